Context: an optimization exercise on an open-source flow, tuned for small area, a short achievable clock period and few clock cycles per item. The choices shown serve that exercise and are no tape-out recipe. The RTL was checked by simulation tests, not by an equivalence proof against the original design. Order is by start time. A run may have started before the one above it ended, and the first run may already hold edits. Some runs may be left out. An edit can pass the tests and still lose a function that they never use.

`config.mk`:
```
export PLATFORM = sky130hd
export DESIGN_NAME = sha256_stream_core
export DESIGN_NICKNAME = sha256_stream_core
export VERILOG_FILES = /design/flow/design.v
export SDC_FILE = /design/flow/constraint.sdc
export NUM_CORES = 4
export LEC_CHECK = 0
export CAP_MARGIN = 20
export CORE_MARGIN = 2
export CORE_UTILIZATION = 40
export SLEW_MARGIN = 20
```
`constraint.sdc`:
```
create_clock -name core_clock -period 11.0 [get_ports {clk}]
set_input_delay 2.2000 -clock core_clock [delete_from_list [all_inputs] [get_ports {clk}]]
set_output_delay 2.2000 -clock core_clock [all_outputs]
set_load 0.01 [all_outputs]
```
`design.v`:
```
package sha256_pkg;
  localparam int BLOCK_W = 512;
  localparam int HASH_W  = 256;
  localparam logic [HASH_W-1:0] SHA256_IV =
    256'h6a09e667_bb67ae85_3c6ef372_a54ff53a_510e527f_9b05688c_1f83d9ab_5be0cd19;
  typedef enum logic [1:0] {
    IDLE   = 2'd0,
    RUN    = 2'd1,
    DRAIN  = 2'd2,
    DIGEST = 2'd3
  } ctrl_state_e;
endpackage
module sha256_stream_core (
  input  logic         clk,
  input  logic         rst_n,
  input  logic         blk_valid,
  output logic         blk_ready,
  input  logic [511:0] blk_data,
  input  logic         blk_first,
  input  logic         blk_last,
  output logic         digest_valid,
  input  logic         digest_ready,
  output logic [255:0] digest,
  output logic         error,
  output logic [15:0]  block_count
);
  localparam logic [255:0] IV = sha256_pkg::SHA256_IV;
  function automatic logic [31:0] kconst(input logic [5:0] i);
    case (i)
      6'd0:  kconst = 32'h428a2f98; 6'd1:  kconst = 32'h71374491; 6'd2:  kconst = 32'hb5c0fbcf; 6'd3:  kconst = 32'he9b5dba5;
      6'd4:  kconst = 32'h3956c25b; 6'd5:  kconst = 32'h59f111f1; 6'd6:  kconst = 32'h923f82a4; 6'd7:  kconst = 32'hab1c5ed5;
      6'd8:  kconst = 32'hd807aa98; 6'd9:  kconst = 32'h12835b01; 6'd10: kconst = 32'h243185be; 6'd11: kconst = 32'h550c7dc3;
      6'd12: kconst = 32'h72be5d74; 6'd13: kconst = 32'h80deb1fe; 6'd14: kconst = 32'h9bdc06a7; 6'd15: kconst = 32'hc19bf174;
      6'd16: kconst = 32'he49b69c1; 6'd17: kconst = 32'hefbe4786; 6'd18: kconst = 32'h0fc19dc6; 6'd19: kconst = 32'h240ca1cc;
      6'd20: kconst = 32'h2de92c6f; 6'd21: kconst = 32'h4a7484aa; 6'd22: kconst = 32'h5cb0a9dc; 6'd23: kconst = 32'h76f988da;
      6'd24: kconst = 32'h983e5152; 6'd25: kconst = 32'ha831c66d; 6'd26: kconst = 32'hb00327c8; 6'd27: kconst = 32'hbf597fc7;
      6'd28: kconst = 32'hc6e00bf3; 6'd29: kconst = 32'hd5a79147; 6'd30: kconst = 32'h06ca6351; 6'd31: kconst = 32'h14292967;
      6'd32: kconst = 32'h27b70a85; 6'd33: kconst = 32'h2e1b2138; 6'd34: kconst = 32'h4d2c6dfc; 6'd35: kconst = 32'h53380d13;
      6'd36: kconst = 32'h650a7354; 6'd37: kconst = 32'h766a0abb; 6'd38: kconst = 32'h81c2c92e; 6'd39: kconst = 32'h92722c85;
      6'd40: kconst = 32'ha2bfe8a1; 6'd41: kconst = 32'ha81a664b; 6'd42: kconst = 32'hc24b8b70; 6'd43: kconst = 32'hc76c51a3;
      6'd44: kconst = 32'hd192e819; 6'd45: kconst = 32'hd6990624; 6'd46: kconst = 32'hf40e3585; 6'd47: kconst = 32'h106aa070;
      6'd48: kconst = 32'h19a4c116; 6'd49: kconst = 32'h1e376c08; 6'd50: kconst = 32'h2748774c; 6'd51: kconst = 32'h34b0bcb5;
      6'd52: kconst = 32'h391c0cb3; 6'd53: kconst = 32'h4ed8aa4a; 6'd54: kconst = 32'h5b9cca4f; 6'd55: kconst = 32'h682e6ff3;
      6'd56: kconst = 32'h748f82ee; 6'd57: kconst = 32'h78a5636f; 6'd58: kconst = 32'h84c87814; 6'd59: kconst = 32'h8cc70208;
      6'd60: kconst = 32'h90befffa; 6'd61: kconst = 32'ha4506ceb; 6'd62: kconst = 32'hbef9a3f7; default: kconst = 32'hc67178f2;
    endcase
  endfunction
  logic        run;         
  logic [5:0]  rnd;         
  logic        loaded;      
  logic        pend_ff;     
  logic        dig_pend;    
  logic        chain_ok;    
  logic        nf, nl;      
  logic        cf, cl;      
  logic        cerr;        
  logic        ff_iv;       
  logic [15:0] cnt;
  logic        err;
  logic last_rnd, do_ff, start, chain_eff, use_iv, accept;
  assign last_rnd  = run & (rnd == 6'd63);
  assign do_ff     = pend_ff & ~dig_pend;
  assign start     = loaded & ~run & (~pend_ff | ~dig_pend);
  assign blk_ready = ~loaded & (run ? (last_rnd & ~dig_pend) : ~(pend_ff & dig_pend));
  assign accept    = blk_valid & blk_ready;
  assign chain_eff = pend_ff ? ~cl : chain_ok;
  assign use_iv    = nf | ~chain_eff;
  assign digest_valid = dig_pend;
  assign error        = err;
  assign block_count  = cnt;
  always_ff @(posedge clk or negedge rst_n) begin
    if (!rst_n) begin
      run <= 1'b0; rnd <= '0; loaded <= 1'b0; pend_ff <= 1'b0; dig_pend <= 1'b0;
      chain_ok <= 1'b0; nf <= 1'b0; nl <= 1'b0; cf <= 1'b0; cl <= 1'b0;
      cerr <= 1'b0; ff_iv <= 1'b0; cnt <= '0; err <= 1'b0;
    end else begin
      if (accept) begin
        loaded <= 1'b1;
        nf     <= blk_first;
        nl     <= blk_last;
      end else if (start) begin
        loaded <= 1'b0;
      end
      if (start) begin
        run   <= 1'b1;
        rnd   <= '0;
        cf    <= nf;
        cl    <= nl;
        cerr  <= ~nf & ~chain_eff;
        ff_iv <= use_iv;
      end else if (run) begin
        rnd <= rnd + 6'd1;
        if (rnd == 6'd63) run <= 1'b0;
      end
      if (last_rnd)   pend_ff <= 1'b1;
      else if (do_ff) pend_ff <= 1'b0;
      if (do_ff) begin
        chain_ok <= ~cl;
        dig_pend <= cl;
        err      <= cf ? 1'b0 : (err | cerr);
        if (cf)                 cnt <= 16'd1;
        else if (cnt != '1)     cnt <= cnt + 16'd1;
      end else if (dig_pend & digest_ready) begin
        dig_pend <= 1'b0;
      end
    end
  end
  logic [31:0] w [16];
  logic [31:0] a, b, c, d, e, f, g, h;
  logic [31:0] p, q;           
  logic [255:0] hreg;
  assign digest = hreg;
  logic [31:0] sm0, sm1, w_new;
  assign sm0   = {w[1][6:0], w[1][31:7]} ^ {w[1][17:0], w[1][31:18]} ^ (w[1] >> 3);
  assign sm1   = {w[14][16:0], w[14][31:17]} ^ {w[14][18:0], w[14][31:19]} ^ (w[14] >> 10);
  assign w_new = sm1 + w[9] + sm0 + w[0];
  always_ff @(posedge clk) begin
    if (blk_ready) begin
      for (int i = 0; i < 16; i++) w[i] <= blk_data[511-32*i -: 32];
    end else begin
      for (int i = 0; i < 15; i++) w[i] <= w[i+1];
      w[15] <= w_new;
    end
  end
  logic [31:0] bs0, bs1, ch, maj, e_new, a_new, k_next, p_run, q_run;
  assign bs1   = {e[5:0], e[31:6]} ^ {e[10:0], e[31:11]} ^ {e[24:0], e[31:25]};
  assign ch    = (e & f) ^ (~e & g);
  assign bs0   = {a[1:0], a[31:2]} ^ {a[12:0], a[31:13]} ^ {a[21:0], a[31:22]};
  assign maj   = (a & b) ^ (a & c) ^ (b & c);
  assign e_new = bs1 + ch + q;
  assign a_new = bs1 + ch + p + bs0 + maj;
  assign k_next = kconst(rnd + 6'd1);
  assign p_run = g + k_next + w[0];
  assign q_run = c + g + k_next + w[0];
  logic [255:0] ffbase, hnew, init;
  logic [31:0]  xh, yh, xd, yd, p_pre, q_pre;
  assign ffbase = ff_iv ? IV : hreg;
  for (genvar i = 0; i < 8; i++) begin : g_ff
    logic [31:0] v;
    assign v = (i == 0) ? a : (i == 1) ? b : (i == 2) ? c : (i == 3) ? d :
               (i == 4) ? e : (i == 5) ? f : (i == 6) ? g : h;
    assign hnew[255-32*i -: 32] = ffbase[255-32*i -: 32] + v;
  end
  assign init = use_iv ? IV : (pend_ff ? hnew : hreg);
  logic [255:0] xbase;
  assign xbase = use_iv ? IV : (pend_ff ? ffbase : hreg);
  assign xh    = xbase[31:0];
  assign yh    = (pend_ff & ~use_iv) ? h : 32'd0;
  assign xd    = xbase[159:128];
  assign yd    = (pend_ff & ~use_iv) ? d : 32'd0;
  assign p_pre = xh + yh + 32'h428a2f98 + w[0];
  assign q_pre = xd + yd + xh + yh + 32'h428a2f98 + w[0];
  always_ff @(posedge clk) begin
    if (run) begin
      h <= g; g <= f; f <= e; e <= e_new;
      d <= c; c <= b; b <= a; a <= a_new;
    end else if (start) begin
      {a, b, c, d, e, f, g, h} <= init;
    end
    p <= run ? p_run : p_pre;
    q <= run ? q_run : q_pre;
    if (do_ff) hreg <= hnew;
  end
endmodule
```
`run.sh`:
```
#!/bin/bash
# synth_recipe.tcl (not shown) runs the flow's synth.tcl, then flattens the netlist and writes it again
# the make line also repeats each setting of config.mk as NAME=value (left out here)
make -C /OpenROAD-flow-scripts/flow DESIGN_CONFIG=/design/flow/config.mk WORK_HOME=/design/flow/orfs CLKGATE_MAP_FILE= SYNTH_SCRIPT=/design/flow/synth_recipe.tcl finish
```
==> results.toml, run 1 <==
[run_status]
status = "no timing/DRC/antenna violations"

[clock_network]
root_buffer = "clkbuf_16"
max-clock-path-buffers = 3
post-cts-setup-buffers = 0
cts_tree = "done"
path_clk_slew_ns = 0.06
ctsHoldBuffers = 0
htree_levels = 4
clk_latency_ns = 0.84
ctsResizeCount = 0
cts.sinks = 1122
numCtsBuffers = 137

[setup_path]
crit_path_end = "q[29]$_DFF_P_"
crit_slowest_cell = "dfrtp_2"
crit_buf_inv = 6
start_kind = "register"
worstPathArrival_ns = 9.06
path_delay_family = "compound AO/OA/AOI/OAI gates"
worst-path-stages = 28
reg2reg_depth = 28
r2r-end = "q[29]$_DFF_P_"
end_kind = "register"
cpMostUsedCell = "inv_1"
cp-startpoint = "rnd[0]$_DFFE_PN0P_"
ff2ff_setup_slack_ns = 2.61
path_max_fanout = 60
reg2reg_from = "rnd[0]$_DFFE_PN0P_"
crit_path_max_incr_delay_ns = 1.01
crit_required_ns = 11.67
criticalPathCategory = "reg -> reg"

[timing]
hold_ws_ns = 0.452
finalCritPeriodShare = 0.763
worst_slew_pin_slew_ns = 1.24
hold_viol_final = 0
slew_viol_final = 0
fin_crit_ns = 8.39
max_freq_ghz = 0.119
rsz0062_at_grt = "no"
setup_viol = 0
tns_ns = 0
finClkSkew_ns = 0.0817
worst_slack_ns = 2.61
max_slew_margin = 0.165

[global_route]
grt_pass1_vias = 66891
grt_overflow_total = 0
grt_pass1_wl_um = 488000
antenna_found_initial = 35
track_usage = 0.329
grt_max_degree = 172

[routing]
wl_um = 349000
num_vias = 67508
viasPerCell = 5.78
dr.pass1.iters = 8
drtIter0Drc = 7012
remaining_drc_errors = 0
drt-wirelength-per-cell_um = 29.8
antenna_left = 0

[synth]
synth_edf_count = 512
synthesis.area_um2 = 81400
yosysMostFrequentCell = "inv_1"
avgSynthCellArea_um2 = 9.89
yosysTopAreaCellShare = 0.189
async_reset_ff_frac = 0.0303
synthFlopType = "dfxtp_1"
ys_types = 104
yosysTopAreaCell = "edfxtp_1"
yosys-top-cells-count = "620 x inv_1, 576 x dfxtp_1, 570 x ha_1, 523 x xnor2_1, 519 x nand2_1"
yosysWarnings = 2
synth_seq_area_share = 0.341
ys_ff_latch = 1122
synth.net_count = 9671
synth_cells = 8231
synth_area_leaders = "edfxtp_1 19%, dfxtp_1 14%, ha_1 8.8%"

[final_layout]
syn2layout_area_growth_pct = 19.1
final_cells = 11687
nets = 10323
drive_gt1_frac = 0.118

[placement]
gp_congestion = 0.996
io_buffers = 792
hpwlAfterDp_um = 279000
placedCellCount = 11416
dp_slack_ns = 2.80

[floorplanning]
core-area_um2 = 202000
die_x_um = 455
row_count = 165
die-area_um2 = 207000
io_pins = 793
initial_core_util = 0.403
die_h_um = 455

[worst_hold_path]
hp-class = "reg -> reg"
hold_depth = 1

[job]
drv_cap = 0
==> how the worst min path moves through the flow <==
| stage | slack, ns | startpoint | endpoint |
|---|---|---|---|
| CTS | 0.45 | w[4][22]$_DFF_P_ | w[3][22]$_DFF_P_ |
| global placement | 0.44 | w[15][19]$_DFF_P_ | w[14][19]$_DFF_P_ |
| global route | 0.46 | w[4][0]$_DFF_P_ | w[3][0]$_DFF_P_ |
| floorplan | 0.43 | w[2][31]$_DFF_P_ | w[1][31]$_DFF_P_ |
| finish | 0.45 | w[3][27]$_DFF_P_ | w[2][27]$_DFF_P_ |
| detailed placement | 0.44 | w[5][27]$_DFF_P_ | w[4][27]$_DFF_P_ |
==> stage by stage <==
| step | util | instance area (um^2) |
|---|---|---|
| CTS | 0.479 | 97000 |
| global placement | 0.456 | 92200 |
| floorplan | - | 81400 |
| finish | 0.480 | 97000 |
| detailed placement | 0.456 | 92200 |
| global route | 0.480 | 97000 |
==> layer usage <==
metal	global-route usage	share of wire
met1	0.405	0.40
met2	0.525	0.46
met3	0.0656	0.075
met4	0.216	0.074
met5	0	0.00024
==> layout make-up <==
type | instances | area [um^2]
diodes | 23 | 57.6
clock buffers | 191 | 3930
clock inverters | 57 | 813
fillers | 19028 | 105000
inverters | 623 | 2360
multi-input cells | 6118 | 50100
flip-flops and latches | 1122 | 27800
well taps | 2672 | 3340
repair buffers | 881 | 8690
==> flip-flops by register name, indices dropped and copies added, names as in the netlist, 6 cells and up <==
signal and cells:
w 512, hreg 256, a 32, b 32, c 32, d 32, e 32, f 32
g 32, h 32, p 32, q 32, cnt 16, rnd 6
==> kinds of logic (layout without fill, tap and decap cells) <==
group / Yosys count / count (layout) / synth area share
AO/OA/AOI/OAI: 2001 / 2001 / 0.163
XOR/XNOR: 705 / 705 / 0.0759
adder cells (fa/ha/maj): 953 / 953 / 0.178
buffers and inverters: 991 / 1752 / 0.0457
flip-flops: 1122 / 1122 / 0.341
multiplexers: 674 / 674 / 0.0908
other: 0 / 23 / 0
AND/OR/NAND/NOR: 1785 / 1785 / 0.106
==> worst register-to-register path: cells and delay by family, from the launching register on <==
kind / cells / cell delay (ns)
DFF: 1 / 1.01
adders and majority gates: 6 / 2.63
AOI/OAI and AO/OA: 11 / 2.63
and+or+nand+nor: 3 / 0.55
muxes: 1 / 0.10
xor gates and xnor gates: 1 / 0.17
buffers and inverters: 6 / 1.18
==> placed cells by master, fill, tap and decap left out, types with 92 or more instances in the layout <==
cell,synthesis,final
nor2b_1,157,157
a21oi_1,500,500
clkbuf_16,0,142
a21o_1,254,254
dfxtp_1,576,576
nor3_1,97,96
o21ai_0,389,386
mux2_2,501,501
nand2_1,519,517
xor2_1,181,180
inv_1,620,618
xnor2_1,523,519
ha_1,570,569
or2_2,163,163
fa_1,352,352
mux2i_1,171,170
edfxtp_1,512,512
clkdlybuf4s50_1,0,791
nor2_1,435,432
nand3_1,92,92
Testbench counts, summed over its fixed seeds: cycles 124,824, blocks 1,920.
Power of run 1 is not shown: the default activity estimate is doubtful for this run.
==> inputs of run 2 (changes only) <==
--- a/design.v
+++ b/design.v
@@ -47,8 +47,11 @@
   endfunction
   logic        run;         
   logic [5:0]  rnd;         
+  logic [1:0]  ph;          
   logic        loaded;      
   logic        pend_ff;     
+  logic        inc;         
+  logic        sf_act;      
   logic        dig_pend;    
   logic        chain_ok;    
   logic        nf, nl;      
@@ -57,11 +60,14 @@
   logic        ff_iv;       
   logic [15:0] cnt;
   logic        err;
-  logic last_rnd, do_ff, start, chain_eff, use_iv, accept;
-  assign last_rnd  = run & (rnd == 6'd63);
-  assign do_ff     = pend_ff & ~dig_pend;
-  assign start     = loaded & ~run & (~pend_ff | ~dig_pend);
-  assign blk_ready = ~loaded & (run ? (last_rnd & ~dig_pend) : ~(pend_ff & dig_pend));
+  logic late, fast_word, slow_word, do_word, fin, start, chain_eff, use_iv, accept;
+  assign late      = run & (rnd[5:2] == 4'hf) & (ph != 2'd0);            
+  assign fast_word = late & ((rnd[1:0] == 2'd1) ? ~dig_pend : inc);
+  assign slow_word = pend_ff & ~inc & ~dig_pend & ((ph == 2'd0) | sf_act);
+  assign do_word   = fast_word | (pend_ff & inc) | slow_word;
+  assign fin       = pend_ff & (inc | (slow_word & (ph == 2'd3)));
+  assign start     = loaded & ~run & (~pend_ff | fin);
+  assign blk_ready = ~loaded & (run ? ((rnd == 6'd63) & inc) : (~pend_ff | fin));
   assign accept    = blk_valid & blk_ready;
   assign chain_eff = pend_ff ? ~cl : chain_ok;
   assign use_iv    = nf | ~chain_eff;
@@ -70,7 +76,8 @@
   assign block_count  = cnt;
   always_ff @(posedge clk or negedge rst_n) begin
     if (!rst_n) begin
-      run <= 1'b0; rnd <= '0; loaded <= 1'b0; pend_ff <= 1'b0; dig_pend <= 1'b0;
+      run <= 1'b0; rnd <= 6'd63; ph <= '0; loaded <= 1'b0; pend_ff <= 1'b0;
+      inc <= 1'b0; sf_act <= 1'b0; dig_pend <= 1'b0;
       chain_ok <= 1'b0; nf <= 1'b0; nl <= 1'b0; cf <= 1'b0; cl <= 1'b0;
       cerr <= 1'b0; ff_iv <= 1'b0; cnt <= '0; err <= 1'b0;
     end else begin
@@ -81,6 +88,7 @@
       end else if (start) begin
         loaded <= 1'b0;
       end
+      ph <= start ? 2'd0 : ph + 2'd1;
       if (start) begin
         run   <= 1'b1;
         rnd   <= '0;
@@ -89,17 +97,19 @@
         cerr  <= ~nf & ~chain_eff;
         ff_iv <= use_iv;
       end else if (run) begin
-        rnd <= rnd + 6'd1;
         if (rnd == 6'd63) run <= 1'b0;
+        else              rnd <= rnd + 6'd1;
       end
-      if (last_rnd)   pend_ff <= 1'b1;
-      else if (do_ff) pend_ff <= 1'b0;
-      if (do_ff) begin
+      if (run & (rnd == 6'd61)) inc <= ~dig_pend;
+      sf_act <= slow_word & (ph != 2'd3);
+      if (run & (rnd == 6'd63)) pend_ff <= 1'b1;
+      else if (fin)             pend_ff <= 1'b0;
+      if (fin) begin
         chain_ok <= ~cl;
         dig_pend <= cl;
         err      <= cf ? 1'b0 : (err | cerr);
-        if (cf)                 cnt <= 16'd1;
-        else if (cnt != '1)     cnt <= cnt + 16'd1;
+        if (cf)             cnt <= 16'd1;
+        else if (cnt != '1) cnt <= cnt + 16'd1;
       end else if (dig_pend & digest_ready) begin
         dig_pend <= 1'b0;
       end
@@ -107,9 +117,11 @@
   end
   logic [31:0] w [16];
   logic [31:0] a, b, c, d, e, f, g, h;
-  logic [31:0] p, q;           
-  logic [255:0] hreg;
-  assign digest = hreg;
+  logic [31:0] ps, pc;         
+  logic [31:0] hw [8];         
+  for (genvar i = 0; i < 8; i++) begin : g_dig
+    assign digest[255-32*i -: 32] = hw[i];
+  end
   logic [31:0] sm0, sm1, w_new;
   assign sm0   = {w[1][6:0], w[1][31:7]} ^ {w[1][17:0], w[1][31:18]} ^ (w[1] >> 3);
   assign sm1   = {w[14][16:0], w[14][31:17]} ^ {w[14][18:0], w[14][31:19]} ^ (w[14] >> 10);
@@ -122,43 +134,58 @@
       w[15] <= w_new;
     end
   end
-  logic [31:0] bs0, bs1, ch, maj, e_new, a_new, k_next, p_run, q_run;
-  assign bs1   = {e[5:0], e[31:6]} ^ {e[10:0], e[31:11]} ^ {e[24:0], e[31:25]};
-  assign ch    = (e & f) ^ (~e & g);
-  assign bs0   = {a[1:0], a[31:2]} ^ {a[12:0], a[31:13]} ^ {a[21:0], a[31:22]};
-  assign maj   = (a & b) ^ (a & c) ^ (b & c);
-  assign e_new = bs1 + ch + q;
-  assign a_new = bs1 + ch + p + bs0 + maj;
-  assign k_next = kconst(rnd + 6'd1);
-  assign p_run = g + k_next + w[0];
-  assign q_run = c + g + k_next + w[0];
-  logic [255:0] ffbase, hnew, init;
-  logic [31:0]  xh, yh, xd, yd, p_pre, q_pre;
-  assign ffbase = ff_iv ? IV : hreg;
-  for (genvar i = 0; i < 8; i++) begin : g_ff
-    logic [31:0] v;
-    assign v = (i == 0) ? a : (i == 1) ? b : (i == 2) ? c : (i == 3) ? d :
-               (i == 4) ? e : (i == 5) ? f : (i == 6) ? g : h;
-    assign hnew[255-32*i -: 32] = ffbase[255-32*i -: 32] + v;
-  end
-  assign init = use_iv ? IV : (pend_ff ? hnew : hreg);
-  logic [255:0] xbase;
-  assign xbase = use_iv ? IV : (pend_ff ? ffbase : hreg);
-  assign xh    = xbase[31:0];
-  assign yh    = (pend_ff & ~use_iv) ? h : 32'd0;
-  assign xd    = xbase[159:128];
-  assign yd    = (pend_ff & ~use_iv) ? d : 32'd0;
-  assign p_pre = xh + yh + 32'h428a2f98 + w[0];
-  assign q_pre = xd + yd + xh + yh + 32'h428a2f98 + w[0];
+  function automatic logic [31:0] fa_s(input logic [31:0] x, input logic [31:0] y, input logic [31:0] z);
+    fa_s = x ^ y ^ z;
+  endfunction
+  function automatic logic [31:0] fa_c(input logic [31:0] x, input logic [31:0] y, input logic [31:0] z);
+    fa_c = {(x[30:0] & y[30:0]) | (x[30:0] & z[30:0]) | (y[30:0] & z[30:0]), 1'b0};
+  endfunction
+  logic [31:0] bs0, bs1, ch, maj, e_new, a_new;
+  logic [31:0] s1, c1, s2, c2, s3, c3, s4, c4, s5, c5;
+  assign bs1 = {e[5:0], e[31:6]} ^ {e[10:0], e[31:11]} ^ {e[24:0], e[31:25]};
+  assign ch  = (e & f) | (~e & g);
+  assign bs0 = {a[1:0], a[31:2]} ^ {a[12:0], a[31:13]} ^ {a[21:0], a[31:22]};
+  assign maj = (a & (b | c)) | (b & c);
+  assign s1 = fa_s(ps, pc, ch);   assign c1 = fa_c(ps, pc, ch);
+  assign s4 = fa_s(s1, c1, d);    assign c4 = fa_c(s1, c1, d);
+  assign e_new = s4 + c4 + bs1;
+  assign s2 = fa_s(bs1, bs0, maj); assign c2 = fa_c(bs1, bs0, maj);
+  assign s3 = fa_s(s1, c1, s2);   assign c3 = fa_c(s1, c1, s2);
+  assign s5 = fa_s(s3, c3, c2);   assign c5 = fa_c(s3, c3, c2);
+  assign a_new = s5 + c5;
+  logic [31:0] px, kn;
+  assign kn = kconst(rnd + 6'd1);
+  assign px = run ? g : (use_iv ? IV[31:0] : hw[7]);
+  logic [1:0]  tgt;
+  logic [31:0] ba, be, suma, sume;
+  assign tgt  = 2'd0 - ph;
+  assign ba   = ff_iv ? IV[255-32*tgt -: 32] : hw[tgt];
+  assign be   = ff_iv ? IV[127-32*tgt -: 32] : hw[4+tgt];
+  assign suma = ba + a;
+  assign sume = be + e;
+  logic [31:0] ia, ie;
+  assign ia = use_iv ? IV[255:224] : (pend_ff ? suma : hw[0]);
+  assign ie = use_iv ? IV[127:96]  : (pend_ff ? sume : hw[4]);
   always_ff @(posedge clk) begin
     if (run) begin
-      h <= g; g <= f; f <= e; e <= e_new;
-      d <= c; c <= b; b <= a; a <= a_new;
+      a <= a_new; e <= e_new;
     end else if (start) begin
-      {a, b, c, d, e, f, g, h} <= init;
+      a <= ia; e <= ie;
+    end else begin
+      a <= d; e <= h;
     end
-    p <= run ? p_run : p_pre;
-    q <= run ? q_run : q_pre;
-    if (do_ff) hreg <= hnew;
+    if (start) begin
+      {b, c, d} <= use_iv ? IV[223:128] : {hw[1], hw[2], hw[3]};
+      {f, g, h} <= use_iv ? IV[95:0]    : {hw[5], hw[6], hw[7]};
+    end else begin
+      b <= a; c <= b; d <= c;
+      f <= e; g <= f; h <= g;
+    end
+    ps <= fa_s(px, kn, w[0]);
+    pc <= fa_c(px, kn, w[0]);
+    if (do_word) begin
+      hw[tgt]   <= suma;
+      hw[4+tgt] <= sume;
+    end
   end
 endmodule
==> run 2 against run 1 <==
Against the previous run: critical path depth fell by 19; sequential share of layout area rose by 5.2 points; worst setup slack improved by 1.5 ns; still clean; clock skew fell by 0.0052 ns; critical path type is now reg -> out.
==> results.toml, run 2 <==
[run_status]
status = "no timing/DRC/antenna violations"

[final_layout]
largest_reg_flops = 512
final_cell_mix = "2117 x nand2_1, 831 x dfxtp_1, 791 x clkdlybuf4s50_1"
final_cells = 9695
drive_gt1_frac = 0.0566
nets = 8524
layout_commonest_cell = "nand2_1"
biggestRegsByFlops = "w x512, hw x256"
regMostFlops = "w"
syn2layout_area_growth_pct = 23.3

[synth]
synthesis.area_um2 = 60700
yosysMostFrequentCell = "nand2_1"
async_reset_ff_frac = 0.0338
yosysTopAreaCell = "dfxtp_1"
yosysTopAreaCellShare = 0.274
synth_cells = 6960
avgSynthCellArea_um2 = 8.73
ys_types = 88
ys_ff_latch = 1125
synthFlopType = "dfxtp_1"
synth_area_leaders = "dfxtp_1 27%, nand2_1 13%, edfxtp_1 13%"
yosys-top-cells-count = "2120 x nand2_1, 831 x dfxtp_1, 513 x inv_1, 408 x o21ai_0, 326 x clkbuf_1"
synth.net_count = 7942
yosysWarnings = 2
synth_edf_count = 256
synth_seq_area_share = 0.416

[timing]
fin_crit_ns = 6.91
finClkSkew_ns = 0.0765
worst_slew_pin_slew_ns = 1.19
slew_viol_final = 0
max_slew_margin = 0.193
setup_viol = 0
rsz0062_at_grt = "no"
max_freq_ghz = 0.145
hold_ws_ns = 0.412
finalCritPeriodShare = 0.628
tns_ns = 0
hold_viol_final = 0

[global_route]
met1_usage = 0.398
grt_pass1_vias = 51467
antenna_found_initial = 47
track_usage = 0.331
top_usage_layer = "met2"
grt_pass1_wl_um = 372000
use_met2 = 0.549
grt_max_degree = 200
grt_overflow_total = 0
grt.met3_usage = 0.0653

[floorplanning]
die_h_um = 394
die-area_um2 = 155000
initial_core_util = 0.401
row_count = 143
die_x_um = 394
core-area_um2 = 151000
io_pins = 793

[clock_network]
cts.sinks = 1125
path_clk_slew_ns = 0.06
ctsResizeCount = 0
clk_latency_ns = 0.81
htree_levels = 3
max-clock-path-buffers = 3
post-cts-setup-buffers = 0
cts_tree = "done"
ctsHoldBuffers = 0
numCtsBuffers = 120
root_buffer = "clkbuf_16"

[routing]
num_vias = 53082
wl_um = 265000
drtIter0Drc = 5383
drt-wirelength-per-cell_um = 27.3
dr.pass1.iters = 6
viasPerCell = 5.48
antenna_left = 0
remaining_drc_errors = 0

[job]
drv_cap = 0

[worst_hold_path]
hold_depth = 2
hp-class = "reg -> reg"

[setup_path]
path_max_fanout = 94
criticalPathCategory = "reg -> out"
start_kind = "register"
reg2reg_depth = 15
worstPathArrival_ns = 4.71
crit_required_ns = 8.80
end_kind = "output port"

[placement]
placedCellCount = 9450
io_buffers = 792
hpwlAfterDp_um = 206000
gp_congestion = 1.04
run 2: cell types whose count changed after synthesis, sizes merged, moves of 107 or more:
| cell | previous run | this run |
|---|---|---|
| nand2 | 519 | 2120 |
| mux2 | 501 | 45 |
| ha | 570 | 186 |
| edfxtp | 512 | 256 |
| dfxtp | 576 | 831 |
| xnor2 | 524 | 294 |
| a21oi | 501 | 275 |
| nor2 | 435 | 228 |
| or2 | 163 | 7 |
| a21o | 254 | 99 |
| nor2b | 157 | 16 |
| mux2i | 171 | 32 |
| inv | 620 | 513 |
run 2: stage by stage:
| step | worst slack [ns] | cell area (um^2) | utilization |
|---|---|---|---|
| finish | 4.09 | 74900 | 0.495 |
| CTS | 4.13 | 74800 | 0.494 |
| global route | 3.98 | 74900 | 0.495 |
| detailed placement | 4.65 | 70400 | 0.465 |
| floorplan | 4.24 | 60700 | - |
| global placement | 4.71 | 70400 | 0.465 |
run 2: worst paths after layout:
kind                            slack, ns           endpoint         startpoint
min in group asynchronous            1.51    ph[0]$_DFF_PN0_              rst_n
worst min register to register       0.41  w[12][31]$_DFF_P_  w[13][31]$_DFF_P_
max in group asynchronous            8.87      run$_DFF_PN0_              rst_n
worst min-delay path                 0.41  w[12][31]$_DFF_P_  w[13][31]$_DFF_P_
worst max register to register       4.41      a[28]$_DFF_P_    ph[0]$_DFF_PN0_
worst max-delay path                 4.09          blk_ready    ph[0]$_DFF_PN0_
run 2: final cells by class:
| class | instances | area [um^2] |
|---|---|---|
| antenna | 16 | 40.0 |
| clock buffer | 162 | 3360 |
| clock inverter | 67 | 1050 |
| fill | 14500 | 76500 |
| inverter | 516 | 1940 |
| multi-input combinational | 4914 | 32100 |
| sequential | 1125 | 25300 |
| tap | 2030 | 2540 |
| timing repair buffer | 865 | 8520 |
run 2: worst max-delay path: stages, from the launching register on:
cell,delay (ns)
dfrtp_4,0.58
inv_1,0.67
ha_1,0.47
o21ba_2,0.23
and2_1,0.17
o21ai_0,0.18
nand2_1,0.22
nand2_4,0.22
inv_8,0.45
clkdlybuf4s50_1,0.65
run 2: layer usage:
layer | wire length, um | vias up
li1 | - | 24098
met1 | 100000 | 25673
met2 | 125000 | 2606
met3 | 20700 | 661
met4 | 18900 | 44
met5 | 295 | -
run 2: cell families after synthesis:
logic type                 share of synthesized area
buffers and inverters                         0.0576
adders and majority gates                      0.130
and+or+nand+nor                                0.180
AOI/OAI and AO/OA                              0.124
xor gates and xnor gates                      0.0578
DFF                                            0.416
muxes                                         0.0344
Testbench counts for the RTL of run 2, summed over its fixed seeds: cycles 124,824, blocks 1,920.
Power of run 2 is not shown: default switching activity piles up to over one toggle a cycle in this logic, so the estimate is an artifact.
==> inputs of run 3 (changes only) <==
==> design.v (replaced) <==
package sha256_pkg;
  localparam int BLOCK_W = 512;
  localparam int HASH_W  = 256;
  localparam logic [HASH_W-1:0] SHA256_IV =
    256'h6a09e667_bb67ae85_3c6ef372_a54ff53a_510e527f_9b05688c_1f83d9ab_5be0cd19;
  typedef enum logic [1:0] {
    IDLE   = 2'd0,
    RUN    = 2'd1,
    DRAIN  = 2'd2,
    DIGEST = 2'd3
  } ctrl_state_e;
endpackage
module sha256_stream_core (
  input  logic         clk,
  input  logic         rst_n,
  input  logic         blk_valid,
  output logic         blk_ready,
  input  logic [511:0] blk_data,
  input  logic         blk_first,
  input  logic         blk_last,
  output logic         digest_valid,
  input  logic         digest_ready,
  output logic [255:0] digest,
  output logic         error,
  output logic [15:0]  block_count
);
  localparam logic [255:0] IV = sha256_pkg::SHA256_IV;
  function automatic logic [31:0] kconst(input logic [5:0] i);
    case (i)
      6'd0:  kconst = 32'h428a2f98; 6'd1:  kconst = 32'h71374491; 6'd2:  kconst = 32'hb5c0fbcf; 6'd3:  kconst = 32'he9b5dba5;
      6'd4:  kconst = 32'h3956c25b; 6'd5:  kconst = 32'h59f111f1; 6'd6:  kconst = 32'h923f82a4; 6'd7:  kconst = 32'hab1c5ed5;
      6'd8:  kconst = 32'hd807aa98; 6'd9:  kconst = 32'h12835b01; 6'd10: kconst = 32'h243185be; 6'd11: kconst = 32'h550c7dc3;
      6'd12: kconst = 32'h72be5d74; 6'd13: kconst = 32'h80deb1fe; 6'd14: kconst = 32'h9bdc06a7; 6'd15: kconst = 32'hc19bf174;
      6'd16: kconst = 32'he49b69c1; 6'd17: kconst = 32'hefbe4786; 6'd18: kconst = 32'h0fc19dc6; 6'd19: kconst = 32'h240ca1cc;
      6'd20: kconst = 32'h2de92c6f; 6'd21: kconst = 32'h4a7484aa; 6'd22: kconst = 32'h5cb0a9dc; 6'd23: kconst = 32'h76f988da;
      6'd24: kconst = 32'h983e5152; 6'd25: kconst = 32'ha831c66d; 6'd26: kconst = 32'hb00327c8; 6'd27: kconst = 32'hbf597fc7;
      6'd28: kconst = 32'hc6e00bf3; 6'd29: kconst = 32'hd5a79147; 6'd30: kconst = 32'h06ca6351; 6'd31: kconst = 32'h14292967;
      6'd32: kconst = 32'h27b70a85; 6'd33: kconst = 32'h2e1b2138; 6'd34: kconst = 32'h4d2c6dfc; 6'd35: kconst = 32'h53380d13;
      6'd36: kconst = 32'h650a7354; 6'd37: kconst = 32'h766a0abb; 6'd38: kconst = 32'h81c2c92e; 6'd39: kconst = 32'h92722c85;
      6'd40: kconst = 32'ha2bfe8a1; 6'd41: kconst = 32'ha81a664b; 6'd42: kconst = 32'hc24b8b70; 6'd43: kconst = 32'hc76c51a3;
      6'd44: kconst = 32'hd192e819; 6'd45: kconst = 32'hd6990624; 6'd46: kconst = 32'hf40e3585; 6'd47: kconst = 32'h106aa070;
      6'd48: kconst = 32'h19a4c116; 6'd49: kconst = 32'h1e376c08; 6'd50: kconst = 32'h2748774c; 6'd51: kconst = 32'h34b0bcb5;
      6'd52: kconst = 32'h391c0cb3; 6'd53: kconst = 32'h4ed8aa4a; 6'd54: kconst = 32'h5b9cca4f; 6'd55: kconst = 32'h682e6ff3;
      6'd56: kconst = 32'h748f82ee; 6'd57: kconst = 32'h78a5636f; 6'd58: kconst = 32'h84c87814; 6'd59: kconst = 32'h8cc70208;
      6'd60: kconst = 32'h90befffa; 6'd61: kconst = 32'ha4506ceb; 6'd62: kconst = 32'hbef9a3f7; default: kconst = 32'hc67178f2;
    endcase
  endfunction
  function automatic logic [31:0] ivw(input logic [2:0] i);
    ivw = IV[255-32*i -: 32];
  endfunction
  logic        pre3, pre2, pre1;   
  logic        run;                
  logic [5:0]  rnd;
  logic        tail;               
  logic [1:0]  ph;                 
  logic [3:0]  ph1;                
  logic        uiv;                
  logic [5:0]  kc;                 
  logic        inc;                
  logic        pend;               
  logic [1:0]  sc;                 
  logic        dig_pend;           
  logic        chain_ok;           
  logic        nf, nl;             
  logic        cf, cl;             
  logic        cerr;               
  logic        ff_iv;              
  logic [15:0] cnt;
  logic        err;
  logic late, sl, we_e, we_a, fin, busy, accept, c_act, chain_eff, use_iv, run_e;
  assign late      = run & (rnd[5:2] == 4'hf);                            
  assign sl        = pend & ~dig_pend;
  assign we_e      = (late & ((ph == 2'd0) ? ~dig_pend : inc)) | sl;
  assign we_a      = (late & (ph != 2'd0) & inc) | (tail & inc) | sl;
  assign fin       = (tail & inc) | (sl & (sc == 2'd3));
  assign busy      = pre3 | pre2 | pre1;
  assign blk_ready = ~busy & (run  ? ((rnd[5:2] == 4'hf) & (ph != 2'd0) & inc) :
                              tail ? inc :
                              pend ? (sl & (sc == 2'd3)) : 1'b1);
  assign accept    = blk_valid & blk_ready;
  assign c_act     = run | tail | pend;
  assign chain_eff = c_act ? ~cl : chain_ok;
  assign use_iv    = nf | ~chain_eff;    
  assign run_e     = pre1 | (run & ~(rnd == 6'd63));
  assign digest_valid = dig_pend;
  assign error        = err;
  assign block_count  = cnt;
  always_ff @(posedge clk or negedge rst_n) begin
    if (!rst_n) begin
      pre3 <= 1'b0; pre2 <= 1'b0; pre1 <= 1'b0; run <= 1'b0; rnd <= '0; tail <= 1'b0;
      ph <= '0; ph1 <= 4'b0001; uiv <= 1'b0; kc <= '0; inc <= 1'b0; pend <= 1'b0; sc <= '0; dig_pend <= 1'b0;
      chain_ok <= 1'b0; nf <= 1'b0; nl <= 1'b0; cf <= 1'b0; cl <= 1'b0;
      cerr <= 1'b0; ff_iv <= 1'b0; cnt <= '0; err <= 1'b0;
    end else begin
      pre3 <= accept;
      pre2 <= pre3;
      pre1 <= pre2;
      kc   <= blk_ready ? 6'd0 : kc + 6'd1;
      ph   <= pre1 ? 2'd0 : ph + 2'd1;
      ph1  <= pre1 ? 4'b0001 : {ph1[2:0], ph1[3]};
      if (pre3) uiv <= use_iv;
      tail <= run & (rnd == 6'd63);
      if (accept) begin
        nf <= blk_first;
        nl <= blk_last;
      end
      if (pre1) begin
        run   <= 1'b1;
        rnd   <= '0;
        cf    <= nf;
        cl    <= nl;
        cerr  <= ~nf & ~chain_eff;
        ff_iv <= uiv;
      end else if (run) begin
        rnd <= rnd + 6'd1;
        if (rnd == 6'd63) run <= 1'b0;
      end
      if (run & (rnd == 6'd60)) inc <= ~dig_pend;
      if (tail & ~inc) pend <= 1'b1;
      else if (fin)    pend <= 1'b0;
      sc <= sl ? sc + 2'd1 : 2'd0;
      if (fin) begin
        chain_ok <= ~cl;
        dig_pend <= cl;
        err      <= cf ? 1'b0 : (err | cerr);
        if (cf)             cnt <= 16'd1;
        else if (cnt != '1) cnt <= cnt + 16'd1;
      end else if (dig_pend & digest_ready) begin
        dig_pend <= 1'b0;
      end
    end
  end
  logic [31:0] w [16];
  logic [31:0] a0, a1, a2, a3;       
  logic [31:0] e0, e1, e2, e3;       
  logic [31:0] t1, p, q, kw;         
  logic [31:0] kr;                   
  logic [31:0] hw [8];               
  for (genvar i = 0; i < 8; i++) begin : g_dig
    assign digest[255-32*i -: 32] = hw[i];
  end
  logic [31:0] sm0, sm1, w_new;
  assign sm0   = {w[1][6:0], w[1][31:7]} ^ {w[1][17:0], w[1][31:18]} ^ (w[1] >> 3);
  assign sm1   = {w[14][16:0], w[14][31:17]} ^ {w[14][18:0], w[14][31:19]} ^ (w[14] >> 10);
  logic [31:0] ws1, wc1;
  assign ws1   = fa_s(w[0], w[9], sm0);
  assign wc1   = fa_c(w[0], w[9], sm0);
  assign w_new = fa_s(ws1, wc1, sm1) + fa_c(ws1, wc1, sm1);
  always_ff @(posedge clk) begin
    if (blk_ready) begin
      for (int i = 0; i < 16; i++) w[i] <= blk_data[511-32*i -: 32];
    end else begin
      for (int i = 0; i < 15; i++) w[i] <= w[i+1];
      w[15] <= w_new;
    end
  end
  logic [31:0] be, ba, sum_e, sum_a;
  always_comb begin
    be = '0;
    ba = '0;
    for (int k = 0; k < 4; k++) begin
      be = be | ({32{ph1[k]}} & (ff_iv ? ivw(3'(7 - k)) : hw[7 - k]));
      ba = ba | ({32{ph1[k]}} & (ff_iv ? ivw(3'((4 - k) % 4)) : hw[(4 - k) % 4]));
    end
  end
  assign sum_e = be + e0;
  assign sum_a = ba + a0;
  logic [31:0] init [8];
  for (genvar i = 0; i < 8; i++) begin : g_init
    if (i == 0) begin : g_a
      assign init[i] = uiv ? ivw(i) : ((we_a & ph1[0]) ? sum_a : hw[i]);
    end else if (i == 4) begin : g_e
      assign init[i] = uiv ? ivw(i) : ((we_e & ph1[3]) ? sum_e : hw[i]);
    end else begin : g_o
      assign init[i] = uiv ? ivw(i) : hw[i];
    end
  end
  function automatic logic [31:0] fa_s(input logic [31:0] x, input logic [31:0] y, input logic [31:0] z);
    fa_s = x ^ y ^ z;
  endfunction
  function automatic logic [31:0] fa_c(input logic [31:0] x, input logic [31:0] y, input logic [31:0] z);
    fa_c = {(x[30:0] & y[30:0]) | (x[30:0] & z[30:0]) | (y[30:0] & z[30:0]), 1'b0};
  endfunction
  logic [31:0] bs0, bs1, ch, maj, a_new, e_new, t1_new, hsel, dsel;
  assign bs1    = {e0[5:0], e0[31:6]} ^ {e0[10:0], e0[31:11]} ^ {e0[24:0], e0[31:25]};
  assign ch     = (e0 & e1) | (~e0 & e2);
  assign bs0    = {a0[1:0], a0[31:2]} ^ {a0[12:0], a0[31:13]} ^ {a0[21:0], a0[31:22]};
  assign maj    = (a0 & (a1 | a2)) | (a1 & a2);
  assign a_new  = fa_s(bs0, maj, t1) + fa_c(bs0, maj, t1);
  assign t1_new = fa_s(bs1, ch, p) + fa_c(bs1, ch, p);
  assign e_new  = fa_s(bs1, ch, q) + fa_c(bs1, ch, q);
  assign hsel   = pre2 ? init[7] : e2;
  assign dsel   = pre2 ? init[3] : (pre1 ? init[2] : a1);
  always_ff @(posedge clk) begin
    kr <= blk_ready ? kconst(6'd0) : kconst(kc + 6'd1);
    kw <= kr + w[0];
    p  <= hsel + kw;
    q  <= fa_s(hsel, kw, dsel) + fa_c(hsel, kw, dsel);
    t1 <= t1_new;
    e0 <= run_e ? e_new : (pre2 ? init[4] : e3);
    e1 <= pre2 ? init[5] : e0;
    e2 <= pre2 ? init[6] : e1;
    e3 <= e2;
    a0 <= run ? a_new : (pre1 ? init[0] : a3);
    a1 <= pre1 ? init[1] : a0;
    a2 <= pre1 ? init[2] : a1;
    a3 <= a2;
    for (int k = 0; k < 4; k++) begin
      if (we_e & ph1[k]) hw[7 - k]       <= sum_e;
      if (we_a & ph1[k]) hw[(4 - k) % 4] <= sum_a;
    end
  end
endmodule
==> run 3 against run 2 <==
Against the previous run: register-to-register slack gained 0.48 ns; final area grew 4.5%; sequential cell count grew 112; global-route usage shrank 1.0 points; non-clock buffer count shrank 7; largest cell class unchanged; via count grew 4.5%; highest routed layer unchanged.
==> results.toml, run 3 <==
[timing]
hold_viol_final = 0
slew_viol_final = 0
max_freq_ghz = 0.164
worst_slew_pin_slew_ns = 1.18
finalCritPeriodShare = 0.556
rsz0062_at_grt = "no"
fin_crit_ns = 6.11
tns_ns = 0
setup_viol = 0
finClkSkew_ns = 0.0331
max_slew_margin = 0.211

[synth]
synth_edf_count = 192
ys_ff_latch = 1237
synth.net_count = 8220
yosysTopAreaCellShare = 0.310
yosysMostFrequentCell = "nand2_1"
yosysWarnings = 4
synth_area_leaders = "dfxtp_1 31%, nand2_1 11%, edfxtp_1 9.0%"
ys_types = 104
async_reset_ff_frac = 0.0428
synth_cells = 7206
yosys-top-cells-count = "1878 x nand2_1, 992 x dfxtp_1, 388 x xnor2_1, 374 x inv_1, 361 x a21oi_1"
avgSynthCellArea_um2 = 8.88
synthesis.area_um2 = 64000
yosysTopAreaCell = "dfxtp_1"
synth_seq_area_share = 0.421
synthFlopType = "dfxtp_1"

[setup_path]
worstPathArrival_ns = 6.82
end_kind = "register"
r2r-end = "q[31]$_DFF_P_"
path_max_fanout = 39
ff2ff_setup_slack_ns = 4.89
reg2reg_from = "pre2$_DFF_PN0_"
criticalPathCategory = "reg -> reg"
start_kind = "register"
crit_required_ns = 11.71
reg2reg_depth = 17

[placement]
io_buffers = 792
hpwlAfterDp_um = 211000
placedCellCount = 9737
gp_congestion = 0.982

[worst_hold_path]
hp-class = "reg -> reg"
hold_depth = 0
min_from = "a2[19]$_DFF_P_"
holdPathEnd = "a3[19]$_DFF_P_"

[final_layout]
largest_reg_flops = 512
final_cells = 9992
drive_gt1_frac = 0.0473
syn2layout_area_growth_pct = 22.4
layout_commonest_cell = "nand2_1"
nets = 8818
biggestRegsByFlops = "w x512, hw x256"
fin_util = 0.494
final_cell_mix = "1877 x nand2_1, 992 x dfxtp_1, 791 x clkdlybuf4s50_1"
regMostFlops = "w"

[floorplanning]
row_count = 146
die-area_um2 = 163000
initial_core_util = 0.403
io_pins = 793
core-area_um2 = 159000
die_x_um = 404
die_h_um = 404

[clock_network]
path_clk_slew_ns = 0.06
cts.sinks = 1237
ctsHoldBuffers = 0
ctsResizeCount = 0
post-cts-setup-buffers = 0
root_buffer = "clkbuf_16"
numCtsBuffers = 137
cts_tree = "done"
htree_levels = 4
clk_latency_ns = 0.80
max-clock-path-buffers = 3

[run_status]
status = "no timing/DRC/antenna violations"

[global_route]
grt_max_degree = 250
grt_overflow_total = 0
antenna_found_initial = 21
grt_pass1_wl_um = 382000
track_usage = 0.321
grt_pass1_vias = 54566

[routing]
wl_um = 269000
antenna_left = 0
num_vias = 55487
drtIter0Drc = 5635
drt-wirelength-per-cell_um = 26.9
dr.pass1.iters = 9
viasPerCell = 5.55
remaining_drc_errors = 0

[job]
drv_cap = 0
[run 3: worst max path at each step]
| stage | slack [ns] | start | endpoint | depth (start not counted) |
|---|---|---|---|---|
| floorplan | 6.59 | pre2$_DFF_PN0_ | q[25]$_DFF_P_ | 19 |
| global placement | 5.06 | pre2$_DFF_PN0_ | q[31]$_DFF_P_ | 17 |
| detailed placement | 5.04 | pre2$_DFF_PN0_ | q[31]$_DFF_P_ | 17 |
| CTS | 4.84 | run$_DFF_PN0_ | blk_ready | 6 |
| global route | 4.66 | pre2$_DFF_PN0_ | q[31]$_DFF_P_ | 17 |
| finish | 4.89 | pre2$_DFF_PN0_ | q[31]$_DFF_P_ | 17 |
[run 3: cell type report]
type / instances / area [um^2]
Fill cell: 15042 / 80300
Multi-Input combinational cell: 5192 / 34100
Sequential cell: 1237 / 27000
Timing Repair Buffer: 858 / 8470
Clock buffer: 184 / 3800
Tap cell: 2072 / 2590
Inverter: 378 / 1430
Clock inverter: 62 / 873
Antenna cell: 9 / 22.5
[run 3: worst max-delay path, stage by stage, from the launching register on]
cell and delay (ns):
dfrtp_4 0.61, buf_4 0.33, inv_2 0.75, buf_4 0.59, a22o_1 0.33, fa_1 0.44
ha_1 0.26, fa_1 0.46, a21o_1 0.18, a21oi_1 0.42, o21a_1 0.20, o2111ai_1 0.22
nand3_1 0.16, a211oi_1 0.10, nor3_1 0.39, o21ai_0 0.19, a21oi_1 0.20, xnor2_1 0.13
[run 3: metal layers]
layer	global-route usage	routed length [um]	part of all wire	vias up
met5	0	138	0.00051	-
met4	0.151	14300	0.053	20
met3	0.0615	21000	0.078	553
met2	0.538	128000	0.48	2599
met1	0.396	105000	0.39	26656
li1	-	-	-	25659
[run 3: stage by stage]
step / hold WS, ns / area [um^2] / worst slack [ns]
floorplan: 0.331 / 64000 / 6.59
global placement: 0.339 / 73600 / 5.06
detailed placement: 0.343 / 73600 / 5.04
CTS: 0.354 / 78300 / 4.84
global route: 0.357 / 78300 / 4.66
finish: 0.354 / 78300 / 4.89
[run 3: logic make-up (layout without fill, tap and decap cells)]
logic type | after synthesis | after routing | share of synthesized area
AND/OR/NAND/NOR | 2537 | 2537 | 0.163
AO/OA/AOI/OAI | 1552 | 1552 | 0.163
flip-flops | 1237 | 1237 | 0.421
buffers and inverters | 777 | 1482 | 0.0473
XOR/XNOR | 530 | 530 | 0.0727
adder cells (fa/ha/maj) | 516 | 516 | 0.123
multiplexers | 57 | 57 | 0.00962
other | 0 | 9 | 0
Testbench counts for the RTL of run 3, summed over its fixed seeds: cycles 124,840, blocks 1,920.
Power of run 3 is left out for the same reason.
==> inputs of run 4 (changes only) <==
--- a/config.mk
+++ b/config.mk
@@ -7,5 +7,6 @@
 export LEC_CHECK = 0
 export CAP_MARGIN = 20
 export CORE_MARGIN = 2
-export CORE_UTILIZATION = 40
+export CORE_UTILIZATION = 55
+export SETUP_SLACK_MARGIN = 5
 export SLEW_MARGIN = 20
==> run 4 against run 3 <==
Against the previous run: die area decreased by 27%; routed wire length decreased by 5.1%; sequential cell count unchanged; final area is 0.75% lower; register-to-register slack improved by 0.48 ns; highest routed layer unchanged.
==> results.toml, run 4 <==
[run_status]
status = "no timing/DRC/antenna violations"

[floorplanning]
die_h_um = 345
initial_core_util = 0.553
io_pins = 793
die_x_um = 345
die-area_um2 = 119000
row_count = 125
core-area_um2 = 116000

[final_layout]
nets = 8826
layout_commonest_cell = "nand2_1"
syn2layout_area_growth_pct = 21.4
final_cell_mix = "1877 x nand2_1, 992 x dfxtp_1, 791 x clkdlybuf4s50_1"
biggestRegsByFlops = "w x512, hw x256"
largest_reg_flops = 512
regMostFlops = "w"
drive_gt1_frac = 0.0491
final_cells = 9461
post-route-cell-area_um2 = 77700

[synth]
yosys-top-cells-count = "1878 x nand2_1, 992 x dfxtp_1, 388 x xnor2_1, 374 x inv_1, 361 x a21oi_1"
synthesis.area_um2 = 64000
synthFlopType = "dfxtp_1"
avgSynthCellArea_um2 = 8.88
ys_ff_latch = 1237
yosysTopAreaCellShare = 0.310
synth_edf_count = 192
async_reset_ff_frac = 0.0428
yosysMostFrequentCell = "nand2_1"
yosysTopAreaCell = "dfxtp_1"
synth_seq_area_share = 0.421
yosysWarnings = 4
ys_types = 104
synth_area_leaders = "dfxtp_1 31%, nand2_1 11%, edfxtp_1 9.0%"
synth.net_count = 8220
synth_cells = 7206

[routing]
viasPerCell = 6.08
drt-wirelength-per-cell_um = 26.9
remaining_drc_errors = 0
drtIter0Drc = 7302
dr.pass1.iters = 10
wl_um = 255000
antenna_left = 0
num_vias = 57489

[setup_path]
reg2reg_from = "ph1[3]$_DFF_PN0_"
start_kind = "register"
crit_path_end = "blk_ready"
end_kind = "output port"
path_max_fanout = 92
crit_required_ns = 8.80
worstPathArrival_ns = 3.64
criticalPathCategory = "reg -> out"
cp-startpoint = "pre1$_DFF_PN0_"
ff2ff_setup_slack_ns = 5.37
r2r-end = "a0[26]$_DFF_P_"
reg2reg_depth = 17

[global_route]
grt_max_degree = 116
grt.met3_usage = 0.103
top_usage_layer = "met2"
antenna_found_initial = 20
track_usage = 0.414
grt_overflow_total = 0
use_met2 = 0.664
met1_usage = 0.492
grt_pass1_wl_um = 366000
grt_pass1_vias = 55473

[clock_network]
root_buffer = "clkbuf_16"
numCtsBuffers = 136
path_clk_slew_ns = 0.06
clk_latency_ns = 0.78
ctsHoldBuffers = 0
cts_tree = "done"
htree_levels = 4
max-clock-path-buffers = 3
cts.sinks = 1237

[job]
drv_cap = 0

[placement]
hpwlAfterDp_um = 197000
gp_congestion = 1.08
dp_slack_ns = 5.54
placedCellCount = 9198
io_buffers = 792
placed_cell_area_um2 = 72900

[timing]
finClkSkew_ns = 0.0462
fin_crit_ns = 5.84
hold_viol_final = 0
tns_ns = 0
setup_viol = 0
worst_slew_pin_slew_ns = 1.08
finalCritPeriodShare = 0.531
rsz0062_at_grt = "no"
worst_slack_ns = 5.16
max_slew_margin = 0.269
slew_viol_final = 0
max_freq_ghz = 0.171

[worst_hold_path]
hp-class = "reg -> reg"
-- run 4: cell count changes in the layout (fill, tap and decap cells not counted), moves of 4 or more --
cell / previous run / this run
clkbuf_1: 30 / 26
buf_12: 4 / 0
clkinv_4: 5 / 9
clkbuf_8: 15 / 25
buf_4: 62 / 74
-- run 4: layout make-up --
type | count | area [um^2]
Antenna cell | 11 | 27.5
Clock buffer | 192 | 3950
Fill cell | 9492 | 38100
Clock inverter | 60 | 790
Tap cell | 1524 | 1910
Inverter | 378 | 1440
Timing Repair Buffer | 867 | 8490
Sequential cell | 1237 | 27000
Multi-Input combinational cell | 5192 | 34100
-- run 4: worst min-delay path by stage --
stage / startpoint / to / depth (start not counted)
floorplan: e2[2]$_DFF_P_ / e3[2]$_DFF_P_ / 0
global placement: e2[2]$_DFF_P_ / e3[2]$_DFF_P_ / 0
detailed placement: e2[2]$_DFF_P_ / e3[2]$_DFF_P_ / 0
CTS: a2[5]$_DFF_P_ / a3[5]$_DFF_P_ / 0
global route: a2[5]$_DFF_P_ / a3[5]$_DFF_P_ / 0
finish: a2[5]$_DFF_P_ / a3[5]$_DFF_P_ / 0
-- run 4: worst max-delay path: stages, from the launching register on --
cell             delay, ns
dfrtp_2               0.65
nor3_1                0.57
nand2_4               0.54
inv_16                0.46
clkdlybuf4s50_1       0.62
-- run 4: logic make-up (layout without fill, tap and decap cells) --
kind of cell    count (synthesis)  in the layout  share of synthesized area
simple gates                 2537           2537                      0.163
flops                        1237           1237                      0.421
other cells                     0             11                          0
xor+xnor                      530            530                     0.0727
mux                            57             57                    0.00962
fa+ha+maj                     516            516                      0.123
buf+inv                       777           1497                     0.0473
compound gates               1552           1552                      0.163
-- run 4: per-stage QoR --
step            util  hold WS (ns)
6_report       0.671         0.337
3_3_place_gp   0.630         0.338
4_1_cts        0.671         0.344
5_1_grt        0.671         0.348
2_1_floorplan      -         0.331
3_5_place_dp   0.630         0.342
-- run 4: per-layer routing --
metal	part of all wire	wire length, um
met2	0.45	115000
met4	0.081	20600
met5	0.00038	97
met1	0.36	91900
met3	0.11	27500
-- run 4: timing repair --
item | 4_1_cts | 5_1_grt
resized for setup | 1 | 1
setup buffers | 0 | 0
setup endpoints to repair | 1 | 1
Power of run 4 is left out for the same reason.
==> inputs of run 5 (changes only) <==
--- a/design.v
+++ b/design.v
@@ -68,15 +68,38 @@
   logic [15:0] cnt;
   logic        err;
   logic late, sl, we_e, we_a, fin, busy, accept, c_act, chain_eff, use_iv, run_e;
+  logic rdy;                       
+  logic       run_d, tail_d, inc_d, pend_d, dig_d, rdy_d;
+  logic [5:0] rnd_d;
+  logic [1:0] ph_d, sc_d;
+  always_comb begin
+    tail_d = run & (rnd == 6'd63);
+    run_d  = run;
+    rnd_d  = rnd;
+    if (pre1) begin
+      run_d = 1'b1;
+      rnd_d = '0;
+    end else if (run) begin
+      rnd_d = rnd + 6'd1;
+      if (rnd == 6'd63) run_d = 1'b0;
+    end
+    ph_d   = pre1 ? 2'd0 : ph + 2'd1;
+    inc_d  = (run & (rnd == 6'd60)) ? ~dig_pend : inc;
+    pend_d = (tail & ~inc) ? 1'b1 : (fin ? 1'b0 : pend);
+    sc_d   = sl ? sc + 2'd1 : 2'd0;
+    dig_d  = fin ? cl : (dig_pend & ~digest_ready);
+    rdy_d  = ~(accept | pre3 | pre2) &
+             (run_d  ? ((rnd_d[5:2] == 4'hf) & (ph_d != 2'd0) & inc_d) :
+              tail_d ? inc_d :
+              pend_d ? (~dig_d & (sc_d == 2'd3)) : 1'b1);
+  end
+  assign blk_ready = rdy;
   assign late      = run & (rnd[5:2] == 4'hf);                            
   assign sl        = pend & ~dig_pend;
   assign we_e      = (late & ((ph == 2'd0) ? ~dig_pend : inc)) | sl;
   assign we_a      = (late & (ph != 2'd0) & inc) | (tail & inc) | sl;
   assign fin       = (tail & inc) | (sl & (sc == 2'd3));
   assign busy      = pre3 | pre2 | pre1;
-  assign blk_ready = ~busy & (run  ? ((rnd[5:2] == 4'hf) & (ph != 2'd0) & inc) :
-                              tail ? inc :
-                              pend ? (sl & (sc == 2'd3)) : 1'b1);
   assign accept    = blk_valid & blk_ready;
   assign c_act     = run | tail | pend;
   assign chain_eff = c_act ? ~cl : chain_ok;
@@ -87,7 +110,7 @@
   assign block_count  = cnt;
   always_ff @(posedge clk or negedge rst_n) begin
     if (!rst_n) begin
-      pre3 <= 1'b0; pre2 <= 1'b0; pre1 <= 1'b0; run <= 1'b0; rnd <= '0; tail <= 1'b0;
+      rdy <= 1'b1; pre3 <= 1'b0; pre2 <= 1'b0; pre1 <= 1'b0; run <= 1'b0; rnd <= '0; tail <= 1'b0;
       ph <= '0; ph1 <= 4'b0001; uiv <= 1'b0; kc <= '0; inc <= 1'b0; pend <= 1'b0; sc <= '0; dig_pend <= 1'b0;
       chain_ok <= 1'b0; nf <= 1'b0; nl <= 1'b0; cf <= 1'b0; cl <= 1'b0;
       cerr <= 1'b0; ff_iv <= 1'b0; cnt <= '0; err <= 1'b0;
@@ -96,37 +119,32 @@
       pre2 <= pre3;
       pre1 <= pre2;
       kc   <= blk_ready ? 6'd0 : kc + 6'd1;
-      ph   <= pre1 ? 2'd0 : ph + 2'd1;
+      rdy  <= rdy_d;
+      ph   <= ph_d;
       ph1  <= pre1 ? 4'b0001 : {ph1[2:0], ph1[3]};
       if (pre3) uiv <= use_iv;
-      tail <= run & (rnd == 6'd63);
+      tail <= tail_d;
+      run  <= run_d;
+      rnd  <= rnd_d;
+      inc  <= inc_d;
+      pend <= pend_d;
+      sc   <= sc_d;
+      dig_pend <= dig_d;
       if (accept) begin
         nf <= blk_first;
         nl <= blk_last;
       end
       if (pre1) begin
-        run   <= 1'b1;
-        rnd   <= '0;
         cf    <= nf;
         cl    <= nl;
         cerr  <= ~nf & ~chain_eff;
         ff_iv <= uiv;
-      end else if (run) begin
-        rnd <= rnd + 6'd1;
-        if (rnd == 6'd63) run <= 1'b0;
       end
-      if (run & (rnd == 6'd60)) inc <= ~dig_pend;
-      if (tail & ~inc) pend <= 1'b1;
-      else if (fin)    pend <= 1'b0;
-      sc <= sl ? sc + 2'd1 : 2'd0;
       if (fin) begin
         chain_ok <= ~cl;
-        dig_pend <= cl;
         err      <= cf ? 1'b0 : (err | cerr);
         if (cf)             cnt <= 16'd1;
         else if (cnt != '1) cnt <= cnt + 16'd1;
-      end else if (dig_pend & digest_ready) begin
-        dig_pend <= 1'b0;
       end
     end
   end
@@ -134,6 +152,7 @@
   logic [31:0] a0, a1, a2, a3;       
   logic [31:0] e0, e1, e2, e3;       
   logic [31:0] t1, p, q, kw;         
+  logic [31:0] dq;                   
   logic [31:0] kr;                   
   logic [31:0] hw [8];               
   for (genvar i = 0; i < 8; i++) begin : g_dig
@@ -181,7 +200,7 @@
   function automatic logic [31:0] fa_c(input logic [31:0] x, input logic [31:0] y, input logic [31:0] z);
     fa_c = {(x[30:0] & y[30:0]) | (x[30:0] & z[30:0]) | (y[30:0] & z[30:0]), 1'b0};
   endfunction
-  logic [31:0] bs0, bs1, ch, maj, a_new, e_new, t1_new, hsel, dsel;
+  logic [31:0] bs0, bs1, ch, maj, a_new, e_new, t1_new;
   assign bs1    = {e0[5:0], e0[31:6]} ^ {e0[10:0], e0[31:11]} ^ {e0[24:0], e0[31:25]};
   assign ch     = (e0 & e1) | (~e0 & e2);
   assign bs0    = {a0[1:0], a0[31:2]} ^ {a0[12:0], a0[31:13]} ^ {a0[21:0], a0[31:22]};
@@ -189,17 +208,19 @@
   assign a_new  = fa_s(bs0, maj, t1) + fa_c(bs0, maj, t1);
   assign t1_new = fa_s(bs1, ch, p) + fa_c(bs1, ch, p);
   assign e_new  = fa_s(bs1, ch, q) + fa_c(bs1, ch, q);
-  assign hsel   = pre2 ? init[7] : e2;
-  assign dsel   = pre2 ? init[3] : (pre1 ? init[2] : a1);
+  logic [31:0] h7_pre, h3_pre;
+  assign h7_pre = use_iv ? ivw(7) : hw[7];
+  assign h3_pre = use_iv ? ivw(3) : hw[3];
   always_ff @(posedge clk) begin
     kr <= blk_ready ? kconst(6'd0) : kconst(kc + 6'd1);
     kw <= kr + w[0];
-    p  <= hsel + kw;
-    q  <= fa_s(hsel, kw, dsel) + fa_c(hsel, kw, dsel);
+    p  <= e2 + kw;
+    q  <= fa_s(e2, kw, dq) + fa_c(e2, kw, dq);
+    dq <= pre3 ? h3_pre : (pre2 ? init[2] : (pre1 ? init[1] : a0));
     t1 <= t1_new;
     e0 <= run_e ? e_new : (pre2 ? init[4] : e3);
     e1 <= pre2 ? init[5] : e0;
-    e2 <= pre2 ? init[6] : e1;
+    e2 <= pre3 ? h7_pre : (pre2 ? init[6] : e1);
     e3 <= e2;
     a0 <= run ? a_new : (pre1 ? init[0] : a3);
     a1 <= pre1 ? init[1] : a0;
==> flow/run.sh (new file) <==
#!/bin/bash
# Layout flow: the standard ORFS flow (standard.sh, unchanged synthesis),
# with plain buffers on the ports instead of delay cells and a tighter setup
# margin for ORFS's timing repair. The make output goes to flow_make.log here;
# each ORFS step keeps its own log under orfs/logs/.
set -euo pipefail
bash standard.sh \
  "BUFFER_PORTS_ARGS=-buffer_cell sky130_fd_sc_hd__buf_2" \
  SETUP_SLACK_MARGIN=7 \
  finish > flow_make.log 2>&1
==> standard.sh (new file) <==
#!/bin/bash
# synth_recipe.tcl (not shown) runs the flow's synth.tcl, then flattens the netlist and writes it again
# the make line also repeats each setting of config.mk as NAME=value (left out here)
make -C /OpenROAD-flow-scripts/flow DESIGN_CONFIG=/design/flow/config.mk WORK_HOME=/design/flow/orfs CLKGATE_MAP_FILE= SYNTH_SCRIPT=/design/flow/synth_recipe.tcl "${@:-finish}"
--- a/config.mk
+++ b/config.mk
@@ -7,6 +7,5 @@
 export LEC_CHECK = 0
 export CAP_MARGIN = 20
 export CORE_MARGIN = 2
-export CORE_UTILIZATION = 55
-export SETUP_SLACK_MARGIN = 5
+export CORE_UTILIZATION = 40
 export SLEW_MARGIN = 20
removed: run.sh
==> run 5 against run 4 <==
Against the previous run: register-to-register slack gained 1.3 ns; die area up 39%; first-iteration DRC count fell by 25%; final cell count up 1.7%; routed wire length up 7.8%; largest cell class unchanged; clock skew is 0.048 ns higher; non-clock buffer count up 203.
==> results.toml, run 5 <==
[final_layout]
biggestRegsByFlops = "w x512, hw x256"
syn2layout_area_growth_pct = 24.5
layout_commonest_cell = "dfxtp_1"
drive_gt1_frac = 0.306
largest_reg_flops = 512
final_cell_mix = "951 x dfxtp_1, 792 x buf_2, 498 x mux2_2"
regMostFlops = "w"
post-route-cell-area_um2 = 81000
nets = 8326
fill_cells = 15173

[synth]
synthesis.area_um2 = 65100
async_reset_ff_frac = 0.0425
synth_seq_area_share = 0.424
ys_types = 90
synth_comb_area_leader = "compound AO/OA/AOI/OAI gates"
synth-simple-area-share = 0.0885
synth_edf_count = 192
yosysTopAreaCell = "dfxtp_1"
synth_area_leaders = "dfxtp_1 32%, edfxtp_1 8.9%, mux2_2 8.8%"
avgSynthCellArea_um2 = 10.1
synth_compound_area_frac = 0.161
synth_xor_area_frac = 0.0702
synth.net_count = 7464
synth_cells = 6450
yosys-top-cells-count = "1024 x dfxtp_1, 509 x mux2_2, 446 x a21oi_1, 444 x nand2_1, 386 x o21ai_0"
yosys-mux-area-fraction = 0.0937
synth_fa_ha_area_frac = 0.121
yosysTopAreaCellShare = 0.315
yosysWarnings = 4
synthFlopType = "dfxtp_1"
yosysMostFrequentCell = "dfxtp_1"
ys_ff_latch = 1270

[routing]
wl_um = 275000
drt-wirelength-per-cell_um = 28.6
num_vias = 54575
remaining_drc_errors = 0
viasPerCell = 5.67
dr.pass1.iters = 7
drtIter0Drc = 5448
antenna_left = 0

[timing]
finalCritPeriodShare = 0.393
finClkSkew_ns = 0.0937
max_slew_margin = 0.211
max_freq_ghz = 0.232
fin_crit_ns = 4.32
tns_ns = 0
hold_viol_final = 0
setup_viol = 0
worst_slack_ns = 6.68
rsz0062_at_grt = "yes"
slew_viol_final = 0
worst_slew_pin_slew_ns = 1.18

[setup_path]
cp_cell_sequence = "buf_16 > buf_8 > a222oi_1 > o21ai_1 > ha_1 > o211ai_1 > a21oi_4 > o211ai_1 > o21ai_1 > buf_4 > a211o_1 > or2_4 > buf_6 > a311oi_4 > o31ai_4 > a311oi_2 > a21oi_1"
criticalPathCategory = "reg -> reg"
crit_slowest_cell = "dfstp_4"
crit_required_ns = 11.69
end_kind = "register"
worstPathArrival_ns = 5.01
path_delay_family = "compound AO/OA/AOI/OAI gates"
crit_path_max_incr_delay_ns = 0.51
crit_buf_inv = 4
path_max_fanout = 7
start_kind = "register"

[placement]
placed_cell_area_um2 = 71100
dp_slack_ns = 5.31
io_buffers = 792
hpwlAfterDp_um = 210000
gp_congestion = 1.00

[clock_network]
cts_tree = "done"
numCtsBuffers = 146
path_clk_slew_ns = 0.06
cts.sinks = 1270
clk_latency_ns = 0.85
root_buffer = "clkbuf_16"
max-clock-path-buffers = 3
ctsHoldBuffers = 0
htree_levels = 4

[floorplanning]
io_pins = 793
row_count = 148
die-area_um2 = 166000
core-area_um2 = 162000
die_x_um = 407
initial_core_util = 0.401
die_h_um = 407

[global_route]
grt_overflow_total = 0
antenna_found_initial = 67
grt_max_degree = 194
grt_pass1_vias = 53277
track_usage = 0.319
grt_pass1_wl_um = 384000

[worst_hold_path]
hp-class = "reg -> reg"

[job]
drv_cap = 0

[run_status]
status = "no timing/DRC/antenna violations"
==> run 5: cell count changes after synthesis, sizes merged, moves of 38 or more <==
cell,delta
a21oi,+81
o21ai,+48
clkbuf,-38
a22o,-69
nand2,-1434
mux2,+487
o22a,-92
nor2,+132
==> run 5: logic make-up (layout without fill, tap and decap cells) <==
logic type / count (synthesis) / count (layout)
adder cells (fa/ha/maj): 515 / 515
XOR/XNOR: 521 / 521
multiplexers: 544 / 544
buffers and inverters: 719 / 1704
AO/OA/AOI/OAI: 1612 / 1612
flip-flops: 1270 / 1270
AND/OR/NAND/NOR: 1269 / 1269
other: 0 / 16
==> run 5: cell type report <==
type | instances | area [um^2] | area share
clock buffers | 217 | 4160 | 0.0513
inverters | 363 | 1370 | 0.0170
diodes | 16 | 40.0 | 0.000494
repair buffers | 1070 | 6650 | 0.0821
flip-flops and latches | 1270 | 27800 | 0.343
multi-input cells | 4461 | 37300 | 0.460
well taps | 2175 | 2720 | 0.0336
clock inverters | 54 | 958 | 0.0118
==> run 5: metrics by stage <==
| step | util | hold WS (ns) | instances |
|---|---|---|---|
| after detailed placement | 0.439 | 0.347 | 9134 |
| after global routing | 0.499 | 0.340 | 9618 |
| after CTS | 0.488 | 0.325 | 9526 |
| after global placement | 0.439 | 0.341 | 9134 |
| after floorplan | - | 0.333 | 6450 |
| final | 0.499 | 0.339 | 9626 |
==> run 5: metal layers <==
| layer | global-route usage | share of wire |
|---|---|---|
| met5 | 0 | 0.0018 |
| met4 | 0.146 | 0.055 |
| met3 | 0.0718 | 0.080 |
| met2 | 0.540 | 0.48 |
| met1 | 0.385 | 0.39 |
==> run 5: timing repair <==
item | CTS | global route
setup buffers | 114 | 83
setup endpoints to repair | 317 | 123
pin swaps | 132 | 162
gates cloned | 7 | 0
resized for setup | 390 | 248
==> run 5: final timing paths <==
check	start	endpoint	slack (ns)	cells after the start
setup / recovery	ph1[0]$_DFF_PN1_	a0[26]$_DFF_P_	6.68	17
hold / removal	a2[16]$_DFF_P_	a3[16]$_DFF_P_	0.34	0
setup reg to reg	ph1[0]$_DFF_PN1_	a0[26]$_DFF_P_	6.68	17
hold reg to reg	a2[16]$_DFF_P_	a3[16]$_DFF_P_	0.34	0
max in group asynchronous	rst_n	pre1$_DFF_PN0_	8.84	2
min in group asynchronous	rst_n	rnd[0]$_DFFE_PN0P_	1.55	2
==> run 5: worst reg2reg max path: cells and delay by family, from the launching register on <==
kind	cells	cell delay (ns)
buffers and inverters	4	0.63
and+or+nand+nor	1	0.28
adders and majority gates	1	0.33
DFF	1	0.51
AOI/OAI and AO/OA	11	2.45
Testbench counts for the RTL of run 5, summed over its fixed seeds: cycles 124,840, blocks 1,920.
Power of run 5 is left out for the same reason.
==> inputs of run 6 (changes only) <==
--- a/design.v
+++ b/design.v
@@ -69,6 +69,8 @@
   logic        err;
   logic late, sl, we_e, we_a, fin, busy, accept, c_act, chain_eff, use_iv, run_e;
   logic rdy;                       
+  logic [3:0] ph1_d;
+  assign ph1_d = pre1 ? 4'b0001 : {ph1[2:0], ph1[3]};
   logic       run_d, tail_d, inc_d, pend_d, dig_d, rdy_d;
   logic [5:0] rnd_d;
   logic [1:0] ph_d, sc_d;
@@ -121,7 +123,7 @@
       kc   <= blk_ready ? 6'd0 : kc + 6'd1;
       rdy  <= rdy_d;
       ph   <= ph_d;
-      ph1  <= pre1 ? 4'b0001 : {ph1[2:0], ph1[3]};
+      ph1  <= ph1_d;
       if (pre3) uiv <= use_iv;
       tail <= tail_d;
       run  <= run_d;
@@ -148,7 +150,6 @@
       end
     end
   end
-  logic [31:0] w [16];
   logic [31:0] a0, a1, a2, a3;       
   logic [31:0] e0, e1, e2, e3;       
   logic [31:0] t1, p, q, kw;         
@@ -158,32 +159,46 @@
   for (genvar i = 0; i < 8; i++) begin : g_dig
     assign digest[255-32*i -: 32] = hw[i];
   end
-  logic [31:0] sm0, sm1, w_new;
+  function automatic logic [31:0] fa_s(input logic [31:0] x, input logic [31:0] y, input logic [31:0] z);
+    fa_s = x ^ y ^ z;
+  endfunction
+  function automatic logic [31:0] fa_c(input logic [31:0] x, input logic [31:0] y, input logic [31:0] z);
+    fa_c = {(x[30:0] & y[30:0]) | (x[30:0] & z[30:0]) | (y[30:0] & z[30:0]), 1'b0};
+  endfunction
+  logic [31:0] w [15];
+  logic [31:0] wx;
+  logic        wfirst;             
+  logic [31:0] sm0, sm1, w_new, x_new;
   assign sm0   = {w[1][6:0], w[1][31:7]} ^ {w[1][17:0], w[1][31:18]} ^ (w[1] >> 3);
-  assign sm1   = {w[14][16:0], w[14][31:17]} ^ {w[14][18:0], w[14][31:19]} ^ (w[14] >> 10);
-  logic [31:0] ws1, wc1;
-  assign ws1   = fa_s(w[0], w[9], sm0);
-  assign wc1   = fa_c(w[0], w[9], sm0);
-  assign w_new = fa_s(ws1, wc1, sm1) + fa_c(ws1, wc1, sm1);
+  assign sm1   = {w[13][16:0], w[13][31:17]} ^ {w[13][18:0], w[13][31:19]} ^ (w[13] >> 10);
+  assign x_new = fa_s(w[0], w[9], sm0) + fa_c(w[0], w[9], sm0);
+  assign w_new = (wfirst ? 32'd0 : sm1) + wx;
   always_ff @(posedge clk) begin
+    wfirst <= blk_ready;
     if (blk_ready) begin
-      for (int i = 0; i < 16; i++) w[i] <= blk_data[511-32*i -: 32];
+      for (int i = 0; i < 15; i++) w[i] <= blk_data[511-32*i -: 32];
+      wx <= blk_data[31:0];
     end else begin
-      for (int i = 0; i < 15; i++) w[i] <= w[i+1];
-      w[15] <= w_new;
-    end
-  end
-  logic [31:0] be, ba, sum_e, sum_a;
-  always_comb begin
-    be = '0;
-    ba = '0;
+      for (int i = 0; i < 14; i++) w[i] <= w[i+1];
+      w[14] <= w_new;
+      wx    <= x_new;
+    end
+  end
+  logic [31:0] bq_e, bq_a, sum_e, sum_a;
+  logic        ffiv_d;
+  assign ffiv_d = pre1 ? uiv : ff_iv;
+  always_ff @(posedge clk) begin
+    bq_e <= '0;
+    bq_a <= '0;
     for (int k = 0; k < 4; k++) begin
-      be = be | ({32{ph1[k]}} & (ff_iv ? ivw(3'(7 - k)) : hw[7 - k]));
-      ba = ba | ({32{ph1[k]}} & (ff_iv ? ivw(3'((4 - k) % 4)) : hw[(4 - k) % 4]));
-    end
-  end
-  assign sum_e = be + e0;
-  assign sum_a = ba + a0;
+      if (ph1_d[k]) begin
+        bq_e <= ffiv_d ? ivw(3'(7 - k)) : hw[7 - k];
+        bq_a <= ffiv_d ? ivw(3'((4 - k) % 4)) : hw[(4 - k) % 4];
+      end
+    end
+  end
+  assign sum_e = bq_e + e0;
+  assign sum_a = bq_a + a0;
   logic [31:0] init [8];
   for (genvar i = 0; i < 8; i++) begin : g_init
     if (i == 0) begin : g_a
@@ -194,12 +209,6 @@
       assign init[i] = uiv ? ivw(i) : hw[i];
     end
   end
-  function automatic logic [31:0] fa_s(input logic [31:0] x, input logic [31:0] y, input logic [31:0] z);
-    fa_s = x ^ y ^ z;
-  endfunction
-  function automatic logic [31:0] fa_c(input logic [31:0] x, input logic [31:0] y, input logic [31:0] z);
-    fa_c = {(x[30:0] & y[30:0]) | (x[30:0] & z[30:0]) | (y[30:0] & z[30:0]), 1'b0};
-  endfunction
   logic [31:0] bs0, bs1, ch, maj, a_new, e_new, t1_new;
   assign bs1    = {e0[5:0], e0[31:6]} ^ {e0[10:0], e0[31:11]} ^ {e0[24:0], e0[31:25]};
   assign ch     = (e0 & e1) | (~e0 & e2);
==> run 6 against run 5 <==
Against the previous run: still clean on timing, DRC and antenna; maximum frequency is 8.0% higher; sequential share of layout area is 1.8 points higher; die area is 3.8% higher; clock skew is 0.040 ns lower; via count is 3.8% higher; critical path depth stayed put; utilization is 1.9 points lower; hold slack better by 0.018 ns.
==> results.toml, run 6 <==
[run_status]
status = "no timing/DRC/antenna violations"

[setup_path]
ff2ff_setup_slack_ns = 7.00
crit_slowest_cell = "fa_1"
cp_cell_sequence = "xnor2_4 > xnor2_2 > inv_1 > fa_1 > inv_1 > ha_1 > a21o_1 > a21oi_2 > or3_4 > a21oi_4 > o31ai_4 > a21oi_2 > o211ai_1 > nand2_1 > a221oi_2 > xor2_1 > o22ai_1"
r2r-end = "e0[30]$_DFF_P_"
criticalPathCategory = "reg -> reg"
crit_required_ns = 11.67
crit_buf_inv = 2
start_kind = "register"
worstPathArrival_ns = 4.67
crit_path_max_incr_delay_ns = 0.58
reg2reg_depth = 17
path_delay_family = "compound AO/OA/AOI/OAI gates"
path_max_fanout = 4
end_kind = "register"
reg2reg_from = "e0[27]$_DFF_P_"

[timing]
slew_viol_final = 0
max_freq_ghz = 0.250
finClkSkew_ns = 0.0541
fin_crit_ns = 4.00
hold_viol_final = 0
finalCritPeriodShare = 0.364
worst_slew_pin_slew_ns = 1.22
max_slew_margin = 0.184
setup_viol = 0
worst_slack_ns = 7.00
tns_ns = 0
rsz0062_at_grt = "yes"
hold_ws_ns = 0.357

[clock_network]
clk_latency_ns = 0.84
numCtsBuffers = 149
root_buffer = "clkbuf_16"
htree_levels = 4
max-clock-path-buffers = 3
path_clk_slew_ns = 0.06
cts_tree = "done"
ctsHoldBuffers = 0
cts.sinks = 1335

[synth]
avgSynthCellArea_um2 = 9.75
synth_edf_count = 192
synthesis.area_um2 = 67600
async_reset_ff_frac = 0.0404
yosysMostFrequentCell = "dfxtp_1"
yosys-top-cells-count = "1089 x dfxtp_1, 532 x nand2_1, 514 x inv_1, 460 x nor2_1, 449 x mux2_2"
yosysTopAreaCell = "dfxtp_1"
synth.net_count = 7937
ys_ff_latch = 1335
ys_types = 92
synth_cells = 6926
synthFlopType = "dfxtp_1"
yosysWarnings = 4
yosysTopAreaCellShare = 0.323
synth_area_leaders = "dfxtp_1 32%, edfxtp_1 8.5%, mux2_2 7.5%"
synth_seq_area_share = 0.428

[routing]
drtIter0Drc = 5261
wirelength_met1_um = 109000
antenna_left = 0
wl_um = 282000
top_layer_used = "met5"
remaining_drc_errors = 0
drt-wirelength-per-cell_um = 28.2
viasPerCell = 5.67
wl_met2_um = 133000
dr_wl_met3_um = 22600
num_vias = 56676
dr.pass1.iters = 8

[worst_hold_path]
hold_depth = 0
hp-class = "reg -> reg"
min_from = "a2[27]$_DFF_P_"
holdPathEnd = "a3[27]$_DFF_P_"

[final_layout]
syn2layout_area_growth_pct = 19.2
biggestRegsByFlops = "w x480, hw x256"
regMostFlops = "w"
fin_util = 0.481
nets = 8666
final_cell_mix = "1016 x dfxtp_1, 791 x buf_2, 528 x nand2_1"
layout_commonest_cell = "dfxtp_1"
largest_reg_flops = 480
drive_gt1_frac = 0.247
fill_cells = 15832

[global_route]
antenna_found_initial = 39
grt_max_degree = 174
grt_pass1_vias = 55117
track_usage = 0.316
grt_overflow_total = 0
grt_pass1_wl_um = 396000

[placement]
hpwlAfterDp_um = 220000
io_buffers = 792
gp_congestion = 1.00
dp_slack_ns = 6.19

[floorplanning]
row_count = 150
die-area_um2 = 172000
die_h_um = 415
die_x_um = 415
initial_core_util = 0.404
core-area_um2 = 167000
io_pins = 793

[job]
drv_cap = 0
[run 6: logic make-up (layout without fill, tap and decap cells)]
kind of cell	count (synthesis)	count (layout)	synth area share
buf+inv	870	1726	0.0485
flops	1335	1335	0.428
xor+xnor	530	530	0.0687
fa+ha+maj	503	503	0.111
simple gates	1482	1482	0.0986
other cells	0	17	0
compound gates	1715	1715	0.164
mux	491	491	0.0815
[run 6: area by class of cell]
cell class | count | area, um^2 | share of cell area
clock inverters | 76 | 1030 | 0.0129
inverters | 522 | 1960 | 0.0244
flip-flops and latches | 1335 | 29100 | 0.361
clock buffers | 202 | 4220 | 0.0524
multi-input cells | 4721 | 36400 | 0.452
diodes | 17 | 42.5 | 0.000528
well taps | 2204 | 2760 | 0.0343
repair buffers | 926 | 5060 | 0.0628
[run 6: worst max-delay path by stage]
stage	to	start	depth (start not counted)	slack (ns)
floorplan	t1[31]$_DFF_P_	e0[12]$_DFF_P_	18	7.04
global placement	e0[30]$_DFF_P_	e0[27]$_DFF_P_	17	6.17
detailed placement	e0[31]$_DFF_P_	e0[26]$_DFF_P_	18	6.19
CTS	e0[30]$_DFF_P_	e0[0]$_DFF_P_	13	6.86
global route	e0[30]$_DFF_P_	e0[27]$_DFF_P_	17	6.85
finish	e0[30]$_DFF_P_	e0[27]$_DFF_P_	17	7.00
[run 6: stage by stage]
stage | cells | cell area, um^2
floorplan | 6926 | 67600
global placement | 9649 | 73700
detailed placement | 9651 | 73800
CTS | 9948 | 79600
global route | 9991 | 80500
finish | 10003 | 80500
[run 6: repair_timing]
action	in CTS	in global routing
cloned	0	0
setup buffers	19	38
resized for setup	126	154
endpoints found under the setup margin	160	84
pin swaps	25	72
[run 6: per-layer routing]
metal / up-vias / global-route usage
met1: 27497 / 0.383
met2: 2862 / 0.528
met3: 616 / 0.0662
met4: 42 / 0.168
li1: 25659 / -
met5: - / 0
Testbench counts for the RTL of run 6, summed over its fixed seeds: cycles 124,840, blocks 1,920.
Power of run 6 is left out for the same reason.
==> inputs of run 7 (changes only) <==
==> flow/run.sh (replaced) <==
#!/bin/bash
# Layout flow: the standard ORFS flow (standard.sh, unchanged synthesis)
# with three changes to how the layout is made:
#  - plain buf_1 port buffers instead of delay cells (every port still gets
#    its own buffer; timing repair may upsize them);
#  - clock tree with larger sink clusters and no dummy loads;
#  - a tighter setup margin for ORFS's timing repair steps.
# The make output goes to flow_make.log here; each ORFS step keeps its own
# log under orfs/logs/.
set -euo pipefail
bash standard.sh \
  "BUFFER_PORTS_ARGS=-buffer_cell sky130_fd_sc_hd__buf_1" \
  "CTS_ARGS=-sink_clustering_enable -repair_clock_nets -sink_clustering_size 25 -sink_clustering_max_diameter 80 -dont_use_dummy_load" \
  SETUP_SLACK_MARGIN=7.5 \
  finish > flow_make.log 2>&1
==> run 7 against run 6 <==
Against the previous run: still clean; hold slack worse by 0.015 ns; sequential share of layout area down 0.45 points; sequential cell count unchanged; final area up 2.1%; first-iteration DRC count up 5.2%; utilization up 1.0 points; final cell count up 2.1%; synthesized cell count unchanged; critical path depth up 1; via count up 2.1%; synthesized area unchanged; die area unchanged; critical endpoint is now t1[29]$_DFF_P_.
==> results.toml, run 7 <==
[synth]
synthFlopType = "dfxtp_1"
synth-simple-area-share = 0.0986
synth.net_count = 7937
yosys-top-cells-count = "1089 x dfxtp_1, 532 x nand2_1, 514 x inv_1, 460 x nor2_1, 449 x mux2_2"
avgSynthCellArea_um2 = 9.75
synth_seq_area_share = 0.428
yosysMostFrequentCell = "dfxtp_1"
synth_fa_ha_area_frac = 0.111
yosys-mux-area-fraction = 0.0815
yosysTopAreaCellShare = 0.323
ys_ff_latch = 1335
synth_edf_count = 192
synth_area_leaders = "dfxtp_1 32%, edfxtp_1 8.5%, mux2_2 7.5%"
ys_types = 92
async_reset_ff_frac = 0.0404
synth_cells = 6926
synth_compound_area_frac = 0.164
synth_xor_area_frac = 0.0687
synthesis.area_um2 = 67600
yosysWarnings = 4
synth_comb_area_leader = "compound AO/OA/AOI/OAI gates"
yosysTopAreaCell = "dfxtp_1"

[worst_hold_path]
min_from = "a2[10]$_DFF_P_"
holdPathEnd = "a3[10]$_DFF_P_"
hold_depth = 0
hp-class = "reg -> reg"

[setup_path]
worstPathArrival_ns = 4.49
ff2ff_setup_slack_ns = 7.08
start_kind = "register"
crit_required_ns = 11.57
r2r-end = "t1[29]$_DFF_P_"
reg2reg_from = "e0[26]$_DFF_P_"
reg2reg_depth = 18
end_kind = "register"
criticalPathCategory = "reg -> reg"
path_max_fanout = 3

[job]
drv_cap = 0

[placement]
gp_congestion = 0.991
io_buffers = 792
hpwlAfterDp_um = 218000
dp_slack_ns = 6.28

[final_layout]
largest_reg_flops = 480
nets = 9011
final_cell_mix = "925 x dfxtp_1, 621 x buf_1, 521 x nand2_1"
syn2layout_area_growth_pct = 21.7
drive_gt1_frac = 0.238
layout_commonest_cell = "dfxtp_1"
fill_cells = 15655
regMostFlops = "w"
biggestRegsByFlops = "w x480, hw x256"

[floorplanning]
initial_core_util = 0.404
row_count = 150
die-area_um2 = 172000
core-area_um2 = 167000
die_h_um = 415
die_x_um = 415
io_pins = 793

[timing]
worst_slew_pin_slew_ns = 1.22
finalCritPeriodShare = 0.356
fin_crit_ns = 3.92
worst_slack_ns = 7.08
max_freq_ghz = 0.255
finClkSkew_ns = 0.0946
slew_viol_final = 0
tns_ns = 0
setup_viol = 0
hold_ws_ns = 0.343
max_slew_margin = 0.188
rsz0062_at_grt = "yes"
hold_viol_final = 0

[routing]
drt-wirelength-per-cell_um = 27.8
num_vias = 57892
wl_um = 284000
remaining_drc_errors = 0
dr.pass1.iters = 9
antenna_left = 0
drtIter0Drc = 5535
viasPerCell = 5.67

[global_route]
grt_pass1_vias = 56427
grt_max_degree = 168
track_usage = 0.315
grt_overflow_total = 0
grt_pass1_wl_um = 398000
antenna_found_initial = 24

[clock_network]
path_clk_slew_ns = 0.10
clk_latency_ns = 0.74
ctsHoldBuffers = 0
htree_levels = 3
root_buffer = "clkbuf_16"
cts.sinks = 1335
numCtsBuffers = 87
cts_tree = "done"
max-clock-path-buffers = 3

[run_status]
status = "no timing/DRC/antenna violations"
## run 7: area by class of cell
type | instances | area [um^2] | share of cell area
inverter | 522 | 1980 | 0.0240
sequential | 1335 | 29300 | 0.357
clock buffer | 87 | 2180 | 0.0265
tap | 2204 | 2760 | 0.0335
antenna | 8 | 20.0 | 0.000243
multi-input combinational | 4721 | 38300 | 0.466
timing repair buffer | 1333 | 7660 | 0.0932
## run 7: through the flow
stage	std cells	utilization	instance area [um^2]
after floorplan	6926	-	67800
after global placement	9653	0.436	72900
after detailed placement	9653	0.436	72900
after CTS	10062	0.475	79600
after global routing	10205	0.491	82200
final	10210	0.491	82200
## run 7: kinds of logic (layout without fill, tap and decap cells)
kind of cell    count (synthesis)  count (layout)
other cells                     0               8
mux                           491             491
buf+inv                       870            1942
xor+xnor                      530             530
simple gates                 1482            1482
flops                        1335            1335
fa+ha+maj                     503             503
compound gates               1715            1715
## run 7: worst max path at each step
stage / startpoint / endpoint / slack (ns) / cells after the start
after floorplan: e0[12]$_DFF_P_ / t1[31]$_DFF_P_ / 7.41 / 18
after global placement: w[1][18]$_DFF_P_ / wx[30]$_DFF_P_ / 6.25 / 14
after detailed placement: w[1][18]$_DFF_P_ / wx[30]$_DFF_P_ / 6.28 / 14
after CTS: w[1][4]$_DFF_P_ / wx[23]$_DFF_P_ / 6.94 / 18
after global routing: e0[26]$_DFF_P_ / t1[31]$_DFF_P_ / 6.94 / 17
final: e0[26]$_DFF_P_ / t1[29]$_DFF_P_ / 7.08 / 18
## run 7: worst max-delay path: stages, from the launching register on
cell and delay (ns):
dfxtp_4 0.39, xor2_4 0.20, xnor2_2 0.16, fa_1 0.49, inv_1 0.04, ha_2 0.18, fa_2 0.34, a21o_1 0.18
a21oi_2 0.21, o21a_1 0.19, o211ai_1 0.13, a211oi_2 0.28, a21oi_2 0.13, a41oi_4 0.26, buf_4 0.16, o21ai_2 0.05
and2_1 0.16, o21ai_1 0.12, a21oi_1 0.08
## run 7: what timing repair did
item / in CTS / in global routing
gates resized for setup: 601 / 418
pin swaps: 158 / 191
cloned: 0 / 0
setup buffers: 322 / 139
endpoints found under the setup margin: 692 / 306
## run 7: layer usage
metal,track usage,vias up,part of all wire
li1,-,26149,-
met1,0.375,28004,0.38
met2,0.539,3050,0.48
met3,0.0584,673,0.082
met4,0.166,16,0.064
met5,0,-,0.00057
Power of run 7 is left out for the same reason.
==> inputs of run 8 (changes only) <==
--- a/design.v
+++ b/design.v
@@ -55,7 +55,7 @@
   logic [1:0]  ph;                 
   logic [3:0]  ph1;                
   logic        uiv;                
-  logic [5:0]  kc;                 
+  logic [5:0]  kn;                 
   logic        inc;                
   logic        pend;               
   logic [1:0]  sc;                 
@@ -113,14 +113,14 @@
   always_ff @(posedge clk or negedge rst_n) begin
     if (!rst_n) begin
       rdy <= 1'b1; pre3 <= 1'b0; pre2 <= 1'b0; pre1 <= 1'b0; run <= 1'b0; rnd <= '0; tail <= 1'b0;
-      ph <= '0; ph1 <= 4'b0001; uiv <= 1'b0; kc <= '0; inc <= 1'b0; pend <= 1'b0; sc <= '0; dig_pend <= 1'b0;
+      ph <= '0; ph1 <= 4'b0001; uiv <= 1'b0; kn <= '0; inc <= 1'b0; pend <= 1'b0; sc <= '0; dig_pend <= 1'b0;
       chain_ok <= 1'b0; nf <= 1'b0; nl <= 1'b0; cf <= 1'b0; cl <= 1'b0;
       cerr <= 1'b0; ff_iv <= 1'b0; cnt <= '0; err <= 1'b0;
     end else begin
       pre3 <= accept;
       pre2 <= pre3;
       pre1 <= pre2;
-      kc   <= blk_ready ? 6'd0 : kc + 6'd1;
+      kn   <= blk_ready ? 6'd1 : kn + 6'd1;
       rdy  <= rdy_d;
       ph   <= ph_d;
       ph1  <= ph1_d;
@@ -221,7 +221,7 @@
   assign h7_pre = use_iv ? ivw(7) : hw[7];
   assign h3_pre = use_iv ? ivw(3) : hw[3];
   always_ff @(posedge clk) begin
-    kr <= blk_ready ? kconst(6'd0) : kconst(kc + 6'd1);
+    kr <= blk_ready ? kconst(6'd0) : kconst(kn);
     kw <= kr + w[0];
     p  <= e2 + kw;
     q  <= fa_s(e2, kw, dq) + fa_c(e2, kw, dq);
--- a/flow/run.sh
+++ b/flow/run.sh
@@ -11,5 +11,5 @@
 bash standard.sh \
   "BUFFER_PORTS_ARGS=-buffer_cell sky130_fd_sc_hd__buf_1" \
   "CTS_ARGS=-sink_clustering_enable -repair_clock_nets -sink_clustering_size 25 -sink_clustering_max_diameter 80 -dont_use_dummy_load" \
-  SETUP_SLACK_MARGIN=7.5 \
+  SETUP_SLACK_MARGIN=7 \
   finish > flow_make.log 2>&1
==> run 8 against run 7 <==
Against the previous run: register-to-register slack better by 0.04 ns; global-route usage decreased by 0.65 points; still clean; critical path depth is 7 lower; final cell count is 3.4% lower; non-clock buffer count is 454 lower; utilization decreased by 4.0 points; clock skew rose by 0.014 ns; critical path type unchanged; clock-buffer cell count is 1 higher.
==> results.toml, run 8 <==
[synth]
synthesis.area_um2 = 68400
synth_edf_count = 192
yosysMostFrequentCell = "dfxtp_1"
yosysWarnings = 4
yosys-top-cells-count = "1089 x dfxtp_1, 511 x nand2_1, 505 x inv_1, 494 x o21ai_0, 450 x mux2_2"
ys_ff_latch = 1335
synth.net_count = 8050
synth_cells = 7040
synth_area_leaders = "dfxtp_1 32%, edfxtp_1 8.4%, mux2_2 7.4%"
yosysTopAreaCellShare = 0.319
avgSynthCellArea_um2 = 9.71
synthFlopType = "dfxtp_1"
async_reset_ff_frac = 0.0404
ys_types = 99
synth_seq_area_share = 0.423
yosysTopAreaCell = "dfxtp_1"

[clock_network]
root_buffer = "clkbuf_16"
cts.sinks = 1335
numCtsBuffers = 88
clk_latency_ns = 0.78
path_clk_slew_ns = 0.09
htree_levels = 3
ctsHoldBuffers = 0
max-clock-path-buffers = 3
cts_tree = "done"

[setup_path]
start_kind = "register"
criticalPathCategory = "reg -> reg"
worstPathArrival_ns = 4.45
crit_required_ns = 11.57
reg2reg_depth = 11
end_kind = "register"
path_max_fanout = 5

[floorplanning]
die_h_um = 417
die-area_um2 = 174000
initial_core_util = 0.403
io_pins = 793
die_x_um = 417
row_count = 151
core-area_um2 = 170000

[global_route]
grt_pass1_wl_um = 391000
grt_pass1_vias = 54694
track_usage = 0.309
grt_overflow_total = 0
grt_max_degree = 211
antenna_found_initial = 37

[final_layout]
largest_reg_flops = 480
seq_area_um2 = 29100
nets = 8651
fill_cells = 16505
syn2layout_area_growth_pct = 12.0
multiInputGateArea_um2 = 36900
regMostFlops = "w"
layout_commonest_cell = "dfxtp_1"
final_cell_mix = "1010 x dfxtp_1, 790 x buf_1, 507 x nand2_1"
drive_gt1_frac = 0.121
biggestRegsByFlops = "w x480, hw x256"

[timing]
slew_viol_final = 0
hold_viol_final = 0
rsz0062_at_grt = "yes"
max_slew_margin = 0.151
tns_ns = 0
worst_slew_pin_slew_ns = 1.27
fin_crit_ns = 3.88
finClkSkew_ns = 0.109
max_freq_ghz = 0.258
finalCritPeriodShare = 0.353
setup_viol = 0

[routing]
dr.pass1.iters = 6
wl_um = 278000
viasPerCell = 5.72
num_vias = 56477
drtIter0Drc = 5927
antenna_left = 0
remaining_drc_errors = 0
drt-wirelength-per-cell_um = 28.2

[placement]
hpwlAfterDp_um = 222000
io_buffers = 792
gp_congestion = 0.986

[worst_hold_path]
hp-class = "reg -> reg"
hold_depth = 0

[job]
drv_cap = 0

[run_status]
status = "no timing/DRC/antenna violations"
[run 8: per-stage QoR]
| step | util | setup slack [ns] | hold slack (ns) | instance area, um^2 | instances |
|---|---|---|---|---|---|
| after floorplan | - | 7.21 | 0.333 | 68400 | 7040 |
| after global placement | 0.432 | 6.44 | 0.342 | 73300 | 9746 |
| after detailed placement | 0.432 | 6.42 | 0.348 | 73300 | 9746 |
| after CTS | 0.449 | 7.00 | 0.354 | 76100 | 9845 |
| after global routing | 0.452 | 6.89 | 0.361 | 76600 | 9862 |
| final | 0.452 | 7.12 | 0.352 | 76600 | 9866 |
[run 8: routing by layer]
| metal | vias up | GRT usage | part of all wire |
|---|---|---|---|
| met1 | 27327 | 0.389 | 0.40 |
| met5 | - | 0 | 0.00072 |
| met4 | 30 | 0.139 | 0.053 |
| met3 | 519 | 0.0579 | 0.081 |
| met2 | 2790 | 0.513 | 0.47 |
| li1 | 25811 | - | - |
[run 8: repair_timing]
action                     CTS  global route
pin swaps                   27            31
setup buffers               11            12
setup endpoints to repair  321           332
resized for setup          132           107
[run 8: final cells by class]
cell class,instances,share of cell area
inverter,511,0.0250
antenna,9,0.000294
clock buffer,88,0.0287
multi-input combinational,4826,0.482
sequential,1335,0.380
timing repair buffer,879,0.0479
tap,2218,0.0362
[run 8: final timing paths]
kind,from,to,slack [ns]
worst max-delay path,e0[5]$_DFF_P_,e0[25]$_DFF_P_,7.12
worst min-delay path,a2[7]$_DFF_P_,a3[7]$_DFF_P_,0.35
worst min register to register,a2[7]$_DFF_P_,a3[7]$_DFF_P_,0.35
worst max register to register,e0[5]$_DFF_P_,e0[25]$_DFF_P_,7.12
max in group asynchronous,rst_n,kn[2]$_DFF_PN0_,8.49
min in group asynchronous,rst_n,ff_iv$_DFF_PN0_,1.56
[run 8: worst max-delay path, cell delays in order (launching register included)]
cell and delay (ns):
dfxtp_4 0.37, buf_4 0.18, ha_1 0.36, o21ai_1 0.29, nor3_1 0.12, a21oi_1 0.29
a311oi_1 0.29, a21o_1 0.30, a2111oi_1 0.80, o31ai_1 0.27, a221oi_1 0.37, a21oi_1 0.07
[run 8: cells by family after synthesis]
family / share of synthesized area
AO/OA/AOI/OAI: 0.172
AND/OR/NAND/NOR: 0.101
flip-flops: 0.423
buffers and inverters: 0.0485
XOR/XNOR: 0.0656
adder cells (fa/ha/maj): 0.110
multiplexers: 0.0804
Testbench counts for the RTL of run 8, summed over its fixed seeds: cycles 124,840, blocks 1,920.
Power of run 8 is left out for the same reason.
==> inputs of run 9 (changes only) <==
--- a/design.v
+++ b/design.v
@@ -48,7 +48,7 @@
   function automatic logic [31:0] ivw(input logic [2:0] i);
     ivw = IV[255-32*i -: 32];
   endfunction
-  logic        pre3, pre2, pre1;   
+  logic        pre2, pre1;         
   logic        run;                
   logic [5:0]  rnd;
   logic        tail;               
@@ -90,10 +90,10 @@
     pend_d = (tail & ~inc) ? 1'b1 : (fin ? 1'b0 : pend);
     sc_d   = sl ? sc + 2'd1 : 2'd0;
     dig_d  = fin ? cl : (dig_pend & ~digest_ready);
-    rdy_d  = ~(accept | pre3 | pre2) &
-             (run_d  ? ((rnd_d[5:2] == 4'hf) & (ph_d != 2'd0) & inc_d) :
+    rdy_d  = ~(accept | pre2) &
+             (run_d  ? ((rnd_d[5:1] == 5'h1f) & inc_d) :
               tail_d ? inc_d :
-              pend_d ? (~dig_d & (sc_d == 2'd3)) : 1'b1);
+              ~pend_d);
   end
   assign blk_ready = rdy;
   assign late      = run & (rnd[5:2] == 4'hf);                            
@@ -101,30 +101,28 @@
   assign we_e      = (late & ((ph == 2'd0) ? ~dig_pend : inc)) | sl;
   assign we_a      = (late & (ph != 2'd0) & inc) | (tail & inc) | sl;
   assign fin       = (tail & inc) | (sl & (sc == 2'd3));
-  assign busy      = pre3 | pre2 | pre1;
+  assign busy      = pre2 | pre1;
   assign accept    = blk_valid & blk_ready;
   assign c_act     = run | tail | pend;
   assign chain_eff = c_act ? ~cl : chain_ok;
-  assign use_iv    = nf | ~chain_eff;    
+  assign use_iv    = blk_first | ~chain_eff;    
   assign run_e     = pre1 | (run & ~(rnd == 6'd63));
   assign digest_valid = dig_pend;
   assign error        = err;
   assign block_count  = cnt;
   always_ff @(posedge clk or negedge rst_n) begin
     if (!rst_n) begin
-      rdy <= 1'b1; pre3 <= 1'b0; pre2 <= 1'b0; pre1 <= 1'b0; run <= 1'b0; rnd <= '0; tail <= 1'b0;
+      rdy <= 1'b1; pre2 <= 1'b0; pre1 <= 1'b0; run <= 1'b0; rnd <= '0; tail <= 1'b0;
       ph <= '0; ph1 <= 4'b0001; uiv <= 1'b0; kn <= '0; inc <= 1'b0; pend <= 1'b0; sc <= '0; dig_pend <= 1'b0;
       chain_ok <= 1'b0; nf <= 1'b0; nl <= 1'b0; cf <= 1'b0; cl <= 1'b0;
       cerr <= 1'b0; ff_iv <= 1'b0; cnt <= '0; err <= 1'b0;
     end else begin
-      pre3 <= accept;
-      pre2 <= pre3;
+      pre2 <= accept;
       pre1 <= pre2;
       kn   <= blk_ready ? 6'd1 : kn + 6'd1;
       rdy  <= rdy_d;
       ph   <= ph_d;
       ph1  <= ph1_d;
-      if (pre3) uiv <= use_iv;
       tail <= tail_d;
       run  <= run_d;
       rnd  <= rnd_d;
@@ -133,6 +131,7 @@
       sc   <= sc_d;
       dig_pend <= dig_d;
       if (accept) begin
+        uiv <= use_iv;
         nf <= blk_first;
         nl <= blk_last;
       end
@@ -152,7 +151,7 @@
   end
   logic [31:0] a0, a1, a2, a3;       
   logic [31:0] e0, e1, e2, e3;       
-  logic [31:0] t1, p, q, kw;         
+  logic [31:0] t1, p, q;             
   logic [31:0] dq;                   
   logic [31:0] kr;                   
   logic [31:0] hw [8];               
@@ -217,19 +216,20 @@
   assign a_new  = fa_s(bs0, maj, t1) + fa_c(bs0, maj, t1);
   assign t1_new = fa_s(bs1, ch, p) + fa_c(bs1, ch, p);
   assign e_new  = fa_s(bs1, ch, q) + fa_c(bs1, ch, q);
-  logic [31:0] h7_pre, h3_pre;
+  logic [31:0] h7_pre, h3_pre, ps, pc;
+  assign ps = fa_s(e2, kr, w[0]);
+  assign pc = fa_c(e2, kr, w[0]);
   assign h7_pre = use_iv ? ivw(7) : hw[7];
   assign h3_pre = use_iv ? ivw(3) : hw[3];
   always_ff @(posedge clk) begin
     kr <= blk_ready ? kconst(6'd0) : kconst(kn);
-    kw <= kr + w[0];
-    p  <= e2 + kw;
-    q  <= fa_s(e2, kw, dq) + fa_c(e2, kw, dq);
-    dq <= pre3 ? h3_pre : (pre2 ? init[2] : (pre1 ? init[1] : a0));
+    p  <= ps + pc;
+    q  <= fa_s(ps, pc, dq) + fa_c(ps, pc, dq);
+    dq <= blk_ready ? h3_pre : (pre2 ? init[2] : (pre1 ? init[1] : a0));
     t1 <= t1_new;
     e0 <= run_e ? e_new : (pre2 ? init[4] : e3);
     e1 <= pre2 ? init[5] : e0;
-    e2 <= pre3 ? h7_pre : (pre2 ? init[6] : e1);
+    e2 <= blk_ready ? h7_pre : (pre2 ? init[6] : e1);
     e3 <= e2;
     a0 <= run ? a_new : (pre1 ? init[0] : a3);
     a1 <= pre1 ? init[1] : a0;
--- a/flow/run.sh
+++ b/flow/run.sh
@@ -11,5 +11,5 @@
 bash standard.sh \
   "BUFFER_PORTS_ARGS=-buffer_cell sky130_fd_sc_hd__buf_1" \
   "CTS_ARGS=-sink_clustering_enable -repair_clock_nets -sink_clustering_size 25 -sink_clustering_max_diameter 80 -dont_use_dummy_load" \
-  SETUP_SLACK_MARGIN=7 \
+  SETUP_SLACK_MARGIN=7.3 \
   finish > flow_make.log 2>&1
--- a/config.mk
+++ b/config.mk
@@ -7,5 +7,6 @@
 export LEC_CHECK = 0
 export CAP_MARGIN = 20
 export CORE_MARGIN = 2
-export CORE_UTILIZATION = 40
+export CORE_UTILIZATION = 55
+export PLACE_DENSITY = 0.7
 export SLEW_MARGIN = 20
==> run 9 against run 8 <==
Against the previous run: critical path depth is 4 higher; clock-buffer cell count is 16 lower; worst setup slack worse by 0.099 ns; routed wire length is 5.0% lower; sequential cell count is 33 lower; global-route usage is 9.8 points higher; sequential share of layout area is 0.61 points lower; largest cell class unchanged.
==> results.toml, run 9 <==
[run_status]
status = "no timing/DRC/antenna violations"

[final_layout]
syn2layout_area_growth_pct = 15.0
final_cells = 9147
nets = 8522
regMostFlops = "w"
final_cell_mix = "944 x dfxtp_1, 787 x buf_1, 501 x nand2_1"
largest_reg_flops = 480
layout_commonest_cell = "dfxtp_1"
drive_gt1_frac = 0.172
biggestRegsByFlops = "w x480, hw x256"
post-route-cell-area_um2 = 76400

[global_route]
grt_pass1_wl_um = 364000
antenna_found_initial = 41
track_usage = 0.407
grt_overflow_total = 0
top_usage_layer = "met2"
grt_pass1_vias = 52494
grt_max_degree = 198
use_met2 = 0.624
met1_usage = 0.541
grt.met3_usage = 0.0966

[routing]
wl_um = 264000
viasPerCell = 6.18
remaining_drc_errors = 0
drtIter0Drc = 6823
num_vias = 56496
drt-wirelength-per-cell_um = 28.9
dr.pass1.iters = 9
antenna_left = 0

[setup_path]
crit_required_ns = 11.62
end_kind = "register"
criticalPathCategory = "reg -> reg"
path_max_fanout = 6
start_kind = "register"
worstPathArrival_ns = 4.60

[synth]
yosysTopAreaCell = "dfxtp_1"
ys_ff_latch = 1302
yosysWarnings = 4
synthesis.area_um2 = 66400
avgSynthCellArea_um2 = 9.80
yosysMostFrequentCell = "dfxtp_1"
yosys-top-cells-count = "1057 x dfxtp_1, 508 x nand2_1, 459 x mux2_2, 458 x inv_1, 455 x nor2_1"
async_reset_ff_frac = 0.0407
ys_types = 87
synth_seq_area_share = 0.425
yosysTopAreaCellShare = 0.319
synth_area_leaders = "dfxtp_1 32%, edfxtp_1 8.7%, mux2_2 7.8%"
synthFlopType = "dfxtp_1"
synth_edf_count = 192
synth_cells = 6779
synth.net_count = 7787

[clock_network]
cts.sinks = 1302
htree_levels = 3
cts_tree = "done"
clk_latency_ns = 0.72
path_clk_slew_ns = 0.10
numCtsBuffers = 72
max-clock-path-buffers = 3
root_buffer = "clkbuf_16"

[timing]
max_freq_ghz = 0.251
tns_ns = 0
setup_viol = 0
finalCritPeriodShare = 0.362
max_slew_margin = 0.245
hold_viol_final = 0
finClkSkew_ns = 0.0859
fin_crit_ns = 3.98
worst_slew_pin_slew_ns = 1.13
worst_slack_ns = 7.02
rsz0062_at_grt = "yes"
slew_viol_final = 0

[floorplanning]
core-area_um2 = 120000
die-area_um2 = 124000
io_pins = 793
die_h_um = 352
row_count = 127
die_x_um = 352
initial_core_util = 0.555

[placement]
gp_congestion = 1.03
hpwlAfterDp_um = 203000
io_buffers = 792
placedCellCount = 8881
placed_cell_area_um2 = 70700
dp_slack_ns = 6.60

[worst_hold_path]
hp-class = "reg -> reg"

[job]
drv_cap = 0
==> run 9: cell types whose count changed after synthesis, moves of 21 or more <==
cell	before	now
a21oi_1	445	407
and2_1	51	30
and3_1	60	36
clkbuf_1	317	342
dfxtp_1	1089	1057
fa_1	165	194
ha_1	327	296
inv_1	505	458
nor2_1	424	455
o21ai_0	494	444
o21ai_1	30	7
==> run 9: area by class of cell <==
class | instances | area (um^2)
tap | 1612 | 2020
inverter | 467 | 1760
multi-input combinational | 4641 | 37300
timing repair buffer | 1030 | 4880
sequential | 1302 | 28600
antenna | 23 | 57.6
fill | 10038 | 43400
clock buffer | 72 | 1800
==> run 9: kinds of logic (layout without fill, tap and decap cells) <==
group	after synthesis	in the layout	synth area share
compound gates	1657	1657	0.159
xor+xnor	516	516	0.0680
fa+ha+maj	500	500	0.116
buf+inv	836	1569	0.0473
flops	1302	1302	0.425
mux	509	509	0.0861
other cells	0	23	0
simple gates	1459	1459	0.0990
==> run 9: repair_timing <==
action	in CTS	in global routing
gates resized for setup	360	236
pin swaps	111	151
hold buffers	0	0
endpoints found under the setup margin	374	182
setup buffers	93	78
==> run 9: critical path, cell delays in order (launching register included) <==
cell and delay (ns):
dfxtp_4 0.41, xnor2_2 0.19, xnor2_2 0.29, fa_1 0.51
ha_4 0.31, o21ai_0 0.11, o21ai_1 0.21, or4b_4 0.52
o211ai_4 0.14, a221oi_2 0.10, a211o_1 0.39, buf_6 0.15
buf_6 0.11, o21bai_1 0.16, a21oi_2 0.08, xnor2_1 0.20
==> run 9: routing by layer <==
metal	up-vias	share of wire
li1	24964	-
met1	27608	0.40
met2	3161	0.45
met3	737	0.10
met4	26	0.055
met5	-	0.00065
==> run 9: path summary, 6_finish.rpt <==
check                                     from                   to  slack (ns)  cells past startpoint
max in group asynchronous                rst_n       pre2$_DFF_PN0_        8.60                      2
worst min register to register   a2[0]$_DFF_P_        a3[0]$_DFF_P_        0.36                      0
worst max-delay path            e0[29]$_DFF_P_       t1[24]$_DFF_P_        7.02                     15
worst max register to register  e0[29]$_DFF_P_       t1[24]$_DFF_P_        7.02                     15
min in group asynchronous                rst_n  cnt[11]$_DFFE_PN0P_        1.69                      2
worst min-delay path             a2[0]$_DFF_P_        a3[0]$_DFF_P_        0.36                      0
==> run 9: stage by stage <==
step | hold slack, ns | util
finish | 0.362 | 0.638
global route | 0.372 | 0.638
CTS | 0.356 | 0.623
detailed placement | 0.346 | 0.590
global placement | 0.341 | 0.590
floorplan | 0.331 | -
Testbench counts for the RTL of run 9, summed over its fixed seeds: cycles 124,832, blocks 1,920.
Power of run 9 is left out for the same reason.
==> inputs of run 10 (changes only) <==
--- a/design.v
+++ b/design.v
@@ -213,9 +213,16 @@
   assign ch     = (e0 & e1) | (~e0 & e2);
   assign bs0    = {a0[1:0], a0[31:2]} ^ {a0[12:0], a0[31:13]} ^ {a0[21:0], a0[31:22]};
   assign maj    = (a0 & (a1 | a2)) | (a1 & a2);
-  assign a_new  = fa_s(bs0, maj, t1) + fa_c(bs0, maj, t1);
-  assign t1_new = fa_s(bs1, ch, p) + fa_c(bs1, ch, p);
-  assign e_new  = fa_s(bs1, ch, q) + fa_c(bs1, ch, q);
+  logic [31:0] er6, er11, er25, ar2, ar13, ar22;
+  assign er6  = {e0[5:0], e0[31:6]};
+  assign er11 = {e0[10:0], e0[31:11]};
+  assign er25 = {e0[24:0], e0[31:25]};
+  assign ar2  = {a0[1:0], a0[31:2]};
+  assign ar13 = {a0[12:0], a0[31:13]};
+  assign ar22 = {a0[21:0], a0[31:22]};
+  assign a_new  = (((ar2 ^ maj) ^ (ar13 ^ t1)) ^ ar22) + fa_c(bs0, maj, t1);
+  assign t1_new = (((er6 ^ ch) ^ (er11 ^ p)) ^ er25) + fa_c(bs1, ch, p);
+  assign e_new  = (((er6 ^ ch) ^ (er11 ^ q)) ^ er25) + fa_c(bs1, ch, q);
   logic [31:0] h7_pre, h3_pre, ps, pc;
   assign ps = fa_s(e2, kr, w[0]);
   assign pc = fa_c(e2, kr, w[0]);
--- a/flow/run.sh
+++ b/flow/run.sh
@@ -11,5 +11,5 @@
 bash standard.sh \
   "BUFFER_PORTS_ARGS=-buffer_cell sky130_fd_sc_hd__buf_1" \
   "CTS_ARGS=-sink_clustering_enable -repair_clock_nets -sink_clustering_size 25 -sink_clustering_max_diameter 80 -dont_use_dummy_load" \
-  SETUP_SLACK_MARGIN=7.3 \
+  SETUP_SLACK_MARGIN=7.2 \
   finish > flow_make.log 2>&1
==> run 10 against run 9 <==
Against the previous run: clock skew increased by 0.00092 ns; routed wire length increased by 0.40%; largest cell class unchanged; hold slack got worse by 0.022 ns; global-route usage increased by 0.19 points; critical path depth decreased by 3.
==> results.toml, run 10 <==
[run_status]
status = "no timing/DRC/antenna violations"

[clock_network]
cts.sinks = 1302
root_buffer = "clkbuf_16"
numCtsBuffers = 72
htree_levels = 3
cts_tree = "done"
clk_latency_ns = 0.70
max-clock-path-buffers = 3
ctsHoldBuffers = 0
path_clk_slew_ns = 0.10

[final_layout]
layout_commonest_cell = "dfxtp_1"
drive_gt1_frac = 0.140
regMostFlops = "w"
nets = 8374
multiInputGateArea_um2 = 37100
syn2layout_area_growth_pct = 11.8
seq_area_um2 = 28500
fill_cells = 10338
biggestRegsByFlops = "w x480, hw x256"
final_cell_mix = "956 x dfxtp_1, 790 x buf_1, 555 x nand2_1"
largest_reg_flops = 480

[routing]
viasPerCell = 6.25
drt-wirelength-per-cell_um = 29.2
antenna_left = 0
drtIter0Drc = 7467
dr.pass1.iters = 8
wl_um = 265000
remaining_drc_errors = 0
num_vias = 56744

[floorplanning]
die-area_um2 = 124000
die_x_um = 352
initial_core_util = 0.555
row_count = 127
core-area_um2 = 120000
io_pins = 793
die_h_um = 352

[global_route]
grt_overflow_total = 0
track_usage = 0.409
grt_pass1_wl_um = 372000
antenna_found_initial = 33
grt_pass1_vias = 53576
grt_max_degree = 92

[synth]
synth_cells = 6825
synth.net_count = 7744
avgSynthCellArea_um2 = 9.77
synth_comb_area_leader = "compound AO/OA/AOI/OAI gates"
synthFlopType = "dfxtp_1"
synth-simple-area-share = 0.109
synth_seq_area_share = 0.424
synthesis.area_um2 = 66700
ys_types = 101
yosysMostFrequentCell = "dfxtp_1"
ys_ff_latch = 1302
async_reset_ff_frac = 0.0407
synth_area_leaders = "dfxtp_1 32%, edfxtp_1 8.7%, mux2_2 7.8%"
synth_compound_area_frac = 0.168
yosys-top-cells-count = "1057 x dfxtp_1, 560 x nand2_1, 464 x nor2_1, 460 x mux2_2, 425 x a21oi_1"
synth_fa_ha_area_frac = 0.0949
synth_xor_area_frac = 0.0792
yosysWarnings = 4
yosysTopAreaCellShare = 0.317
yosysTopAreaCell = "dfxtp_1"
synth_edf_count = 192
yosys-mux-area-fraction = 0.0880

[timing]
tns_ns = 0
fin_crit_ns = 4.10
max_slew_margin = 0.210
setup_viol = 0
rsz0062_at_grt = "yes"
finClkSkew_ns = 0.0868
worst_slew_pin_slew_ns = 1.17
slew_viol_final = 0
max_freq_ghz = 0.244
finalCritPeriodShare = 0.373
hold_viol_final = 0

[setup_path]
cp-startpoint = "kr[2]$_SDFF_PP0_"
start_kind = "register"
crit_required_ns = 11.58
reg2reg_from = "kr[2]$_SDFF_PP0_"
end_kind = "register"
path_max_fanout = 3
ff2ff_setup_slack_ns = 6.90
worstPathArrival_ns = 4.67
criticalPathCategory = "reg -> reg"

[job]
drv_cap = 0

[placement]
gp_congestion = 1.06
hpwlAfterDp_um = 209000
io_buffers = 792

[worst_hold_path]
min_from = "a2[28]$_DFF_P_"
hp-class = "reg -> reg"
-- run 10: changes by cell type in the layout (fill, tap and decap cells not counted), moves of 19 or more --
| cell | delta |
|---|---|
| nand2_1 | +54 |
| a21o_1 | +22 |
| maj3_1 | +44 |
| inv_1 | -188 |
| mux2i_1 | +26 |
| a21oi_1 | +31 |
| dfxtp_4 | -28 |
| o21ai_0 | -46 |
| xnor2_1 | +122 |
| ha_1 | +28 |
| ha_4 | -19 |
| fa_1 | -91 |
| buf_4 | -94 |
-- run 10: critical path: stages, from the launching register on --
cell	delay [ns]
dfxtp_4	0.42
fa_1	0.50
fa_1	0.63
ha_4	0.24
nor2b_2	0.16
o31a_1	0.32
o41ai_4	0.36
o31ai_2	0.13
o31a_1	0.34
a41oi_2	0.31
o221ai_4	0.16
o41ai_2	0.27
xnor2_1	0.16
-- run 10: logic make-up (layout without fill, tap and decap cells) --
group | count (synthesis) | count (layout)
XOR/XNOR | 603 | 603
buffers and inverters | 644 | 1272
AO/OA/AOI/OAI | 1705 | 1705
flip-flops | 1302 | 1302
other | 0 | 9
AND/OR/NAND/NOR | 1591 | 1591
adder cells (fa/ha/maj) | 456 | 456
multiplexers | 524 | 524
-- run 10: path summary, 6_finish.rpt --
path                       cells past startpoint         endpoint
max                                           12    q[29]$_DFF_P_
min                                            0   a3[28]$_DFF_P_
max reg2reg                                   12    q[29]$_DFF_P_
min reg2reg                                    0   a3[28]$_DFF_P_
max in group asynchronous                      2   pre2$_DFF_PN0_
min in group asynchronous                      2  kn[1]$_DFF_PN0_
-- run 10: area by class of cell --
cell class              instances  share of cell area
multi-input cells            4879               0.497
flip-flops and latches       1302               0.382
repair buffers                932              0.0557
well taps                    1612              0.0271
clock buffers                  72              0.0242
inverters                     268              0.0135
diodes                          9            0.000302
-- run 10: metal layers --
layer	track usage	vias up	part of all wire
met5	0	-	0.00029
met1	0.540	27397	0.40
met3	0.0757	760	0.093
met2	0.647	3235	0.45
li1	-	25340	-
met4	0.196	12	0.060
-- run 10: timing repair --
item                       in CTS  in global routing
resized for setup             162                183
pin swaps                      34                 75
setup buffers                  31                 41
setup endpoints to repair     200                182
-- run 10: metrics by stage --
| step | instances | hold WS, ns | instance area (um^2) | setup slack, ns | utilization |
|---|---|---|---|---|---|
| 4_1_cts | 9023 | 0.336 | 73400 | 7.00 | 0.611 |
| 2_1_floorplan | 6825 | 0.333 | 66700 | 7.24 | - |
| 3_5_place_dp | 8920 | 0.345 | 70800 | 6.40 | 0.589 |
| 3_3_place_gp | 8920 | 0.342 | 70800 | 6.47 | 0.589 |
| 6_report | 9074 | 0.340 | 74500 | 6.90 | 0.620 |
| 5_1_grt | 9069 | 0.345 | 74500 | 6.76 | 0.620 |
Testbench counts for the RTL of run 10, summed over its fixed seeds: cycles 124,832, blocks 1,920.
Power of run 10 is left out for the same reason.
==> inputs of run 11 (changes only) <==
--- a/design.v
+++ b/design.v
@@ -48,7 +48,7 @@
   function automatic logic [31:0] ivw(input logic [2:0] i);
     ivw = IV[255-32*i -: 32];
   endfunction
-  logic        pre2, pre1;         
+  logic        pre3, pre2, pre1;   
   logic        run;                
   logic [5:0]  rnd;
   logic        tail;               
@@ -69,9 +69,10 @@
   logic        err;
   logic late, sl, we_e, we_a, fin, busy, accept, c_act, chain_eff, use_iv, run_e;
   logic rdy;                       
+  logic ldw;                       
   logic [3:0] ph1_d;
   assign ph1_d = pre1 ? 4'b0001 : {ph1[2:0], ph1[3]};
-  logic       run_d, tail_d, inc_d, pend_d, dig_d, rdy_d;
+  logic       run_d, tail_d, inc_d, pend_d, dig_d, rdy_d, ldw_d;
   logic [5:0] rnd_d;
   logic [1:0] ph_d, sc_d;
   always_comb begin
@@ -90,10 +91,11 @@
     pend_d = (tail & ~inc) ? 1'b1 : (fin ? 1'b0 : pend);
     sc_d   = sl ? sc + 2'd1 : 2'd0;
     dig_d  = fin ? cl : (dig_pend & ~digest_ready);
-    rdy_d  = ~(accept | pre2) &
-             (run_d  ? ((rnd_d[5:1] == 5'h1f) & inc_d) :
+    ldw_d  = ~(accept | pre3 | pre2) & ~(run_d & ~((rnd_d[5:2] == 4'hf) & (ph_d != 2'd0)));
+    rdy_d  = ~(accept | pre3 | pre2) &
+             (run_d  ? ((rnd_d[5:2] == 4'hf) & (ph_d != 2'd0) & inc_d) :
               tail_d ? inc_d :
-              ~pend_d);
+              pend_d ? (~dig_d & (sc_d == 2'd3)) : 1'b1);
   end
   assign blk_ready = rdy;
   assign late      = run & (rnd[5:2] == 4'hf);                            
@@ -101,28 +103,31 @@
   assign we_e      = (late & ((ph == 2'd0) ? ~dig_pend : inc)) | sl;
   assign we_a      = (late & (ph != 2'd0) & inc) | (tail & inc) | sl;
   assign fin       = (tail & inc) | (sl & (sc == 2'd3));
-  assign busy      = pre2 | pre1;
+  assign busy      = pre3 | pre2 | pre1;
   assign accept    = blk_valid & blk_ready;
   assign c_act     = run | tail | pend;
   assign chain_eff = c_act ? ~cl : chain_ok;
-  assign use_iv    = blk_first | ~chain_eff;    
+  assign use_iv    = nf | ~chain_eff;    
   assign run_e     = pre1 | (run & ~(rnd == 6'd63));
   assign digest_valid = dig_pend;
   assign error        = err;
   assign block_count  = cnt;
   always_ff @(posedge clk or negedge rst_n) begin
     if (!rst_n) begin
-      rdy <= 1'b1; pre2 <= 1'b0; pre1 <= 1'b0; run <= 1'b0; rnd <= '0; tail <= 1'b0;
+      rdy <= 1'b1; ldw <= 1'b1; pre3 <= 1'b0; pre2 <= 1'b0; pre1 <= 1'b0; run <= 1'b0; rnd <= '0; tail <= 1'b0;
       ph <= '0; ph1 <= 4'b0001; uiv <= 1'b0; kn <= '0; inc <= 1'b0; pend <= 1'b0; sc <= '0; dig_pend <= 1'b0;
       chain_ok <= 1'b0; nf <= 1'b0; nl <= 1'b0; cf <= 1'b0; cl <= 1'b0;
       cerr <= 1'b0; ff_iv <= 1'b0; cnt <= '0; err <= 1'b0;
     end else begin
-      pre2 <= accept;
+      pre3 <= accept;
+      pre2 <= pre3;
       pre1 <= pre2;
-      kn   <= blk_ready ? 6'd1 : kn + 6'd1;
+      kn   <= ldw ? 6'd1 : kn + 6'd1;
+      ldw  <= ldw_d;
       rdy  <= rdy_d;
       ph   <= ph_d;
       ph1  <= ph1_d;
+      if (pre3) uiv <= use_iv;
       tail <= tail_d;
       run  <= run_d;
       rnd  <= rnd_d;
@@ -131,7 +136,6 @@
       sc   <= sc_d;
       dig_pend <= dig_d;
       if (accept) begin
-        uiv <= use_iv;
         nf <= blk_first;
         nl <= blk_last;
       end
@@ -151,7 +155,7 @@
   end
   logic [31:0] a0, a1, a2, a3;       
   logic [31:0] e0, e1, e2, e3;       
-  logic [31:0] t1, p, q;             
+  logic [31:0] t1, p, q, kw;         
   logic [31:0] dq;                   
   logic [31:0] kr;                   
   logic [31:0] hw [8];               
@@ -170,11 +174,12 @@
   logic [31:0] sm0, sm1, w_new, x_new;
   assign sm0   = {w[1][6:0], w[1][31:7]} ^ {w[1][17:0], w[1][31:18]} ^ (w[1] >> 3);
   assign sm1   = {w[13][16:0], w[13][31:17]} ^ {w[13][18:0], w[13][31:19]} ^ (w[13] >> 10);
-  assign x_new = fa_s(w[0], w[9], sm0) + fa_c(w[0], w[9], sm0);
+  assign x_new = (((w[0] ^ {w[1][6:0], w[1][31:7]}) ^ (w[9] ^ {w[1][17:0], w[1][31:18]})) ^ (w[1] >> 3))
+                 + fa_c(w[0], w[9], sm0);
   assign w_new = (wfirst ? 32'd0 : sm1) + wx;
   always_ff @(posedge clk) begin
-    wfirst <= blk_ready;
-    if (blk_ready) begin
+    wfirst <= ldw;
+    if (ldw) begin
       for (int i = 0; i < 15; i++) w[i] <= blk_data[511-32*i -: 32];
       wx <= blk_data[31:0];
     end else begin
@@ -223,20 +228,19 @@
   assign a_new  = (((ar2 ^ maj) ^ (ar13 ^ t1)) ^ ar22) + fa_c(bs0, maj, t1);
   assign t1_new = (((er6 ^ ch) ^ (er11 ^ p)) ^ er25) + fa_c(bs1, ch, p);
   assign e_new  = (((er6 ^ ch) ^ (er11 ^ q)) ^ er25) + fa_c(bs1, ch, q);
-  logic [31:0] h7_pre, h3_pre, ps, pc;
-  assign ps = fa_s(e2, kr, w[0]);
-  assign pc = fa_c(e2, kr, w[0]);
+  logic [31:0] h7_pre, h3_pre;
   assign h7_pre = use_iv ? ivw(7) : hw[7];
   assign h3_pre = use_iv ? ivw(3) : hw[3];
   always_ff @(posedge clk) begin
-    kr <= blk_ready ? kconst(6'd0) : kconst(kn);
-    p  <= ps + pc;
-    q  <= fa_s(ps, pc, dq) + fa_c(ps, pc, dq);
-    dq <= blk_ready ? h3_pre : (pre2 ? init[2] : (pre1 ? init[1] : a0));
+    kr <= ldw ? kconst(6'd0) : kconst(kn);
+    kw <= kr + w[0];
+    p  <= e2 + kw;
+    q  <= fa_s(e2, kw, dq) + fa_c(e2, kw, dq);
+    dq <= pre3 ? h3_pre : (pre2 ? init[2] : (pre1 ? init[1] : a0));
     t1 <= t1_new;
     e0 <= run_e ? e_new : (pre2 ? init[4] : e3);
     e1 <= pre2 ? init[5] : e0;
-    e2 <= blk_ready ? h7_pre : (pre2 ? init[6] : e1);
+    e2 <= pre3 ? h7_pre : (pre2 ? init[6] : e1);
     e3 <= e2;
     a0 <= run ? a_new : (pre1 ? init[0] : a3);
     a1 <= pre1 ? init[1] : a0;
--- a/flow/run.sh
+++ b/flow/run.sh
@@ -11,5 +11,5 @@
 bash standard.sh \
   "BUFFER_PORTS_ARGS=-buffer_cell sky130_fd_sc_hd__buf_1" \
   "CTS_ARGS=-sink_clustering_enable -repair_clock_nets -sink_clustering_size 25 -sink_clustering_max_diameter 80 -dont_use_dummy_load" \
-  SETUP_SLACK_MARGIN=7.2 \
+  SETUP_SLACK_MARGIN=7.3 \
   finish > flow_make.log 2>&1
==> run 11 against run 10 <==
Against the previous run: now fails the layout checks on capacitance limit, slew limit; first-iteration DRC count down 3.3%; sequential cell count is 34 higher; critical path type unchanged; non-clock buffer count shrank 1; synthesized area rose by 0.42%; synthesized cell count is 0.86% higher; clock skew down 0.022 ns; die area rose by 0.42%; routed wire length is 0.59% higher; register-to-register slack improved by 0.14 ns; clock-buffer cell count unchanged; critical path depth down 7.
==> results.toml, run 11 <==
[clock_network]
root_buffer = "clkbuf_16"
htree_levels = 3
cts.sinks = 1336
max-clock-path-buffers = 3
numCtsBuffers = 72
clk_latency_ns = 0.70
path_clk_slew_ns = 0.09
cts_tree = "done"

[job]
drv_cap = 1

[synth]
yosysMostFrequentCell = "dfxtp_1"
synth.net_count = 7770
yosysWarnings = 4
ys_types = 93
synth_cells = 6884
yosysTopAreaCell = "dfxtp_1"
synth_seq_area_share = 0.432
avgSynthCellArea_um2 = 9.72
async_reset_ff_frac = 0.0412
synthFlopType = "dfxtp_1"
yosys-top-cells-count = "1089 x dfxtp_1, 619 x nand2_1, 522 x nor2_1, 498 x xnor2_1, 480 x mux2_2"
synth_edf_count = 192
yosysTopAreaCellShare = 0.326
synthesis.area_um2 = 66900
synth_area_leaders = "dfxtp_1 33%, edfxtp_1 8.6%, mux2_2 8.1%"
ys_ff_latch = 1336

[final_layout]
nets = 8423
regMostFlops = "w"
fill_cells = 10256
syn2layout_area_growth_pct = 12.4
drive_gt1_frac = 0.146
final_cell_mix = "992 x dfxtp_1, 782 x buf_1, 611 x nand2_1"
layout_commonest_cell = "dfxtp_1"
biggestRegsByFlops = "w x480, hw x256"
largest_reg_flops = 480

[routing]
drtIter0Drc = 7223
drt-wirelength-per-cell_um = 29.1
remaining_drc_errors = 0
wirelength_met1_um = 97600
wl_um = 267000
dr_wl_met3_um = 27100
top_layer_used = "met5"
antenna_left = 0
num_vias = 57568
wl_met2_um = 119000
dr.pass1.iters = 8
viasPerCell = 6.28

[run_status]
status = "complete, but fails checks"
so_faults = "capacitance limit, slew limit"

[floorplanning]
die_x_um = 353
core-area_um2 = 120000
initial_core_util = 0.556
die_h_um = 353
row_count = 127
die-area_um2 = 125000
io_pins = 793

[worst_hold_path]
hold_depth = 0
holdPathEnd = "a3[30]$_DFF_P_"
min_from = "a2[30]$_DFF_P_"
hp-class = "reg -> reg"

[global_route]
track_usage = 0.410
grt_pass1_vias = 54450
grt_pass1_wl_um = 375000
antenna_found_initial = 20
grt_max_degree = 177
grt_overflow_total = 0

[timing]
worst_slack_ns = 7.04
max_freq_ghz = 0.253
finalCritPeriodShare = 0.360
finClkSkew_ns = 0.0648
hold_ws_ns = 0.318
rsz0062_at_grt = "yes"
worst_slew_pin_slew_ns = 1.60
slew_viol_final = 12
max_slew_margin = -0.0661
tns_ns = 0
setup_viol = 0
fin_crit_ns = 3.96
hold_viol_final = 0

[setup_path]
cp_cell_sequence = "inv_2 > nand2_1 > nor2_2 > a222oi_1 > inv_1"
crit_path_max_incr_delay_ns = 1.54
start_kind = "register"
criticalPathCategory = "reg -> reg"
end_kind = "register"
path_max_fanout = 28
ff2ff_setup_slack_ns = 7.04
worst-path-stages = 5
reg2reg_depth = 5
worstPathArrival_ns = 4.57
crit_slowest_cell = "nor2_2"
cp-startpoint = "uiv$_DFFE_PN0P_"
path_delay_family = "simple AND/OR/NAND/NOR gates"
reg2reg_from = "uiv$_DFFE_PN0P_"
r2r-end = "e2[19]$_DFF_P_"
crit_buf_inv = 2
crit_required_ns = 11.61

[placement]
gp_congestion = 1.07
io_buffers = 792
dp_slack_ns = 6.52
hpwlAfterDp_um = 206000
==> run 11: changes by cell type in the layout (fill, tap and decap cells not counted), moves of 24 or more <==
cell / before / now
fa_1: 95 / 36
nor2_1: 455 / 508
inv_1: 255 / 156
xnor2_1: 388 / 454
ha_1: 285 / 309
xor2_1: 170 / 200
o21ai_0: 354 / 418
nand2_1: 555 / 611
mux2i_1: 54 / 30
dfxtp_1: 956 / 992
a21o_1: 179 / 150
==> run 11: cells by family after synthesis <==
family	after synthesis	synth area share
buf+inv	524	0.0295
flops	1336	0.432
xor+xnor	724	0.0947
simple gates	1629	0.107
compound gates	1723	0.166
fa+ha+maj	428	0.0824
mux	520	0.0872
==> run 11: through the flow <==
| step | cells | cell area, um^2 | utilization |
|---|---|---|---|
| 4_1_cts | 9097 | 73800 | 0.614 |
| 5_1_grt | 9154 | 75200 | 0.625 |
| 3_3_place_gp | 9001 | 71200 | 0.592 |
| 3_5_place_dp | 9001 | 71200 | 0.592 |
| 2_1_floorplan | 6884 | 66900 | - |
| 6_report | 9163 | 75200 | 0.625 |
==> run 11: layer usage <==
layer / up-vias / GRT usage
met4: 10 / 0.279
li1: 25658 / -
met2: 3722 / 0.651
met5: - / 0
met1: 27264 / 0.499
met3: 914 / 0.0880
==> run 11: what timing repair did <==
| action | 4_1_cts | 5_1_grt |
|---|---|---|
| setup buffers | 24 | 49 |
| hold buffers | 0 | 0 |
| endpoints found under the setup margin | 89 | 95 |
| gates resized for setup | 173 | 232 |
| pin swaps | 37 | 82 |
| gates cloned | 0 | 1 |
==> run 11: layout make-up <==
type                    instances  area [um^2]  share of cell area
multi-input cells            5025        37400               0.498
inverters                     171          647             0.00860
well taps                    1612         2020              0.0268
flip-flops and latches       1336        29200               0.388
clock buffers                  72         1800              0.0240
diodes                         16         40.0            0.000532
repair buffers                931         4080              0.0542
==> run 11: how the worst max path moves through the flow <==
| stage | end | slack [ns] |
|---|---|---|
| 2_1_floorplan | e0[31]$_DFF_P_ | 7.31 |
| 3_3_place_gp | e0[31]$_DFF_P_ | 6.45 |
| 3_5_place_dp | e0[31]$_DFF_P_ | 6.52 |
| 6_report | e2[19]$_DFF_P_ | 7.04 |
| 4_1_cts | e0[31]$_DFF_P_ | 7.24 |
| 5_1_grt | e0[29]$_DFF_P_ | 7.11 |
Testbench counts for the RTL of run 11, summed over its fixed seeds: cycles 124,840, blocks 1,920.
Power of run 11 is left out for the same reason.
==> inputs of run 12 (changes only) <==
--- a/flow/run.sh
+++ b/flow/run.sh
@@ -11,5 +11,5 @@
 bash standard.sh \
   "BUFFER_PORTS_ARGS=-buffer_cell sky130_fd_sc_hd__buf_1" \
   "CTS_ARGS=-sink_clustering_enable -repair_clock_nets -sink_clustering_size 25 -sink_clustering_max_diameter 80 -dont_use_dummy_load" \
-  SETUP_SLACK_MARGIN=7.3 \
+  SETUP_SLACK_MARGIN=7.0 \
   finish > flow_make.log 2>&1
==> run 12 against run 11 <==
Against the previous run: the run now finishes clean; largest cell class unchanged; sequential share of layout area increased by 0.52 points; synthesized area unchanged; clock-buffer cell count increased by 1.
==> results.toml, run 12 <==
[final_layout]
final_cells = 9111
fin_util = 0.614
drive_gt1_frac = 0.117
biggestRegsByFlops = "w x480, hw x256"
largest_reg_flops = 480
nets = 8375
layout_commonest_cell = "dfxtp_1"
syn2layout_area_growth_pct = 10.4
regMostFlops = "w"
post-route-cell-area_um2 = 73900
final_cell_mix = "1036 x dfxtp_1, 791 x buf_1, 615 x nand2_1"

[synth]
yosysMostFrequentCell = "dfxtp_1"
synth.net_count = 7770
synth_cells = 6884
synth_edf_count = 192
yosysTopAreaCellShare = 0.326
async_reset_ff_frac = 0.0412
synth_area_leaders = "dfxtp_1 33%, edfxtp_1 8.6%, mux2_2 8.1%"
yosysTopAreaCell = "dfxtp_1"
yosysWarnings = 4
synth_seq_area_share = 0.432
ys_types = 93
synthesis.area_um2 = 66900
yosys-top-cells-count = "1089 x dfxtp_1, 619 x nand2_1, 522 x nor2_1, 498 x xnor2_1, 480 x mux2_2"
avgSynthCellArea_um2 = 9.72
ys_ff_latch = 1336
synthFlopType = "dfxtp_1"

[setup_path]
crit_required_ns = 11.59
cp_cell_sequence = "inv_2 > nand2_1 > buf_4 > inv_2 > nand2_1 > buf_4 > or3_1 > o311a_1"
crit_slowest_cell = "nand2_1"
path_max_fanout = 19
reg2reg_from = "pre1$_DFF_PN0_"
reg2reg_depth = 8
r2r-end = "bq_e[18]$_DFF_P_"
crit_path_max_incr_delay_ns = 0.73
worstPathArrival_ns = 4.63
ff2ff_setup_slack_ns = 6.97
end_kind = "register"
start_kind = "register"
criticalPathCategory = "reg -> reg"
path_delay_family = "buffers and inverters"
crit_buf_inv = 4

[clock_network]
root_buffer = "clkbuf_16"
max-clock-path-buffers = 3
cts_tree = "done"
path_clk_slew_ns = 0.10
ctsHoldBuffers = 0
cts.sinks = 1336
clk_latency_ns = 0.70
htree_levels = 3
numCtsBuffers = 73

[worst_hold_path]
min_from = "a2[21]$_DFF_P_"
hold_depth = 0
hp-class = "reg -> reg"
holdPathEnd = "a3[21]$_DFF_P_"

[timing]
max_freq_ghz = 0.248
tns_ns = 0
rsz0062_at_grt = "yes"
hold_viol_final = 0
slew_viol_final = 0
finClkSkew_ns = 0.0860
finalCritPeriodShare = 0.367
worst_slew_pin_slew_ns = 1.25
setup_viol = 0
max_slew_margin = 0.158
fin_crit_ns = 4.03

[global_route]
grt_pass1_wl_um = 378000
grt_max_degree = 188
grt_overflow_total = 0
track_usage = 0.413
antenna_found_initial = 24
grt_pass1_vias = 54454

[routing]
viasPerCell = 6.27
num_vias = 57158
drtIter0Drc = 7140
drt-wirelength-per-cell_um = 29.3
dr.pass1.iters = 6
wl_um = 267000
antenna_left = 0
remaining_drc_errors = 0

[placement]
hpwlAfterDp_um = 208000
placedCellCount = 9008
io_buffers = 792
placed_cell_area_um2 = 71300
gp_congestion = 1.03

[floorplanning]
initial_core_util = 0.556
die_x_um = 353
row_count = 127
die_h_um = 353
die-area_um2 = 125000
core-area_um2 = 120000
io_pins = 793

[run_status]
status = "no timing/DRC/antenna violations"

[job]
drv_cap = 0
[run 12: cell count changes in the layout (fill, tap and decap cells not counted), sizes merged]
cell and delta:
buf -41, clkbuf -6, diode -4, clkinv +1, clkinvlp -1, nor2 -1
[run 12: cells by family (layout without fill, tap and decap cells)]
logic type / Yosys count / in the layout / synth area share
AOI/OAI and AO/OA: 1723 / 1723 / 0.166
xor gates and xnor gates: 724 / 724 / 0.0947
buffers and inverters: 524 / 1127 / 0.0295
other: 0 / 12 / 0
muxes: 520 / 520 / 0.0872
and+or+nand+nor: 1629 / 1629 / 0.107
DFF: 1336 / 1336 / 0.432
adders and majority gates: 428 / 428 / 0.0824
[run 12: what timing repair did]
action | in CTS | in global routing
endpoints found under the setup margin | 36 | 105
setup buffers | 3 | 15
pin swaps | 3 | 33
cloned | 0 | 0
gates resized for setup | 54 | 108
[run 12: routing by layer]
layer  up-vias  wire [um]  GRT usage
li1      25544          -          -
met1     27323      98600      0.505
met2      3473     120000      0.659
met3       796      27000     0.0884
met4        22      21500      0.273
met5         -        145          0
[run 12: cell type report]
class	instances	area, um^2
antenna	12	30.0
clock buffer	73	1830
fill	10496	46400
inverter	171	642
multi-input combinational	5024	36600
sequential	1336	29100
tap	1612	2020
timing repair buffer	883	3700
[run 12: how the worst max path moves through the flow]
stage                        start               end  slack [ns]  cells past startpoint
CTS                 e0[26]$_DFF_P_    e0[31]$_DFF_P_        6.94                     18
global placement    e0[26]$_DFF_P_    e0[31]$_DFF_P_        6.48                     19
global route         e0[5]$_DFF_P_    e0[28]$_DFF_P_        6.87                     16
detailed placement  e0[26]$_DFF_P_    e0[31]$_DFF_P_        6.36                     18
floorplan           e0[26]$_DFF_P_    e0[31]$_DFF_P_        7.21                     19
finish              pre1$_DFF_PN0_  bq_e[18]$_DFF_P_        6.97                      8
[run 12: stage by stage]
step / hold WS (ns) / worst slack (ns)
2_1_floorplan: 0.333 / 7.21
3_3_place_gp: 0.341 / 6.48
3_5_place_dp: 0.343 / 6.36
4_1_cts: 0.320 / 6.94
5_1_grt: 0.317 / 6.87
6_report: 0.314 / 6.97
Power of run 12 is left out for the same reason.
==> inputs of run 13 (changes only) <==
==> flow/run.sh (replaced) <==
#!/bin/bash
# Layout flow: the standard ORFS flow (standard.sh, unchanged synthesis)
# with three changes to how the layout is made:
#  - plain buf_1 port buffers instead of delay cells (every port still gets
#    its own buffer; timing repair may upsize them);
#  - clock tree with larger sink clusters and no dummy loads;
#  - a tighter setup margin for ORFS's timing repair steps, which do not
#    clone gates (a clone added late can be left driving too much load).
# The make output goes to flow_make.log here; each ORFS step keeps its own
# log under orfs/logs/.
set -euo pipefail
bash standard.sh \
  "BUFFER_PORTS_ARGS=-buffer_cell sky130_fd_sc_hd__buf_1" \
  "CTS_ARGS=-sink_clustering_enable -repair_clock_nets -sink_clustering_size 25 -sink_clustering_max_diameter 80 -dont_use_dummy_load" \
  SETUP_SLACK_MARGIN=7.3 \
  SKIP_GATE_CLONING=1 \
  finish > flow_make.log 2>&1
==> run 13 against run 12 <==
Against the previous run: sequential share of layout area decreased by 0.53 points; hold slack improved by 0.0052 ns; via count up 0.70%; synthesized cell count unchanged; final cell count rose by 0.55%; register-to-register slack improved by 0.26 ns; final area up 1.8%; first-iteration DRC count grew 5.6%.
==> results.toml, run 13 <==
[placement]
gp_congestion = 1.07
placed_cell_area_um2 = 71200
io_buffers = 792
hpwlAfterDp_um = 206000
dp_slack_ns = 6.52

[timing]
tns_ns = 0
max_freq_ghz = 0.265
slew_viol_final = 0
worst_slack_ns = 7.23
fin_crit_ns = 3.77
setup_viol = 0
hold_viol_final = 0
max_slew_margin = 0.171
rsz0062_at_grt = "yes"
finClkSkew_ns = 0.0603
finalCritPeriodShare = 0.343
worst_slew_pin_slew_ns = 1.24

[global_route]
grt_max_degree = 177
grt.met3_usage = 0.0880
grt_overflow_total = 0
antenna_found_initial = 20
grt_pass1_vias = 54450
use_met2 = 0.651
track_usage = 0.410
met1_usage = 0.499
top_usage_layer = "met2"
grt_pass1_wl_um = 375000

[synth]
yosysWarnings = 4
synth_cells = 6884
ys_ff_latch = 1336
async_reset_ff_frac = 0.0412
synth_edf_count = 192
synthesis.area_um2 = 66900
yosysTopAreaCell = "dfxtp_1"
synth.net_count = 7770
yosysMostFrequentCell = "dfxtp_1"
synth_area_leaders = "dfxtp_1 33%, edfxtp_1 8.6%, mux2_2 8.1%"
synth_seq_area_share = 0.432
avgSynthCellArea_um2 = 9.72
yosys-top-cells-count = "1089 x dfxtp_1, 619 x nand2_1, 522 x nor2_1, 498 x xnor2_1, 480 x mux2_2"
synthFlopType = "dfxtp_1"
yosysTopAreaCellShare = 0.326
ys_types = 93

[floorplanning]
initial_core_util = 0.556
die_h_um = 353
io_pins = 793
core-area_um2 = 120000
die-area_um2 = 125000
row_count = 127
die_x_um = 353

[setup_path]
cp-startpoint = "pre1$_DFF_PN0_"
path_max_fanout = 54
path_delay_family = "buffers and inverters"
worstPathArrival_ns = 4.35
reg2reg_from = "pre1$_DFF_PN0_"
cp_cell_sequence = "inv_2 > buf_4 > a21boi_4 > buf_4 > inv_2 > buf_8 > nor3_4 > buf_4 > a221oi_1 > o21ai_0"
cpMostUsedCell = "buf_4"
crit_required_ns = 11.58
criticalPathCategory = "reg -> reg"
end_kind = "register"
crit_path_max_incr_delay_ns = 0.64
crit_slowest_cell = "nor3_4"
crit_buf_inv = 6
start_kind = "register"

[routing]
viasPerCell = 6.28
remaining_drc_errors = 0
drt-wirelength-per-cell_um = 29.1
antenna_left = 0
drtIter0Drc = 7537
wl_um = 267000
dr.pass1.iters = 6
num_vias = 57559

[clock_network]
cts.sinks = 1336
clk_latency_ns = 0.70
path_clk_slew_ns = 0.09
htree_levels = 3
max-clock-path-buffers = 3
cts_tree = "done"
root_buffer = "clkbuf_16"
numCtsBuffers = 72

[final_layout]
final_cell_mix = "992 x dfxtp_1, 782 x buf_1, 611 x nand2_1"
fin_util = 0.625
post-route-cell-area_um2 = 75200
biggestRegsByFlops = "w x480, hw x256"
regMostFlops = "w"
syn2layout_area_growth_pct = 12.4
nets = 8423
largest_reg_flops = 480
drive_gt1_frac = 0.146
layout_commonest_cell = "dfxtp_1"

[job]
drv_cap = 0

[worst_hold_path]
min_from = "a2[28]$_DFF_P_"
hp-class = "reg -> reg"

[run_status]
status = "no timing/DRC/antenna violations"
-- run 13: cell counts after synthesis --
No cell type changed its count.
-- run 13: cells by family (layout without fill, tap and decap cells) --
| family | after synthesis | count (layout) | share of synthesized area |
|---|---|---|---|
| adders and majority gates | 428 | 428 | 0.0824 |
| muxes | 520 | 520 | 0.0872 |
| xor gates and xnor gates | 724 | 724 | 0.0947 |
| DFF | 1336 | 1336 | 0.432 |
| other | 0 | 14 | 0 |
| buffers and inverters | 524 | 1175 | 0.0295 |
| AOI/OAI and AO/OA | 1723 | 1723 | 0.166 |
| and+or+nand+nor | 1629 | 1629 | 0.107 |
-- run 13: worst reg2reg max path: stages (launching register included) --
cell,delay [ns]
dfrtp_4,0.53
inv_2,0.21
buf_4,0.34
a21boi_4,0.20
buf_4,0.44
inv_2,0.21
buf_8,0.23
nor3_4,0.79
buf_4,0.32
a221oi_1,0.13
o21ai_0,0.25
-- run 13: per-stage QoR --
| stage | std cells | hold WS (ns) |
|---|---|---|
| floorplan | 6884 | 0.333 |
| global placement | 9001 | 0.337 |
| detailed placement | 9001 | 0.343 |
| CTS | 9097 | 0.321 |
| global route | 9154 | 0.322 |
| finish | 9161 | 0.319 |
-- run 13: final timing paths --
| check | to | slack, ns | cells after the start |
|---|---|---|---|
| worst min-delay path | a3[28]$_DFF_P_ | 0.32 | 0 |
| max in group asynchronous | run$_DFF_PN0_ | 8.69 | 2 |
| worst max-delay path | bq_e[10]$_DFF_P_ | 7.23 | 10 |
| min in group asynchronous | cnt[8]$_DFFE_PN0P_ | 1.68 | 2 |
| worst min register to register | a3[28]$_DFF_P_ | 0.32 | 0 |
| worst max register to register | bq_e[10]$_DFF_P_ | 7.23 | 10 |
-- run 13: routing by layer --
layer | share of wire | vias to the layer above | wire, um
met5 | 0.00026 | - | 69
met4 | 0.086 | 10 | 22900
met3 | 0.10 | 897 | 26800
met2 | 0.45 | 3596 | 119000
met1 | 0.37 | 27390 | 97900
li1 | - | 25666 | -
-- run 13: timing repair --
| item | CTS | global route |
|---|---|---|
| setup endpoints to repair | 89 | 95 |
| setup buffers | 24 | 50 |
| gates resized for setup | 173 | 232 |
| pin swaps | 37 | 82 |
| hold buffers | 0 | 0 |
-- run 13: final cells by class --
class                   instances  area (um^2)
flip-flops and latches       1336        29200
multi-input cells            5024        37400
repair buffers                932         4110
inverters                     171          647
clock buffers                  72         1800
well taps                    1612         2020
fillers                     10252        45100
diodes                         14         35.0
Power of run 13 is left out for the same reason.
==> inputs of run 14 (changes only) <==
--- a/flow/run.sh
+++ b/flow/run.sh
@@ -12,6 +12,6 @@
 bash standard.sh \
   "BUFFER_PORTS_ARGS=-buffer_cell sky130_fd_sc_hd__buf_1" \
   "CTS_ARGS=-sink_clustering_enable -repair_clock_nets -sink_clustering_size 25 -sink_clustering_max_diameter 80 -dont_use_dummy_load" \
-  SETUP_SLACK_MARGIN=7.3 \
+  SETUP_SLACK_MARGIN=7.2 \
   SKIP_GATE_CLONING=1 \
   finish > flow_make.log 2>&1
--- a/config.mk
+++ b/config.mk
@@ -7,6 +7,6 @@
 export LEC_CHECK = 0
 export CAP_MARGIN = 20
 export CORE_MARGIN = 2
-export CORE_UTILIZATION = 55
-export PLACE_DENSITY = 0.7
+export CORE_UTILIZATION = 60
+export PLACE_DENSITY = 0.8
 export SLEW_MARGIN = 20
==> run 14 against run 13 <==
Against the previous run: synthesized area is the same; first-iteration DRC count up 1.1%; hold slack worse by 0.0049 ns; routed wire length shrank 1.9%; maximum frequency down 3.5%.
==> results.toml, run 14 <==
[synth]
async_reset_ff_frac = 0.0412
synthesis.area_um2 = 66900
yosysWarnings = 4
synth.net_count = 7770
yosys-top-cells-count = "1089 x dfxtp_1, 619 x nand2_1, 522 x nor2_1, 498 x xnor2_1, 480 x mux2_2"
yosysMostFrequentCell = "dfxtp_1"
synth_cells = 6884
yosysTopAreaCell = "dfxtp_1"
ys_types = 93
yosysTopAreaCellShare = 0.326
ys_ff_latch = 1336
synthFlopType = "dfxtp_1"
synth_seq_area_share = 0.432
synth_area_leaders = "dfxtp_1 33%, edfxtp_1 8.6%, mux2_2 8.1%"
synth_edf_count = 192
avgSynthCellArea_um2 = 9.72

[floorplanning]
die_x_um = 338
initial_core_util = 0.605
row_count = 122
core-area_um2 = 111000
die-area_um2 = 114000
die_h_um = 338
io_pins = 793

[clock_network]
htree_levels = 3
clk_latency_ns = 0.69
ctsHoldBuffers = 0
numCtsBuffers = 68
path_clk_slew_ns = 0.11
max-clock-path-buffers = 3
cts_tree = "done"
cts.sinks = 1336
root_buffer = "clkbuf_16"

[global_route]
grt_pass1_wl_um = 366000
grt_max_degree = 98
grt_overflow_total = 0
track_usage = 0.440
grt_pass1_vias = 54427
antenna_found_initial = 25

[final_layout]
drive_gt1_frac = 0.131
largest_reg_flops = 480
layout_commonest_cell = "dfxtp_1"
fill_cells = 8864
syn2layout_area_growth_pct = 11.0
nets = 8397
biggestRegsByFlops = "w x480, hw x256"
final_cells = 9019
regMostFlops = "w"
final_cell_mix = "1018 x dfxtp_1, 788 x buf_1, 610 x nand2_1"

[timing]
tns_ns = 0
max_freq_ghz = 0.256
finClkSkew_ns = 0.0831
rsz0062_at_grt = "yes"
setup_viol = 0
max_slew_margin = 0.224
finalCritPeriodShare = 0.355
worst_slew_pin_slew_ns = 1.16
slew_viol_final = 0
fin_crit_ns = 3.91
hold_viol_final = 0

[routing]
dr.pass1.iters = 8
antenna_left = 0
viasPerCell = 6.42
drt-wirelength-per-cell_um = 29.0
drtIter0Drc = 7620
remaining_drc_errors = 0
num_vias = 57946
wl_um = 262000

[setup_path]
criticalPathCategory = "reg -> out"
path_max_fanout = 3
crit_slowest_cell = "buf_1"
crit_required_ns = 8.80
start_kind = "register"
path_delay_family = "buffers and inverters"
worstPathArrival_ns = 1.71
crit_path_max_incr_delay_ns = 0.56
cp_cell_sequence = "buf_1"
end_kind = "output port"
crit_buf_inv = 1

[placement]
placedCellCount = 8870
gp_congestion = 1.04
io_buffers = 792
hpwlAfterDp_um = 199000

[worst_hold_path]
hp-class = "reg -> reg"

[job]
drv_cap = 0

[run_status]
status = "no timing/DRC/antenna violations"
run 14: routing by layer:
layer,wire length (um),up-vias,track usage
li1,-,25609,-
met1,93200,27270,0.524
met2,114000,4013,0.675
met3,30400,1028,0.123
met4,23800,26,0.333
met5,175,-,0
run 14: path summary, 6_finish.rpt:
kind,from,endpoint,slack [ns],cells past startpoint
worst max register to register,pre1$_DFF_PN0_,bq_e[0]$_DFF_P_,7.10,9
worst max-delay path,hw[6][22]$_DFFE_PP_,digest[54],7.09,1
max in group asynchronous,rst_n,pre2$_DFF_PN0_,8.72,2
worst min register to register,a2[8]$_DFF_P_,a3[8]$_DFF_P_,0.31,0
min in group asynchronous,rst_n,ph1[3]$_DFF_PN0_,1.70,2
worst min-delay path,a2[8]$_DFF_P_,a3[8]$_DFF_P_,0.31,0
run 14: cell families after synthesis:
group,synth area share
compound gates,0.166
xor+xnor,0.0947
fa+ha+maj,0.0824
simple gates,0.107
flops,0.432
buf+inv,0.0295
mux,0.0872
run 14: cell type report:
class,instances,area [um^2],share of cell area
diodes,22,55.1,0.000741
clock buffers,68,1700,0.0229
inverters,171,643,0.00865
multi-input cells,5024,37000,0.498
flip-flops and latches,1336,29100,0.392
well taps,1488,1860,0.0250
repair buffers,910,3920,0.0527
run 14: repair_timing:
item / in CTS / in global routing
setup buffers: 16 / 42
resized for setup: 102 / 180
pin swaps: 20 / 66
endpoints found under the setup margin: 82 / 92
run 14: per-stage QoR:
step | hold WS [ns] | instance area (um^2) | utilization | setup WS (ns)
5_1_grt | 0.337 | 74300 | 0.671 | 7.04
6_report | 0.314 | 74300 | 0.672 | 7.09
3_3_place_gp | 0.339 | 71000 | 0.641 | 6.40
2_1_floorplan | 0.333 | 66900 | - | 7.21
3_5_place_dp | 0.345 | 71000 | 0.642 | 6.38
4_1_cts | 0.332 | 73200 | 0.661 | 7.10
Power of run 14 is left out for the same reason.
==> inputs of run 15 (changes only) <==
--- a/flow/run.sh
+++ b/flow/run.sh
@@ -12,6 +12,6 @@
 bash standard.sh \
   "BUFFER_PORTS_ARGS=-buffer_cell sky130_fd_sc_hd__buf_1" \
   "CTS_ARGS=-sink_clustering_enable -repair_clock_nets -sink_clustering_size 25 -sink_clustering_max_diameter 80 -dont_use_dummy_load" \
-  SETUP_SLACK_MARGIN=7.2 \
+  SETUP_SLACK_MARGIN=7.3 \
   SKIP_GATE_CLONING=1 \
   finish > flow_make.log 2>&1
--- a/config.mk
+++ b/config.mk
@@ -7,6 +7,7 @@
 export LEC_CHECK = 0
 export CAP_MARGIN = 20
 export CORE_MARGIN = 2
-export CORE_UTILIZATION = 60
-export PLACE_DENSITY = 0.8
+export CORE_UTILIZATION = 55
+export PLACE_DENSITY = 0.7
 export SLEW_MARGIN = 20
+export TNS_END_PERCENT = 50
==> run 15 against run 14 <==
Against the previous run: synthesized cell count unchanged; die area up 9.0%; synthesized area stayed put; hold slack gained 0.0042 ns; critical endpoint is now dq[23]$_DFF_P_; largest cell class unchanged; final cell count grew 1.5%; still clean on timing, DRC and antenna; worst setup slack better by 0.065 ns; via count down 0.90%; routed wire length grew 1.9%.
==> results.toml, run 15 <==
[floorplanning]
io_pins = 793
die_h_um = 353
die_x_um = 353
row_count = 127
core-area_um2 = 120000
die-area_um2 = 125000
initial_core_util = 0.556

[clock_network]
max-clock-path-buffers = 3
htree_levels = 3
cts_tree = "done"
numCtsBuffers = 72
root_buffer = "clkbuf_16"
ctsHoldBuffers = 0
cts.sinks = 1336
clk_latency_ns = 0.70
path_clk_slew_ns = 0.10

[final_layout]
fin_util = 0.624
final_cells = 9155
biggestRegsByFlops = "w x480, hw x256"
fill_cells = 10281
regMostFlops = "w"
syn2layout_area_growth_pct = 12.2
final_cell_mix = "994 x dfxtp_1, 790 x buf_1, 611 x nand2_1"
largest_reg_flops = 480
drive_gt1_frac = 0.143
nets = 8416
layout_commonest_cell = "dfxtp_1"

[timing]
worst_slack_ns = 7.16
fin_crit_ns = 3.84
setup_viol = 0
tns_ns = 0
finClkSkew_ns = 0.0601
max_slew_margin = 0.169
hold_viol_final = 0
slew_viol_final = 0
worst_slew_pin_slew_ns = 1.24
max_freq_ghz = 0.260
finalCritPeriodShare = 0.349
rsz0062_at_grt = "yes"

[synth]
ys_types = 93
async_reset_ff_frac = 0.0412
synth_compound_area_frac = 0.166
yosysTopAreaCellShare = 0.326
yosysWarnings = 4
synth-simple-area-share = 0.107
avgSynthCellArea_um2 = 9.72
synth_edf_count = 192
synth.net_count = 7770
ys_ff_latch = 1336
yosysTopAreaCell = "dfxtp_1"
synth_xor_area_frac = 0.0947
synth_fa_ha_area_frac = 0.0824
synthFlopType = "dfxtp_1"
synth_cells = 6884
yosys-top-cells-count = "1089 x dfxtp_1, 619 x nand2_1, 522 x nor2_1, 498 x xnor2_1, 480 x mux2_2"
synth_comb_area_leader = "compound AO/OA/AOI/OAI gates"
yosysMostFrequentCell = "dfxtp_1"
yosys-mux-area-fraction = 0.0872
synth_seq_area_share = 0.432
synthesis.area_um2 = 66900
synth_area_leaders = "dfxtp_1 33%, edfxtp_1 8.6%, mux2_2 8.1%"

[setup_path]
end_kind = "register"
path_max_fanout = 28
start_kind = "register"
worstPathArrival_ns = 4.40
criticalPathCategory = "reg -> reg"
cp-startpoint = "uiv$_DFFE_PN0P_"
crit_required_ns = 11.55
reg2reg_from = "uiv$_DFFE_PN0P_"

[placement]
hpwlAfterDp_um = 206000
io_buffers = 792
gp_congestion = 1.07
dp_slack_ns = 6.52
placedCellCount = 9001

[routing]
antenna_left = 0
dr_wl_met3_um = 26500
drtIter0Drc = 7306
wirelength_met1_um = 98500
num_vias = 57424
dr.pass1.iters = 6
wl_met2_um = 119000
viasPerCell = 6.27
drt-wirelength-per-cell_um = 29.1
top_layer_used = "met5"
wl_um = 267000
remaining_drc_errors = 0

[job]
drv_cap = 0

[global_route]
grt_pass1_vias = 54456
track_usage = 0.409
antenna_found_initial = 17
grt_pass1_wl_um = 375000
grt_max_degree = 177
grt_overflow_total = 0

[worst_hold_path]
hp-class = "reg -> reg"
min_from = "a2[30]$_DFF_P_"

[run_status]
status = "no timing/DRC/antenna violations"
==> run 15: cell types whose count changed in the layout (fill, tap and decap cells not counted), sizes merged <==
cell,delta
buf,+18
diode,-7
clkinv,-3
clkinvlp,+2
clkbuf,+1
inv,+1
==> run 15: path summary, 6_finish.rpt <==
path | cells past startpoint | slack [ns] | end
min reg2reg | 0 | 0.32 | a3[30]$_DFF_P_
min in group asynchronous | 2 | 1.67 | cnt[8]$_DFFE_PN0P_
max | 5 | 7.16 | dq[23]$_DFF_P_
max reg2reg | 5 | 7.16 | dq[23]$_DFF_P_
max in group asynchronous | 2 | 8.70 | run$_DFF_PN0_
min | 0 | 0.32 | a3[30]$_DFF_P_
==> run 15: critical path, stage by stage, from the launching register on <==
cell,delay (ns)
dfrtp_2,0.41
inv_2,0.56
nand2_1,0.90
nor2_4,1.26
a22oi_1,0.18
nand2_1,0.39
==> run 15: layout make-up <==
class	instances	area, um^2	area share
Multi-Input combinational cell	5024	37400	0.498
Sequential cell	1336	29200	0.389
Timing Repair Buffer	925	4020	0.0535
Tap cell	1612	2020	0.0269
Clock buffer	72	1800	0.0240
Inverter	171	649	0.00865
Antenna cell	15	37.5	0.000500
==> run 15: through the flow <==
stage	area, um^2	hold slack [ns]
floorplan	66900	0.333
global placement	71200	0.337
detailed placement	71200	0.343
CTS	73800	0.321
global route	75100	0.322
finish	75100	0.318
==> run 15: timing repair <==
action                     in CTS  in global routing
gates resized for setup       160                224
pin swaps                      37                 80
setup endpoints to repair      89                119
setup buffers                  23                 44
==> run 15: cell families (layout without fill, tap and decap cells) <==
| group | Yosys count | after routing |
|---|---|---|
| AOI/OAI and AO/OA | 1723 | 1723 |
| and+or+nand+nor | 1629 | 1629 |
| DFF | 1336 | 1336 |
| xor gates and xnor gates | 724 | 724 |
| buffers and inverters | 524 | 1168 |
| muxes | 520 | 520 |
| adders and majority gates | 428 | 428 |
| other | 0 | 15 |
==> run 15: per-layer routing <==
metal	track usage	vias up
met4	0.285	12
met1	0.499	27244
met2	0.649	3593
met5	0	-
li1	-	25654
met3	0.0866	921
Power of run 15 is left out for the same reason.
==> inputs of run 16 (changes only) <==
--- a/flow/run.sh
+++ b/flow/run.sh
@@ -12,6 +12,6 @@
 bash standard.sh \
   "BUFFER_PORTS_ARGS=-buffer_cell sky130_fd_sc_hd__buf_1" \
   "CTS_ARGS=-sink_clustering_enable -repair_clock_nets -sink_clustering_size 25 -sink_clustering_max_diameter 80 -dont_use_dummy_load" \
-  SETUP_SLACK_MARGIN=7.3 \
+  SETUP_SLACK_MARGIN=7.4 \
   SKIP_GATE_CLONING=1 \
   finish > flow_make.log 2>&1
==> run 16 against run 15 <==
Against the previous run: synthesized area did not move; first-iteration DRC count fell by 4.2%; global-route usage rose by 1.3 points; register-to-register slack improved by 0.08 ns; clock-buffer cell count fell by 1; via count rose by 1.3%; critical endpoint is now bq_e[22]$_DFF_P_; routed wire length rose by 3.4%; die area did not move; hold slack got worse by 0.0070 ns; critical path depth rose by 5; synthesized cell count did not move.
==> results.toml, run 16 <==
[synth]
ys_ff_latch = 1336
yosysTopAreaCell = "dfxtp_1"
synth_area_leaders = "dfxtp_1 33%, edfxtp_1 8.6%, mux2_2 8.1%"
async_reset_ff_frac = 0.0412
synth_compound_area_frac = 0.166
synth_xor_area_frac = 0.0947
synthesis.area_um2 = 66900
yosys-mux-area-fraction = 0.0872
synth_seq_area_share = 0.432
yosysTopAreaCellShare = 0.326
yosysWarnings = 4
synthFlopType = "dfxtp_1"
yosysMostFrequentCell = "dfxtp_1"
yosys-top-cells-count = "1089 x dfxtp_1, 619 x nand2_1, 522 x nor2_1, 498 x xnor2_1, 480 x mux2_2"
synth-simple-area-share = 0.107
synth_fa_ha_area_frac = 0.0824
synth_cells = 6884
synth.net_count = 7770
avgSynthCellArea_um2 = 9.72
ys_types = 93
synth_edf_count = 192
synth_comb_area_leader = "compound AO/OA/AOI/OAI gates"

[final_layout]
nets = 8488
largest_reg_flops = 480
layout_commonest_cell = "dfxtp_1"
syn2layout_area_growth_pct = 14.5
biggestRegsByFlops = "w x480, hw x256"
regMostFlops = "w"
final_cell_mix = "978 x dfxtp_1, 785 x buf_1, 601 x nand2_1"
fill_cells = 10273
drive_gt1_frac = 0.171

[global_route]
grt_pass1_vias = 55041
grt_pass1_wl_um = 385000
grt_overflow_total = 0
antenna_found_initial = 25
grt_max_degree = 111
track_usage = 0.422

[routing]
drtIter0Drc = 7000
viasPerCell = 6.31
wl_met2_um = 122000
top_layer_used = "met5"
dr_wl_met3_um = 28300
num_vias = 58199
wirelength_met1_um = 101000
wl_um = 276000
antenna_left = 0
remaining_drc_errors = 0
dr.pass1.iters = 9
drt-wirelength-per-cell_um = 29.8

[clock_network]
numCtsBuffers = 71
root_buffer = "clkbuf_16"
cts_tree = "done"
clk_latency_ns = 0.70
htree_levels = 3
max-clock-path-buffers = 3
cts.sinks = 1336
path_clk_slew_ns = 0.10

[job]
drv_cap = 0

[run_status]
status = "no timing/DRC/antenna violations"

[setup_path]
worstPathArrival_ns = 4.32
start_kind = "register"
reg2reg_depth = 10
path_max_fanout = 44
criticalPathCategory = "reg -> reg"
end_kind = "register"
crit_required_ns = 11.55

[floorplanning]
die_h_um = 353
core-area_um2 = 120000
die_x_um = 353
io_pins = 793
die-area_um2 = 125000
row_count = 127
initial_core_util = 0.556

[worst_hold_path]
hold_depth = 0
hp-class = "reg -> reg"

[timing]
max_freq_ghz = 0.266
finalCritPeriodShare = 0.342
tns_ns = 0
hold_viol_final = 0
slew_viol_final = 0
rsz0062_at_grt = "yes"
worst_slew_pin_slew_ns = 1.32
finClkSkew_ns = 0.0638
setup_viol = 0
fin_crit_ns = 3.76
max_slew_margin = 0.122

[placement]
io_buffers = 792
hpwlAfterDp_um = 212000
gp_congestion = 1.03
run 16: cell counts after synthesis:
No cell type changed its count.
run 16: timing repair:
action | CTS | global route
endpoints found under the hold margin | 0 | 0
setup buffers | 54 | 83
hold buffers | 0 | 0
resized for setup | 284 | 331
setup endpoints to repair | 192 | 191
pin swaps | 65 | 125
run 16: kinds of logic after synthesis:
| group | after synthesis |
|---|---|
| AO/OA/AOI/OAI | 1723 |
| XOR/XNOR | 724 |
| adder cells (fa/ha/maj) | 428 |
| buffers and inverters | 524 |
| flip-flops | 1336 |
| multiplexers | 520 |
| AND/OR/NAND/NOR | 1629 |
run 16: final cells by class:
type / instances / area [um^2] / share of cell area
multi-input combinational: 5024 / 38300 / 0.499
sequential: 1336 / 29200 / 0.382
timing repair buffer: 998 / 4630 / 0.0604
tap: 1612 / 2020 / 0.0263
clock buffer: 71 / 1780 / 0.0232
inverter: 171 / 652 / 0.00851
antenna: 18 / 45.0 / 0.000588
run 16: routing by layer:
metal  track usage  up-vias
met5             0        -
met4         0.307       22
met3        0.0902      954
met2         0.659     3746
met1         0.517    27712
li1              -    25765
run 16: per-stage QoR:
stage	util	std cells	hold WS (ns)	setup WS (ns)	instance area [um^2]
floorplan	-	6884	0.333	7.37	66900
global placement	0.592	9003	0.340	6.58	71200
detailed placement	0.592	9004	0.343	6.52	71200
CTS	0.619	9129	0.313	7.27	74400
global route	0.637	9221	0.317	7.14	76600
finish	0.637	9230	0.311	7.24	76600
run 16: worst max-delay path, stage by stage (launching register included):
cell and delay [ns]:
dfrtp_2 0.68, buf_6 0.44, nand2_1 0.10, a21boi_2 0.17, buf_4 0.30, inv_2 0.33, buf_6 0.43, nor3_2 0.24
buf_4 0.26, a221oi_1 0.41, o21ai_0 0.14
run 16: worst paths after layout:
kind	from	endpoint	slack [ns]
setup / recovery	uiv$_DFFE_PN0P_	bq_e[22]$_DFF_P_	7.24
hold / removal	a2[20]$_DFF_P_	a3[20]$_DFF_P_	0.31
setup reg to reg	uiv$_DFFE_PN0P_	bq_e[22]$_DFF_P_	7.24
hold reg to reg	a2[20]$_DFF_P_	a3[20]$_DFF_P_	0.31
max in group asynchronous	rst_n	pre2$_DFF_PN0_	8.68
min in group asynchronous	rst_n	cnt[6]$_DFFE_PN0P_	1.70
Power of run 16 is left out for the same reason.
==> inputs of run 17 (changes only) <==
--- a/flow/run.sh
+++ b/flow/run.sh
@@ -12,6 +12,6 @@
 bash standard.sh \
   "BUFFER_PORTS_ARGS=-buffer_cell sky130_fd_sc_hd__buf_1" \
   "CTS_ARGS=-sink_clustering_enable -repair_clock_nets -sink_clustering_size 25 -sink_clustering_max_diameter 80 -dont_use_dummy_load" \
-  SETUP_SLACK_MARGIN=7.4 \
+  SETUP_SLACK_MARGIN=7.3 \
   SKIP_GATE_CLONING=1 \
   finish > flow_make.log 2>&1
--- a/config.mk
+++ b/config.mk
@@ -7,7 +7,6 @@
 export LEC_CHECK = 0
 export CAP_MARGIN = 20
 export CORE_MARGIN = 2
-export CORE_UTILIZATION = 55
-export PLACE_DENSITY = 0.7
+export CORE_UTILIZATION = 50
+export PLACE_DENSITY = 0.65
 export SLEW_MARGIN = 20
-export TNS_END_PERCENT = 50
==> run 17 against run 16 <==
Against the previous run: register-to-register slack better by 0.05 ns; clock skew increased by 0.024 ns; clock-buffer cell count grew 4; final area is 1.2% lower; final cell count rose by 1.1%; still clean on timing, DRC and antenna; sequential cell count unchanged; largest cell class unchanged; critical endpoint is now digest[82]; utilization down 6.8 points; non-clock buffer count is 45 lower.
==> results.toml, run 17 <==
[run_status]
status = "no timing/DRC/antenna violations"

[synth]
avgSynthCellArea_um2 = 9.72
ys_ff_latch = 1336
synth_seq_area_share = 0.432
ys_types = 93
synth_comb_area_leader = "compound AO/OA/AOI/OAI gates"
synth_xor_area_frac = 0.0947
synth_area_leaders = "dfxtp_1 33%, edfxtp_1 8.6%, mux2_2 8.1%"
synth_fa_ha_area_frac = 0.0824
yosysTopAreaCell = "dfxtp_1"
yosysTopAreaCellShare = 0.326
yosysMostFrequentCell = "dfxtp_1"
synth_cells = 6884
yosysWarnings = 4
synthesis.area_um2 = 66900
yosys-mux-area-fraction = 0.0872
synth_edf_count = 192
synth_compound_area_frac = 0.166
synthFlopType = "dfxtp_1"
yosys-top-cells-count = "1089 x dfxtp_1, 619 x nand2_1, 522 x nor2_1, 498 x xnor2_1, 480 x mux2_2"
synth-simple-area-share = 0.107
synth.net_count = 7770
async_reset_ff_frac = 0.0412

[global_route]
grt.met3_usage = 0.0751
grt_overflow_total = 0
grt_max_degree = 196
track_usage = 0.377
grt_pass1_vias = 53854
top_usage_layer = "met2"
grt_pass1_wl_um = 376000
use_met2 = 0.614
antenna_found_initial = 23
met1_usage = 0.463

[final_layout]
largest_reg_flops = 480
regMostFlops = "w"
drive_gt1_frac = 0.151
fin_util = 0.569
final_cell_mix = "993 x dfxtp_1, 790 x buf_1, 604 x nand2_1"
biggestRegsByFlops = "w x480, hw x256"
seq_area_um2 = 29200
final_cells = 9334
fill_cells = 11853
syn2layout_area_growth_pct = 13.1
multiInputGateArea_um2 = 37500
nets = 8447
layout_commonest_cell = "dfxtp_1"

[routing]
drtIter0Drc = 7083
remaining_drc_errors = 0
num_vias = 57019
wl_um = 268000
dr.pass1.iters = 6
drt-wirelength-per-cell_um = 28.8
viasPerCell = 6.11
antenna_left = 0

[timing]
max_freq_ghz = 0.269
max_slew_margin = 0.171
setup_viol = 0
hold_viol_final = 0
finClkSkew_ns = 0.0883
fin_crit_ns = 3.72
rsz0062_at_grt = "yes"
tns_ns = 0
worst_slew_pin_slew_ns = 1.24
hold_ws_ns = 0.343
slew_viol_final = 0
finalCritPeriodShare = 0.338

[setup_path]
crit_buf_inv = 1
criticalPathCategory = "reg -> out"
crit_slowest_cell = "edfxtp_1"
end_kind = "output port"
start_kind = "register"
crit_required_ns = 8.80
path_delay_family = "flip-flops"
crit_path_max_incr_delay_ns = 0.61
path_max_fanout = 3
cp_cell_sequence = "buf_1"
worstPathArrival_ns = 1.52

[placement]
gp_congestion = 1.04
hpwlAfterDp_um = 207000
placedCellCount = 9154
io_buffers = 792

[floorplanning]
die-area_um2 = 137000
io_pins = 793
die_h_um = 370
core-area_um2 = 133000
initial_core_util = 0.503
row_count = 134
die_x_um = 370

[job]
drv_cap = 0

[clock_network]
numCtsBuffers = 75
cts_tree = "done"
cts.sinks = 1336
htree_levels = 3
root_buffer = "clkbuf_16"
clk_latency_ns = 0.73
path_clk_slew_ns = 0.10
max-clock-path-buffers = 3

[worst_hold_path]
hp-class = "reg -> reg"
-- run 17: cell counts after synthesis --
No cell type changed its count.
-- run 17: per-layer routing --
metal	wire length [um]	part of all wire
met1	102000	0.38
met2	122000	0.45
met3	24700	0.092
met4	19500	0.073
met5	173	0.00064
-- run 17: final timing paths --
check	start	endpoint	slack [ns]	depth (start not counted)
setup / recovery	hw[5][18]$_DFFE_PP_	digest[82]	7.28	1
hold reg to reg	a2[13]$_DFF_P_	a3[13]$_DFF_P_	0.34	0
max in group asynchronous	rst_n	pre2$_DFF_PN0_	8.65	2
hold / removal	a2[13]$_DFF_P_	a3[13]$_DFF_P_	0.34	0
min in group asynchronous	rst_n	ff_iv$_DFF_PN0_	1.68	2
setup reg to reg	w[1][3]$_DFF_P_	wx[31]$_DFF_P_	7.29	17
-- run 17: cell type report --
type / instances / share of cell area
clock buffers: 75 / 0.0248
inverters: 171 / 0.00858
flip-flops and latches: 1336 / 0.385
well taps: 1768 / 0.0292
multi-input cells: 5024 / 0.496
repair buffers: 953 / 0.0560
diodes: 7 / 0.000231
-- run 17: repair_timing --
| action | in CTS | in global routing |
|---|---|---|
| resized for setup | 204 | 218 |
| pin swaps | 50 | 98 |
| hold buffers | 0 | 0 |
| setup buffers | 49 | 48 |
| setup endpoints to repair | 115 | 92 |
-- run 17: kinds of logic (layout without fill, tap and decap cells) --
| kind of cell | Yosys count | in the layout |
|---|---|---|
| other | 0 | 7 |
| AO/OA/AOI/OAI | 1723 | 1723 |
| adder cells (fa/ha/maj) | 428 | 428 |
| buffers and inverters | 524 | 1199 |
| XOR/XNOR | 724 | 724 |
| flip-flops | 1336 | 1336 |
| AND/OR/NAND/NOR | 1629 | 1629 |
| multiplexers | 520 | 520 |
-- run 17: metrics by stage --
stage / setup slack (ns) / instance area (um^2)
after floorplan: 7.31 / 66900
after global placement: 6.45 / 71400
after detailed placement: 6.43 / 71400
after CTS: 7.23 / 74400
after global routing: 7.20 / 75700
final: 7.28 / 75700
Power of run 17 is left out for the same reason.
==> inputs of run 18 (changes only) <==
--- a/config.mk
+++ b/config.mk
@@ -7,6 +7,6 @@
 export LEC_CHECK = 0
 export CAP_MARGIN = 20
 export CORE_MARGIN = 2
-export CORE_UTILIZATION = 50
-export PLACE_DENSITY = 0.65
+export CORE_UTILIZATION = 45
+export PLACE_DENSITY = 0.6
 export SLEW_MARGIN = 20
==> run 18 against run 17 <==
Against the previous run: final cell count up 1.6%; final area increased by 0.35%; global-route usage is 3.3 points lower; utilization down 5.4 points; sequential cell count unchanged; routed wire length is 1.6% higher; hold slack lost 0.011 ns; clock-buffer cell count rose by 5; non-clock buffer count fell by 22; critical endpoint is now wx[31]$_DFF_P_.
==> results.toml, run 18 <==
[placement]
io_buffers = 792
hpwlAfterDp_um = 210000
gp_congestion = 1.00

[timing]
rsz0062_at_grt = "yes"
max_slew_margin = 0.150
setup_viol = 0
fin_crit_ns = 3.81
max_freq_ghz = 0.262
finClkSkew_ns = 0.104
worst_slew_pin_slew_ns = 1.27
tns_ns = 0
hold_viol_final = 0
slew_viol_final = 0
finalCritPeriodShare = 0.346

[synth]
async_reset_ff_frac = 0.0412
synth_cells = 6884
yosysTopAreaCellShare = 0.326
ys_ff_latch = 1336
synth_edf_count = 192
synth_seq_area_share = 0.432
synthFlopType = "dfxtp_1"
synthesis.area_um2 = 66900
synth_area_leaders = "dfxtp_1 33%, edfxtp_1 8.6%, mux2_2 8.1%"
yosys-top-cells-count = "1089 x dfxtp_1, 619 x nand2_1, 522 x nor2_1, 498 x xnor2_1, 480 x mux2_2"
ys_types = 93
yosysWarnings = 4
synth.net_count = 7770
avgSynthCellArea_um2 = 9.72
yosysMostFrequentCell = "dfxtp_1"
yosysTopAreaCell = "dfxtp_1"

[final_layout]
layout_commonest_cell = "dfxtp_1"
regMostFlops = "w"
syn2layout_area_growth_pct = 13.5
final_cell_mix = "992 x dfxtp_1, 785 x buf_1, 607 x nand2_1"
largest_reg_flops = 480
nets = 8430
biggestRegsByFlops = "w x480, hw x256"
drive_gt1_frac = 0.150
fill_cells = 13686

[setup_path]
crit_path_max_incr_delay_ns = 0.39
cp-startpoint = "w[1][3]$_DFF_P_"
end_kind = "register"
cp_cell_sequence = "xor2_4 > xnor2_2 > nand2_1 > a21o_1 > ha_2 > inv_2 > fa_2 > nor2b_4 > o31a_1 > o31a_1 > a41o_1 > o21a_1 > o221ai_4 > o2111ai_2 > a21oi_2 > xnor2_2 > mux2_4"
crit_required_ns = 11.54
crit_buf_inv = 1
start_kind = "register"
reg2reg_from = "w[1][3]$_DFF_P_"
path_delay_family = "compound AO/OA/AOI/OAI gates"
worstPathArrival_ns = 4.35
crit_slowest_cell = "dfxtp_4"
path_max_fanout = 3
criticalPathCategory = "reg -> reg"

[clock_network]
max-clock-path-buffers = 3
cts.sinks = 1336
numCtsBuffers = 80
root_buffer = "clkbuf_16"
cts_tree = "done"
htree_levels = 3
clk_latency_ns = 0.75
path_clk_slew_ns = 0.10

[floorplanning]
die_h_um = 390
initial_core_util = 0.453
core-area_um2 = 148000
die-area_um2 = 152000
io_pins = 793
row_count = 141
die_x_um = 390

[routing]
drt-wirelength-per-cell_um = 28.8
num_vias = 56339
dr.pass1.iters = 6
drtIter0Drc = 6137
viasPerCell = 5.94
wl_um = 273000
antenna_left = 0
remaining_drc_errors = 0

[global_route]
grt_overflow_total = 0
grt_pass1_vias = 53472
antenna_found_initial = 26
grt_max_degree = 189
track_usage = 0.344
grt_pass1_wl_um = 381000

[worst_hold_path]
min_from = "a2[13]$_DFF_P_"
hp-class = "reg -> reg"

[job]
drv_cap = 0

[run_status]
status = "no timing/DRC/antenna violations"
-- run 18: stage by stage --
| step | cells | setup slack [ns] | hold WS [ns] | utilization | instance area [um^2] |
|---|---|---|---|---|---|
| detailed placement | 9313 | 6.39 | 0.344 | 0.485 | 71600 |
| global placement | 9312 | 6.32 | 0.339 | 0.485 | 71600 |
| global route | 9475 | 7.09 | 0.342 | 0.514 | 76000 |
| floorplan | 6884 | 7.31 | 0.333 | - | 66900 |
| CTS | 9435 | 7.22 | 0.329 | 0.506 | 74700 |
| finish | 9483 | 7.19 | 0.332 | 0.515 | 76000 |
-- run 18: path summary, 6_finish.rpt --
kind	cells past startpoint	slack [ns]	endpoint
max in group asynchronous	2	8.65	pre2$_DFF_PN0_
setup / recovery	17	7.19	wx[31]$_DFF_P_
hold reg to reg	0	0.33	a3[13]$_DFF_P_
setup reg to reg	17	7.19	wx[31]$_DFF_P_
min in group asynchronous	2	1.66	ph1[1]$_DFF_PN0_
hold / removal	0	0.33	a3[13]$_DFF_P_
-- run 18: worst register-to-register path, delay by kind of cell, from the launching register on --
kind	cells	cell delay, ns
muxes	1	0.29
adders and majority gates	2	0.41
buffers and inverters	1	0.06
DFF	1	0.39
and+or+nand+nor	2	0.15
xor gates and xnor gates	3	0.50
AOI/OAI and AO/OA	8	1.83
-- run 18: timing repair --
item	CTS	global route
hold endpoints to repair	0	0
endpoints found under the setup margin	184	83
hold buffers	0	0
setup buffers	42	37
pin swaps	51	101
resized for setup	214	213
-- run 18: kinds of logic (layout without fill, tap and decap cells) --
| kind of cell | count (synthesis) | in the layout | synth area share |
|---|---|---|---|
| adders and majority gates | 428 | 428 | 0.0824 |
| buffers and inverters | 524 | 1182 | 0.0295 |
| other | 0 | 11 | 0 |
| AOI/OAI and AO/OA | 1723 | 1723 | 0.166 |
| xor gates and xnor gates | 724 | 724 | 0.0947 |
| and+or+nand+nor | 1629 | 1629 | 0.107 |
| muxes | 520 | 520 | 0.0872 |
| DFF | 1336 | 1336 | 0.432 |
-- run 18: routing by layer --
metal,vias up,track usage,share of wire
met5,-,0,0.00037
met4,16,0.167,0.055
met3,595,0.0639,0.083
met2,2814,0.575,0.47
met1,27269,0.428,0.39
li1,25645,-,-
-- run 18: cell type report --
class | instances | area (um^2) | share of cell area
antenna | 11 | 27.5 | 0.000362
clock buffer | 80 | 2000 | 0.0263
inverter | 171 | 646 | 0.00850
multi-input combinational | 5024 | 37600 | 0.495
sequential | 1336 | 29200 | 0.384
tap | 1930 | 2410 | 0.0318
timing repair buffer | 931 | 4090 | 0.0538
Power of run 18 is left out for the same reason.

[separate check: timing with driven ports]
Ports are ideal in the flow. The routed layouts listed here were re-timed in OpenROAD.
Step 1 assumes that a clkbuf_16 drives the clock port and a buf_2 every other input.
Step 2, shift: input delay + t, output delay - t, t = (earliest + latest rising clock arrival at the registers) / 2. This alone moves slack from input paths to output paths.
a / b / c = no drivers / after step 1 / after step 2; a / b = the first two.
run | t (ns) | setup slack, ns | hold slack, ns | worst register clock-pin slew, ns
run 1 | 0.900 | 2.610 / 2.610 / 2.610 | 0.452 / 0.452 / 0.452 | 0.07 / 0.07
run 2 | 0.848 | 4.088 / 4.009 / 4.405 | 0.412 / 0.412 / 0.412 | 0.08 / 0.08
run 3 | 0.866 | 4.889 / 4.850 / 4.889 | 0.354 / 0.354 / 0.354 | 0.07 / 0.07
run 4 | 0.839 | 5.162 / 5.083 / 5.365 | 0.337 / 0.337 / 0.337 | 0.07 / 0.07
run 5 | 0.875 | 6.681 / 6.681 / 6.681 | 0.339 / 0.339 / 0.339 | 0.07 / 0.07
run 6 | 0.898 | 7.001 / 7.001 / 7.001 | 0.357 / 0.357 / 0.357 | 0.07 / 0.07
run 7 | 0.790 | 7.084 / 7.084 / 7.084 | 0.343 / 0.343 / 0.343 | 0.10 / 0.10
run 8 | 0.797 | 7.120 / 7.057 / 7.120 | 0.352 / 0.352 / 0.352 | 0.10 / 0.10
run 9 | 0.756 | 7.021 / 7.021 / 6.871 | 0.362 / 0.362 / 0.362 | 0.10 / 0.10
run 10 | 0.740 | 6.901 / 6.901 / 6.891 | 0.340 / 0.340 / 0.340 | 0.10 / 0.10
run 11 | 0.756 | 7.041 / 7.041 / 7.041 | 0.318 / 0.318 / 0.318 | 0.11 / 0.11
run 12 | 0.742 | 6.967 / 6.967 / 6.967 | 0.314 / 0.314 / 0.314 | 0.11 / 0.11
run 13 | 0.756 | 7.229 / 7.178 / 7.229 | 0.319 / 0.319 / 0.319 | 0.11 / 0.11
run 14 | 0.733 | 7.091 / 7.013 / 7.100 | 0.314 / 0.314 / 0.314 | 0.11 / 0.11
run 15 | 0.756 | 7.156 / 7.083 / 7.156 | 0.318 / 0.318 / 0.318 | 0.11 / 0.11
run 16 | 0.750 | 7.238 / 7.198 / 7.238 | 0.311 / 0.311 / 0.311 | 0.10 / 0.10
run 17 | 0.769 | 7.278 / 7.198 / 7.292 | 0.343 / 0.343 / 0.343 | 0.10 / 0.10
run 18 | 0.781 | 7.190 / 7.145 / 7.190 | 0.332 / 0.332 / 0.332 | 0.11 / 0.11
The setup slack of run 9, which loses most, moves by 0.000 ns with the drivers and by -0.150 ns with both steps.
